Context: an optimization exercise on an open-source flow, tuned for small area. The choices shown serve that exercise and are no tape-out recipe. Where RTL was checked, it was by simulation tests only, not by an equivalence proof against the original. Order is by start time. A run may have started before the one above it ended, and the first run may already hold edits. The series may have gaps, and a smaller design here may also do less where the tests do not look. Function not checked in runs 1, 3 to 6 and 9: the RTL went through the layout flow alone. Power and IR drop assume default switching activity.

==> flow/design.v <==
package matmul_pkg;
    localparam int slices = 4;
    localparam int weights_per_byte = 3;
    localparam int rows = weights_per_byte * slices;
    localparam int queue_len = rows * slices;
    localparam int acc_width = 18;
    localparam int out_lsb = 9;
    localparam int radix_first = 5;
    localparam int radix_rest = 7;
    localparam int weight_codes = radix_first * radix_rest * radix_rest;
    typedef logic [1:0] slice_t;
    typedef logic [7:0] wbyte_t;
    typedef logic signed [7:0] act_t;
    typedef logic signed [acc_width-1:0] acc_t;
    typedef logic [5:0] qidx_t;
    typedef logic [3:0] weight_ctl_t;
    localparam int w_zero = 3;
    localparam int w_sign = 2;
    localparam int w_mul2 = 1;
    localparam int w_div2 = 0;
    localparam weight_ctl_t weight_none = {1'b1, 1'b0, 1'b0, 1'b0};
    typedef enum logic [2:0] {
        idle,
        drain,
        capture,
        ack_wait,
        stream
    } readout_state_t;
endpackage
module weight_unpack (
    input  matmul_pkg::wbyte_t packed_byte,
    output logic [matmul_pkg::weights_per_byte-1:0][3:0] weights
);
    matmul_pkg::wbyte_t upper;
    logic [2:0] digit_first;
    logic [2:0] digit_mid;
    logic [2:0] digit_last;
    function automatic logic [3:0] decode_first(input logic [2:0] digit);
        logic [3:0] w;
        case (digit)
            3'd1: w = {1'b0, 1'b0, 1'b0, 1'b0};
            3'd2: w = {1'b0, 1'b0, 1'b1, 1'b0};
            3'd3: w = {1'b0, 1'b1, 1'b0, 1'b0};
            3'd4: w = {1'b0, 1'b1, 1'b1, 1'b0};
            default: w = matmul_pkg::weight_none;
        endcase
        decode_first = w;
    endfunction
    function automatic logic [3:0] decode_rest(input logic [2:0] digit);
        logic [3:0] w;
        case (digit)
            3'd1: w = {1'b0, 1'b0, 1'b0, 1'b1};
            3'd2: w = {1'b0, 1'b0, 1'b0, 1'b0};
            3'd3: w = {1'b0, 1'b0, 1'b1, 1'b0};
            3'd4: w = {1'b0, 1'b1, 1'b0, 1'b1};
            3'd5: w = {1'b0, 1'b1, 1'b0, 1'b0};
            3'd6: w = {1'b0, 1'b1, 1'b1, 1'b0};
            default: w = matmul_pkg::weight_none;
        endcase
        decode_rest = w;
    endfunction
    assign upper = packed_byte / matmul_pkg::wbyte_t'(matmul_pkg::radix_first);
    assign digit_first = 3'(packed_byte % matmul_pkg::wbyte_t'(matmul_pkg::radix_first));
    assign digit_mid = 3'(upper % matmul_pkg::wbyte_t'(matmul_pkg::radix_rest));
    assign digit_last = 3'(upper / matmul_pkg::wbyte_t'(matmul_pkg::radix_rest));
    always_comb begin
        if (packed_byte >= matmul_pkg::wbyte_t'(matmul_pkg::weight_codes)) begin
            weights = {matmul_pkg::weights_per_byte{matmul_pkg::weight_none}};
        end else begin
            weights[0] = decode_first(digit_first);
            weights[1] = decode_rest(digit_mid);
            weights[2] = decode_rest(digit_last);
        end
    end
endmodule
module operand_buffer (
    input  logic clk,
    input  logic reset,
    input  logic [matmul_pkg::weights_per_byte-1:0][3:0] weights_in,
    input  matmul_pkg::act_t act_in,
    input  logic flush,
    input  matmul_pkg::slice_t slice,
    output logic [matmul_pkg::rows-1:0][3:0] weights_cur,
    output matmul_pkg::act_t act_cur
);
    logic [matmul_pkg::rows-1:0][3:0] weights_load;
    logic [matmul_pkg::rows-1:0][3:0] weights_next;
    matmul_pkg::act_t [matmul_pkg::slices-1:0] acts_load;
    matmul_pkg::act_t [matmul_pkg::slices-1:0] acts_next;
    matmul_pkg::act_t [matmul_pkg::slices-1:0] acts_cur;
    assign weights_next = {weights_in,
                           weights_load[matmul_pkg::rows-1:matmul_pkg::weights_per_byte]};
    assign acts_next = {act_in, acts_load[matmul_pkg::slices-1:1]};
    always_ff @(posedge clk) begin
        weights_load <= weights_next;
        acts_load <= acts_next;
    end
    always_ff @(posedge clk) begin
        if (reset) begin
            weights_cur <= {matmul_pkg::rows{matmul_pkg::weight_none}};
        end else if (flush) begin
            weights_cur <= weights_next;
        end
    end
    always_ff @(posedge clk) begin
        if (flush) begin
            acts_cur <= acts_next;
        end
    end
    assign act_cur = acts_cur[slice];
endmodule
module mac_array (
    input  logic clk,
    input  logic reset,
    input  logic [matmul_pkg::rows-1:0][3:0] weights_cur,
    input  matmul_pkg::act_t act_cur,
    input  matmul_pkg::slice_t slice,
    input  logic acc_clear,
    output matmul_pkg::acc_t [matmul_pkg::queue_len-1:0] acc
);
    matmul_pkg::acc_t act_x1;
    matmul_pkg::acc_t act_x2;
    matmul_pkg::acc_t act_half;
    matmul_pkg::acc_t [matmul_pkg::rows-1:0] term;
    matmul_pkg::acc_t [matmul_pkg::queue_len-1:0] acc_next;
    assign act_x1 = matmul_pkg::acc_t'(act_cur);
    assign act_x2 = act_x1 <<< 1;
    assign act_half = act_x1 >>> 1;
    always_comb begin
        matmul_pkg::acc_t magnitude;
        for (int r = 0; r < matmul_pkg::rows; r++) begin
            if (weights_cur[r][matmul_pkg::w_mul2]) begin
                magnitude = act_x2;
            end else if (weights_cur[r][matmul_pkg::w_div2]) begin
                magnitude = act_half;
            end else begin
                magnitude = act_x1;
            end
            if (weights_cur[r][matmul_pkg::w_zero]) begin
                term[r] = '0;
            end else if (weights_cur[r][matmul_pkg::w_sign]) begin
                term[r] = -magnitude;
            end else begin
                term[r] = magnitude;
            end
        end
    end
    always_comb begin
        matmul_pkg::acc_t base;
        for (int r = 0; r < matmul_pkg::rows; r++) begin
            for (int c = 0; c < matmul_pkg::slices; c++) begin
                base = acc_clear ? '0 : acc[r * matmul_pkg::slices + c];
                if (slice == matmul_pkg::slice_t'(c) && !acc_clear) begin
                    acc_next[r * matmul_pkg::slices + c] = base + term[r];
                end else begin
                    acc_next[r * matmul_pkg::slices + c] = base;
                end
            end
        end
    end
    always_ff @(posedge clk) begin
        if (reset) begin
            acc <= '0;
        end else begin
            acc <= acc_next;
        end
    end
endmodule
module result_queue (
    input  logic clk,
    input  logic reset,
    input  logic capture,
    input  matmul_pkg::acc_t [matmul_pkg::queue_len-1:0] acc,
    output logic [7:0] out_data,
    output logic out_valid,
    output logic stream_done
);
    matmul_pkg::acc_t [matmul_pkg::queue_len-1:0] queue;
    matmul_pkg::qidx_t count;
    always_ff @(posedge clk) begin
        if (capture) begin
            queue <= acc;
        end else if (out_valid) begin
            queue <= {queue[matmul_pkg::queue_len-1], queue[matmul_pkg::queue_len-1:1]};
        end
    end
    always_ff @(posedge clk) begin
        if (reset) begin
            count <= '0;
            out_valid <= 1'b0;
            stream_done <= 1'b0;
        end else if (capture) begin
            count <= matmul_pkg::qidx_t'(matmul_pkg::queue_len);
            out_valid <= 1'b0;
            stream_done <= 1'b0;
        end else if (out_valid) begin
            count <= count - 1'b1;
            if (count == matmul_pkg::qidx_t'(1)) begin
                out_valid <= 1'b0;
                stream_done <= 1'b1;
            end
        end else if (count != '0) begin
            out_valid <= 1'b1;
        end
    end
    assign out_data = queue[0][matmul_pkg::out_lsb +: 8];
endmodule
module readout_ctrl (
    input  logic clk,
    input  logic reset,
    input  logic read_req,
    output logic read_ack,
    input  logic stream_done,
    output matmul_pkg::slice_t slice,
    output logic flush,
    output logic acc_clear,
    output logic capture
);
    matmul_pkg::readout_state_t state;
    matmul_pkg::readout_state_t state_next;
    logic end_seen;
    assign flush = (slice == matmul_pkg::slice_t'(matmul_pkg::slices - 1));
    assign capture = (state == matmul_pkg::capture);
    assign acc_clear = capture;
    assign read_ack = (state == matmul_pkg::ack_wait);
    always_ff @(posedge clk) begin
        if (reset || capture) begin
            slice <= '0;
        end else begin
            slice <= slice + 1'b1;
        end
    end
    always_comb begin
        state_next = state;
        case (state)
            matmul_pkg::idle: begin
                if (read_req) begin
                    state_next = matmul_pkg::drain;
                end
            end
            matmul_pkg::drain: begin
                if (flush && end_seen) begin
                    state_next = matmul_pkg::capture;
                end
            end
            matmul_pkg::capture: begin
                state_next = matmul_pkg::ack_wait;
            end
            matmul_pkg::ack_wait: begin
                if (!read_req) begin
                    state_next = matmul_pkg::stream;
                end
            end
            matmul_pkg::stream: begin
                if (stream_done) begin
                    state_next = matmul_pkg::idle;
                end
            end
            default: begin
                state_next = matmul_pkg::idle;
            end
        endcase
    end
    always_ff @(posedge clk) begin
        if (reset) begin
            state <= matmul_pkg::idle;
            end_seen <= 1'b0;
        end else begin
            state <= state_next;
            if (state == matmul_pkg::idle) begin
                end_seen <= flush;
            end else if (state == matmul_pkg::drain && flush) begin
                end_seen <= 1'b1;
            end
        end
    end
endmodule
module matmul_top (
    input  logic clk,
    input  logic reset,
    input  matmul_pkg::wbyte_t weight_in,
    input  matmul_pkg::act_t act_in,
    input  logic read_req,
    output logic read_ack,
    output logic [7:0] out_data,
    output logic out_valid
);
    logic [matmul_pkg::weights_per_byte-1:0][3:0] weights_dec;
    logic [matmul_pkg::rows-1:0][3:0] weights_cur;
    matmul_pkg::act_t act_cur;
    matmul_pkg::slice_t slice;
    matmul_pkg::acc_t [matmul_pkg::queue_len-1:0] acc;
    logic flush;
    logic acc_clear;
    logic capture;
    logic stream_done;
    weight_unpack u_unpack (
        .packed_byte (weight_in),
        .weights     (weights_dec)
    );
    operand_buffer u_operands (
        .clk         (clk),
        .reset       (reset),
        .weights_in  (weights_dec),
        .act_in      (act_in),
        .flush       (flush),
        .slice       (slice),
        .weights_cur (weights_cur),
        .act_cur     (act_cur)
    );
    mac_array u_mac (
        .clk         (clk),
        .reset       (reset),
        .weights_cur (weights_cur),
        .act_cur     (act_cur),
        .slice       (slice),
        .acc_clear   (acc_clear),
        .acc         (acc)
    );
    result_queue u_queue (
        .clk         (clk),
        .reset       (reset),
        .capture     (capture),
        .acc         (acc),
        .out_data    (out_data),
        .out_valid   (out_valid),
        .stream_done (stream_done)
    );
    readout_ctrl u_ctrl (
        .clk         (clk),
        .reset       (reset),
        .read_req    (read_req),
        .read_ack    (read_ack),
        .stream_done (stream_done),
        .slice       (slice),
        .flush       (flush),
        .acc_clear   (acc_clear),
        .capture     (capture)
    );
endmodule
==> flow/run.sh <==
#!/bin/bash
# synth_recipe.tcl (not shown) runs the flow's synth.tcl, then flattens the netlist and writes it again
# the make line also repeats each setting of config.mk as NAME=value (left out here)
make -C /OpenROAD-flow-scripts/flow DESIGN_CONFIG=/design/flow/config.mk WORK_HOME=/design/flow/orfs CLKGATE_MAP_FILE= SYNTH_SCRIPT=/design/flow/synth_recipe.tcl finish
==> flow/config.mk <==
export PLATFORM = sky130hd
export DESIGN_NAME = matmul_top
export DESIGN_NICKNAME = matmul_top
export VERILOG_FILES = /design/flow/design.v
export SDC_FILE = /design/flow/constraint.sdc
export NUM_CORES = 4
export LEC_CHECK = 0
export CAP_MARGIN = 20
export CORE_MARGIN = 2
export CORE_UTILIZATION = 40
export SLEW_MARGIN = 20
==> flow/constraint.sdc <==
create_clock -name core_clock -period 8.0 [get_ports {clk}]
set_input_delay 1.6000 -clock core_clock [delete_from_list [all_inputs] [get_ports {clk}]]
set_output_delay 1.6000 -clock core_clock [all_outputs]
set_load 0.01 [all_outputs]
==> run notes, run 1 <==
peak supply drop 0.252 mV; Starting DRT DRC Count 4856; Worst Setup Start Kind primary input; via density per instance approximately 5.4; initial antenna violation count 7; final period utilization 0.854; Cells after Synth 11222; Synth top area share 0.201; setup_tns 0 ns; WL per Instance 17.4 um; TritonCTS buffer count between 150 and 200; Clock Latency Late Sink between 0.8 and 0.9 ns; top-level I/O count 29; RSZ-0062 raised after global routing no; Logic pwr share 0.210; Post-DP HPWL 165000 um; die height 485 um; Post-DP Area roughly 0.096 mm2; DRC errors left 0; die area 0.236 mm2; Routed Wire Length between 200000 and 250000 um; worst slew pin tran 1.17 ns; share of cells above drive strength 1 0.0414; Area contributors post-synth dfxtp_1 (20%), edfxtp_1 (13%), ha_1 (11%); Avg Cell Area, Syn 8.26 um2; WS Path Type primary input to flop; FF+latch count, synth 1347; largest net degree at the start of global routing 139; Pwr Total roughly 21000 uW; Root Driver clkbuf_16; Area Overhead vs Synth 8.99%; Max Slew Vio Count 0; Highest Clock Rate 0.146 GHz; number of synthesized flops with an enable pin 416; Synth top cells by count nand2_1 (1720), nor2_1 (1376), dfxtp_1 (931), ha_1 (808), and2_1 (794); number of gates resized after cts 0; Sw Pwr 6730 uW; leakage power total approximately 0.045 uW; status no timing/DRC/antenna violations; GRT Total Usage 0.203; final setup vio count 0; Sw Share 0.319; Worst setup EP type flop; vias in the first global route between 70000 and 80000; max-cap violations 0; Port Buf Inserts 28; GRT overflow 0; clock skew between 0.03 and 0.04 ns; gpl congestion 0.856; CTS tree done; first-pass GRT wire length approximately 390000 um; Hold Buf Count CTS 0; post-synth cell types between 90 and 100; post-place setup slack 0.341 ns; sequential power share 0.432; P_int 14400 uW; clock share of power 0.358; # rows 176; final instance area 0.101 mm2; min-delay worst type flop to flop; synthesized net count 12097; CTS Buffer Depth 3; Seq/Total Area, Yosys 0.336; Worst Path Arrival 7.49 ns; Reg clk slew, reported paths roughly 0.060 ns; CP Max Fanout 20; nets@finish 11815; mapped cell area about 0.093 mm2; via count 76768; maximum level of the CTS H-tree 4; Post-CTS Setup Bufs 0; core box area 0.230 mm2; Num Clock Sinks 1347; initial core utilization 0.403; Die W around 490 um; Routed Antenna Nets 0; Async S/R FF share, synth 0; Yosys top cell by area dfxtp_1; Rel. slew slack 0.212; post-route setup slack between 1 and 1.5 ns; Worst Path Required 8.65 ns; Final Hold Fails 0; leading cell type by number of instances after synthesis nand2_1; Tmin final 6.84 ns; Pwr Density 209 mW/mm2; Yosys Warn Count 5; DR pass1 iterations 5; commonest register cell after synthesis dfxtp_1
power by group through the flow:
| stage | Combinational [uW] | Sequential [uW] | Clock (uW) |
|---|---|---|---|
| 2_1_floorplan | 3080 | 9150 | 0 |
| 3_3_place_gp | 4380 | 9230 | 0 |
| 3_5_place_dp | 4440 | 9240 | 0 |
| 4_1_cts | 4460 | 9110 | 7730 |
| 5_1_grt | 4900 | 9210 | 7990 |
| 6_report | 4420 | 9120 | 7560 |
cells in the final DEF, fill, tap and decap left out, types with 87 or more instances in the layout:
cell       instances
nor2b_1           95
mux2i_1          628
inv_1            357
a21o_1           246
xnor2_1          423
and2_1           794
nor3_1           224
nor2_1          1375
o21ai_0          384
ha_1             804
nand2_1         1718
edfxtp_1         416
clkbuf_16        163
o211ai_1          93
a21oi_1          672
dfxtp_1          931
nand2b_1          87
xor2_1           222
nand3_1          139
cell families after synthesis:
family / count (synthesis) / share of synthesized area
AND/OR/NAND/NOR: 4812 / 0.238
AO/OA/AOI/OAI: 1976 / 0.136
flip-flops: 1347 / 0.336
buffers and inverters: 942 / 0.0392
adder cells (fa/ha/maj): 856 / 0.119
XOR/XNOR: 645 / 0.0610
multiplexers: 644 / 0.0705
area by class of cell:
class / instances / area, um2
Fill cell: 22475 / 129000
Clock inverter: 76 / 941
Clock buffer: 227 / 4430
Timing Repair Buffer: 132 / 1300
Multi-Input combinational cell: 8933 / 58000
Sequential cell: 1347 / 31100
Inverter: 364 / 1400
Antenna cell: 2 / 5.00
Tap cell: 3026 / 3790
per-stage QoR:
stage | cells | hold WS [ns] | util
3_5_place_dp | 13802 | 0.332 | 0.415
3_3_place_gp | 13802 | 0.329 | 0.415
4_1_cts | 14105 | 0.345 | 0.439
6_report | 14107 | 0.347 | 0.439
2_1_floorplan | 11222 | 0.327 | -
5_1_grt | 14106 | 0.353 | 0.439
registers in the layout, indices dropped and copies added (netlist names):
signal,flops
u_queue.out_valid,1
u_mac.acc,816
u_operands.acts_load,24
u_ctrl.slice,2
u_queue.stream_done,1
u_operands.acts_cur,32
u_queue.queue,384
u_operands.weights_load,33
u_queue.count,6
u_ctrl.state,3
u_ctrl.end_seen,1
u_operands.weights_cur,44
critical path: stages:
cell and delay (ns):
clkdlybuf4s50_1 0.47, buf_4 0.26, nor4bb_1 0.40, a31o_2 0.20
nor2_2 0.05, ha_1 0.19, ha_1 0.21, xor2_1 0.21
ha_1 0.25, inv_1 0.10, o31a_1 0.33, xnor2_1 0.16
ha_1 0.27, a211oi_1 0.28, mux2i_1 0.12, o311ai_2 0.18
nand3_2 0.12, a211oi_1 0.24, a21oi_1 0.10, inv_1 0.08
ha_1 0.25, nand2_1 0.11, or3_1 0.34, o32ai_2 0.29
nor4_4 0.11, mux2_4 0.33, mux2i_1 0.15, nor2_1 0.06
routing by layer:
layer | vias to the layer above | global-route usage | part of all wire
li1 | 38268 | - | -
met4 | 0 | 0.0549 | 0.024
met5 | - | 0 | 0
met2 | 1423 | 0.343 | 0.46
met3 | 345 | 0.0236 | 0.042
met1 | 36732 | 0.274 | 0.47
worst paths after layout:
| check | slack, ns | start | to | cells past startpoint |
|---|---|---|---|---|
| max | 1.16 | weight_in[5] | u_operands.weights_cur[45] | 28 |
| max reg2reg | 1.20 | u_ctrl.slice[0] | u_mac.acc[663] | 21 |
| min | 0.35 | u_operands.acts_load[17] | u_operands.acts_load[9] | 0 |
| min reg2reg | 0.35 | u_operands.acts_load[17] | u_operands.acts_load[9] | 0 |
==> run 2: changes to the inputs <==
==> flow/design.v (replaced) <==
module weight_unpack (
    input  logic [7:0] packed_byte,
    output logic [8:0] weights
);
    always_comb begin
        case (packed_byte)
            8'd1: weights = 9'o002;
            8'd2: weights = 9'o003;
            8'd3: weights = 9'o006;
            8'd4: weights = 9'o007;
            8'd5: weights = 9'o010;
            8'd6: weights = 9'o012;
            8'd7: weights = 9'o013;
            8'd8: weights = 9'o016;
            8'd9: weights = 9'o017;
            8'd10: weights = 9'o020;
            8'd11: weights = 9'o022;
            8'd12: weights = 9'o023;
            8'd13: weights = 9'o026;
            8'd14: weights = 9'o027;
            8'd15: weights = 9'o030;
            8'd16: weights = 9'o032;
            8'd17: weights = 9'o033;
            8'd18: weights = 9'o036;
            8'd19: weights = 9'o037;
            8'd20: weights = 9'o050;
            8'd21: weights = 9'o052;
            8'd22: weights = 9'o053;
            8'd23: weights = 9'o056;
            8'd24: weights = 9'o057;
            8'd25: weights = 9'o060;
            8'd26: weights = 9'o062;
            8'd27: weights = 9'o063;
            8'd28: weights = 9'o066;
            8'd29: weights = 9'o067;
            8'd30: weights = 9'o070;
            8'd31: weights = 9'o072;
            8'd32: weights = 9'o073;
            8'd33: weights = 9'o076;
            8'd34: weights = 9'o077;
            8'd35: weights = 9'o100;
            8'd36: weights = 9'o102;
            8'd37: weights = 9'o103;
            8'd38: weights = 9'o106;
            8'd39: weights = 9'o107;
            8'd40: weights = 9'o110;
            8'd41: weights = 9'o112;
            8'd42: weights = 9'o113;
            8'd43: weights = 9'o116;
            8'd44: weights = 9'o117;
            8'd45: weights = 9'o120;
            8'd46: weights = 9'o122;
            8'd47: weights = 9'o123;
            8'd48: weights = 9'o126;
            8'd49: weights = 9'o127;
            8'd50: weights = 9'o130;
            8'd51: weights = 9'o132;
            8'd52: weights = 9'o133;
            8'd53: weights = 9'o136;
            8'd54: weights = 9'o137;
            8'd55: weights = 9'o150;
            8'd56: weights = 9'o152;
            8'd57: weights = 9'o153;
            8'd58: weights = 9'o156;
            8'd59: weights = 9'o157;
            8'd60: weights = 9'o160;
            8'd61: weights = 9'o162;
            8'd62: weights = 9'o163;
            8'd63: weights = 9'o166;
            8'd64: weights = 9'o167;
            8'd65: weights = 9'o170;
            8'd66: weights = 9'o172;
            8'd67: weights = 9'o173;
            8'd68: weights = 9'o176;
            8'd69: weights = 9'o177;
            8'd70: weights = 9'o200;
            8'd71: weights = 9'o202;
            8'd72: weights = 9'o203;
            8'd73: weights = 9'o206;
            8'd74: weights = 9'o207;
            8'd75: weights = 9'o210;
            8'd76: weights = 9'o212;
            8'd77: weights = 9'o213;
            8'd78: weights = 9'o216;
            8'd79: weights = 9'o217;
            8'd80: weights = 9'o220;
            8'd81: weights = 9'o222;
            8'd82: weights = 9'o223;
            8'd83: weights = 9'o226;
            8'd84: weights = 9'o227;
            8'd85: weights = 9'o230;
            8'd86: weights = 9'o232;
            8'd87: weights = 9'o233;
            8'd88: weights = 9'o236;
            8'd89: weights = 9'o237;
            8'd90: weights = 9'o250;
            8'd91: weights = 9'o252;
            8'd92: weights = 9'o253;
            8'd93: weights = 9'o256;
            8'd94: weights = 9'o257;
            8'd95: weights = 9'o260;
            8'd96: weights = 9'o262;
            8'd97: weights = 9'o263;
            8'd98: weights = 9'o266;
            8'd99: weights = 9'o267;
            8'd100: weights = 9'o270;
            8'd101: weights = 9'o272;
            8'd102: weights = 9'o273;
            8'd103: weights = 9'o276;
            8'd104: weights = 9'o277;
            8'd105: weights = 9'o300;
            8'd106: weights = 9'o302;
            8'd107: weights = 9'o303;
            8'd108: weights = 9'o306;
            8'd109: weights = 9'o307;
            8'd110: weights = 9'o310;
            8'd111: weights = 9'o312;
            8'd112: weights = 9'o313;
            8'd113: weights = 9'o316;
            8'd114: weights = 9'o317;
            8'd115: weights = 9'o320;
            8'd116: weights = 9'o322;
            8'd117: weights = 9'o323;
            8'd118: weights = 9'o326;
            8'd119: weights = 9'o327;
            8'd120: weights = 9'o330;
            8'd121: weights = 9'o332;
            8'd122: weights = 9'o333;
            8'd123: weights = 9'o336;
            8'd124: weights = 9'o337;
            8'd125: weights = 9'o350;
            8'd126: weights = 9'o352;
            8'd127: weights = 9'o353;
            8'd128: weights = 9'o356;
            8'd129: weights = 9'o357;
            8'd130: weights = 9'o360;
            8'd131: weights = 9'o362;
            8'd132: weights = 9'o363;
            8'd133: weights = 9'o366;
            8'd134: weights = 9'o367;
            8'd135: weights = 9'o370;
            8'd136: weights = 9'o372;
            8'd137: weights = 9'o373;
            8'd138: weights = 9'o376;
            8'd139: weights = 9'o377;
            8'd140: weights = 9'o500;
            8'd141: weights = 9'o502;
            8'd142: weights = 9'o503;
            8'd143: weights = 9'o506;
            8'd144: weights = 9'o507;
            8'd145: weights = 9'o510;
            8'd146: weights = 9'o512;
            8'd147: weights = 9'o513;
            8'd148: weights = 9'o516;
            8'd149: weights = 9'o517;
            8'd150: weights = 9'o520;
            8'd151: weights = 9'o522;
            8'd152: weights = 9'o523;
            8'd153: weights = 9'o526;
            8'd154: weights = 9'o527;
            8'd155: weights = 9'o530;
            8'd156: weights = 9'o532;
            8'd157: weights = 9'o533;
            8'd158: weights = 9'o536;
            8'd159: weights = 9'o537;
            8'd160: weights = 9'o550;
            8'd161: weights = 9'o552;
            8'd162: weights = 9'o553;
            8'd163: weights = 9'o556;
            8'd164: weights = 9'o557;
            8'd165: weights = 9'o560;
            8'd166: weights = 9'o562;
            8'd167: weights = 9'o563;
            8'd168: weights = 9'o566;
            8'd169: weights = 9'o567;
            8'd170: weights = 9'o570;
            8'd171: weights = 9'o572;
            8'd172: weights = 9'o573;
            8'd173: weights = 9'o576;
            8'd174: weights = 9'o577;
            8'd175: weights = 9'o600;
            8'd176: weights = 9'o602;
            8'd177: weights = 9'o603;
            8'd178: weights = 9'o606;
            8'd179: weights = 9'o607;
            8'd180: weights = 9'o610;
            8'd181: weights = 9'o612;
            8'd182: weights = 9'o613;
            8'd183: weights = 9'o616;
            8'd184: weights = 9'o617;
            8'd185: weights = 9'o620;
            8'd186: weights = 9'o622;
            8'd187: weights = 9'o623;
            8'd188: weights = 9'o626;
            8'd189: weights = 9'o627;
            8'd190: weights = 9'o630;
            8'd191: weights = 9'o632;
            8'd192: weights = 9'o633;
            8'd193: weights = 9'o636;
            8'd194: weights = 9'o637;
            8'd195: weights = 9'o650;
            8'd196: weights = 9'o652;
            8'd197: weights = 9'o653;
            8'd198: weights = 9'o656;
            8'd199: weights = 9'o657;
            8'd200: weights = 9'o660;
            8'd201: weights = 9'o662;
            8'd202: weights = 9'o663;
            8'd203: weights = 9'o666;
            8'd204: weights = 9'o667;
            8'd205: weights = 9'o670;
            8'd206: weights = 9'o672;
            8'd207: weights = 9'o673;
            8'd208: weights = 9'o676;
            8'd209: weights = 9'o677;
            8'd210: weights = 9'o700;
            8'd211: weights = 9'o702;
            8'd212: weights = 9'o703;
            8'd213: weights = 9'o706;
            8'd214: weights = 9'o707;
            8'd215: weights = 9'o710;
            8'd216: weights = 9'o712;
            8'd217: weights = 9'o713;
            8'd218: weights = 9'o716;
            8'd219: weights = 9'o717;
            8'd220: weights = 9'o720;
            8'd221: weights = 9'o722;
            8'd222: weights = 9'o723;
            8'd223: weights = 9'o726;
            8'd224: weights = 9'o727;
            8'd225: weights = 9'o730;
            8'd226: weights = 9'o732;
            8'd227: weights = 9'o733;
            8'd228: weights = 9'o736;
            8'd229: weights = 9'o737;
            8'd230: weights = 9'o750;
            8'd231: weights = 9'o752;
            8'd232: weights = 9'o753;
            8'd233: weights = 9'o756;
            8'd234: weights = 9'o757;
            8'd235: weights = 9'o760;
            8'd236: weights = 9'o762;
            8'd237: weights = 9'o763;
            8'd238: weights = 9'o766;
            8'd239: weights = 9'o767;
            8'd240: weights = 9'o770;
            8'd241: weights = 9'o772;
            8'd242: weights = 9'o773;
            8'd243: weights = 9'o776;
            8'd244: weights = 9'o777;
            default: weights = 9'o000;
        endcase
    end
endmodule
module mac_row (
    input  logic clk,
    input  logic [2:0] w,
    input  logic [7:0] act,
    input  logic fresh,
    output logic [16:0] head
);
    logic [3:0][16:0] ring;
    logic [8:0] mag;
    logic [8:0] x;
    logic [16:0] base;
    logic [16:0] b;
    logic [17:0] c;
    logic [16:0] sum;
    always_comb begin
        case (w[1:0])
            2'd1: mag = {act[7], act[7], act[7:1]};
            2'd2: mag = {act[7], act};
            2'd3: mag = {act, 1'b0};
            default: mag = 9'd0;
        endcase
    end
    assign x = mag ^ {9{w[2]}};
    assign b = {{8{x[8]}}, x};
    assign base = fresh ? 17'd0 : ring[0];
    assign c[0] = w[2];
    genvar i;
    generate
        for (i = 0; i < 17; i++) begin : g_add
            assign sum[i] = base[i] ^ b[i] ^ c[i];
            assign c[i+1] = (base[i] & b[i]) | (c[i] & (base[i] ^ b[i]));
        end
    endgenerate
    always_ff @(posedge clk) begin
        ring <= {sum, ring[3:1]};
    end
    assign head = ring[0];
endmodule
module matmul_top (
    input  logic clk,
    input  logic reset,
    input  logic [7:0] weight_in,
    input  logic [7:0] act_in,
    input  logic read_req,
    output logic read_ack,
    output logic [7:0] out_data,
    output logic out_valid
);
    localparam logic [2:0] st_idle = 3'd0;
    localparam logic [2:0] st_drain = 3'd1;
    localparam logic [2:0] st_capture = 3'd2;
    localparam logic [2:0] st_ack = 3'd3;
    localparam logic [2:0] st_stream = 3'd4;
    logic [1:0] slice;
    logic [2:0] state;
    logic end_seen;
    logic [5:0] cnt;        
    logic [1:0] frem;       
    logic late;             
    logic flush, capture, fresh, inj, stream_done;
    assign flush = (slice == 2'd3);
    assign capture = (state == st_capture);
    assign read_ack = (state == st_ack);
    assign fresh = (frem != 2'd0);
    assign inj = capture | (cnt == 6'd1) | (cnt == 6'd2) | (cnt == 6'd3);
    assign out_valid = (cnt[5:1] != 5'd0);
    assign stream_done = (cnt == 6'd0);
    always_ff @(posedge clk) begin
        if (reset || capture) begin
            slice <= 2'd0;
        end else begin
            slice <= slice + 2'd1;
        end
    end
    always_ff @(posedge clk) begin
        if (reset) begin
            state <= st_idle;
            end_seen <= 1'b0;
        end else begin
            case (state)
                st_idle: if (read_req) state <= st_drain;
                st_drain: if (flush && end_seen) state <= st_capture;
                st_capture: state <= st_ack;
                st_ack: if (!read_req) state <= st_stream;
                st_stream: if (stream_done) state <= st_idle;
                default: state <= st_idle;
            endcase
            if (state == st_idle) begin
                end_seen <= flush;
            end else if (state == st_drain && flush) begin
                end_seen <= 1'b1;
            end
        end
    end
    always_ff @(posedge clk) begin
        if (reset) begin
            cnt <= 6'd0;
        end else if (capture) begin
            cnt <= 6'd1;
        end else if (cnt == 6'd0 || cnt == 6'd49) begin
            cnt <= 6'd0;
        end else begin
            cnt <= cnt + 6'd1;
        end
    end
    always_ff @(posedge clk) begin
        if (reset) begin
            frem <= 2'd2;
        end else if (capture) begin
            frem <= 2'd1;
        end else if (flush && frem != 2'd0) begin
            frem <= frem - 2'd1;
        end
    end
    always_ff @(posedge clk) begin
        if (capture) begin
            late <= 1'b1;
        end else if (flush) begin
            late <= 1'b0;
        end
    end
    logic [8:0] wdec;
    logic [8:0] wl1, wl2, wl3;
    logic [11:0][2:0] wcur;
    logic [7:0] d1, d2, d3, d4, d5;
    logic [7:0] act;
    weight_unpack u_unpack (
        .packed_byte (weight_in),
        .weights     (wdec)
    );
    always_ff @(posedge clk) begin
        wl1 <= wdec;
        wl2 <= wl1;
        wl3 <= wl2;
        d1 <= act_in;
        d2 <= d1;
        d3 <= d2;
        d4 <= d3;
        d5 <= d4;
    end
    always_ff @(posedge clk) begin
        if (flush) begin
            wcur <= {wdec, wl1, wl2, wl3};
        end
    end
    assign act = late ? d5 : d4;
    logic [11:0][16:0] head;
    genvar r, k;
    generate
        for (r = 0; r < 12; r++) begin : g_row
            mac_row u_row (
                .clk   (clk),
                .w     (wcur[r]),
                .act   (act),
                .fresh (fresh),
                .head  (head[r])
            );
        end
    endgenerate
    logic [45:0][7:0] conv;
    generate
        for (k = 0; k < 45; k++) begin : g_conv
            if (k % 4 == 1) begin : g_inj
                always_ff @(posedge clk) begin
                    conv[k] <= inj ? head[k / 4][16:9] : conv[k + 1];
                end
            end else begin : g_shift
                always_ff @(posedge clk) begin
                    conv[k] <= conv[k + 1];
                end
            end
        end
    endgenerate
    always_ff @(posedge clk) begin
        conv[45] <= head[11][16:9];
    end
    assign out_data = conv[0];
endmodule
--- a/flow/config.mk
+++ b/flow/config.mk
@@ -5,7 +5,8 @@
 export SDC_FILE = /design/flow/constraint.sdc
 export NUM_CORES = 4
 export LEC_CHECK = 0
+export ABC_AREA = 1
 export CAP_MARGIN = 20
 export CORE_MARGIN = 2
-export CORE_UTILIZATION = 40
+export CORE_UTILIZATION = 55
 export SLEW_MARGIN = 20
==> run notes, run 2 <==
worst stage delay on the critical path roughly 0.46 ns; Num Clock Sinks 1302; number of synthesized flops with an enable pin 36; commonest non-fill, non-tap cells in the layout dfxtp_1 (1265), nand2_1 (447), inv_1 (285), fa_2 (153), buf_4 (144); Core Util, Final 0.653; Worst Setup Start Kind flop; Reg clk slew, reported paths 0.06 ns; Final Hold Fails 0; WL per Instance 15.6 um; vias in the first global route approximately 20000; final std cells w/o fill slightly above 4000; top-level I/O count 29; Async S/R FF share, synth 0; biggest regs g_row.u_row.ring (816), conv (368), wcur (36); leading cell type by number of instances after synthesis dfxtp_1; Post-DP HPWL 42200 um; leakage power total 0.0188 uW; Worst Hold Slack 0.307 ns; max-cap violations 0; most used cell, CP fa_2; CTS Buffer Depth 3; Root Driver clkbuf_16; Cells after Synth 2926; DRC errors left 0; clock skew 0.0342 ns; Rel. slew slack 0.297; mapped cell area 0.0379 mm2; final instance area 0.0447 mm2; Avg Cell Area, Syn 13.0 um2; Inst Count DP ~3900; Yosys Warn Count 3; Highest Clock Rate approximately 0.13 GHz; CTS tree done; CP Max Fanout 7; Ant. Diodes 0; die area 0.0711 mm2; DR pass1 iterations 5; commonest register cell after synthesis dfxtp_1; Post-CTS Setup Bufs 0; peak supply drop 0.232 mV; GRT overflow 0; Routed Antenna Nets 0; Tmin final 7.76 ns; CP max-delay cell fa_1; post-synth cell types 43; RSZ-0062 raised after global routing yes; Worst Path Required about 8.6 ns; Port Buf Inserts 28; core box area around 0.068 mm2; most common cell after layout, fill and taps aside dfxtp_1; Largest register FFs 816; Post-DP Area 0.0402 mm2; CP bufs+invs 4; largest net degree at the start of global routing 57; Routed Wire Length about 64000 um; delay-heaviest family, CP adder cells; WS Path Type flop to flop; first-pass GRT wire length ~100000 um; GRT Total Usage 0.184; Pwr Total 19200 uW; maximum level of the CTS H-tree 3; Worst Path Arrival 8.33 ns; TritonCTS buffer count 116; Synth top area share 0.668; status no timing/DRC/antenna violations; worst slew pin tran 1.05 ns; Starting DRT DRC Count 1001; via count 19376; Seq/Total Area, Yosys 0.697; synthesized net count ~3100; Max Slew Vio Count 0; min-delay worst type flop to flop; share of cells above drive strength 1 0.207; via density per instance about 4.7; Area Overhead vs Synth 17.9%; final period utilization 0.970; die height 267 um; gpl congestion 0.819; Worst setup EP type flop; Stages on worst setup path 25; final setup vio count 0; Pwr Density between 400 and 500 mW/mm2; FF+latch count, synth around 1300; nets@finish 3338; Yosys top cell by area dfxtp_1; initial antenna violation count 4; Die W ~270 um; path depth of the worst reg2reg path 25; # rows 96; Hold Crit Depth 0; Hold Buf Count CTS 0; Fillers 5079; register with the most flip-flops g_row.u_row.ring; Area contributors post-synth dfxtp_1 (67%), fa_1 (9.5%), nand2_1 (4.4%); initial core utilization 0.554; Synth top cells by count dfxtp_1 (1266), nand2_1 (447), inv_1 (285), fa_1 (180), nand3_1 (110); Clock Latency Late Sink 0.68 ns
## run 2: what timing repair did
action	4_1_cts	5_1_grt
endpoints found under the setup margin	24	21
gates resized for setup	54	58
hold endpoints to repair	0	0
pin swaps	14	19
## run 2: layout make-up
cell class                 count  area (um2)  area share
sequential                  1302       26400       0.591
multi-input combinational   1227       10400       0.233
timing repair buffer         179        1480      0.0332
clock buffer                 157        3340      0.0747
inverter                     300        1130      0.0253
clock inverter                60         793      0.0177
tap                          882        1100      0.0247
## run 2: cells by family after synthesis
family	count (synthesis)	share of synthesized area
XOR/XNOR	135	0.0312
multiplexers	88	0.0280
flip-flops	1302	0.697
AO/OA/AOI/OAI	208	0.0359
adder cells (fa/ha/maj)	193	0.0993
buffers and inverters	397	0.0441
AND/OR/NAND/NOR	603	0.0648
## run 2: worst reg2reg max path, cell delays in order (launching register included)
cell and delay [ns]:
dfxtp_4 0.37, inv_4 0.06, nand2_1 0.05, nand2_1 0.11, inv_2 0.07, buf_4 0.18
o221ai_4 0.21, xor2_2 0.18, fa_1 0.19, inv_1 0.06, fa_1 0.45, fa_2 0.41
fa_2 0.40, fa_2 0.40, fa_1 0.46, fa_2 0.41, fa_2 0.40, fa_2 0.41
fa_2 0.42, fa_2 0.41, fa_2 0.41, fa_2 0.41, fa_1 0.45, fa_1 0.44
xnor2_1 0.15, xor2_1 0.16
## run 2: worst paths after layout
path | endpoint | start | slack [ns]
hold reg to reg | g_row[6].u_row.ring[28] | g_row[6].u_row.ring[45] | 0.31
setup / recovery | g_row[11].u_row.ring[67] | late | 0.24
hold / removal | g_row[6].u_row.ring[28] | g_row[6].u_row.ring[45] | 0.31
setup reg to reg | g_row[11].u_row.ring[67] | late | 0.24
## run 2: routing by layer
layer	GRT usage	wire length (um)	vias up	share of wire
met5	0	0	-	0
met4	0.0635	1700	0	0.027
met3	0.0316	2640	140	0.041
met2	0.311	30900	479	0.48
met1	0.240	28700	9222	0.45
li1	-	-	9535	-
## run 2: stage by stage
stage	TNS [ns]	setup WS, ns
after detailed placement	-5.10	-0.367
after global routing	-0.0530	-0.0518
after global placement	-2.76	-0.264
after CTS	0	0.00166
after floorplan	-0.0267	-0.0267
final	0	0.239
## run 2: report_power, final
group	internal [uW]	switching, uW	leakage, uW
combinational	1250	1590	0.00574
clock	3410	2350	0.00206
sequential	9730	878	0.0110
total	14400	4810	0.0188
==> run 3: changes to the inputs <==
==> flow/design.v (replaced) <==
module weight_unpack (
    input  logic [7:0] packed_byte,
    output logic [8:0] weights
);
    logic [7:0] q;
    logic [2:0] d0, d1, d2;
    function automatic logic [2:0] code_first(input logic [2:0] d);
        case (d)
            3'd1: code_first = 3'b010;
            3'd2: code_first = 3'b011;
            3'd3: code_first = 3'b110;
            3'd4: code_first = 3'b111;
            default: code_first = 3'b000;
        endcase
    endfunction
    function automatic logic [2:0] code_rest(input logic [2:0] d);
        case (d)
            3'd1: code_rest = 3'b001;
            3'd2: code_rest = 3'b010;
            3'd3: code_rest = 3'b011;
            3'd4: code_rest = 3'b101;
            3'd5: code_rest = 3'b110;
            3'd6: code_rest = 3'b111;
            default: code_rest = 3'b000;
        endcase
    endfunction
    assign q = packed_byte / 8'd5;
    assign d0 = 3'(packed_byte % 8'd5);
    assign d1 = 3'(q % 8'd7);
    assign d2 = 3'(q / 8'd7);
    assign weights = (packed_byte >= 8'd245) ? 9'd0
                   : {code_rest(d2), code_rest(d1), code_first(d0)};
endmodule
module mac_row (
    input  logic clk,
    input  logic [2:0] w,
    input  logic [7:0] act,
    input  logic fresh,
    output logic [16:0] head
);
    logic [3:0][16:0] ring;
    logic [8:0] mag;
    logic [8:0] x;
    logic [9:0] t;
    logic [16:0] base;
    logic [17:0] c;
    logic [16:0] sum;
    always_comb begin
        case (w[1:0])
            2'd1: mag = {act[7], act[7], act[7:1]};
            2'd2: mag = {act[7], act};
            2'd3: mag = {act, 1'b0};
            default: mag = 9'd0;
        endcase
    end
    assign x = mag ^ {9{w[2]}};
    assign t = {~x[8], x};
    assign base = fresh ? 17'd0 : ring[0];
    assign c[0] = w[2];
    genvar i;
    generate
        for (i = 0; i < 10; i++) begin : g_add
            assign sum[i] = base[i] ^ t[i] ^ c[i];
            assign c[i+1] = (base[i] & t[i]) | (c[i] & (base[i] ^ t[i]));
        end
        for (i = 10; i < 17; i++) begin : g_inc
            assign sum[i] = base[i] ^ c[i];
            assign c[i+1] = base[i] & c[i];
        end
    endgenerate
    always_ff @(posedge clk) begin
        ring <= {sum, ring[3:1]};
    end
    assign head = ring[0];
endmodule
module matmul_top (
    input  logic clk,
    input  logic reset,
    input  logic [7:0] weight_in,
    input  logic [7:0] act_in,
    input  logic read_req,
    output logic read_ack,
    output logic [7:0] out_data,
    output logic out_valid
);
    localparam logic [2:0] st_idle = 3'd0;
    localparam logic [2:0] st_drain = 3'd1;
    localparam logic [2:0] st_capture = 3'd2;
    localparam logic [2:0] st_ack = 3'd3;
    localparam logic [2:0] st_stream = 3'd4;
    logic [1:0] slice;
    logic [2:0] state;
    logic end_seen;
    logic [5:0] cnt;        
    logic [1:0] frem;       
    logic late;             
    logic late_next;
    logic flush, capture, fresh, inj, stream_done;
    assign flush = (slice == 2'd3);
    assign capture = (state == st_capture);
    assign read_ack = (state == st_ack);
    assign fresh = (frem != 2'd0);
    assign inj = capture | (cnt == 6'd1) | (cnt == 6'd2) | (cnt == 6'd3);
    assign out_valid = (cnt[5:1] != 5'd0);
    assign stream_done = (cnt == 6'd0);
    always_ff @(posedge clk) begin
        if (reset || capture) begin
            slice <= 2'd0;
        end else begin
            slice <= slice + 2'd1;
        end
    end
    always_ff @(posedge clk) begin
        if (reset) begin
            state <= st_idle;
            end_seen <= 1'b0;
        end else begin
            case (state)
                st_idle: if (read_req) state <= st_drain;
                st_drain: if (flush && end_seen) state <= st_capture;
                st_capture: state <= st_ack;
                st_ack: if (!read_req) state <= st_stream;
                st_stream: if (stream_done) state <= st_idle;
                default: state <= st_idle;
            endcase
            if (state == st_idle) begin
                end_seen <= flush;
            end else if (state == st_drain && flush) begin
                end_seen <= 1'b1;
            end
        end
    end
    always_ff @(posedge clk) begin
        if (reset) begin
            cnt <= 6'd0;
        end else if (capture) begin
            cnt <= 6'd1;
        end else if (cnt == 6'd0 || cnt == 6'd49) begin
            cnt <= 6'd0;
        end else begin
            cnt <= cnt + 6'd1;
        end
    end
    always_ff @(posedge clk) begin
        if (reset) begin
            frem <= 2'd2;
        end else if (capture) begin
            frem <= 2'd1;
        end else if (flush && frem != 2'd0) begin
            frem <= frem - 2'd1;
        end
    end
    always_ff @(posedge clk) begin
        late <= late_next;
    end
    logic [7:0] nblk;
    logic [7:0] ncap;
    always_ff @(posedge clk) begin
        if (flush) begin
            nblk <= fresh ? 8'd1 : nblk + 8'd1;
        end
        if (capture) begin
            ncap <= nblk;
        end
    end
    logic [8:0] wdec;
    logic [8:0] wl1, wl2, wl3;
    logic [11:0][2:0] wcur;
    logic [7:0] d1, d2, d3;
    logic [7:0] act;
    logic [7:0] act_d4;
    weight_unpack u_unpack (
        .packed_byte (weight_in),
        .weights     (wdec)
    );
    always_ff @(posedge clk) begin
        wl1 <= wdec;
        wl2 <= wl1;
        wl3 <= wl2;
        d1 <= act_in;
        d2 <= d1;
        d3 <= d2;
        act_d4 <= d3;
    end
    always_ff @(posedge clk) begin
        if (flush) begin
            wcur <= {wdec, wl1, wl2, wl3};
        end
    end
    assign late_next = capture | (late & ~flush);
    always_ff @(posedge clk) begin
        act <= late_next ? act_d4 : d3;
    end
    logic [11:0][16:0] head;
    genvar r, k;
    generate
        for (r = 0; r < 12; r++) begin : g_row
            mac_row u_row (
                .clk   (clk),
                .w     (wcur[r]),
                .act   (act),
                .fresh (fresh),
                .head  (head[r])
            );
        end
    endgenerate
    logic [45:1][7:0] conv;
    generate
        for (k = 1; k < 45; k++) begin : g_conv
            if (k % 4 == 1) begin : g_inj
                always_ff @(posedge clk) begin
                    conv[k] <= inj ? head[k / 4][16:9] : conv[k + 1];
                end
            end else begin : g_shift
                always_ff @(posedge clk) begin
                    conv[k] <= conv[k + 1];
                end
            end
        end
    endgenerate
    always_ff @(posedge clk) begin
        conv[45] <= head[11][16:9];
    end
    always_ff @(posedge clk) begin
        out_data <= conv[1] - ncap;
    end
endmodule
--- a/flow/config.mk
+++ b/flow/config.mk
@@ -9,4 +9,5 @@
 export CAP_MARGIN = 20
 export CORE_MARGIN = 2
 export CORE_UTILIZATION = 55
+export CTS_BUF_LIST = sky130_fd_sc_hd__clkbuf_4
 export SLEW_MARGIN = 20
==> run notes, run 3 <==
max-cap violations 0; initial antenna violation count 2; Yosys top cell by area dfxtp_1; Root Driver clkbuf_4; Cells after Synth 2840; Final Hold Fails 0; leakage power total 0.0191 uW; Pwr Density 389 mW/mm2; Max Slew Vio Count 0; Port Buf Inserts 28; WL per Instance 13.5 um; gpl congestion between 0.7 and 0.8; maximum level of the CTS H-tree 5; Die W 265 um; WS Path Type flop to flop; GRT overflow 0; RSZ-0062 raised after global routing no; FF+latch count, synth approximately 1300; CTS Buffer Depth 4; peak supply drop around 0.21 mV; post-route setup slack 1.69 ns; synthesized net count 3063; Post-DP HPWL 34600 um; setup_tns 0 ns; Worst Setup SP act[0]; Highest Clock Rate 0.158 GHz; number of synthesized flops with an enable pin 52; Synth top cells by count dfxtp_1 (1266), nand2_1 (329), inv_1 (307), fa_1 (109), xor2_1 (105); die area 0.0701 mm2; via count 19491; CP Max Fanout 24; largest net degree at the start of global routing 58; Tmin final 6.31 ns; number of gates resized after cts 0; Post-CTS Setup Bufs 0; final period utilization 0.789; DR pass1 iterations 7; die height ~260 um; Routed Wire Length 56900 um; Reg2Reg Setup Slack 1.69 ns; top-level I/O count 29; most common cell after layout, fill and taps aside dfxtp_1; Avg Cell Area, Syn 13.2 um2; Synth top area share 0.677; Routed Antenna Nets 0; Yosys Warn Count 3; vias in the first global route 20521; Seq/Total Area, Yosys 0.719; share of cells above drive strength 1 0.193; leading cell type by number of instances after synthesis dfxtp_1; Worst Setup Start Kind flop; core box area 0.0673 mm2; Num Clock Sinks ~1300; Clock Latency Late Sink between 1 and 1.5 ns; worst slew pin tran around 1.1 ns; clock skew between 0.08 and 0.09 ns; Reg clk slew, reported paths roughly 0.06 ns; CP endpoint g_row[2].u_row.ring[66]; Post-DP Area 0.0387 mm2; Area Overhead vs Synth 13.8%; Worst setup EP type flop; biggest regs g_row.u_row.ring (816), conv (360), wcur (36); Starting DRT DRC Count 821; post-place setup slack 1.31 ns; Hold Buf Count CTS 0; path depth of the worst reg2reg path 19; Area contributors post-synth dfxtp_1 (68%), fa_1 (5.8%), edfxtp_1 (4.2%); min-delay worst type flop to flop; commonest non-fill, non-tap cells in the layout dfxtp_1 (1266), clkbuf_4 (455), nand2_1 (329), inv_1 (307), fa_1 (109); # rows 95; initial core utilization 0.556; Worst R2R Start act[0]; first-pass GRT wire length roughly 95000 um; status no timing/DRC/antenna violations; Worst Path Required roughly 8.9 ns; reg2reg end g_row[2].u_row.ring[66]; Worst Path Arrival 7.22 ns; register with the most flip-flops g_row.u_row.ring; post-synth cell types 47; via density per instance 4.61; commonest register cell after synthesis dfxtp_1; CTS tree done; mapped cell area 0.0374 mm2; final setup vio count 0; final instance area roughly 0.043 mm2; Rel. slew slack 0.272; GRT Total Usage 0.169; TritonCTS buffer count 324; nets@finish 3371; Largest register FFs 816; Async S/R FF share, synth 0; DRC errors left 0
[run 3: cell types whose count changed in the layout (fill, tap and decap cells not counted), sizes merged, moves of 71 or more]
cell and change:
buf -129, ha +82, nand3 -75, clkbuf +298, nand2 -95, fa -71
[run 3: area by class of cell]
cell class | count | area [um2]
Sequential cell | 1318 | 26900
Fill cell | 5320 | 24700
Multi-Input combinational cell | 1139 | 9090
Clock buffer | 455 | 3420
Inverter | 315 | 1180
Tap cell | 873 | 1090
Timing Repair Buffer | 50 | 458
Clock inverter | 69 | 395
Antenna cell | 5 | 12.5
[run 3: logic make-up (layout without fill, tap and decap cells)]
logic type      count (synthesis)  in the layout  share of synthesized area
other cells                     0              5                          0
flops                        1318           1318                      0.719
buf+inv                       383            889                     0.0384
simple gates                  477            477                     0.0559
mux                            97             97                     0.0292
xor+xnor                      135            135                     0.0316
fa+ha+maj                     204            204                     0.0901
compound gates                226            226                     0.0356
[run 3: stage by stage]
stage          std cells  total power [uW]  hold slack, ns   util
4_1_cts             4219             16900           0.271  0.632
3_3_place_gp        3695             11500           0.310  0.576
3_5_place_dp        3695             11600           0.312  0.576
2_1_floorplan       2840             10700           0.310      -
6_report            4224             16600           0.280  0.633
5_1_grt             4221             17700           0.265  0.632
[run 3: worst min path at each step]
| stage | from | endpoint | slack, ns | depth (start not counted) |
|---|---|---|---|---|
| after global placement | conv[324] | conv[316] | 0.31 | 0 |
| final | g_row[9].u_row.ring[40] | g_row[9].u_row.ring[23] | 0.28 | 0 |
| after detailed placement | conv[121] | conv[113] | 0.31 | 0 |
| after CTS | g_row[0].u_row.ring[35] | g_row[0].u_row.ring[18] | 0.27 | 0 |
| after global routing | g_row[9].u_row.ring[40] | g_row[9].u_row.ring[23] | 0.26 | 0 |
| after floorplan | conv[112] | conv[104] | 0.31 | 0 |
[run 3: where the power goes]
group	total, uW	switching [uW]	leakage, uW	internal, uW
logic	2610	1660	0.00589	956
clock network	5080	2320	0.00230	2760
registers	8870	485	0.0109	8390
[run 3: per-layer routing]
layer,vias up,track usage,share of wire
met5,-,0,0
met1,9172,0.209,0.45
li1,9745,-,-
met3,145,0.0464,0.050
met2,429,0.268,0.48
met4,0,0.0980,0.027
[run 3: worst max-delay path, stage by stage, from the launching register on]
cell	delay, ns
dfxtp_1	0.30
inv_1	0.77
o221ai_1	0.30
xor2_1	0.22
fa_1	0.43
fa_1	0.41
fa_1	0.39
fa_1	0.40
fa_1	0.40
fa_1	0.42
fa_1	0.46
fa_1	0.38
inv_1	0.07
fa_1	0.22
ha_1	0.18
ha_1	0.15
ha_1	0.16
ha_1	0.15
ha_1	0.16
ha_1	0.23
==> run 4: changes to the inputs <==
--- a/flow/config.mk
+++ b/flow/config.mk
@@ -10,4 +10,5 @@
 export CORE_MARGIN = 2
 export CORE_UTILIZATION = 55
 export CTS_BUF_LIST = sky130_fd_sc_hd__clkbuf_4
+export GPL_TIMING_DRIVEN = 0
 export SLEW_MARGIN = 20
==> run notes, run 4 <==
Final Hold Fails 0; gpl congestion 0.846; top-level I/O count 29; Synth top area share 0.677; RSZ-0062 raised after global routing no; commonest register cell after synthesis dfxtp_1; register with the most flip-flops g_row.u_row.ring; Reg clk slew, reported paths 0.06 ns; Fillers 5222; initial antenna violation count 1; Cells after Synth 2840; CP Max Fanout 10; via count 19931; Async S/R FF share, synth 0; Routed Wire Length 62600 um; Port Buf Inserts 28; Yosys Warn Count 3; Hold Buf Count CTS 0; Worst Hold Slack 0.253 ns; clock skew 0.113 ns; Root Driver clkbuf_4; reg2reg end g_row[0].u_row.ring[67]; Pwr Total ~17000 uW; WS Path Type flop to flop; number of synthesized flops with an enable pin 52; DRC errors left 0; Area Overhead vs Synth 14.5%; Worst R2R Start frem[0]; die height 265 um; Clock Latency Late Sink roughly 1.1 ns; Num Clock Sinks 1318; Starting DRT DRC Count 988; post-route setup slack 0.374 ns; min-delay worst type flop to flop; share of cells above drive strength 1 0.190; Post-DP HPWL 39800 um; post-place setup slack 0.313 ns; TritonCTS buffer count 329; Post-CTS Setup Bufs 0; Area contributors post-synth dfxtp_1 (68%), fa_1 (5.8%), edfxtp_1 (4.2%); GRT overflow 0; final std cells w/o fill around 4300; leading cell type by number of instances after synthesis dfxtp_1; # rows 95; maximum level of the CTS H-tree 5; status no timing/DRC/antenna violations; commonest non-fill, non-tap cells in the layout dfxtp_1 (1266), clkbuf_4 (478), nand2_1 (329), inv_1 (307), fa_1 (109); core box area 0.0673 mm2; Worst Path Required 8.98 ns; initial core utilization 0.556; vias in the first global route 21061; Hold EP g_row[10].u_row.ring[28]; Hold Crit Depth 0; Seq/Total Area, Yosys 0.719; final setup vio count 0; mapped cell area 0.0374 mm2; number of gates resized after cts 0; worst slew pin tran ~1.0 ns; leakage power total 0.0192 uW; Highest Clock Rate between 0.1 and 0.15 GHz; path depth of the worst reg2reg path 24; most common cell after layout, fill and taps aside dfxtp_1; Inst Count DP 3741; WL per Instance 14.6 um; synthesized net count 3063; Synth top cells by count dfxtp_1 (1266), nand2_1 (329), inv_1 (307), fa_1 (109), xor2_1 (105); Tmin final 7.63 ns; final period utilization 0.953; CTS tree done; largest net degree at the start of global routing 48; Routed Antenna Nets 0; DR pass1 iterations 8; GRT Total Usage 0.186; Worst Path Arrival 8.60 ns; Largest register FFs 816; post-synth cell types between 40 and 50; biggest regs g_row.u_row.ring (816), conv (360), wcur (36); FF+latch count, synth between 1000 and 1500; max-cap violations 0; peak supply drop ~0.25 mV; CTS Buffer Depth 4; Reg2Reg Setup Slack 0.37 ns; nets@finish around 3400; Yosys top cell by area dfxtp_1; Die W ~260 um; Max Slew Vio Count 0; die area 0.0701 mm2; hold_sp g_row[10].u_row.ring[45]; Pwr Density 395 mW/mm2; Worst Setup Start Kind flop; Core Util, Final 0.637; Avg Cell Area, Syn around 13 um2; via density per instance about 4.6; Rel. slew slack 0.317; Worst setup EP type flop; first-pass GRT wire length 102000 um
-- run 4: cell counts after synthesis --
No cell type changed its count.
-- run 4: final cells by class --
type                            count  area [um2]  area share
Tap cell                          873        1090      0.0255
Clock inverter                     65         425     0.00993
Multi-Input combinational cell   1139        9080       0.212
Timing Repair Buffer               28         280     0.00654
Antenna cell                        4        10.0    0.000234
Inverter                          315        1180      0.0276
Sequential cell                  1318       26900       0.628
Clock buffer                      478        3590      0.0838
Buffer                             68         258     0.00602
-- run 4: worst max-delay path by stage --
stage / start / to / slack (ns) / cells past startpoint
after CTS: frem[0] / g_row[0].u_row.ring[67] / 0.30 / 24
after global placement: frem[0] / g_row[0].u_row.ring[66] / -0.12 / 23
after global routing: frem[0] / g_row[0].u_row.ring[66] / 0.11 / 23
after detailed placement: frem[0] / g_row[0].u_row.ring[67] / 0.31 / 24
final: frem[0] / g_row[0].u_row.ring[67] / 0.37 / 24
after floorplan: frem[0] / g_row[8].u_row.ring[66] / 2.16 / 23
-- run 4: worst max-delay path, cell delays in order, from the launching register on --
cell	delay [ns]
dfxtp_1	0.31
inv_1	0.07
ha_1	0.15
clkbuf_1	0.28
clkbuf_1	0.51
clkbuf_2	0.63
clkbuf_1	0.72
nand2_1	0.18
fa_1	0.47
fa_1	0.39
fa_1	0.41
fa_1	0.42
fa_1	0.43
fa_1	0.41
fa_1	0.44
fa_1	0.43
inv_1	0.13
fa_1	0.21
ha_1	0.17
ha_1	0.14
ha_1	0.15
ha_1	0.15
ha_1	0.14
ha_1	0.15
xnor2_1	0.11
-- run 4: layer usage --
metal / vias to the layer above / wire length [um] / track usage / share of wire
met5: - / 0 / 0 / 0
met4: 0 / 2200 / 0.106 / 0.035
met3: 177 / 3590 / 0.0502 / 0.057
met2: 557 / 29100 / 0.290 / 0.46
met1: 9353 / 27800 / 0.234 / 0.44
li1: 9844 / - / - / -
-- run 4: power breakdown --
group | switching [uW] | internal (uW)
Sequential | 480 | 8390
Clock | 2370 | 2910
Combinational | 1820 | 950
-- run 4: per-stage QoR --
step / setup TNS [ns] / cell area (um2)
after global placement: -0.245 / 38800
after global routing: 0 / 42800
after detailed placement: 0 / 38800
after floorplan: 0 / 37400
after CTS: 0 / 42800
final: 0 / 42800
-- run 4: cell families (layout without fill, tap and decap cells) --
logic type,count (synthesis),in the layout,share of synthesized area
mux,97,97,0.0292
fa+ha+maj,204,204,0.0901
flops,1318,1318,0.719
compound gates,226,226,0.0356
other cells,0,4,0
simple gates,477,477,0.0559
xor+xnor,135,135,0.0316
buf+inv,383,954,0.0384
==> run 5: changes to the inputs <==
--- a/flow/config.mk
+++ b/flow/config.mk
@@ -9,6 +9,7 @@
 export CAP_MARGIN = 20
 export CORE_MARGIN = 2
 export CORE_UTILIZATION = 55
-export CTS_BUF_LIST = sky130_fd_sc_hd__clkbuf_4
-export GPL_TIMING_DRIVEN = 0
+export CTS_BUF_LIST = sky130_fd_sc_hd__clkbuf_16
+export CTS_CLUSTER_DIAMETER = 65
+export CTS_CLUSTER_SIZE = 25
 export SLEW_MARGIN = 20
==> run notes, run 5 <==
Post-CTS Setup Bufs 0; Starting DRT DRC Count roughly 880; final setup vio count 0; WL per Instance 14.2 um; Area contributors post-synth dfxtp_1 (68%), fa_1 (5.8%), edfxtp_1 (4.2%); post-place setup slack 1.31 ns; top-level I/O count 29; Cells after Synth 2840; Met1 Wirelength approximately 25000 um; share of cells above drive strength 1 0.0849; final period utilization 0.792; core box area 0.0673 mm2; metal2 WL around 25000 um; leading cell type by number of instances after synthesis dfxtp_1; FF+latch count, synth 1318; P_int 10800 uW; Final Hold Fails 0; Fillers 5319; number of gates resized after cts 0; Die W 265 um; commonest register cell after synthesis dfxtp_1; maximum level of the CTS H-tree 2; Async S/R FF share, synth 0; Post-DP HPWL about 35000 um; final std cells w/o fill 3783; WS Path Type flop to flop; commonest non-fill, non-tap cells in the layout dfxtp_1 (1266), nand2_1 (329), inv_1 (319), fa_1 (109), xor2_1 (105); Hold Buf Count CTS 0; Sw Share 0.273; Seq/Total Area, Yosys 0.719; via count 17877; Ant. Diodes 0; Root Driver clkbuf_16; post-synth cell types 47; worst slew pin tran 1.09 ns; Routed Antenna Nets 0; CP Max Fanout 24; Sw Pwr 4050 uW; TritonCTS buffer count a little over 60; Logic pwr share 0.175; post-route setup slack between 1.5 and 2 ns; sequential power share 0.597; nets@finish 3108; vias in the first global route 17810; DR pass1 iterations 6; RSZ-0062 raised after global routing no; Inst Count DP 3695; initial core utilization 0.556; Highest Clock Rate 0.158 GHz; CTS Buffer Depth 3; register with the most flip-flops g_row.u_row.ring; Pwr Density 366 mW/mm2; synthesized net count 3063; leakage power total about 0.018 uW; number of synthesized flops with an enable pin 52; GRT overflow 0; biggest regs g_row.u_row.ring (816), conv (360), wcur (36); Highest Signal Layer met4; die area 0.0701 mm2; hold_sp g_row[10].u_row.ring[36]; Rel. slew slack 0.270; Routed Wire Length 53900 um; max-cap violations 0; Worst Path Arrival 6.93 ns; Tmin final 6.34 ns; routed wl met3 about 2300 um; first-pass GRT wire length ~90000 um; gpl congestion between 0.7 and 0.8; Synth top area share 0.677; CTS tree done; mapped cell area about 0.037 mm2; largest net degree at the start of global routing 58; Core Util, Final 0.602; Synth top cells by count dfxtp_1 (1266), nand2_1 (329), inv_1 (307), fa_1 (109), xor2_1 (105); Worst setup EP type flop; FF+latch area between 0.02 and 0.03 mm2; Worst Path Required roughly 8.6 ns; final instance area 0.0405 mm2; initial antenna violation count 0; peak supply drop ~0.21 mV; Max Slew Vio Count 0; Largest register FFs ~820; die height 265 um; Worst Setup Start Kind flop; via density per instance 4.73; multi-input logic area a little over 0.009 mm2; most common cell after layout, fill and taps aside dfxtp_1; Post-DP Area 0.0387 mm2; Area Overhead vs Synth 8.31%; Reg clk slew, reported paths 0.09 ns; setup_tns 0 ns; status no timing/DRC/antenna violations; clock skew 0.0231 ns; Num Clock Sinks between 1000 and 1500; Worst Setup SP act[0]; min-delay worst type flop to flop; Port Buf Inserts 28; clock share of power 0.228; DRC errors left 0; Clock Latency Late Sink 0.66 ns; # rows 95; Yosys top cell by area dfxtp_1; GRT Total Usage 0.157; Worst R2R Start act[0]; Avg Cell Area, Syn 13.2 um2; Yosys Warn Count 3
run 5: cell count changes in the layout (fill, tap and decap cells not counted), sizes merged:
cell	change
diode	-4
inv	+13
clkinvlp	-3
clkbuf	-476
clkinv	-44
buf	+13
bufinv	-4
run 5: power groups by stage:
stage | combinational, uW | clock (uW) | sequential (uW)
after floorplan | 1880 | 0 | 8800
after global placement | 2560 | 0 | 8960
after detailed placement | 2620 | 0 | 9030
after CTS | 2660 | 3540 | 8900
after global routing | 2980 | 3770 | 9030
final | 2600 | 3390 | 8860
run 5: metrics by stage:
| stage | power, uW | hold WS, ns |
|---|---|---|
| 5_1_grt | 15800 | 0.319 |
| 3_3_place_gp | 11500 | 0.310 |
| 2_1_floorplan | 10700 | 0.310 |
| 6_report | 14800 | 0.315 |
| 4_1_cts | 15100 | 0.318 |
| 3_5_place_dp | 11600 | 0.312 |
run 5: worst max-delay path: stages (launching register included):
cell	delay (ns)
dfxtp_1	0.31
inv_1	0.77
o221ai_1	0.30
xor2_1	0.22
fa_1	0.43
fa_1	0.41
fa_1	0.39
fa_1	0.40
fa_1	0.40
fa_1	0.42
fa_1	0.46
fa_1	0.38
inv_1	0.07
fa_1	0.22
ha_1	0.19
ha_1	0.15
ha_1	0.15
ha_1	0.15
ha_1	0.16
ha_1	0.16
xnor2_1	0.11
run 5: worst paths after layout:
kind / cells after the start / slack (ns) / end
setup reg to reg: 20 / 1.66 / g_row[2].u_row.ring[67]
setup / recovery: 20 / 1.66 / g_row[2].u_row.ring[67]
hold reg to reg: 0 / 0.31 / g_row[10].u_row.ring[19]
hold / removal: 0 / 0.31 / g_row[10].u_row.ring[19]
run 5: final cells by class:
class / count / share of cell area
flip-flops and latches: 1318 / 0.664
multi-input cells: 1139 / 0.224
clock buffers: 61 / 0.0377
inverters: 315 / 0.0292
well taps: 873 / 0.0270
repair buffers: 50 / 0.0113
clock inverters: 27 / 0.00642
run 5: logic make-up (layout without fill, tap and decap cells):
| logic type | Yosys count | after routing | share of synthesized area |
|---|---|---|---|
| AO/OA/AOI/OAI | 226 | 226 | 0.0356 |
| XOR/XNOR | 135 | 135 | 0.0316 |
| adder cells (fa/ha/maj) | 204 | 204 | 0.0901 |
| buffers and inverters | 383 | 453 | 0.0384 |
| flip-flops | 1318 | 1318 | 0.719 |
| multiplexers | 97 | 97 | 0.0292 |
| AND/OR/NAND/NOR | 477 | 477 | 0.0559 |
run 5: layer usage:
layer | vias up | global-route usage
met3 | 100 | 0.0266
met2 | 300 | 0.256
li1 | 8932 | -
met1 | 8545 | 0.214
met4 | 0 | 0.0505
met5 | - | 0
==> run 6: changes to the inputs <==
--- a/flow/config.mk
+++ b/flow/config.mk
@@ -8,8 +8,8 @@
 export ABC_AREA = 1
 export CAP_MARGIN = 20
 export CORE_MARGIN = 2
-export CORE_UTILIZATION = 55
-export CTS_BUF_LIST = sky130_fd_sc_hd__clkbuf_16
-export CTS_CLUSTER_DIAMETER = 65
-export CTS_CLUSTER_SIZE = 25
+export CORE_UTILIZATION = 65
+export CTS_BUF_LIST = sky130_fd_sc_hd__clkbuf_8
+export CTS_CLUSTER_DIAMETER = 55
+export CTS_CLUSTER_SIZE = 20
 export SLEW_MARGIN = 20
==> run notes, run 6 <==
vias in the first global route 18122; core box area 0.0566 mm2; GRT overflow 0; final instance area 0.0401 mm2; min-delay worst type flop to flop; clock share of power 0.208; Sw Pwr approximately 4100 uW; final period utilization 0.814; Post-DP Area between 0.03 and 0.04 mm2; Avg Cell Area, Syn 13.2 um2; Post-DP HPWL 34000 um; DR pass1 iterations 5; Largest register FFs 816; clock skew 0.0248 ns; Inst Count DP approximately 3600; share of cells above drive strength 1 0.0946; RSZ-0062 raised after global routing no; synthesized net count 3063; CTS Buffer Depth 3; setup_tns 0 ns; leading cell type by number of instances after synthesis dfxtp_1; Routed Antenna Nets 0; Reg clk slew, reported paths 0.12 ns; worst slew pin tran 1.17 ns; Highest Clock Rate ~0.15 GHz; biggest regs g_row.u_row.ring (816), conv (360), wcur (36); Rel. slew slack 0.219; initial core utilization 0.661; mapped cell area ~0.037 mm2; number of synthesized flops with an enable pin between 50 and 60; Area Overhead vs Synth 7.10%; commonest non-fill, non-tap cells in the layout dfxtp_1 (1266), nand2_1 (329), inv_1 (318), fa_1 (109), xor2_1 (105); CTS tree done; Async S/R FF share, synth 0; via density per instance 4.82; Die W 244 um; Cells after Synth 2840; Core Util, Final 0.708; final setup vio count 0; Starting DRT DRC Count 888; FF+latch area 0.0269 mm2; peak supply drop about 0.23 mV; Root Driver clkbuf_8; Worst Path Arrival 7.15 ns; Clock Latency Late Sink approximately 0.7 ns; Num Clock Sinks 1318; initial antenna violation count 1; Seq/Total Area, Yosys 0.719; DRC errors left 0; register with the most flip-flops g_row.u_row.ring; Synth top cells by count dfxtp_1 (1266), nand2_1 (329), inv_1 (307), fa_1 (109), xor2_1 (105); Fillers slightly below 4000; top-level I/O count 29; GRT Total Usage 0.185; Area contributors post-synth dfxtp_1 (68%), fa_1 (5.8%), edfxtp_1 (4.2%); maximum level of the CTS H-tree 3; commonest register cell after synthesis dfxtp_1; Worst Setup Start Kind flop; post-synth cell types 47; status no timing/DRC/antenna violations; Logic pwr share 0.179; Port Buf Inserts 28; TritonCTS buffer count approximately 80; Final Hold Fails 0; Synth top area share 0.677; largest net degree at the start of global routing 59; multi-input logic area 0.00909 mm2; WS Path Type flop to flop; CP Max Fanout 30; WL per Instance 14.3 um; Tmin final about 6.5 ns; Pwr Density 361 mW/mm2; P_int 10400 uW; die height 244 um; number of gates resized after cts 0; Post-CTS Setup Bufs 0; die area between 0.05 and 0.06 mm2; Routed Wire Length around 53000 um; # rows 87; Yosys top cell by area dfxtp_1; gpl congestion 0.808; Yosys Warn Count 3; max-cap violations 0; Max Slew Vio Count 0; leakage power total 0.0176 uW; nets@finish 3126; sequential power share 0.612; Pwr Total 14500 uW; final std cells w/o fill 3695; via count 17816; Hold Buf Count CTS 0; FF+latch count, synth 1318; Sw Share 0.280; first-pass GRT wire length roughly 88000 um; Worst Path Required 8.64 ns; most common cell after layout, fill and taps aside dfxtp_1; Worst setup EP type flop
run 6: cell types whose count changed in the layout (fill, tap and decap cells not counted), moves of 2 or more:
| cell | delta |
|---|---|
| clkinv_1 | -2 |
| buf_4 | -3 |
| clkinv_8 | +5 |
| clkbuf_8 | +89 |
| inv_8 | +2 |
| clkbuf_16 | -61 |
| inv_6 | +4 |
| clkinv_16 | -2 |
| clkinv_4 | -2 |
run 6: final cells by class:
type | instances | area share
diodes | 1 | 0.0000625
clock inverters | 30 | 0.00693
inverters | 315 | 0.0295
multi-input cells | 1139 | 0.227
well taps | 756 | 0.0236
repair buffers | 47 | 0.0109
flip-flops and latches | 1318 | 0.671
clock buffers | 89 | 0.0306
run 6: critical path: stages (launching register included):
cell	delay [ns]
dfxtp_1	0.32
buf_4	0.15
inv_1	0.84
o22ai_1	0.34
nand2_1	0.13
o21ai_0	0.11
fa_1	0.41
fa_1	0.40
fa_1	0.40
fa_1	0.40
fa_1	0.39
fa_1	0.46
fa_1	0.43
fa_1	0.37
inv_1	0.07
fa_1	0.18
ha_1	0.15
ha_1	0.16
ha_1	0.15
ha_1	0.15
ha_1	0.15
ha_1	0.16
xnor2_1	0.11
run 6: power groups by stage:
stage	registers, uW	logic, uW	clock network (uW)
2_1_floorplan	8800	1880	0
4_1_cts	8890	2640	3130
5_1_grt	9040	2980	3360
3_3_place_gp	8950	2540	0
3_5_place_dp	9020	2610	0
6_report	8860	2600	3020
run 6: stage by stage:
| stage | hold slack (ns) | setup WS, ns |
|---|---|---|
| after floorplan | 0.310 | 2.16 |
| after global placement | 0.310 | 1.57 |
| after detailed placement | 0.312 | 1.33 |
| after CTS | 0.318 | 1.50 |
| after global routing | 0.312 | 1.21 |
| final | 0.312 | 1.49 |
run 6: final timing paths:
check	startpoint	to	slack, ns	cells past startpoint
worst max-delay path	act[1]	g_row[2].u_row.ring[67]	1.49	22
worst min-delay path	conv[100]	conv[92]	0.31	0
worst max register to register	act[1]	g_row[2].u_row.ring[67]	1.49	22
worst min register to register	conv[100]	conv[92]	0.31	0
run 6: routing by layer:
layer	track usage	part of all wire	wire, um	up-vias
met5	0	0	0	-
li1	-	-	-	8965
met4	0.0629	0.027	1450	0
met1	0.254	0.46	24600	8391
met3	0.0353	0.049	2570	112
met2	0.297	0.46	24300	348
run 6: cell families (layout without fill, tap and decap cells):
kind of cell               after synthesis  after routing  share of synthesized area
and+or+nand+nor                        477            477                     0.0559
xor gates and xnor gates               135            135                     0.0316
adders and majority gates              204            204                     0.0901
AOI/OAI and AO/OA                      226            226                     0.0356
muxes                                   97             97                     0.0292
buffers and inverters                  383            481                     0.0384
other                                    0              1                          0
DFF                                   1318           1318                      0.719
==> run 7: changes to the inputs <==
--- a/flow/design.v
+++ b/flow/design.v
@@ -1,35 +1,321 @@
-module weight_unpack (
-    input  logic [7:0] packed_byte,
-    output logic [8:0] weights
-);
-    logic [7:0] q;
-    logic [2:0] d0, d1, d2;
-    function automatic logic [2:0] code_first(input logic [2:0] d);
-        case (d)
-            3'd1: code_first = 3'b010;
-            3'd2: code_first = 3'b011;
-            3'd3: code_first = 3'b110;
-            3'd4: code_first = 3'b111;
-            default: code_first = 3'b000;
-        endcase
-    endfunction
-    function automatic logic [2:0] code_rest(input logic [2:0] d);
-        case (d)
-            3'd1: code_rest = 3'b001;
-            3'd2: code_rest = 3'b010;
-            3'd3: code_rest = 3'b011;
-            3'd4: code_rest = 3'b101;
-            3'd5: code_rest = 3'b110;
-            3'd6: code_rest = 3'b111;
-            default: code_rest = 3'b000;
-        endcase
-    endfunction
-    assign q = packed_byte / 8'd5;
-    assign d0 = 3'(packed_byte % 8'd5);
-    assign d1 = 3'(q % 8'd7);
-    assign d2 = 3'(q / 8'd7);
-    assign weights = (packed_byte >= 8'd245) ? 9'd0
-                   : {code_rest(d2), code_rest(d1), code_first(d0)};
+module weight_unpack(packed_byte, weights);
+  input [7:0] packed_byte;
+  wire [7:0] packed_byte;
+  output [8:0] weights;
+  wire [8:0] weights;
+  wire n0;
+  wire n1;
+  wire n10;
+  wire n100;
+  wire n101;
+  wire n102;
+  wire n103;
+  wire n104;
+  wire n105;
+  wire n106;
+  wire n107;
+  wire n108;
+  wire n109;
+  wire n11;
+  wire n110;
+  wire n111;
+  wire n112;
+  wire n113;
+  wire n114;
+  wire n115;
+  wire n116;
+  wire n117;
+  wire n118;
+  wire n119;
+  wire n12;
+  wire n120;
+  wire n121;
+  wire n122;
+  wire n123;
+  wire n124;
+  wire n125;
+  wire n126;
+  wire n127;
+  wire n128;
+  wire n129;
+  wire n13;
+  wire n130;
+  wire n131;
+  wire n132;
+  wire n133;
+  wire n134;
+  wire n135;
+  wire n136;
+  wire n137;
+  wire n138;
+  wire n139;
+  wire n14;
+  wire n140;
+  wire n141;
+  wire n142;
+  wire n143;
+  wire n144;
+  wire n145;
+  wire n146;
+  wire n147;
+  wire n148;
+  wire n149;
+  wire n15;
+  wire n150;
+  wire n16;
+  wire n17;
+  wire n18;
+  wire n19;
+  wire n2;
+  wire n20;
+  wire n21;
+  wire n22;
+  wire n23;
+  wire n24;
+  wire n25;
+  wire n26;
+  wire n27;
+  wire n28;
+  wire n29;
+  wire n3;
+  wire n30;
+  wire n31;
+  wire n32;
+  wire n33;
+  wire n34;
+  wire n35;
+  wire n36;
+  wire n37;
+  wire n38;
+  wire n39;
+  wire n4;
+  wire n40;
+  wire n41;
+  wire n42;
+  wire n43;
+  wire n44;
+  wire n45;
+  wire n46;
+  wire n47;
+  wire n48;
+  wire n49;
+  wire n5;
+  wire n50;
+  wire n51;
+  wire n52;
+  wire n53;
+  wire n54;
+  wire n55;
+  wire n56;
+  wire n57;
+  wire n58;
+  wire n59;
+  wire n6;
+  wire n60;
+  wire n61;
+  wire n62;
+  wire n63;
+  wire n64;
+  wire n65;
+  wire n66;
+  wire n67;
+  wire n68;
+  wire n69;
+  wire n7;
+  wire n70;
+  wire n71;
+  wire n72;
+  wire n73;
+  wire n74;
+  wire n75;
+  wire n76;
+  wire n77;
+  wire n78;
+  wire n79;
+  wire n8;
+  wire n80;
+  wire n81;
+  wire n82;
+  wire n83;
+  wire n84;
+  wire n85;
+  wire n86;
+  wire n87;
+  wire n88;
+  wire n89;
+  wire n9;
+  wire n90;
+  wire n91;
+  wire n92;
+  wire n93;
+  wire n94;
+  wire n95;
+  wire n96;
+  wire n97;
+  wire n98;
+  wire n99;
+  wire [7:0] q;
+  assign n133 = 4'h1 >> { packed_byte[5], packed_byte[6] };
+  assign n132 = 4'h2 >> { n133, packed_byte[7] };
+  assign n131 = 4'h8 >> { n133, packed_byte[7] };
+  assign n130 = 4'h4 >> { n132, packed_byte[5] };
+  assign n129 = 4'h2 >> { n130, packed_byte[6] };
+  assign n128 = 4'h2 >> { n132, packed_byte[5] };
+  assign n127 = 4'h1 >> { n128, packed_byte[4] };
+  assign n126 = 4'h2 >> { n127, n129 };
+  assign n125 = 4'h1 >> { n126, n131 };
+  assign n124 = 4'h1 >> { n125, packed_byte[4] };
+  assign n123 = 4'h1 >> { n129, n131 };
+  assign n122 = 4'h8 >> { n123, packed_byte[4] };
+  assign n121 = 4'h1 >> { n122, n124 };
+  assign n120 = 4'h4 >> { n121, packed_byte[3] };
+  assign n119 = 4'h1 >> { n128, n130 };
+  assign n118 = 4'h1 >> { n119, n124 };
+  assign n117 = 4'h4 >> { n131, packed_byte[4] };
+  assign n116 = 4'h1 >> { n117, n118 };
+  assign n115 = 4'h1 >> { n116, n120 };
+  assign n114 = 4'h1 >> { n123, n126 };
+  assign n113 = 4'h2 >> { n114, n116 };
+  assign n112 = 4'h1 >> { n113, n115 };
+  assign n111 = 4'h1 >> { n114, n115 };
+  assign n110 = 4'h1 >> { n111, packed_byte[3] };
+  assign n109 = 4'h8 >> { n113, packed_byte[3] };
+  assign n108 = 4'h1 >> { n109, n110 };
+  assign n107 = 4'h4 >> { n108, packed_byte[2] };
+  assign n106 = 4'h1 >> { n110, n121 };
+  assign n105 = 4'h8 >> { n114, n120 };
+  assign n104 = 4'h1 >> { n105, n106 };
+  assign n103 = 4'h1 >> { n104, n107 };
+  assign n102 = 4'h1 >> { n103, n112 };
+  assign n101 = 4'h2 >> { n102, packed_byte[7] };
+  assign n100 = 4'h8 >> { n101, n133 };
+  assign n99 = 4'h2 >> { n102, n131 };
+  assign n97 = 4'h1 >> { n98, n132 };
+  assign n96 = 4'h1 >> { n101, n132 };
+  assign n95 = 4'h1 >> { n102, packed_byte[2] };
+  assign n94 = 4'h1 >> { n106, n112 };
+  assign n93 = 4'h8 >> { n94, packed_byte[2] };
+  assign n92 = 4'h1 >> { n93, n95 };
+  assign n91 = 4'h4 >> { n92, packed_byte[1] };
+  assign n90 = 4'h1 >> { n95, n108 };
+  assign n89 = 4'h8 >> { n107, n112 };
+  assign n88 = 4'h1 >> { n89, n90 };
+  assign n87 = 4'h1 >> { n88, n91 };
+  assign n86 = 4'h1 >> { n94, n103 };
+  assign n85 = 4'h1 >> { n86, n87 };
+  assign n84 = 4'h4 >> { n101, n111 };
+  assign n83 = 4'h2 >> { n84, n125 };
+  assign n82 = 4'h1 >> { n83, n98 };
+  assign n81 = 4'h4 >> { n102, n132 };
+  assign n80 = 4'h1 >> { n81, n101 };
+  assign n79 = 4'h4 >> { n80, n111 };
+  assign n78 = 4'h4 >> { n79, n85 };
+  assign n77 = 4'h1 >> { n78, n82 };
+  assign n76 = 4'h1 >> { n79, n82 };
+  assign n75 = 4'h2 >> { n82, n85 };
+  assign n74 = 4'h1 >> { n75, n76 };
+  assign n72 = 4'h4 >> { n73, n85 };
+  assign n71 = 4'h1 >> { n76, n85 };
+  assign n69 = 4'h1 >> { n70, n75 };
+  assign n68 = 4'h2 >> { n86, n88 };
+  assign n67 = 4'h1 >> { n68, n87 };
+  assign n66 = 4'h1 >> { n85, packed_byte[1] };
+  assign n65 = 4'h8 >> { n68, packed_byte[1] };
+  assign n64 = 4'h1 >> { n65, n66 };
+  assign n63 = 4'h4 >> { n64, packed_byte[0] };
+  assign n62 = 4'h1 >> { n66, n92 };
+  assign n61 = 4'h8 >> { n86, n91 };
+  assign n60 = 4'h1 >> { n61, n62 };
+  assign n59 = 4'h1 >> { n60, n63 };
+  assign n58 = 4'h1 >> { n59, n67 };
+  assign n57 = 4'h2 >> { n58, n80 };
+  assign n56 = 4'h8 >> { n57, n69 };
+  assign n55 = 4'h8 >> { n69, n80 };
+  assign n54 = 4'h4 >> { n55, n58 };
+  assign n53 = 4'h8 >> { n70, n80 };
+  assign n52 = 4'h1 >> { n53, n101 };
+  assign n51 = 4'h1 >> { n52, n111 };
+  assign n50 = 4'h8 >> { n52, n111 };
+  assign n49 = 4'h1 >> { n50, n51 };
+  assign n48 = 4'h4 >> { n52, n111 };
+  assign n47 = 4'h2 >> { n52, n111 };
+  assign n46 = 4'h1 >> { n47, n48 };
+  assign n43 = 4'h4 >> { n44, n45 };
+  assign n41 = 4'h1 >> { n43, n42 };
+  assign n40 = 4'h8 >> { n41, n73 };
+  assign n39 = 4'h1 >> { n41, n73 };
+  assign weights[7] = 4'h1 >> { n39, n40 };
+  assign n38 = 4'h8 >> { n43, n42 };
+  assign weights[6] = 4'h1 >> { n38, n41 };
+  assign n37 = 4'h1 >> { n70, n80 };
+  assign n36 = 4'h1 >> { n37, n53 };
+  assign n35 = 4'h1 >> { n43, n58 };
+  assign n34 = 4'h8 >> { n35, n69 };
+  assign n33 = 4'h1 >> { n34, n36 };
+  assign weights[5] = 4'h1 >> { n33, n45 };
+  assign n32 = 4'h8 >> { n44, n58 };
+  assign n31 = 4'h1 >> { n32, n35 };
+  assign n30 = 4'h8 >> { n31, weights[5] };
+  assign n29 = 4'h1 >> { n35, n69 };
+  assign n28 = 4'h4 >> { n29, n30 };
+  assign n27 = 4'h1 >> { n34, n40 };
+  assign weights[4] = 4'h4 >> { n27, n28 };
+  assign n26 = 4'h1 >> { n31, weights[5] };
+  assign n25 = 4'h1 >> { n26, n40 };
+  assign n24 = 4'h4 >> { n25, n30 };
+  assign n23 = 4'h1 >> { n30, n40 };
+  assign n22 = 4'h4 >> { n23, n26 };
+  assign n21 = 4'h4 >> { n60, n67 };
+  assign n20 = 4'h2 >> { n64, packed_byte[0] };
+  assign n19 = 4'h2 >> { n20, n21 };
+  assign n18 = 4'h1 >> { n40, n59 };
+  assign n17 = 4'h4 >> { n18, n19 };
+  assign n16 = 4'h8 >> { n21, packed_byte[0] };
+  assign n15 = 4'h8 >> { n58, packed_byte[0] };
+  assign n13 = 4'h4 >> { n14, n64 };
+  assign n12 = 4'h2 >> { n63, n67 };
+  assign n11 = 4'h2 >> { n12, n60 };
+  assign n10 = 4'h1 >> { n11, n59 };
+  assign n9 = 4'h2 >> { n58, n63 };
+  assign n8 = 4'h1 >> { n9, n10 };
+  assign n7 = 4'h4 >> { n8, n13 };
+  assign n6 = 4'h1 >> { n19, n59 };
+  assign n4 = 4'h4 >> { n5, n40 };
+  assign n3 = 4'h1 >> { n58, packed_byte[0] };
+  assign n2 = 4'h1 >> { n3, n14 };
+  assign n1 = 4'h2 >> { n20, n59 };
+  assign n0 = 4'h8 >> { n60, n63 };
+  assign n150 = 4'h1 >> { n0, n1 };
+  assign n149 = 4'h4 >> { n150, n14 };
+  assign n148 = 4'h4 >> { n2, n64 };
+  assign n147 = 4'h1 >> { n148, n10 };
+  assign n145 = 4'h8 >> { n146, n2 };
+  assign n144 = 4'h1 >> { n21, packed_byte[0] };
+  assign n143 = 4'h8 >> { n60, packed_byte[0] };
+  assign n142 = 4'h2 >> { n143, n64 };
+  assign n141 = 4'h4 >> { n142, n144 };
+  assign weights[1] = 4'h1 >> { n140, n40 };
+  assign n139 = 4'h2 >> { n67, packed_byte[0] };
+  assign n138 = 4'h1 >> { n139, n63 };
+  assign n137 = 4'h2 >> { n138, n60 };
+  assign n136 = 4'h1 >> { n137, n40 };
+  assign n135 = 4'h4 >> { n136, n1 };
+  assign n134 = 4'h1 >> { n146, n40 };
+  assign weights[8] = 4'h1 >> { n40, n42 };
+  assign n98 = 4'he >> { n100, n99 };
+  assign n42 = 4'he >> { n97, n96 };
+  assign n73 = 4'hb >> { n77, n74 };
+  assign n70 = 4'he >> { n72, n71 };
+  assign n45 = 4'he >> { n56, n54 };
+  assign n44 = 4'hb >> { n49, n46 };
+  assign weights[3] = 4'he >> { n24, n22 };
+  assign n14 = 4'he >> { n16, n15 };
+  assign n5 = 4'hb >> { n7, n6 };
+  assign weights[2] = 4'he >> { n17, n4 };
+  assign n146 = 4'hb >> { n149, n147 };
+  assign n140 = 4'he >> { n145, n141 };
+  assign weights[0] = 4'he >> { n135, n134 };
+  assign q[7:6] = 2'h0;
 endmodule
 module mac_row (
     input  logic clk,
--- a/flow/config.mk
+++ b/flow/config.mk
@@ -10,6 +10,6 @@
 export CORE_MARGIN = 2
 export CORE_UTILIZATION = 65
 export CTS_BUF_LIST = sky130_fd_sc_hd__clkbuf_8
-export CTS_CLUSTER_DIAMETER = 55
+export CTS_CLUSTER_DIAMETER = 50
 export CTS_CLUSTER_SIZE = 20
 export SLEW_MARGIN = 20
==> run notes, run 7 <==
status no timing/DRC/antenna violations; nets@finish just over 3000; leakage power total 0.0173 uW; Area Overhead vs Synth 7.38%; final std cells w/o fill 3624; TritonCTS buffer count 87; delay-heaviest family, CP adder cells; RSZ-0062 raised after global routing no; Avg Cell Area, Syn 13.4 um2; Post-DP HPWL 33200 um; Cells after Synth 2759; CTS Buffer Depth 3; Starting DRT DRC Count approximately 840; Highest Clock Rate 0.148 GHz; Yosys top cell by area dfxtp_1; Die W 242 um; commonest non-fill, non-tap cells in the layout dfxtp_1 (1266), nand2_1 (314), inv_1 (299), fa_1 (109), xor2_1 (97); setup_tns 0 ns; Hold Buf Count CTS 0; die area 0.0586 mm2; Fillers ~4000; top-level I/O count 29; share of cells above drive strength 1 0.0956; Final Hold Fails 0; number of synthesized flops with an enable pin 52; Port Buf Inserts 28; vias in the first global route 18093; Post-CTS Setup Bufs 0; synthesized net count 2978; DRC errors left 0; # rows 87; Num Clock Sinks 1318; Tmin final 6.77 ns; WL per Instance 14.3 um; register with the most flip-flops g_row.u_row.ring; Pwr Density 355 mW/mm2; CP Max Fanout 24; CTS tree done; final period utilization 0.846; FF+latch count, synth 1318; initial core utilization 0.656; Worst setup EP type flop; Worst Path Required 8.62 ns; Area contributors post-synth dfxtp_1 (69%), fa_1 (5.9%), edfxtp_1 (4.2%); Seq/Total Area, Yosys 0.730; Rel. slew slack 0.214; Worst Setup Start Kind flop; Routed Antenna Nets 0; gpl congestion 0.809; clock skew 0.0293 ns; initial antenna violation count 1; most common cell after layout, fill and taps aside dfxtp_1; largest net degree at the start of global routing 66; worst stage delay on the critical path 0.68 ns; post-synth cell types between 40 and 50; die height 242 um; Reg clk slew, reported paths 0.11 ns; Yosys Warn Count 2; GRT overflow 0; worst slew pin tran about 1.2 ns; DR pass1 iterations 6; CP max-delay cell inv_1; GRT Total Usage 0.184; Critical Path, Cell by Cell inv_1 -> o21ai_0 -> nand2_1 -> o21ai_0 -> fa_1 -> fa_1 -> fa_1 -> fa_1 -> fa_1 -> fa_1 -> fa_1 -> fa_1 -> inv_1 -> fa_1 -> ha_1 -> ha_1 -> ha_1 -> ha_1 -> ha_1 -> ha_1 -> xnor2_1; mapped cell area 0.0368 mm2; Largest register FFs 816; min-delay worst type flop to flop; biggest regs g_row.u_row.ring (816), conv (360), wcur (36); leading cell type by number of instances after synthesis dfxtp_1; Root Driver clkbuf_8; number of gates resized after cts 0; most used cell, CP fa_1; Synth top cells by count dfxtp_1 (1266), nand2_1 (314), inv_1 (290), fa_1 (109), xor2_1 (97); Max Slew Vio Count 0; max-cap violations 0; Inst Count DP 3490; maximum level of the CTS H-tree 3; Async S/R FF share, synth 0; Synth top area share 0.688; peak supply drop 0.234 mV; Worst Path Arrival 7.39 ns; final setup vio count 0; CP bufs+invs 2; core box area 0.0562 mm2; first-pass GRT wire length 87100 um; Clock Latency Late Sink 0.70 ns; via count 17357; Routed Wire Length 51900 um; via density per instance 4.79; WS Path Type flop to flop; commonest register cell after synthesis dfxtp_1
==> run 7: changes by cell type in the layout (fill, tap and decap cells not counted), moves of 5 or more <==
cell,delta
inv_1,-19
nand2_1,-15
nand3_1,-12
nand2_4,-8
xor2_1,-8
clkinv_4,+5
o21ai_0,-5
==> run 7: where the power goes <==
part	switching, uW	internal (uW)	total (uW)
Sequential	488	8330	8820
Clock	1980	1120	3100
Combinational	1340	800	2140
==> run 7: cells by family after synthesis <==
logic type,after synthesis,share of synthesized area
AND/OR/NAND/NOR,434,0.0482
flip-flops,1318,0.730
AO/OA/AOI/OAI,216,0.0339
multiplexers,96,0.0293
buffers and inverters,366,0.0373
adder cells (fa/ha/maj),200,0.0901
XOR/XNOR,129,0.0307
==> run 7: final timing paths <==
check,from,endpoint,slack (ns),depth (start not counted)
max,act[0],g_row[0].u_row.ring[67],1.23,21
min,d2[6],d3[6],0.31,0
max reg2reg,act[0],g_row[0].u_row.ring[67],1.23,21
min reg2reg,d2[6],d3[6],0.31,0
==> run 7: layout make-up <==
type | instances | area, um2 | share of cell area
Multi-Input combinational cell | 1075 | 8580 | 0.217
Antenna cell | 1 | 2.50 | 0.0000633
Inverter | 299 | 1120 | 0.0284
Sequential cell | 1318 | 26900 | 0.680
Timing Repair Buffer | 42 | 385 | 0.00974
Clock buffer | 91 | 1250 | 0.0317
Clock inverter | 42 | 357 | 0.00902
Tap cell | 756 | 946 | 0.0239
==> run 7: worst register-to-register path: cells and delay by family (launching register included) <==
family | cells | cell delay [ns]
adders and majority gates | 15 | 4.87
AOI/OAI and AO/OA | 2 | 0.49
buffers and inverters | 2 | 0.77
xor gates and xnor gates | 1 | 0.12
and+or+nand+nor | 1 | 0.12
DFF | 1 | 0.32
==> run 7: metrics by stage <==
step                setup WS [ns]  total power, uW   util  hold WS, ns  area [um2]
floorplan                    1.89            10300      -        0.310       36800
global placement             1.38            11000  0.676        0.310       37900
detailed placement           1.22            11100  0.676        0.312       37900
CTS                          1.14            14300  0.704        0.312       39600
global route                0.904            14900  0.704        0.312       39600
finish                       1.23            14100  0.704        0.314       39600
==> run 7: layer usage <==
metal	vias to the layer above	global-route usage	routed length [um]
met5	-	0	0
met4	0	0.0675	1170
met3	101	0.0371	2720
met2	338	0.312	24800
met1	8186	0.236	23200
li1	8732	-	-
==> run 8: changes to the inputs <==
--- a/flow/config.mk
+++ b/flow/config.mk
@@ -9,7 +9,7 @@
 export CAP_MARGIN = 20
 export CORE_MARGIN = 2
 export CORE_UTILIZATION = 65
-export CTS_BUF_LIST = sky130_fd_sc_hd__clkbuf_8
-export CTS_CLUSTER_DIAMETER = 50
-export CTS_CLUSTER_SIZE = 20
+export CTS_BUF_LIST = sky130_fd_sc_hd__clkbuf_16
+export CTS_CLUSTER_DIAMETER = 65
+export CTS_CLUSTER_SIZE = 25
 export SLEW_MARGIN = 20
==> run notes, run 8 <==
Async S/R FF share, synth 0; Area contributors post-synth dfxtp_1 (69%), fa_1 (5.9%), edfxtp_1 (4.2%); Worst Path Arrival 7.34 ns; Post-DP HPWL 33200 um; Yosys Warn Count 2; delay-heaviest family, CP adder cells; WL per Instance 14.5 um; post-place setup slack 1.22 ns; Cells after Synth 2759; number of gates resized after cts 0; Num Clock Sinks 1318; Ant. Diodes 0; Final Hold Fails 0; DRC errors left 0; share of cells above drive strength 1 0.0782; Port Buf Inserts 28; CTS Buffer Depth 3; vias in the first global route 17871; first-pass GRT wire length slightly below 90000 um; final setup vio count 0; Post-DP Area 0.0379 mm2; final period utilization 0.847; top-level I/O count 29; Critical Path, Cell by Cell inv_1 -> o21ai_0 -> nand2_1 -> o21ai_0 -> fa_1 -> fa_1 -> fa_1 -> fa_1 -> fa_1 -> fa_1 -> fa_1 -> fa_1 -> inv_1 -> fa_1 -> ha_1 -> ha_1 -> ha_1 -> ha_1 -> ha_1 -> ha_1 -> xnor2_1; TritonCTS buffer count 60; Highest Clock Rate 0.147 GHz; synthesized net count 2978; die area 0.0586 mm2; mapped cell area 0.0368 mm2; CP Max Fanout 24; GRT Total Usage 0.184; # rows just under 90; GRT overflow 0; Reg clk slew, reported paths approximately 0.09 ns; WS Path Type flop to flop; max-cap violations 0; post-synth cell types 41; register with the most flip-flops g_row.u_row.ring; Largest register FFs 816; Pwr Total 14200 uW; core box area 0.0562 mm2; nets@finish 3015; leakage power total roughly 0.017 uW; setup_tns 0 ns; Max Slew Vio Count 0; Seq/Total Area, Yosys 0.730; clock skew 0.0151 ns; Avg Cell Area, Syn 13.4 um2; initial antenna violation count 0; Die W 242 um; most used cell, CP fa_1; Post-CTS Setup Bufs 0; post-route setup slack approximately 1.2 ns; final instance area roughly 0.040 mm2; Routed Wire Length slightly above 50000 um; Yosys top cell by area dfxtp_1; via density per instance 4.81; Area Overhead vs Synth 7.56%; peak supply drop 0.256 mV; Routed Antenna Nets 0; initial core utilization 0.656; Worst Path Required 8.56 ns; Worst setup EP type flop; FF+latch count, synth 1318; Pwr Density about 360 mW/mm2; CTS tree done; CP bufs+invs 2; leading cell type by number of instances after synthesis dfxtp_1; Synth top area share 0.688; Starting DRT DRC Count roughly 900; RSZ-0062 raised after global routing no; die height 242 um; Worst Hold Slack approximately 0.33 ns; DR pass1 iterations 7; Root Driver clkbuf_16; largest net degree at the start of global routing 66; Tmin final roughly 6.8 ns; biggest regs g_row.u_row.ring (816), conv (360), wcur (36); min-delay worst type flop to flop; via count 17194; status no timing/DRC/antenna violations; commonest non-fill, non-tap cells in the layout dfxtp_1 (1266), nand2_1 (314), inv_1 (296), fa_1 (109), xor2_1 (97); commonest register cell after synthesis dfxtp_1; gpl congestion a little over 0.8; most common cell after layout, fill and taps aside dfxtp_1; maximum level of the CTS H-tree 2; CP max-delay cell inv_1; Rel. slew slack 0.209; Synth top cells by count dfxtp_1 (1266), nand2_1 (314), inv_1 (290), fa_1 (109), xor2_1 (97); Clock Latency Late Sink between 0.6 and 0.7 ns; worst stage delay on the critical path 0.70 ns; Hold Buf Count CTS 0; Worst Setup Start Kind flop; worst slew pin tran 1.19 ns; number of synthesized flops with an enable pin 52
[run 8: cell counts after synthesis]
Identical to the previous run, type by type.
[run 8: area by class of cell]
cell class,count,area [um2]
Timing Repair Buffer,42,385
Tap cell,756,946
Multi-Input combinational cell,1075,8580
Clock inverter,20,151
Fill cell,3948,16500
Inverter,299,1120
Sequential cell,1318,26900
Clock buffer,61,1530
[run 8: worst paths after layout]
| kind | from | endpoint | slack [ns] | cells after the start |
|---|---|---|---|---|
| worst max register to register | act[0] | g_row[0].u_row.ring[67] | 1.22 | 21 |
| worst min-delay path | g_row[10].u_row.ring[25] | g_row[10].u_row.ring[8] | 0.33 | 0 |
| worst min register to register | g_row[10].u_row.ring[25] | g_row[10].u_row.ring[8] | 0.33 | 0 |
| worst max-delay path | act[0] | g_row[0].u_row.ring[67] | 1.22 | 21 |
[run 8: cells by family (layout without fill, tap and decap cells)]
logic type / count (synthesis) / count (layout) / share of synthesized area
XOR/XNOR: 129 / 129 / 0.0307
flip-flops: 1318 / 1318 / 0.730
adder cells (fa/ha/maj): 200 / 200 / 0.0901
AND/OR/NAND/NOR: 434 / 434 / 0.0482
AO/OA/AOI/OAI: 216 / 216 / 0.0339
multiplexers: 96 / 96 / 0.0293
buffers and inverters: 366 / 422 / 0.0373
[run 8: stage by stage]
step                instances   util
floorplan                2759      -
global placement         3490  0.676
detailed placement       3490  0.676
CTS                      3571  0.705
global route             3571  0.705
finish                   3571  0.705
[run 8: power breakdown]
part,switching (uW),internal [uW]
Clock,1860,1420
Combinational,1350,801
Sequential,491,8330
Total,3700,10500
[run 8: metal layers]
metal,track usage,up-vias,wire [um],part of all wire
li1,-,8653,-,-
met5,0,-,0,0
met3,0.0335,98,2430,0.047
met2,0.315,301,25000,0.48
met1,0.241,8142,23400,0.45
met4,0.0508,0,1150,0.022
==> run 9: changes to the inputs <==
--- a/flow/design.v
+++ b/flow/design.v
@@ -327,7 +327,7 @@
     logic [3:0][16:0] ring;
     logic [8:0] mag;
     logic [8:0] x;
-    logic [9:0] t;
+    logic [16:0] t;
     logic [16:0] base;
     logic [17:0] c;
     logic [16:0] sum;
@@ -340,19 +340,15 @@
         endcase
     end
     assign x = mag ^ {9{w[2]}};
-    assign t = {~x[8], x};
+    assign t = {{8{x[8]}}, x};
     assign base = fresh ? 17'd0 : ring[0];
     assign c[0] = w[2];
     genvar i;
     generate
-        for (i = 0; i < 10; i++) begin : g_add
+        for (i = 0; i < 17; i++) begin : g_add
             assign sum[i] = base[i] ^ t[i] ^ c[i];
             assign c[i+1] = (base[i] & t[i]) | (c[i] & (base[i] ^ t[i]));
         end
-        for (i = 10; i < 17; i++) begin : g_inc
-            assign sum[i] = base[i] ^ c[i];
-            assign c[i+1] = base[i] & c[i];
-        end
     endgenerate
     always_ff @(posedge clk) begin
         ring <= {sum, ring[3:1]};
@@ -439,16 +435,6 @@
     always_ff @(posedge clk) begin
         late <= late_next;
     end
-    logic [7:0] nblk;
-    logic [7:0] ncap;
-    always_ff @(posedge clk) begin
-        if (flush) begin
-            nblk <= fresh ? 8'd1 : nblk + 8'd1;
-        end
-        if (capture) begin
-            ncap <= nblk;
-        end
-    end
     logic [8:0] wdec;
     logic [8:0] wl1, wl2, wl3;
     logic [11:0][2:0] wcur;
@@ -508,6 +494,6 @@
         conv[45] <= head[11][16:9];
     end
     always_ff @(posedge clk) begin
-        out_data <= conv[1] - ncap;
+        out_data <= conv[1];
     end
 endmodule
==> run notes, run 9 <==
die area 0.0582 mm2; Inst Count DP 3482; Sw Pwr 5040 uW; Worst Hold Slack 0.317 ns; Final Hold Fails 0; Port Buf Inserts 28; Worst Path Arrival 8.30 ns; Logic pwr share 0.218; GRT Total Usage 0.207; WS Path Type flop to flop; final period utilization 0.971; gpl congestion 0.859; Reg clk slew, reported paths 0.09 ns; Ant. Diodes 0; biggest regs g_row.u_row.ring (816), conv (360), wcur (36); first-pass GRT wire length around 93000 um; Async S/R FF share, synth 0; CP max-delay cell fa_1; DR pass1 iterations 6; CTS Buffer Depth 3; final instance area around 0.04 mm2; CTS tree done; Clock Latency Late Sink 0.65 ns; commonest register cell after synthesis dfxtp_1; status no timing/DRC/antenna violations; Avg Cell Area, Syn 13.7 um2; core box area ~0.055 mm2; Area contributors post-synth dfxtp_1 (69%), fa_1 (9.9%), nand2_1 (3.2%); Largest register FFs 816; sequential power share 0.602; Yosys Warn Count 2; min-delay worst type flop to flop; share of cells above drive strength 1 0.160; Routed Antenna Nets 0; post-synth cell types 40; final std cells w/o fill approximately 3600; clock skew 0.0183 ns; via density per instance about 4.8; Routed Wire Length 57700 um; Tmin final 7.77 ns; clock share of power 0.179; Die W 241 um; Critical Path, Cell by Cell nor2_2 -> inv_1 -> o22ai_2 -> o21ai_2 -> fa_2 -> fa_2 -> fa_1 -> fa_2 -> fa_2 -> fa_1 -> fa_2 -> fa_2 -> fa_2 -> fa_2 -> fa_2 -> fa_2 -> fa_2 -> fa_2 -> fa_1 -> xnor2_2 -> xor2_1; Num Clock Sinks 1302; worst slew pin tran 0.986 ns; vias in the first global route 18308; # rows 86; Rel. slew slack 0.343; FF+latch count, synth 1302; maximum level of the CTS H-tree 2; max-cap violations 0; most common cell after layout, fill and taps aside dfxtp_1; Max Slew Vio Count 0; final setup vio count 0; die height 241 um; WL per Instance around 16 um; Synth top cells by count dfxtp_1 (1266), nand2_1 (307), inv_1 (267), fa_1 (180), xor2_1 (105); via count 17188; Post-DP HPWL 38200 um; initial core utilization 0.661; Worst Setup Start Kind flop; Worst setup EP type flop; Cells after Synth ~2700; mapped cell area between 0.03 and 0.04 mm2; most used cell, CP fa_2; Seq/Total Area, Yosys 0.723; Synth top area share 0.693; Area Overhead vs Synth 11.0%; Highest Clock Rate between 0.1 and 0.15 GHz; Starting DRT DRC Count 861; GRT overflow 0; Yosys top cell by area dfxtp_1; initial antenna violation count 0; leakage power total between 0.015 and 0.02 uW; leading cell type by number of instances after synthesis dfxtp_1; Pwr Density 445 mW/mm2; DRC errors left 0; peak supply drop 0.300 mV; Pwr Total 18100 uW; register with the most flip-flops g_row.u_row.ring; worst stage delay on the critical path around 0.46 ns; Post-DP Area 0.0385 mm2; largest net degree at the start of global routing between 60 and 70; top-level I/O count 29; P_int 13000 uW; Sw Share 0.279; synthesized net count 2884; TritonCTS buffer count between 50 and 60; number of synthesized flops with an enable pin 36; setup_tns 0 ns; commonest non-fill, non-tap cells in the layout dfxtp_1 (1266), nand2_1 (306), inv_1 (270), buf_4 (104); CP Max Fanout 3; nets@finish 3019; Root Driver clkbuf_16; Worst Path Required around 8.5 ns
-- run 9: layer usage --
metal / vias up / share of wire / track usage
met5: - / 0 / 0
met3: 120 / 0.037 / 0.0268
met1: 8259 / 0.44 / 0.272
li1: 8501 / - / -
met2: 308 / 0.49 / 0.357
met4: 0 / 0.028 / 0.0685
-- run 9: path summary, 6_finish.rpt --
check                          start                       to  slack, ns  cells past startpoint
max reg2reg                  wcur[4]  g_row[1].u_row.ring[67]       0.23                     21
max                          wcur[4]  g_row[1].u_row.ring[67]       0.23                     21
min reg2reg  g_row[7].u_row.ring[21]   g_row[7].u_row.ring[4]       0.32                      0
min          g_row[7].u_row.ring[21]   g_row[7].u_row.ring[4]       0.32                      0
-- run 9: what timing repair did --
item | 4_1_cts | 5_1_grt
hold buffers | 0 | 0
cloned | 0 | 1
setup endpoints to repair | 16 | 19
resized for setup | 34 | 60
pin swaps | 4 | 20
setup buffers | 10 | 3
-- run 9: metrics by stage --
stage,worst slack (ns),utilization
floorplan,-0.0424,-
global placement,-0.233,0.696
detailed placement,-0.291,0.696
CTS,0.00250,0.729
global route,-0.0126,0.734
finish,0.228,0.734
-- run 9: cell families after synthesis --
logic type / count (synthesis) / synth area share
compound gates: 197 / 0.0318
xor+xnor: 134 / 0.0321
fa+ha+maj: 191 / 0.102
buf+inv: 342 / 0.0351
flops: 1302 / 0.723
mux: 96 / 0.0296
simple gates: 412 / 0.0463
-- run 9: critical path: cells and delay by family, from the launching register on --
kind	cells	cell delay, ns
buffers and inverters	1	0.11
and+or+nand+nor	1	0.13
adders and majority gates	15	6.31
xor gates and xnor gates	2	0.31
DFF	1	0.43
AOI/OAI and AO/OA	2	0.33
-- run 9: power groups by stage --
stage | Sequential, uW | Clock [uW] | Combinational, uW
after global placement | 10900 | 0 | 3670
after global routing | 11200 | 3560 | 4510
after detailed placement | 11000 | 0 | 3770
final | 10900 | 3240 | 3940
after CTS | 10900 | 3340 | 3930
after floorplan | 10500 | 0 | 2670
-- run 9: layout make-up --
class / instances / area, um2
Inverter: 275 / 1040
Clock buffer: 60 / 1500
Timing Repair Buffer: 141 / 1250
Fill cell: 3704 / 14700
Tap cell: 748 / 936
Sequential cell: 1302 / 26400
Clock inverter: 16 / 129
Multi-Input combinational cell: 1030 / 9300
==> run 10: changes to the inputs <==
--- a/flow/design.v
+++ b/flow/design.v
@@ -327,7 +327,7 @@
     logic [3:0][16:0] ring;
     logic [8:0] mag;
     logic [8:0] x;
-    logic [16:0] t;
+    logic [9:0] t;
     logic [16:0] base;
     logic [17:0] c;
     logic [16:0] sum;
@@ -340,15 +340,19 @@
         endcase
     end
     assign x = mag ^ {9{w[2]}};
-    assign t = {{8{x[8]}}, x};
+    assign t = {~x[8], x};
     assign base = fresh ? 17'd0 : ring[0];
     assign c[0] = w[2];
     genvar i;
     generate
-        for (i = 0; i < 17; i++) begin : g_add
+        for (i = 0; i < 10; i++) begin : g_add
             assign sum[i] = base[i] ^ t[i] ^ c[i];
             assign c[i+1] = (base[i] & t[i]) | (c[i] & (base[i] ^ t[i]));
         end
+        for (i = 10; i < 17; i++) begin : g_inc
+            assign sum[i] = base[i] ^ c[i];
+            assign c[i+1] = base[i] & c[i];
+        end
     endgenerate
     always_ff @(posedge clk) begin
         ring <= {sum, ring[3:1]};
@@ -435,6 +439,16 @@
     always_ff @(posedge clk) begin
         late <= late_next;
     end
+    logic [7:0] nblk;
+    logic [7:0] ncap;
+    always_ff @(posedge clk) begin
+        if (flush) begin
+            nblk <= fresh ? 8'd1 : nblk + 8'd1;
+        end
+        if (capture) begin
+            ncap <= nblk;
+        end
+    end
     logic [8:0] wdec;
     logic [8:0] wl1, wl2, wl3;
     logic [11:0][2:0] wcur;
@@ -494,6 +508,6 @@
         conv[45] <= head[11][16:9];
     end
     always_ff @(posedge clk) begin
-        out_data <= conv[1];
+        out_data <= conv[1] - ncap;
     end
 endmodule
==> flow/flow/run.sh (new file) <==
#!/bin/bash
set -euo pipefail
export CTS_ARGS="-sink_clustering_enable -repair_clock_nets -buf_list sky130_fd_sc_hd__clkbuf_16 -sink_clustering_size 25 -sink_clustering_max_diameter 65 -dont_use_dummy_load"
bash standard.sh > standard_flow.log 2>&1
==> flow/standard.sh (new file) <==
#!/bin/bash
# synth_recipe.tcl (not shown) runs the flow's synth.tcl, then flattens the netlist and writes it again
# the make line also repeats each setting of config.mk as NAME=value (left out here)
make -C /OpenROAD-flow-scripts/flow DESIGN_CONFIG=/design/flow/config.mk WORK_HOME=/design/flow/orfs CLKGATE_MAP_FILE= SYNTH_SCRIPT=/design/flow/synth_recipe.tcl "${@:-finish}"
removed: flow/run.sh
==> run notes, run 10 <==
status no timing/DRC/antenna violations; Port Buf Inserts 28; top-level I/O count 29; M2 GR Usage 0.313; Reg2Reg Setup Slack 1.22 ns; Starting DRT DRC Count 934; Seq/Total Area, Yosys 0.730; Worst Hold Slack between 0.2 and 0.3 ns; DRC errors left 0; Critical Path, Cell by Cell inv_1 -> o21ai_0 -> nand2_1 -> o21ai_0 -> fa_1 -> fa_1 -> fa_1 -> fa_1 -> fa_1 -> fa_1 -> fa_1 -> fa_1 -> inv_1 -> fa_1 -> ha_1 -> ha_1 -> ha_1 -> ha_1 -> ha_1 -> ha_1 -> xnor2_1; Final Hold Fails 0; leakage power total ~0.017 uW; WS Path Type flop to flop; Worst Setup SP act[0]; most used cell, CP fa_1; Worst R2R Start act[0]; RSZ-0062 raised after global routing no; CTS Buffer Depth 3; Synth top area share 0.688; Async S/R FF share, synth 0; commonest register cell after synthesis dfxtp_1; register with the most flip-flops g_row.u_row.ring; clock skew roughly 0.035 ns; Die W approximately 240 um; nets@finish ~3000; Stages on worst setup path 21; Hold Buf Count CTS 0; first-pass GRT wire length between 80000 and 90000 um; Yosys top cell by area dfxtp_1; Routed Wire Length 51700 um; Rel. slew slack 0.200; maximum level of the CTS H-tree 2; post-synth cell types 41; Worst Setup Start Kind flop; worst slew pin tran 1.20 ns; initial antenna violation count 0; CP bufs+invs 2; final instance area 0.0394 mm2; Largest register FFs 816; Area Overhead vs Synth 7.08%; max-cap violations 0; commonest non-fill, non-tap cells in the layout dfxtp_1 (1266), nand2_1 (314), inv_1 (290), fa_1 (109), xor2_1 (97); GRT Total Usage 0.183; met3 GRT Util 0.0343; leading cell type by number of instances after synthesis dfxtp_1; number of synthesized flops with an enable pin 52; via count 17172; Area contributors post-synth dfxtp_1 (69%), fa_1 (5.9%), edfxtp_1 (4.2%); Global Route met1 Usage 0.239; Worst Path Required 8.54 ns; via density per instance just under 5; most common cell after layout, fill and taps aside dfxtp_1; worst stage delay on the critical path 0.68 ns; Worst Path Arrival 7.32 ns; min-delay worst type flop to flop; Routed Antenna Nets 0; CP endpoint g_row[0].u_row.ring[67]; final std cells w/o fill 3550; initial core utilization 0.656; GRT overflow 0; path depth of the worst reg2reg path 21; synthesized net count 2978; Post-DP HPWL between 30000 and 40000 um; Post-CTS Setup Bufs 0; Worst setup EP type flop; DR pass1 iterations 7; Num Clock Sinks 1318; vias in the first global route 17827; reg2reg end g_row[0].u_row.ring[67]; FF+latch count, synth 1318; Inst Count DP 3490; Synth top cells by count dfxtp_1 (1266), nand2_1 (314), inv_1 (290), fa_1 (109), xor2_1 (97); TritonCTS buffer count 60; Reg clk slew, reported paths about 0.09 ns; setup_tns 0 ns; Avg Cell Area, Syn 13.4 um2; Cells after Synth 2759; Clock Latency Late Sink 0.64 ns; CP max-delay cell inv_1; die height about 240 um; WL per Instance 14.6 um; Highest Clock Rate 0.147 GHz; CP Max Fanout 24; number of gates resized after cts 0; final setup vio count 0; biggest regs g_row.u_row.ring (816), conv (360), wcur (36); Post-DP Area between 0.03 and 0.04 mm2; share of cells above drive strength 1 0.0752; # rows 87; peak supply drop 0.251 mV; Tmin final 6.78 ns; CTS tree done; mapped cell area between 0.03 and 0.04 mm2; Ant. Diodes 0; largest net degree at the start of global routing 66; core box area 0.0562 mm2; delay-heaviest family, CP adder cells; gpl congestion 0.809; die area 0.0586 mm2; Yosys Warn Count 2; Max Slew Vio Count 0; Pwr Density 357 mW/mm2; busiest grt layer met2; final period utilization 0.848; Root Driver clkbuf_16
[run 10: changes by cell type in the layout (fill, tap and decap cells not counted), moves of 7 or more]
cell      delta
buf_12       -7
nor2_1      +22
a21oi_1     +14
ha_1        +80
o22ai_2      -7
fa_1        +32
o21ai_0     +12
nand2_1      +8
fa_2       -103
buf_4       -90
inv_1       +20
edfxtp_1    +16
o22ai_1      +9
xnor2_1      +9
[run 10: final cells by class]
type                    instances  area [um2]
clock buffers                  60        1500
fillers                      3974       16700
inverters                     299        1120
multi-input cells            1075        8580
flip-flops and latches       1318       26900
well taps                     756         946
repair buffers                 42         385
[run 10: cell families after synthesis]
group	count (synthesis)	share of synthesized area
AO/OA/AOI/OAI	216	0.0339
flip-flops	1318	0.730
multiplexers	96	0.0293
adder cells (fa/ha/maj)	200	0.0901
XOR/XNOR	129	0.0307
buffers and inverters	366	0.0373
AND/OR/NAND/NOR	434	0.0482
[run 10: where the power goes]
group | internal [uW] | switching, uW
sequential | 8330 | 490
combinational | 801 | 1350
clock | 1330 | 1800
[run 10: worst min path at each step]
stage                       startpoint                       to  slack (ns)  cells after the start
2_1_floorplan                conv[112]                conv[104]        0.31                      0
3_3_place_gp   g_row[1].u_row.ring[54]  g_row[1].u_row.ring[37]        0.31                      0
3_5_place_dp   g_row[0].u_row.ring[25]   g_row[0].u_row.ring[8]        0.31                      0
4_1_cts        g_row[8].u_row.ring[52]  g_row[8].u_row.ring[35]        0.29                      0
5_1_grt        g_row[8].u_row.ring[52]  g_row[8].u_row.ring[35]        0.28                      0
6_report       g_row[8].u_row.ring[52]  g_row[8].u_row.ring[35]        0.29                      0
[run 10: metal layers]
metal	up-vias	part of all wire
met2	306	0.48
met1	8127	0.45
met4	0	0.025
met5	-	0
li1	8635	-
met3	104	0.049
[run 10: worst register-to-register path, stage by stage, from the launching register on]
cell     delay [ns]
dfxtp_1        0.31
inv_1          0.68
o21ai_0        0.36
nand2_1        0.12
o21ai_0        0.13
fa_1           0.49
fa_1           0.48
fa_1           0.46
fa_1           0.49
fa_1           0.47
fa_1           0.47
fa_1           0.46
fa_1           0.42
inv_1          0.09
fa_1           0.22
ha_1           0.16
ha_1           0.15
ha_1           0.15
ha_1           0.15
ha_1           0.15
ha_1           0.15
xnor2_1        0.12
[run 10: through the flow]
step	setup slack (ns)	power [uW]	utilization
finish	1.22	14100	0.702
floorplan	1.89	10300	-
CTS	1.15	14300	0.702
global route	0.923	14900	0.702
global placement	1.38	11000	0.676
detailed placement	1.22	11100	0.676
==> run 11: changes to the inputs <==
--- a/flow/design.v
+++ b/flow/design.v
@@ -374,10 +374,12 @@
     localparam logic [2:0] st_capture = 3'd2;
     localparam logic [2:0] st_ack = 3'd3;
     localparam logic [2:0] st_stream = 3'd4;
+    logic [9:0] cyc;        
     logic [1:0] slice;
+    logic [7:0] nblk;       
     logic [2:0] state;
     logic end_seen;
-    logic [5:0] cnt;        
+    logic busy;             
     logic [1:0] frem;       
     logic late;             
     logic late_next;
@@ -386,14 +388,27 @@
     assign capture = (state == st_capture);
     assign read_ack = (state == st_ack);
     assign fresh = (frem != 2'd0);
-    assign inj = capture | (cnt == 6'd1) | (cnt == 6'd2) | (cnt == 6'd3);
-    assign out_valid = (cnt[5:1] != 5'd0);
-    assign stream_done = (cnt == 6'd0);
+    assign slice = cyc[1:0];
+    assign nblk = cyc[9:2];
+    assign inj = capture | (busy & (cyc[9:2] == 8'd0) & (cyc[1:0] != 2'd3));
+    assign out_valid = busy & (cyc != 10'd0);
+    assign stream_done = ~busy;
     always_ff @(posedge clk) begin
-        if (reset || capture) begin
-            slice <= 2'd0;
+        if (reset) begin
+            cyc <= {8'hff, 2'd0};
+        end else if (capture) begin
+            cyc <= 10'd0;
         end else begin
-            slice <= slice + 2'd1;
+            cyc <= cyc + 10'd1;
+        end
+    end
+    always_ff @(posedge clk) begin
+        if (reset) begin
+            busy <= 1'b0;
+        end else if (capture) begin
+            busy <= 1'b1;
+        end else if (cyc == 10'd48) begin
+            busy <= 1'b0;
         end
     end
     always_ff @(posedge clk) begin
@@ -418,17 +433,6 @@
     end
     always_ff @(posedge clk) begin
         if (reset) begin
-            cnt <= 6'd0;
-        end else if (capture) begin
-            cnt <= 6'd1;
-        end else if (cnt == 6'd0 || cnt == 6'd49) begin
-            cnt <= 6'd0;
-        end else begin
-            cnt <= cnt + 6'd1;
-        end
-    end
-    always_ff @(posedge clk) begin
-        if (reset) begin
             frem <= 2'd2;
         end else if (capture) begin
             frem <= 2'd1;
@@ -439,12 +443,8 @@
     always_ff @(posedge clk) begin
         late <= late_next;
     end
-    logic [7:0] nblk;
     logic [7:0] ncap;
     always_ff @(posedge clk) begin
-        if (flush) begin
-            nblk <= fresh ? 8'd1 : nblk + 8'd1;
-        end
         if (capture) begin
             ncap <= nblk;
         end
==> run notes, run 11 <==
Highest Clock Rate between 0.1 and 0.15 GHz; Yosys top cell by area dfxtp_1; Yosys Warn Count 2; TritonCTS buffer count 60; leakage power total ~0.017 uW; Post-CTS Setup Bufs 0; Inst Count DP 3459; Starting DRT DRC Count 969; synthesized net count 2956; CP max-delay cell inv_1; Worst setup EP type flop; compound-gate portion of the synthesized area 0.0354; Synth top cells by count dfxtp_1 (1269), inv_1 (297), nand2_1 (297), fa_1 (109), xor2_1 (99); initial core utilization 0.660; first-pass GRT wire length 83700 um; top-level I/O count 29; Worst Path Arrival a little over 7 ns; area share of and/or/nand/nor cells after synthesis 0.0461; commonest register cell after synthesis dfxtp_1; Adder-Cell Fraction of Synth Area 0.0894; WL per Instance 14.5 um; most common cell after layout, fill and taps aside dfxtp_1; mapped cell area 0.0366 mm2; die area 0.0582 mm2; clock skew roughly 0.06 ns; GRT overflow 0; number of synthesized flops with an enable pin 44; peak supply drop approximately 0.23 mV; Clock Latency Late Sink 0.64 ns; core box area 0.0554 mm2; RSZ-0062 raised after global routing no; worst slew pin tran 1.10 ns; largest net degree at the start of global routing 58; final setup vio count 0; largest family of logic cells by synthesized area adder cells; max-cap violations 0; register with the most flip-flops g_row.u_row.ring; share of cells above drive strength 1 0.0743; post-place setup slack 1.30 ns; Area Overhead vs Synth 6.99%; Port Buf Inserts 28; final instance area 0.0391 mm2; post-route setup slack 1.26 ns; nets@finish 2988; via density per instance 4.83; Synth top area share 0.694; Post-DP HPWL roughly 33000 um; Max Slew Vio Count 0; Hold Buf Count CTS 0; biggest regs g_row.u_row.ring (816), conv (360), wcur (36); Num Clock Sinks around 1300; die height 241 um; DRC errors left 0; CTS tree done; Die W 241 um; Post-DP Area 0.0376 mm2; CP Max Fanout 24; Routed Antenna Nets 0; initial antenna violation count 0; Worst Path Required around 8.5 ns; mux contribution to synthesized area 0.0296; CTS Buffer Depth 3; Worst Setup Start Kind flop; GRT Total Usage 0.181; Largest register FFs between 800 and 900; setup_tns 0 ns; vias in the first global route 16945; min-delay worst type flop to flop; Routed Wire Length between 50000 and 60000 um; status no timing/DRC/antenna violations; Cells after Synth 2741; Pwr Density roughly 370 mW/mm2; WS Path Type flop to flop; number of gates resized after cts 0; most used cell, CP fa_1; post-synthesis xor/xnor area fraction 0.0309; Rel. slew slack 0.267; post-synth cell types 39; Seq/Total Area, Yosys 0.731; Fillers 3901; gpl congestion 0.831; # rows 86; FF+latch count, synth approximately 1300; Reg clk slew, reported paths around 0.09 ns; final std cells w/o fill 3519; Final Hold Fails 0; Area contributors post-synth dfxtp_1 (69%), fa_1 (6.0%), edfxtp_1 (3.6%); worst stage delay on the critical path between 0.6 and 0.7 ns; commonest non-fill, non-tap cells in the layout dfxtp_1 (1269), inv_1 (297), nand2_1 (296), fa_1 (109), xor2_1 (99); maximum level of the CTS H-tree 2; Ant. Diodes 0; final period utilization 0.842; Root Driver clkbuf_16; leading cell type by number of instances after synthesis dfxtp_1; Avg Cell Area, Syn 13.3 um2; DR pass1 iterations 5; Tmin final 6.74 ns; Async S/R FF share, synth 0; via count 16992; Critical Path, Cell by Cell inv_1 -> o21ai_0 -> nand2_1 -> o21ai_0 -> fa_1 -> fa_1 -> fa_1 -> fa_1 -> fa_1 -> fa_1 -> fa_1 -> fa_1 -> inv_1 -> fa_1 -> ha_1 -> ha_1 -> ha_1 -> ha_1 -> ha_1 -> ha_1; Pwr Total 14400 uW
==> run 11: final timing paths <==
kind / from / to / slack [ns] / depth (start not counted)
worst max-delay path: act[0] / g_row[0].u_row.ring[66] / 1.26 / 20
worst min-delay path: g_row[0].u_row.ring[20] / g_row[0].u_row.ring[3] / 0.29 / 0
worst max register to register: act[0] / g_row[0].u_row.ring[66] / 1.26 / 20
worst min register to register: g_row[0].u_row.ring[20] / g_row[0].u_row.ring[3] / 0.29 / 0
==> run 11: metrics by stage <==
step                      hold slack, ns   util
final                              0.292  0.706
after global routing               0.300  0.706
after CTS                          0.293  0.706
after detailed placement           0.312  0.679
after global placement             0.309  0.679
after floorplan                    0.310      -
==> run 11: routing by layer <==
| metal | share of wire | global-route usage | up-vias |
|---|---|---|---|
| met5 | 0 | 0 | - |
| met1 | 0.47 | 0.245 | 8074 |
| met3 | 0.036 | 0.0270 | 88 |
| met4 | 0.023 | 0.0576 | 0 |
| li1 | - | - | 8557 |
| met2 | 0.47 | 0.303 | 273 |
==> run 11: where the power goes <==
group | switching (uW) | total, uW | leakage (uW) | internal, uW
combinational | 1480 | 2380 | 0.00560 | 897
clock | 1780 | 3110 | 0.000739 | 1330
sequential | 525 | 8910 | 0.0108 | 8390
total | 3790 | 14400 | 0.0172 | 10600
==> run 11: critical path: cells and delay by family (launching register included) <==
kind	cells	cell delay (ns)
DFF	1	0.30
AOI/OAI and AO/OA	2	0.50
buffers and inverters	2	0.74
and+or+nand+nor	1	0.13
adders and majority gates	15	4.95
==> run 11: area by class of cell <==
cell class,count,area (um2),share of cell area
Timing Repair Buffer,37,348,0.00889
Sequential cell,1313,26700,0.683
Tap cell,748,936,0.0239
Clock buffer,60,1500,0.0384
Multi-Input combinational cell,1057,8490,0.217
Inverter,304,1140,0.0292
==> run 11: cells by family (layout without fill, tap and decap cells) <==
kind of cell,after synthesis,after routing
DFF,1313,1313
and+or+nand+nor,412,412
buffers and inverters,371,401
AOI/OAI and AO/OA,224,224
adders and majority gates,196,196
xor gates and xnor gates,129,129
muxes,96,96
==> run 12: changes to the inputs <==
==> flow/flow/run.sh (replaced) <==
#!/bin/bash
set -euo pipefail
export CTS_ARGS="-sink_clustering_enable -repair_clock_nets -buf_list sky130_fd_sc_hd__clkbuf_4 -sink_clustering_size 12 -sink_clustering_max_diameter 35 -dont_use_dummy_load"
bash standard.sh > standard_flow.log 2>&1
==> run notes, run 12 <==
status no timing/DRC/antenna violations; FF+latch count, synth 1313; Highest Clock Rate 0.149 GHz; CTS tree done; Avg Cell Area, Syn 13.3 um2; most common cell after layout, fill and taps aside dfxtp_1; number of synthesized flops with an enable pin 44; Num Clock Sinks about 1300; via density per instance 4.85; Post-DP HPWL 32800 um; Rel. slew slack 0.246; Pwr Density 359 mW/mm2; compound-gate portion of the synthesized area 0.0354; Worst Path Arrival 7.60 ns; clock skew between 0.1 and 0.15 ns; Worst Setup Start Kind flop; Core Util, Final 0.699; WL per Instance 14.3 um; mapped cell area around 0.037 mm2; worst slew pin tran approximately 1.1 ns; Yosys Warn Count 2; commonest register cell after synthesis dfxtp_1; Port Buf Inserts 28; DR pass1 iterations 5; peak supply drop 0.228 mV; post-synth cell types 39; delay-heaviest family, CP adder cells; final period utilization 0.840; number of gates resized after cts 0; die area 0.0582 mm2; largest family of logic cells by synthesized area adder cells; gpl congestion ~0.83; final setup vio count 0; Async S/R FF share, synth 0; first-pass GRT wire length approximately 85000 um; core box area 0.0554 mm2; GRT Total Usage 0.187; Fillers 3981; commonest non-fill, non-tap cells in the layout dfxtp_1 (1269), inv_1 (297), nand2_1 (296), clkbuf_4 (145), fa_1 (109); die height roughly 240 um; Yosys top cell by area dfxtp_1; Max Slew Vio Count 0; Area contributors post-synth dfxtp_1 (69%), fa_1 (6.0%), edfxtp_1 (3.6%); top-level I/O count 29; CP bufs+invs 2; biggest regs g_row.u_row.ring (816), conv (360), wcur (36); post-place setup slack 1.30 ns; max-cap violations 0; initial core utilization 0.660; CTS Buffer Depth 3; Seq/Total Area, Yosys 0.731; post-route setup slack between 1 and 1.5 ns; CP Max Fanout 24; Routed Antenna Nets 0; mux contribution to synthesized area 0.0296; vias in the first global route 17603; Routed Wire Length between 50000 and 60000 um; worst stage delay on the critical path 0.65 ns; Synth top area share 0.694; via count 17499; leading cell type by number of instances after synthesis dfxtp_1; most used cell, CP fa_1; Pwr Total 13900 uW; CP max-delay cell inv_1; min-delay worst type flop to flop; Critical Path, Cell by Cell inv_1 -> o21ai_0 -> nand2_1 -> o21ai_0 -> fa_1 -> fa_1 -> fa_1 -> fa_1 -> fa_1 -> fa_1 -> fa_1 -> fa_1 -> inv_1 -> fa_1 -> ha_1 -> ha_1 -> ha_1 -> ha_1 -> ha_1 -> ha_1; Adder-Cell Fraction of Synth Area 0.0894; Clock Latency Late Sink around 1 ns; TritonCTS buffer count 145; largest net degree at the start of global routing 58; Die W roughly 240 um; nets@finish 3073; Tmin final between 6 and 7 ns; setup_tns 0 ns; share of cells above drive strength 1 0.102; synthesized net count 2956; Hold Buf Count CTS 0; Worst Hold Slack 0.255 ns; Worst Path Required slightly below 9 ns; post-synthesis xor/xnor area fraction 0.0309; DRC errors left 0; area share of and/or/nand/nor cells after synthesis 0.0461; # rows 86; initial antenna violation count 2; Largest register FFs 816; Worst setup EP type flop; Cells after Synth 2741; leakage power total 0.0171 uW; Final Hold Fails 0; register with the most flip-flops g_row.u_row.ring; Reg clk slew, reported paths 0.11 ns; GRT overflow 0; Post-CTS Setup Bufs 0; RSZ-0062 raised after global routing no; Area Overhead vs Synth 5.91%; Synth top cells by count dfxtp_1 (1269), inv_1 (297), nand2_1 (297), fa_1 (109), xor2_1 (99); Root Driver clkbuf_4; WS Path Type flop to flop; Starting DRT DRC Count approximately 980; maximum level of the CTS H-tree 4
## run 12: metrics by stage
stage | instance area [um2] | std cells
finish | 38700 | 3611
global route | 38700 | 3609
CTS | 38700 | 3604
global placement | 37600 | 3459
detailed placement | 37600 | 3459
floorplan | 36600 | 2741
## run 12: cells by family (layout without fill, tap and decap cells)
group,count (synthesis),in the layout
compound gates,224,224
xor+xnor,129,129
fa+ha+maj,196,196
buf+inv,371,486
flops,1313,1313
mux,96,96
other cells,0,7
simple gates,412,412
## run 12: final timing paths
| kind | slack [ns] | depth (start not counted) | to | from |
|---|---|---|---|---|
| setup reg to reg | 1.28 | 20 | g_row[0].u_row.ring[66] | act[0] |
| hold reg to reg | 0.25 | 0 | g_row[2].u_row.ring[37] | g_row[2].u_row.ring[54] |
| hold / removal | 0.25 | 0 | g_row[2].u_row.ring[37] | g_row[2].u_row.ring[54] |
| setup / recovery | 1.28 | 20 | g_row[0].u_row.ring[66] | act[0] |
## run 12: layout make-up
type / count / area (um2) / area share
multi-input combinational: 1057 / 8490 / 0.219
tap: 748 / 936 / 0.0242
antenna: 7 / 17.5 / 0.000452
clock buffer: 145 / 1090 / 0.0281
timing repair buffer: 37 / 348 / 0.00898
inverter: 304 / 1140 / 0.0295
sequential: 1313 / 26700 / 0.690
## run 12: report_power, final
group / leakage [uW] / switching (uW) / internal [uW]
Sequential: 0.0108 / 523 / 8390
Combinational: 0.00560 / 1480 / 896
Clock: 0.000667 / 1780 / 838
Total: 0.0171 / 3780 / 10100
## run 12: metal layers
metal	routed length, um	global-route usage	vias to the layer above
met5	0	0	-
met4	1330	0.0907	0
met3	2500	0.0449	119
met2	24200	0.301	368
met1	23600	0.240	8231
li1	-	-	8781
==> run 13: changes to the inputs <==
--- a/flow/config.mk
+++ b/flow/config.mk
@@ -8,7 +8,7 @@
 export ABC_AREA = 1
 export CAP_MARGIN = 20
 export CORE_MARGIN = 2
-export CORE_UTILIZATION = 65
+export CORE_UTILIZATION = 78
 export CTS_BUF_LIST = sky130_fd_sc_hd__clkbuf_16
 export CTS_CLUSTER_DIAMETER = 65
 export CTS_CLUSTER_SIZE = 25
==> run notes, run 13 <==
Max Slew Vio Count 0; Die W 221 um; gpl congestion 0.853; Hold EP g_row[2].u_row.ring[24]; top-level I/O count 29; Root Driver clkbuf_4; nets@finish 3076; synthesized net count between 2000 and 3000; Clock Latency Late Sink 0.99 ns; final std cells w/o fill 3469; Highest Clock Rate between 0.1 and 0.15 GHz; setup_tns 0 ns; hold_sp g_row[2].u_row.ring[41]; share of cells above drive strength 1 0.103; CP Max Fanout 67; Port Buf Inserts 28; number of synthesized flops with an enable pin 44; CP max-delay cell ha_4; Critical Path, Cell by Cell inv_1 -> ha_4 -> buf_4 -> buf_4 -> nand2_1 -> fa_1 -> fa_1 -> fa_1 -> fa_1 -> fa_1 -> fa_1 -> fa_1 -> fa_1 -> inv_1 -> fa_1 -> ha_1 -> ha_1 -> ha_1 -> ha_1 -> ha_1 -> ha_1; Area contributors post-synth dfxtp_1 (69%), fa_1 (6.0%), edfxtp_1 (3.6%); CP bufs+invs 4; Fillers 2476; Async S/R FF share, synth 0; vias in the first global route 18660; final period utilization 0.847; final setup vio count 0; commonest register cell after synthesis dfxtp_1; leading cell type by number of instances after synthesis dfxtp_1; first-pass GRT wire length 88300 um; WS Path Type flop to flop; initial core utilization 0.787; GRT Total Usage 0.235; die height between 200 and 250 um; Largest register FFs 816; status no timing/DRC/antenna violations; CTS Buffer Depth 3; register with the most flip-flops g_row.u_row.ring; CTS tree done; RSZ-0062 raised after global routing no; Yosys Warn Count 2; biggest regs g_row.u_row.ring (816), conv (360), wcur (36); Pwr Density 363 mW/mm2; WL per Instance 15.5 um; mapped cell area 0.0366 mm2; Routed Wire Length 53800 um; maximum level of the CTS H-tree 4; Reg clk slew, reported paths between 0.1 and 0.15 ns; Worst setup EP type flop; Final Hold Fails 0; Hold Crit Depth 0; # rows 79; worst slew pin tran 1.16 ns; Routed Antenna Nets 0; number of gates resized after cts 0; max-cap violations 0; worst stage delay on the critical path 0.69 ns; post-synth cell types 39; TritonCTS buffer count roughly 140; Cells after Synth 2741; post-place setup slack 1.19 ns; core box area 0.0465 mm2; peak supply drop around 0.33 mV; delay-heaviest family, CP adder cells; FF+latch count, synth 1313; DRC errors left 0; Seq/Total Area, Yosys 0.731; Post-DP HPWL about 35000 um; leakage power total 0.0171 uW; path depth of the worst reg2reg path 21; die area 0.0486 mm2; Worst Path Arrival 7.67 ns; Post-DP Area 0.0375 mm2; final instance area 0.0386 mm2; initial antenna violation count 2; Yosys top cell by area dfxtp_1; Tmin final 6.78 ns; via density per instance roughly 5.1; Synth top area share 0.694; largest net degree at the start of global routing slightly below 70; Hold Buf Count CTS 0; Core Util, Final 0.830; DR pass1 iterations 6; Rel. slew slack 0.228; Reg2Reg Setup Slack 1.22 ns; Worst R2R Start frem[0]; most used cell, CP fa_1; post-route setup slack around 1.2 ns; reg2reg end g_row[3].u_row.ring[66]; Area Overhead vs Synth 5.47%; Synth top cells by count dfxtp_1 (1269), inv_1 (297), nand2_1 (297), fa_1 (109), xor2_1 (99); GRT overflow 0; Num Clock Sinks roughly 1300; most common cell after layout, fill and taps aside dfxtp_1; Inst Count DP 3322; Worst Path Required slightly below 9 ns; via count 17784; Avg Cell Area, Syn between 10 and 15 um2; Worst Setup Start Kind flop; Starting DRT DRC Count 1249; commonest non-fill, non-tap cells in the layout dfxtp_1 (1269), inv_1 (297), nand2_1 (296), clkbuf_4 (144), fa_1 (109); Post-CTS Setup Bufs 0; min-delay worst type flop to flop; clock skew 0.0798 ns
-- run 13: worst register-to-register path: cells and delay by family, from the launching register on --
kind	cells	cell delay, ns
AND/OR/NAND/NOR	1	0.14
buffers and inverters	4	1.02
adder cells (fa/ha/maj)	16	5.21
flip-flops	1	0.32
-- run 13: worst max-delay path by stage --
stage | start | slack [ns] | cells after the start | endpoint
finish | frem[0] | 1.22 | 21 | g_row[3].u_row.ring[66]
global route | frem[0] | 0.83 | 22 | g_row[11].u_row.ring[67]
CTS | frem[0] | 1.18 | 21 | g_row[3].u_row.ring[66]
detailed placement | frem[0] | 1.19 | 22 | g_row[11].u_row.ring[67]
global placement | frem[0] | 1.37 | 21 | g_row[3].u_row.ring[66]
floorplan | frem[0] | 1.88 | 23 | g_row[0].u_row.ring[66]
-- run 13: layout make-up --
| class | count | area, um2 | share of cell area |
|---|---|---|---|
| antenna | 3 | 7.51 | 0.000195 |
| clock buffer | 144 | 1080 | 0.0280 |
| multi-input combinational | 1057 | 8490 | 0.220 |
| tap | 607 | 759 | 0.0197 |
| timing repair buffer | 41 | 378 | 0.00979 |
| inverter | 304 | 1140 | 0.0296 |
| sequential | 1313 | 26700 | 0.693 |
-- run 13: cells by family after synthesis --
kind of cell | synth area share
AND/OR/NAND/NOR | 0.0461
multiplexers | 0.0296
buffers and inverters | 0.0381
adder cells (fa/ha/maj) | 0.0894
XOR/XNOR | 0.0309
flip-flops | 0.731
AO/OA/AOI/OAI | 0.0354
-- run 13: power by group --
group | switching, uW | internal (uW)
Clock | 1790 | 833
Combinational | 1520 | 910
Sequential | 545 | 8390
-- run 13: stage by stage --
step / total power, uW / hold slack (ns)
2_1_floorplan: 10600 / 0.310
3_3_place_gp: 11300 / 0.310
3_5_place_dp: 11500 / 0.312
4_1_cts: 14100 / 0.251
5_1_grt: 14800 / 0.247
6_report: 14000 / 0.265
-- run 13: metal layers --
metal,global-route usage,part of all wire,vias up
met5,0,0,-
met4,0.102,0.032,0
met3,0.0628,0.057,157
met2,0.398,0.49,468
met1,0.284,0.42,8377
li1,-,-,8782
==> run 14: changes to the inputs <==
==> flow/flow/run.sh (replaced) <==
#!/bin/bash
set -euo pipefail
export CTS_ARGS="-sink_clustering_enable -repair_clock_nets -buf_list sky130_fd_sc_hd__clkbuf_4 -sink_clustering_size 12 -sink_clustering_max_diameter 35 -dont_use_dummy_load"
export BUFFER_PORTS_ARGS="-buffer_cell sky130_fd_sc_hd__buf_1"
bash standard.sh > standard_flow.log 2>&1
--- a/flow/config.mk
+++ b/flow/config.mk
@@ -8,7 +8,7 @@
 export ABC_AREA = 1
 export CAP_MARGIN = 20
 export CORE_MARGIN = 2
-export CORE_UTILIZATION = 78
+export CORE_UTILIZATION = 65
 export CTS_BUF_LIST = sky130_fd_sc_hd__clkbuf_16
 export CTS_CLUSTER_DIAMETER = 65
 export CTS_CLUSTER_SIZE = 25
==> run notes, run 14 <==
WS Path Type flop to flop; Synth top area share 0.694; synthesized net count 2956; Worst setup EP type flop; area share of and/or/nand/nor cells after synthesis 0.0461; top-level I/O count 29; clock skew 0.121 ns; compound-gate portion of the synthesized area 0.0354; peak supply drop 0.280 mV; largest net degree at the start of global routing 65; post-synthesis xor/xnor area fraction 0.0309; DRC errors left 0; Port Buf Inserts 28; min-delay worst type flop to flop; Rel. slew slack 0.254; mux contribution to synthesized area 0.0296; Adder-Cell Fraction of Synth Area 0.0894; number of synthesized flops with an enable pin 44; Area contributors post-synth dfxtp_1 (69%), fa_1 (6.0%), edfxtp_1 (3.6%); commonest register cell after synthesis dfxtp_1; Seq/Total Area, Yosys 0.731; leading cell type by number of instances after synthesis dfxtp_1; die area just under 0.06 mm2; Core Util, Final 0.696; WL per Instance roughly 14 um; largest family of logic cells by synthesized area adder cells; setup_tns 0 ns; Die W ~240 um; Worst Setup Start Kind flop; mapped cell area 0.0366 mm2; via density per instance 4.84; Inst Count DP roughly 3500; GRT Total Usage 0.187; Worst Path Arrival between 7 and 8 ns; Worst Hold Slack 0.255 ns; Post-CTS Setup Bufs 0; max-cap violations 0; number of gates resized after cts 0; delay-heaviest family, CP adder cells; Routed Antenna Nets 0; Post-DP HPWL 32200 um; Cells after Synth 2741; Max Slew Vio Count 0; most common cell after layout, fill and taps aside dfxtp_1; final period utilization 0.846; vias in the first global route 17884; Area Overhead vs Synth 5.48%; Num Clock Sinks between 1000 and 1500; post-synth cell types 39; RSZ-0062 raised after global routing no; initial core utilization 0.660; final setup vio count 0; worst stage delay on the critical path 0.66 ns; Avg Cell Area, Syn ~13 um2; Async S/R FF share, synth 0; CP max-delay cell dfxtp_1; GRT overflow 0; Reg clk slew, reported paths 0.12 ns; die height 241 um; Synth top cells by count dfxtp_1 (1269), inv_1 (297), nand2_1 (297), fa_1 (109), xor2_1 (99); gpl congestion 0.777; initial antenna violation count 2; first-pass GRT wire length 85400 um; Final Hold Fails 0; Worst Path Required 8.90 ns; Routed Wire Length 51200 um; # rows between 80 and 90; Hold Buf Count CTS 0; final std cells w/o fill 3612; commonest non-fill, non-tap cells in the layout dfxtp_1 (1269), inv_1 (297), nand2_1 (296), clkbuf_4 (150), fa_1 (109); Critical Path, Cell by Cell inv_2 -> o22ai_1 -> o21ai_0 -> fa_1 -> fa_1 -> fa_1 -> fa_1 -> fa_1 -> fa_1 -> fa_1 -> fa_1 -> inv_1 -> fa_1 -> ha_1 -> ha_1 -> ha_1 -> ha_1 -> ha_1 -> ha_1 -> xnor2_1; Pwr Density ~360 mW/mm2; biggest regs g_row.u_row.ring (816), conv (360), wcur (36); most used cell, CP fa_1; DR pass1 iterations 5; Tmin final between 6 and 7 ns; Clock Latency Late Sink 0.99 ns; Pwr Total between 10000 and 15000 uW; TritonCTS buffer count 150; CTS tree done; leakage power total 0.0171 uW; status no timing/DRC/antenna violations; Highest Clock Rate 0.148 GHz; core box area 0.0554 mm2; Yosys Warn Count 2; maximum level of the CTS H-tree 4; CP Max Fanout 28; share of cells above drive strength 1 0.103; FF+latch count, synth 1313; Yosys top cell by area dfxtp_1; worst slew pin tran between 1 and 1.5 ns; Largest register FFs 816; nets@finish 3076; Root Driver clkbuf_4; CP bufs+invs 2; via count 17488; Starting DRT DRC Count 806; register with the most flip-flops g_row.u_row.ring; CTS Buffer Depth 3
run 14: cell counts after synthesis:
Identical to the previous run, type by type.
run 14: worst reg2reg max path: cells and delay by family, from the launching register on:
| family | cells | cell delay [ns] |
|---|---|---|
| xor+xnor | 1 | 0.11 |
| compound gates | 2 | 0.57 |
| flops | 1 | 0.66 |
| buf+inv | 2 | 0.49 |
| fa+ha+maj | 15 | 4.92 |
run 14: final timing paths:
path	cells after the start	endpoint	start	slack, ns
max	20	g_row[10].u_row.ring[67]	act[1]	1.23
min	0	g_row[2].u_row.ring[34]	g_row[2].u_row.ring[51]	0.26
max reg2reg	20	g_row[10].u_row.ring[67]	act[1]	1.23
min reg2reg	0	g_row[2].u_row.ring[34]	g_row[2].u_row.ring[51]	0.26
run 14: stage by stage:
step | setup slack (ns) | cell area (um2)
final | 1.23 | 38600
after global placement | 1.42 | 37400
after global routing | 0.847 | 38600
after CTS | 1.15 | 38600
after floorplan | 1.88 | 36600
after detailed placement | 1.10 | 37400
run 14: layout make-up:
cell class	count	area [um2]
flip-flops and latches	1313	26700
multi-input cells	1057	8490
clock buffers	150	1130
inverters	304	1140
diodes	5	12.5
fillers	4020	16800
well taps	748	936
repair buffers	35	158
run 14: logic make-up (layout without fill, tap and decap cells):
logic type,after synthesis,in the layout
buf+inv,371,489
other cells,0,5
compound gates,224,224
simple gates,412,412
mux,96,96
fa+ha+maj,196,196
xor+xnor,129,129
flops,1313,1313
run 14: power by group:
group,switching [uW],internal [uW],total [uW]
registers,527,8390,8920
logic,1470,858,2330
clock network,1790,865,2660
run 14: layer usage:
layer	vias to the layer above	wire length [um]	track usage
li1	8787	-	-
met1	8207	23300	0.237
met2	363	24100	0.304
met3	131	2220	0.0457
met4	0	1600	0.0920
met5	-	0	0
==> run 15: changes to the inputs <==
--- a/flow/config.mk
+++ b/flow/config.mk
@@ -9,7 +9,5 @@
 export CAP_MARGIN = 20
 export CORE_MARGIN = 2
 export CORE_UTILIZATION = 65
-export CTS_BUF_LIST = sky130_fd_sc_hd__clkbuf_16
-export CTS_CLUSTER_DIAMETER = 65
-export CTS_CLUSTER_SIZE = 25
+export GPL_ROUTABILITY_DRIVEN = 0
 export SLEW_MARGIN = 20
==> run notes, run 15 <==
peak supply drop 0.280 mV; Critical Path, Cell by Cell inv_2 -> o22ai_1 -> o21ai_0 -> fa_1 -> fa_1 -> fa_1 -> fa_1 -> fa_1 -> fa_1 -> fa_1 -> fa_1 -> inv_1 -> fa_1 -> ha_1 -> ha_1 -> ha_1 -> ha_1 -> ha_1 -> ha_1 -> xnor2_1; Post-DP HPWL 32200 um; P_int 10100 uW; Synth top cells by count dfxtp_1 (1269), inv_1 (297), nand2_1 (297), fa_1 (109), xor2_1 (99); leakage power total approximately 0.017 uW; biggest regs g_row.u_row.ring (816), conv (360), wcur (36); commonest non-fill, non-tap cells in the layout dfxtp_1 (1269), inv_1 (297), nand2_1 (296), clkbuf_4 (150), fa_1 (109); Worst Path Required 8.90 ns; WL per Instance ~14 um; initial core utilization 0.660; number of synthesized flops with an enable pin 44; Async S/R FF share, synth 0; largest net degree at the start of global routing 65; top-level I/O count 29; # rows 86; TritonCTS buffer count 150; Clock Latency Late Sink 0.99 ns; Max Slew Vio Count 0; via count 17488; first-pass GRT wire length around 85000 um; Reg clk slew, reported paths 0.12 ns; CTS tree done; Logic pwr share 0.168; worst slew pin tran 1.12 ns; WS Path Type flop to flop; Worst Path Arrival 7.67 ns; min-delay worst type flop to flop; Yosys Warn Count 2; Avg Cell Area, Syn 13.3 um2; nets@finish between 3000 and 4000; Num Clock Sinks 1313; commonest register cell after synthesis dfxtp_1; core box area about 0.055 mm2; FF+latch area 0.0267 mm2; Rel. slew slack 0.254; Worst setup EP type flop; final setup vio count 0; Sw Share 0.273; Fillers ~4000; most common cell after layout, fill and taps aside dfxtp_1; Cells after Synth 2741; Seq/Total Area, Yosys 0.731; Post-CTS Setup Bufs 0; clock skew 0.121 ns; RSZ-0062 raised after global routing no; status no timing/DRC/antenna violations; multi-input logic area between 0.008 and 0.009 mm2; CTS Buffer Depth 3; initial antenna violation count 2; FF+latch count, synth 1313; Synth top area share 0.694; Starting DRT DRC Count 806; Routed Antenna Nets 0; Worst Setup Start Kind flop; GRT overflow 0; post-synth cell types 39; share of cells above drive strength 1 0.103; number of gates resized after cts 0; vias in the first global route 17884; synthesized net count 2956; setup_tns 0 ns; Root Driver clkbuf_4; Final Hold Fails 0; Yosys top cell by area dfxtp_1; leading cell type by number of instances after synthesis dfxtp_1; Largest register FFs 816; sequential power share 0.641; die height between 200 and 250 um; Pwr Density 360 mW/mm2; via density per instance 4.84; CP Max Fanout 28; die area 0.0582 mm2; Pwr Total 13900 uW; Port Buf Inserts 28; Routed Wire Length 51200 um; CP max-delay cell dfxtp_1; Hold Buf Count CTS 0; Area Overhead vs Synth 5.48%; most used cell, CP fa_1; mapped cell area 0.0366 mm2; final period utilization 0.846; max-cap violations 0; GRT Total Usage 0.187; maximum level of the CTS H-tree 4; worst stage delay on the critical path 0.66 ns; clock share of power 0.191; register with the most flip-flops g_row.u_row.ring; Highest Clock Rate 0.148 GHz; Tmin final 6.77 ns; Area contributors post-synth dfxtp_1 (69%), fa_1 (6.0%), edfxtp_1 (3.6%); Sw Pwr 3790 uW; DRC errors left 0; Die W approximately 240 um; DR pass1 iterations 5
## run 15: cell counts in the layout (fill, tap and decap cells not counted)
Identical to the previous run, type by type.
## run 15: layer usage
| metal | wire, um | share of wire | track usage |
|---|---|---|---|
| met3 | 2220 | 0.043 | 0.0457 |
| met1 | 23300 | 0.46 | 0.237 |
| met5 | 0 | 0 | 0 |
| met2 | 24100 | 0.47 | 0.304 |
| met4 | 1600 | 0.031 | 0.0920 |
## run 15: path summary, 6_finish.rpt
path,start,endpoint,slack (ns),depth (start not counted)
setup / recovery,act[1],g_row[10].u_row.ring[67],1.23,20
hold / removal,g_row[2].u_row.ring[51],g_row[2].u_row.ring[34],0.26,0
setup reg to reg,act[1],g_row[10].u_row.ring[67],1.23,20
hold reg to reg,g_row[2].u_row.ring[51],g_row[2].u_row.ring[34],0.26,0
## run 15: cell families (layout without fill, tap and decap cells)
| group | count (synthesis) | count (layout) | share of synthesized area |
|---|---|---|---|
| buffers and inverters | 371 | 489 | 0.0381 |
| AOI/OAI and AO/OA | 224 | 224 | 0.0354 |
| xor gates and xnor gates | 129 | 129 | 0.0309 |
| DFF | 1313 | 1313 | 0.731 |
| and+or+nand+nor | 412 | 412 | 0.0461 |
| other | 0 | 5 | 0 |
| muxes | 96 | 96 | 0.0296 |
| adders and majority gates | 196 | 196 | 0.0894 |
## run 15: area by class of cell
cell class                 count  share of cell area
inverter                     304              0.0296
clock buffer                 150              0.0292
antenna                        5            0.000324
tap                          748              0.0243
multi-input combinational   1057               0.220
timing repair buffer          35             0.00409
sequential                  1313               0.693
## run 15: power groups by stage
stage,registers (uW),clock network (uW),logic [uW]
CTS,8940,2800,2380
global route,9090,3050,2700
floorplan,8830,0,1730
finish,8920,2660,2330
global placement,9010,0,2290
detailed placement,9070,0,2340
## run 15: stage by stage
| stage | setup WS, ns | area (um2) | cells | utilization | hold slack, ns |
|---|---|---|---|---|---|
| finish | 1.23 | 38600 | 3612 | 0.696 | 0.255 |
| detailed placement | 1.10 | 37400 | 3457 | 0.676 | 0.312 |
| floorplan | 1.88 | 36600 | 2741 | - | 0.310 |
| global route | 0.847 | 38600 | 3612 | 0.696 | 0.251 |
| CTS | 1.15 | 38600 | 3607 | 0.696 | 0.237 |
| global placement | 1.42 | 37400 | 3457 | 0.676 | 0.310 |
## run 15: critical path, delay by kind of cell, from the launching register on
| kind | cells | cell delay [ns] |
|---|---|---|
| AO/OA/AOI/OAI | 2 | 0.56 |
| adder cells (fa/ha/maj) | 15 | 4.92 |
| XOR/XNOR | 1 | 0.11 |
| buffers and inverters | 2 | 0.49 |
| flip-flops | 1 | 0.66 |
==> run 16: changes to the inputs <==
--- a/flow/config.mk
+++ b/flow/config.mk
@@ -9,5 +9,5 @@
 export CAP_MARGIN = 20
 export CORE_MARGIN = 2
 export CORE_UTILIZATION = 65
-export GPL_ROUTABILITY_DRIVEN = 0
+export GPL_TIMING_DRIVEN = 0
 export SLEW_MARGIN = 20
==> run notes, run 16 <==
Worst Path Required 8.83 ns; Reg clk slew, reported paths 0.12 ns; peak supply drop 0.244 mV; via count 17991; Starting DRT DRC Count roughly 1300; GRT overflow 0; Seq/Total Area, Yosys 0.731; setup_tns 0 ns; # rows between 80 and 90; leakage power total 0.0171 uW; most common cell after layout, fill and taps aside dfxtp_1; register with the most flip-flops g_row.u_row.ring; GRT Total Usage 0.204; initial core utilization 0.660; Hold EP g_row[11].u_row.ring[36]; commonest register cell after synthesis dfxtp_1; Avg Cell Area, Syn about 13 um2; biggest regs g_row.u_row.ring (816), conv (360), wcur (36); Fillers 4022; die area slightly below 0.06 mm2; leading cell type by number of instances after synthesis dfxtp_1; FF+latch count, synth 1313; synthesized net count 2956; RSZ-0062 raised after global routing no; Cells after Synth ~2700; Die W 241 um; gpl congestion 0.886; Highest Clock Rate 0.133 GHz; final setup vio count 0; Routed Antenna Nets 0; max-cap violations 0; number of gates resized after cts 0; path depth of the worst reg2reg path 22; Hold Buf Count CTS 0; die height 241 um; mapped cell area 0.0366 mm2; CP Max Fanout 10; TritonCTS buffer count 149; Reg2Reg Setup Slack between 0.5 and 0.6 ns; Synth top area share 0.694; Worst R2R Start act[1]; worst slew pin tran around 1.1 ns; Max Slew Vio Count 0; FF+latch area 0.0267 mm2; Pwr Density between 300 and 400 mW/mm2; Synth top cells by count dfxtp_1 (1269), inv_1 (297), nand2_1 (297), fa_1 (109), xor2_1 (99); largest net degree at the start of global routing 30; post-synth cell types 39; core box area 0.0554 mm2; initial antenna violation count 1; DR pass1 iterations 10; WL per Instance between 15 and 20 um; Area Overhead vs Synth 6.01%; Root Driver clkbuf_4; via density per instance 4.90; Hold Crit Depth 0; status no timing/DRC/antenna violations; Post-CTS Setup Bufs 0; Routed Wire Length 56500 um; Final Hold Fails 0; DRC errors left 0; Worst setup EP type flop; nets@finish between 3000 and 4000; final period utilization 0.937; Yosys top cell by area dfxtp_1; top-level I/O count 29; hold_sp g_row[11].u_row.ring[53]; first-pass GRT wire length 90900 um; CTS tree done; WS Path Type flop to flop; maximum level of the CTS H-tree 4; number of synthesized flops with an enable pin 44; CTS Buffer Depth 3; share of cells above drive strength 1 0.0983; Yosys Warn Count 2; Port Buf Inserts 28; Async S/R FF share, synth 0; Num Clock Sinks 1313; multi-input logic area 0.00847 mm2; reg2reg end g_row[0].u_row.ring[66]; Tmin final about 7.5 ns; min-delay worst type flop to flop; clock skew 0.128 ns; Post-DP HPWL 37400 um; Worst Path Arrival 8.33 ns; commonest non-fill, non-tap cells in the layout dfxtp_1 (1269), inv_1 (297), nand2_1 (297), clkbuf_4 (149), fa_1 (109); Largest register FFs 816; Core Util, Final 0.700; Worst Setup Start Kind flop; Clock Latency Late Sink 1.00 ns; vias in the first global route roughly 18000; Rel. slew slack 0.275; Area contributors post-synth dfxtp_1 (69%), fa_1 (6.0%), edfxtp_1 (3.6%)
-- run 16: worst max-delay path: stages, from the launching register on --
cell	delay [ns]
dfxtp_1	0.33
clkbuf_1	0.61
inv_2	0.32
buf_1	0.47
o22ai_1	0.24
a21oi_1	0.07
xor2_1	0.20
fa_1	0.45
fa_1	0.46
fa_1	0.46
fa_1	0.47
fa_1	0.47
fa_1	0.47
fa_1	0.46
fa_1	0.52
inv_1	0.13
fa_1	0.21
ha_1	0.16
ha_1	0.15
ha_1	0.16
ha_1	0.16
ha_1	0.15
ha_1	0.22
-- run 16: cells by family after synthesis --
logic type | count (synthesis) | synth area share
fa+ha+maj | 196 | 0.0894
flops | 1313 | 0.731
xor+xnor | 129 | 0.0309
simple gates | 412 | 0.0461
mux | 96 | 0.0296
buf+inv | 371 | 0.0381
compound gates | 224 | 0.0354
-- run 16: worst max path at each step --
stage,from,endpoint,slack (ns),cells after the start
finish,act[1],g_row[0].u_row.ring[66],0.51,22
global route,act[1],g_row[11].u_row.ring[67],0.23,22
CTS,frem[0],g_row[0].u_row.ring[66],0.20,22
detailed placement,frem[0],g_row[10].u_row.ring[67],0.25,23
global placement,frem[0],g_row[10].u_row.ring[67],0.38,23
floorplan,frem[0],g_row[0].u_row.ring[66],1.88,23
-- run 16: cell type report --
type,count,area share
Tap cell,748,0.0241
Timing Repair Buffer,29,0.00323
Inverter,304,0.0294
Antenna cell,4,0.000258
Sequential cell,1313,0.689
Clock buffer,149,0.0288
Buffer,67,0.00655
Multi-Input combinational cell,1057,0.218
-- run 16: metal layers --
metal  part of all wire  wire length [um]  GRT usage
met4              0.029              1660     0.0885
met5                  0                 0          0
met3              0.068              3830     0.0525
met2               0.47             26300      0.331
met1               0.44             24700      0.262
-- run 16: power by group --
group          internal (uW)  total, uW  switching [uW]  leakage (uW)
Sequential              8390       8880             491        0.0108
Clock                    860       2670            1810      0.000686
Combinational            875       2530            1650       0.00557
Total                  10100      14100            3950        0.0171
-- run 16: metrics by stage --
step	hold WS (ns)	instance area (um2)	setup WS (ns)	total power, uW	cells
6_report	0.229	38800	0.507	14100	3671
3_5_place_dp	0.312	37600	0.246	11600	3518
4_1_cts	0.233	38800	0.204	14300	3667
2_1_floorplan	0.310	36600	1.88	10600	2741
5_1_grt	0.232	38800	0.232	15000	3668
3_3_place_gp	0.309	37600	0.383	11400	3517
==> run 17: changes to the inputs <==
--- a/flow/design.v
+++ b/flow/design.v
@@ -59,9 +59,7 @@
   wire n146;
   wire n147;
   wire n148;
-  wire n149;
   wire n15;
-  wire n150;
   wire n16;
   wire n17;
   wire n18;
@@ -155,76 +153,74 @@
   wire n98;
   wire n99;
   wire [7:0] q;
-  assign n133 = 4'h1 >> { packed_byte[5], packed_byte[6] };
-  assign n132 = 4'h2 >> { n133, packed_byte[7] };
-  assign n131 = 4'h8 >> { n133, packed_byte[7] };
-  assign n130 = 4'h4 >> { n132, packed_byte[5] };
-  assign n129 = 4'h2 >> { n130, packed_byte[6] };
-  assign n128 = 4'h2 >> { n132, packed_byte[5] };
-  assign n127 = 4'h1 >> { n128, packed_byte[4] };
-  assign n126 = 4'h2 >> { n127, n129 };
-  assign n125 = 4'h1 >> { n126, n131 };
-  assign n124 = 4'h1 >> { n125, packed_byte[4] };
-  assign n123 = 4'h1 >> { n129, n131 };
-  assign n122 = 4'h8 >> { n123, packed_byte[4] };
-  assign n121 = 4'h1 >> { n122, n124 };
-  assign n120 = 4'h4 >> { n121, packed_byte[3] };
-  assign n119 = 4'h1 >> { n128, n130 };
-  assign n118 = 4'h1 >> { n119, n124 };
-  assign n117 = 4'h4 >> { n131, packed_byte[4] };
-  assign n116 = 4'h1 >> { n117, n118 };
-  assign n115 = 4'h1 >> { n116, n120 };
-  assign n114 = 4'h1 >> { n123, n126 };
-  assign n113 = 4'h2 >> { n114, n116 };
-  assign n112 = 4'h1 >> { n113, n115 };
-  assign n111 = 4'h1 >> { n114, n115 };
+  assign n131 = 4'h1 >> { packed_byte[5], packed_byte[6] };
+  assign n130 = 4'h2 >> { n131, packed_byte[7] };
+  assign n129 = 4'h4 >> { n130, packed_byte[5] };
+  assign n128 = 4'h2 >> { n129, packed_byte[6] };
+  assign n127 = 4'h2 >> { n130, packed_byte[5] };
+  assign n126 = 4'h1 >> { n127, packed_byte[4] };
+  assign n125 = 4'h2 >> { n126, n128 };
+  assign n124 = 4'h8 >> { n131, packed_byte[7] };
+  assign n123 = 4'h1 >> { n124, n125 };
+  assign n122 = 4'h1 >> { n123, packed_byte[4] };
+  assign n121 = 4'h1 >> { n124, n128 };
+  assign n120 = 4'h8 >> { n121, packed_byte[4] };
+  assign n119 = 4'h1 >> { n120, n122 };
+  assign n118 = 4'h4 >> { n119, packed_byte[3] };
+  assign n117 = 4'h1 >> { n127, n129 };
+  assign n116 = 4'h1 >> { n117, n122 };
+  assign n115 = 4'h4 >> { n124, packed_byte[4] };
+  assign n114 = 4'h1 >> { n115, n116 };
+  assign n113 = 4'h1 >> { n114, n118 };
+  assign n112 = 4'h1 >> { n121, n125 };
+  assign n111 = 4'h1 >> { n112, n113 };
   assign n110 = 4'h1 >> { n111, packed_byte[3] };
-  assign n109 = 4'h8 >> { n113, packed_byte[3] };
-  assign n108 = 4'h1 >> { n109, n110 };
-  assign n107 = 4'h4 >> { n108, packed_byte[2] };
-  assign n106 = 4'h1 >> { n110, n121 };
-  assign n105 = 4'h8 >> { n114, n120 };
-  assign n104 = 4'h1 >> { n105, n106 };
-  assign n103 = 4'h1 >> { n104, n107 };
-  assign n102 = 4'h1 >> { n103, n112 };
-  assign n101 = 4'h2 >> { n102, packed_byte[7] };
-  assign n100 = 4'h8 >> { n101, n133 };
-  assign n99 = 4'h2 >> { n102, n131 };
-  assign n97 = 4'h1 >> { n98, n132 };
-  assign n96 = 4'h1 >> { n101, n132 };
-  assign n95 = 4'h1 >> { n102, packed_byte[2] };
-  assign n94 = 4'h1 >> { n106, n112 };
-  assign n93 = 4'h8 >> { n94, packed_byte[2] };
-  assign n92 = 4'h1 >> { n93, n95 };
-  assign n91 = 4'h4 >> { n92, packed_byte[1] };
-  assign n90 = 4'h1 >> { n95, n108 };
-  assign n89 = 4'h8 >> { n107, n112 };
-  assign n88 = 4'h1 >> { n89, n90 };
-  assign n87 = 4'h1 >> { n88, n91 };
-  assign n86 = 4'h1 >> { n94, n103 };
-  assign n85 = 4'h1 >> { n86, n87 };
-  assign n84 = 4'h4 >> { n101, n111 };
-  assign n83 = 4'h2 >> { n84, n125 };
-  assign n82 = 4'h1 >> { n83, n98 };
-  assign n81 = 4'h4 >> { n102, n132 };
-  assign n80 = 4'h1 >> { n81, n101 };
+  assign n109 = 4'h2 >> { n112, n114 };
+  assign n108 = 4'h8 >> { n109, packed_byte[3] };
+  assign n107 = 4'h1 >> { n108, n110 };
+  assign n106 = 4'h4 >> { n107, packed_byte[2] };
+  assign n105 = 4'h1 >> { n110, n119 };
+  assign n104 = 4'h8 >> { n112, n118 };
+  assign n103 = 4'h1 >> { n104, n105 };
+  assign n102 = 4'h1 >> { n103, n106 };
+  assign n101 = 4'h1 >> { n109, n113 };
+  assign n100 = 4'h1 >> { n101, n102 };
+  assign n99 = 4'h1 >> { n100, packed_byte[2] };
+  assign n98 = 4'h1 >> { n101, n105 };
+  assign n97 = 4'h8 >> { n98, packed_byte[2] };
+  assign n96 = 4'h1 >> { n97, n99 };
+  assign n95 = 4'h4 >> { n96, packed_byte[1] };
+  assign n94 = 4'h1 >> { n99, n107 };
+  assign n93 = 4'h8 >> { n101, n106 };
+  assign n92 = 4'h1 >> { n93, n94 };
+  assign n91 = 4'h1 >> { n92, n95 };
+  assign n90 = 4'h1 >> { n98, n102 };
+  assign n89 = 4'h1 >> { n90, n91 };
+  assign n88 = 4'h2 >> { n100, packed_byte[7] };
+  assign n87 = 4'h4 >> { n88, n111 };
+  assign n86 = 4'h2 >> { n87, n123 };
+  assign n85 = 4'h8 >> { n88, n131 };
+  assign n84 = 4'h2 >> { n100, n124 };
+  assign n82 = 4'h1 >> { n83, n86 };
+  assign n81 = 4'h4 >> { n100, n130 };
+  assign n80 = 4'h1 >> { n81, n88 };
   assign n79 = 4'h4 >> { n80, n111 };
-  assign n78 = 4'h4 >> { n79, n85 };
+  assign n78 = 4'h4 >> { n79, n89 };
   assign n77 = 4'h1 >> { n78, n82 };
   assign n76 = 4'h1 >> { n79, n82 };
-  assign n75 = 4'h2 >> { n82, n85 };
+  assign n75 = 4'h2 >> { n82, n89 };
   assign n74 = 4'h1 >> { n75, n76 };
-  assign n72 = 4'h4 >> { n73, n85 };
-  assign n71 = 4'h1 >> { n76, n85 };
+  assign n72 = 4'h4 >> { n73, n89 };
+  assign n71 = 4'h1 >> { n76, n89 };
   assign n69 = 4'h1 >> { n70, n75 };
-  assign n68 = 4'h2 >> { n86, n88 };
-  assign n67 = 4'h1 >> { n68, n87 };
-  assign n66 = 4'h1 >> { n85, packed_byte[1] };
+  assign n68 = 4'h2 >> { n90, n92 };
+  assign n67 = 4'h1 >> { n68, n91 };
+  assign n66 = 4'h1 >> { n89, packed_byte[1] };
   assign n65 = 4'h8 >> { n68, packed_byte[1] };
   assign n64 = 4'h1 >> { n65, n66 };
   assign n63 = 4'h4 >> { n64, packed_byte[0] };
-  assign n62 = 4'h1 >> { n66, n92 };
-  assign n61 = 4'h8 >> { n86, n91 };
+  assign n62 = 4'h1 >> { n66, n96 };
+  assign n61 = 4'h8 >> { n90, n95 };
   assign n60 = 4'h1 >> { n61, n62 };
   assign n59 = 4'h1 >> { n60, n63 };
   assign n58 = 4'h1 >> { n59, n67 };
@@ -233,7 +229,7 @@
   assign n55 = 4'h8 >> { n69, n80 };
   assign n54 = 4'h4 >> { n55, n58 };
   assign n53 = 4'h8 >> { n70, n80 };
-  assign n52 = 4'h1 >> { n53, n101 };
+  assign n52 = 4'h1 >> { n53, n88 };
   assign n51 = 4'h1 >> { n52, n111 };
   assign n50 = 4'h8 >> { n52, n111 };
   assign n49 = 4'h1 >> { n50, n51 };
@@ -241,80 +237,80 @@
   assign n47 = 4'h2 >> { n52, n111 };
   assign n46 = 4'h1 >> { n47, n48 };
   assign n43 = 4'h4 >> { n44, n45 };
-  assign n41 = 4'h1 >> { n43, n42 };
-  assign n40 = 4'h8 >> { n41, n73 };
-  assign n39 = 4'h1 >> { n41, n73 };
-  assign weights[7] = 4'h1 >> { n39, n40 };
-  assign n38 = 4'h8 >> { n43, n42 };
-  assign weights[6] = 4'h1 >> { n38, n41 };
-  assign n37 = 4'h1 >> { n70, n80 };
-  assign n36 = 4'h1 >> { n37, n53 };
-  assign n35 = 4'h1 >> { n43, n58 };
-  assign n34 = 4'h8 >> { n35, n69 };
-  assign n33 = 4'h1 >> { n34, n36 };
-  assign weights[5] = 4'h1 >> { n33, n45 };
-  assign n32 = 4'h8 >> { n44, n58 };
-  assign n31 = 4'h1 >> { n32, n35 };
-  assign n30 = 4'h8 >> { n31, weights[5] };
-  assign n29 = 4'h1 >> { n35, n69 };
-  assign n28 = 4'h4 >> { n29, n30 };
-  assign n27 = 4'h1 >> { n34, n40 };
-  assign weights[4] = 4'h4 >> { n27, n28 };
-  assign n26 = 4'h1 >> { n31, weights[5] };
-  assign n25 = 4'h1 >> { n26, n40 };
-  assign n24 = 4'h4 >> { n25, n30 };
-  assign n23 = 4'h1 >> { n30, n40 };
-  assign n22 = 4'h4 >> { n23, n26 };
-  assign n21 = 4'h4 >> { n60, n67 };
-  assign n20 = 4'h2 >> { n64, packed_byte[0] };
-  assign n19 = 4'h2 >> { n20, n21 };
-  assign n18 = 4'h1 >> { n40, n59 };
-  assign n17 = 4'h4 >> { n18, n19 };
-  assign n16 = 4'h8 >> { n21, packed_byte[0] };
-  assign n15 = 4'h8 >> { n58, packed_byte[0] };
-  assign n13 = 4'h4 >> { n14, n64 };
-  assign n12 = 4'h2 >> { n63, n67 };
-  assign n11 = 4'h2 >> { n12, n60 };
-  assign n10 = 4'h1 >> { n11, n59 };
-  assign n9 = 4'h2 >> { n58, n63 };
-  assign n8 = 4'h1 >> { n9, n10 };
-  assign n7 = 4'h4 >> { n8, n13 };
-  assign n6 = 4'h1 >> { n19, n59 };
-  assign n4 = 4'h4 >> { n5, n40 };
-  assign n3 = 4'h1 >> { n58, packed_byte[0] };
-  assign n2 = 4'h1 >> { n3, n14 };
-  assign n1 = 4'h2 >> { n20, n59 };
-  assign n0 = 4'h8 >> { n60, n63 };
-  assign n150 = 4'h1 >> { n0, n1 };
-  assign n149 = 4'h4 >> { n150, n14 };
-  assign n148 = 4'h4 >> { n2, n64 };
-  assign n147 = 4'h1 >> { n148, n10 };
-  assign n145 = 4'h8 >> { n146, n2 };
-  assign n144 = 4'h1 >> { n21, packed_byte[0] };
-  assign n143 = 4'h8 >> { n60, packed_byte[0] };
-  assign n142 = 4'h2 >> { n143, n64 };
-  assign n141 = 4'h4 >> { n142, n144 };
-  assign weights[1] = 4'h1 >> { n140, n40 };
-  assign n139 = 4'h2 >> { n67, packed_byte[0] };
-  assign n138 = 4'h1 >> { n139, n63 };
-  assign n137 = 4'h2 >> { n138, n60 };
-  assign n136 = 4'h1 >> { n137, n40 };
-  assign n135 = 4'h4 >> { n136, n1 };
-  assign n134 = 4'h1 >> { n146, n40 };
-  assign weights[8] = 4'h1 >> { n40, n42 };
-  assign n98 = 4'he >> { n100, n99 };
-  assign n42 = 4'he >> { n97, n96 };
+  assign n42 = 4'h1 >> { n83, n130 };
+  assign n41 = 4'h1 >> { n88, n130 };
+  assign n39 = 4'h1 >> { n40, n43 };
+  assign n38 = 4'h2 >> { n43, n130 };
+  assign n36 = 4'h8 >> { n37, n125 };
+  assign n35 = 4'h8 >> { n125, n130 };
+  assign n34 = 4'h4 >> { n35, n43 };
+  assign n33 = 4'h1 >> { n37, n73 };
+  assign n31 = 4'h1 >> { n33, n32 };
+  assign n30 = 4'h2 >> { n32, n73 };
+  assign weights[8] = 4'h1 >> { n32, n40 };
+  assign n29 = 4'h4 >> { weights[8], n43 };
+  assign n28 = 4'h1 >> { n29, n30 };
+  assign n27 = 4'h8 >> { n40, n43 };
+  assign n26 = 4'h1 >> { n27, n73 };
+  assign n25 = 4'h8 >> { n27, n73 };
+  assign n24 = 4'h1 >> { n25, n26 };
+  assign n23 = 4'h2 >> { n27, n73 };
+  assign n22 = 4'h4 >> { n27, n73 };
+  assign n21 = 4'h1 >> { n22, n23 };
+  assign n20 = 4'h1 >> { n70, n80 };
+  assign n19 = 4'h1 >> { n20, n53 };
+  assign n18 = 4'h1 >> { n43, n58 };
+  assign n17 = 4'h8 >> { n18, n69 };
+  assign n16 = 4'h1 >> { n17, n19 };
+  assign weights[5] = 4'h1 >> { n16, n45 };
+  assign n15 = 4'h8 >> { n44, n58 };
+  assign n14 = 4'h1 >> { n15, n18 };
+  assign n13 = 4'h8 >> { n14, weights[5] };
+  assign n12 = 4'h1 >> { n18, n69 };
+  assign n11 = 4'h1 >> { n12, n17 };
+  assign n10 = 4'h1 >> { n11, n13 };
+  assign weights[4] = 4'h1 >> { n10, n32 };
+  assign n9 = 4'h1 >> { n14, weights[5] };
+  assign n8 = 4'h1 >> { n9, n11 };
+  assign n7 = 4'h8 >> { n9, n11 };
+  assign n6 = 4'h1 >> { n7, n8 };
+  assign n5 = 4'h1 >> { n6, n32 };
+  assign n4 = 4'h4 >> { n9, n11 };
+  assign n3 = 4'h2 >> { n9, n11 };
+  assign n2 = 4'h1 >> { n3, n32 };
+  assign n1 = 4'h4 >> { n2, n4 };
+  assign n0 = 4'h1 >> { n4, n32 };
+  assign n148 = 4'h4 >> { n0, n3 };
+  assign n147 = 4'h1 >> { n62, n67 };
+  assign n146 = 4'h1 >> { n147, n59 };
+  assign n145 = 4'h8 >> { n147, packed_byte[0] };
+  assign n144 = 4'h1 >> { n145, n146 };
+  assign n143 = 4'h2 >> { n146, n64 };
+  assign n142 = 4'h1 >> { n143, n144 };
+  assign n141 = 4'h4 >> { n145, n64 };
+  assign n140 = 4'h1 >> { n141, n146 };
+  assign weights[2] = 4'h1 >> { n139, n32 };
+  assign n138 = 4'h4 >> { n143, n145 };
+  assign n137 = 4'h2 >> { n145, n64 };
+  assign n136 = 4'h4 >> { n137, n146 };
+  assign weights[1] = 4'h1 >> { n135, n32 };
+  assign n134 = 4'h1 >> { n58, packed_byte[0] };
+  assign n133 = 4'h1 >> { n134, n145 };
+  assign weights[0] = 4'h1 >> { n133, n32 };
+  assign n83 = 4'he >> { n85, n84 };
   assign n73 = 4'hb >> { n77, n74 };
   assign n70 = 4'he >> { n72, n71 };
   assign n45 = 4'he >> { n56, n54 };
   assign n44 = 4'hb >> { n49, n46 };
-  assign weights[3] = 4'he >> { n24, n22 };
-  assign n14 = 4'he >> { n16, n15 };
-  assign n5 = 4'hb >> { n7, n6 };
-  assign weights[2] = 4'he >> { n17, n4 };
-  assign n146 = 4'hb >> { n149, n147 };
-  assign n140 = 4'he >> { n145, n141 };
-  assign weights[0] = 4'he >> { n135, n134 };
+  assign n40 = 4'he >> { n42, n41 };
+  assign n37 = 4'he >> { n39, n38 };
+  assign n32 = 4'he >> { n36, n34 };
+  assign n132 = 4'hb >> { n31, n28 };
+  assign weights[6] = 4'hb >> { n24, n21 };
+  assign weights[3] = 8'hfe >> { n5, n1, n148 };
+  assign n139 = 4'hb >> { n142, n140 };
+  assign n135 = 4'he >> { n138, n136 };
+  assign weights[7] = 2'h1 >> n132;
   assign q[7:6] = 2'h0;
 endmodule
 module mac_row (
@@ -334,8 +330,8 @@
     always_comb begin
         case (w[1:0])
             2'd1: mag = {act[7], act[7], act[7:1]};
-            2'd2: mag = {act[7], act};
-            2'd3: mag = {act, 1'b0};
+            2'd3: mag = {act[7], act};
+            2'd2: mag = {act, 1'b0};
             default: mag = 9'd0;
         endcase
     end
--- a/flow/config.mk
+++ b/flow/config.mk
@@ -9,5 +9,7 @@
 export CAP_MARGIN = 20
 export CORE_MARGIN = 2
 export CORE_UTILIZATION = 65
-export GPL_TIMING_DRIVEN = 0
+export CTS_BUF_LIST = sky130_fd_sc_hd__clkbuf_16
+export CTS_CLUSTER_DIAMETER = 65
+export CTS_CLUSTER_SIZE = 25
 export SLEW_MARGIN = 20
==> run notes, run 17 <==
Worst Setup Start Kind flop; GRT overflow 0; Die W 241 um; post-place setup slack between 1 and 1.5 ns; maximum level of the CTS H-tree 4; Yosys Warn Count 2; peak supply drop 0.212 mV; Max Slew Vio Count 0; Routed Antenna Nets 0; worst slew pin tran 1.02 ns; Final Hold Fails 0; # rows 86; Worst R2R Start frem[0]; mapped cell area 0.0365 mm2; TritonCTS buffer count 146; Pwr Density 360 mW/mm2; number of synthesized flops with an enable pin 44; core box area 0.0553 mm2; number of gates resized after cts 0; Hold Buf Count CTS 0; hold_sp d2[3]; Post-DP Area 0.0374 mm2; clock skew 0.0698 ns; DR pass1 iterations 6; multi-input logic area 0.00853 mm2; most common cell after layout, fill and taps aside dfxtp_1; DRC errors left 0; Worst Path Arrival 7.56 ns; commonest non-fill, non-tap cells in the layout dfxtp_1 (1269), nand2_1 (303), inv_1 (267), clkbuf_4 (146), fa_1 (109); register with the most flip-flops g_row.u_row.ring; Avg Cell Area, Syn 13.5 um2; Area Overhead vs Synth 5.55%; die height 241 um; Synth top area share 0.696; post-route setup slack 1.34 ns; nets@finish 3053; Post-DP HPWL 33300 um; Core Util, Final 0.697; final setup vio count 0; FF+latch count, synth 1313; gpl congestion 0.784; via count 17526; top-level I/O count 29; die area 0.0581 mm2; Rel. slew slack 0.323; largest net degree at the start of global routing 67; Clock Latency Late Sink 0.98 ns; GRT Total Usage 0.192; CTS tree done; Worst setup EP type flop; via density per instance 4.88; RSZ-0062 raised after global routing no; Seq/Total Area, Yosys 0.732; CP Max Fanout 66; Tmin final 6.66 ns; Routed Wire Length 52000 um; synthesized net count 2930; initial antenna violation count 2; WL per Instance between 10 and 15 um; leading cell type by number of instances after synthesis dfxtp_1; share of cells above drive strength 1 0.105; Post-CTS Setup Bufs 0; status no timing/DRC/antenna violations; first-pass GRT wire length 87300 um; initial core utilization 0.660; post-synth cell types 39; Fillers between 3000 and 4000; Area contributors post-synth dfxtp_1 (70%), fa_1 (6.0%), edfxtp_1 (3.6%); Yosys top cell by area dfxtp_1; CTS Buffer Depth 3; WS Path Type flop to flop; Highest Clock Rate approximately 0.15 GHz; Cells after Synth between 2000 and 3000; Num Clock Sinks 1313; final period utilization 0.832; leakage power total 0.0169 uW; FF+latch area 0.0267 mm2; min-delay worst type flop to flop; Largest register FFs 816; max-cap violations 0; Reg clk slew, reported paths 0.10 ns; setup_tns 0 ns; commonest register cell after synthesis dfxtp_1; Port Buf Inserts 28; Async S/R FF share, synth 0; Synth top cells by count dfxtp_1 (1269), nand2_1 (304), inv_1 (267), fa_1 (109), mux2_2 (96); Worst Path Required 8.91 ns; Root Driver clkbuf_4; Worst Setup SP frem[0]; Starting DRT DRC Count 770; final instance area 0.0386 mm2; vias in the first global route approximately 18000; biggest regs g_row.u_row.ring (816), conv (360), wcur (36)
==> run 17: changes by cell type in the layout (fill, tap and decap cells not counted), sizes merged, moves of 4 or more <==
cell / before / now
clkbuf: 197 / 146
nor2: 60 / 45
buf: 48 / 43
nand3: 17 / 21
xnor2: 30 / 37
o22ai: 66 / 80
nand2: 319 / 324
o221ai: 13 / 5
xor2: 99 / 92
inv: 304 / 275
==> run 17: path summary, 6_finish.rpt <==
check | slack [ns] | end | depth (start not counted)
min | 0.27 | d3[3] | 0
min reg2reg | 0.27 | d3[3] | 0
max reg2reg | 1.34 | g_row[7].u_row.ring[67] | 23
max | 1.34 | g_row[7].u_row.ring[67] | 23
==> run 17: cell type report <==
type	instances	share of cell area
Timing Repair Buffer	43	0.00565
Clock buffer	146	0.0284
Inverter	276	0.0269
Multi-Input combinational cell	1057	0.221
Tap cell	748	0.0243
Sequential cell	1313	0.693
Antenna cell	5	0.000325
==> run 17: per-stage QoR <==
stage	hold WS (ns)	instances	total power, uW
6_report	0.275	3588	13900
5_1_grt	0.268	3585	14800
4_1_cts	0.271	3583	14100
3_5_place_dp	0.312	3437	11400
3_3_place_gp	0.310	3437	11300
2_1_floorplan	0.310	2714	10600
==> run 17: power breakdown <==
part           internal, uW  switching [uW]
Clock                   844            1780
Combinational           874            1490
Sequential             8370             503
Total                 10100            3780
==> run 17: per-layer routing <==
metal	global-route usage	vias up	wire length [um]
met3	0.0459	154	2650
met1	0.244	8251	23300
met5	0	-	0
met2	0.312	386	24500
met4	0.0885	0	1580
li1	-	8735	-
==> run 17: logic make-up after synthesis <==
kind of cell | Yosys count | share of synthesized area
AO/OA/AOI/OAI | 228 | 0.0359
XOR/XNOR | 129 | 0.0309
adder cells (fa/ha/maj) | 197 | 0.0899
buffers and inverters | 344 | 0.0354
flip-flops | 1313 | 0.732
multiplexers | 96 | 0.0296
AND/OR/NAND/NOR | 407 | 0.0466
==> run 17: critical path: stages, from the launching register on <==
cell and delay, ns:
dfxtp_1 0.32, inv_1 0.11, ha_4 0.55, buf_4 0.72, nand2_1 0.19, nand2_1 0.11, o21ai_0 0.12, fa_1 0.42
fa_1 0.40, fa_1 0.39, fa_1 0.40, fa_1 0.40, fa_1 0.39, fa_1 0.39, fa_1 0.37, inv_1 0.07
fa_1 0.16, ha_1 0.15, ha_1 0.14, ha_1 0.15, ha_1 0.16, ha_1 0.17, ha_1 0.17, xnor2_1 0.11
==> run 18: changes to the inputs <==
==> flow/flow/run.sh (replaced) <==
#!/bin/bash
set -euo pipefail
export CTS_ARGS="-sink_clustering_enable -repair_clock_nets -buf_list sky130_fd_sc_hd__clkbuf_4 -sink_clustering_size 12 -sink_clustering_max_diameter 40 -dont_use_dummy_load"
export BUFFER_PORTS_ARGS="-buffer_cell sky130_fd_sc_hd__buf_1"
bash standard.sh > standard_flow.log 2>&1
==> run notes, run 18 <==
status no timing/DRC/antenna violations; path depth of the worst reg2reg path 23; Port Buf Inserts 28; share of cells above drive strength 1 0.103; Reg2Reg Setup Slack 1.35 ns; leading cell type by number of instances after synthesis dfxtp_1; maximum level of the CTS H-tree 4; reg2reg end g_row[7].u_row.ring[67]; # rows 86; Final Hold Fails 0; Root Driver clkbuf_4; Yosys top cell by area dfxtp_1; initial core utilization 0.660; Core Util, Final 0.696; Post-CTS Setup Bufs 0; area share of and/or/nand/nor cells after synthesis 0.0466; setup_tns 0 ns; Clock Latency Late Sink 0.95 ns; Worst Path Arrival 7.53 ns; final setup vio count 0; die height approximately 240 um; Highest Clock Rate 0.150 GHz; Num Clock Sinks ~1300; clock skew approximately 0.086 ns; Hold EP g_row[9].u_row.ring[18]; Synth top cells by count dfxtp_1 (1269), nand2_1 (304), inv_1 (267), fa_1 (109), mux2_2 (96); via density per instance 4.90; DR pass1 iterations 5; Critical Path, Cell by Cell inv_1 -> ha_4 -> buf_4 -> nand2_1 -> nand2_1 -> o21ai_0 -> fa_1 -> fa_1 -> fa_1 -> fa_1 -> fa_1 -> fa_1 -> fa_1 -> fa_1 -> inv_1 -> fa_1 -> ha_1 -> ha_1 -> ha_1 -> ha_1 -> ha_1 -> ha_1 -> xnor2_1; Post-DP HPWL 33300 um; Yosys Warn Count 2; TritonCTS buffer count between 100 and 150; RSZ-0062 raised after global routing no; Largest register FFs 816; CTS tree done; Worst Setup Start Kind flop; largest family of logic cells by synthesized area adder cells; Starting DRT DRC Count 707; commonest register cell after synthesis dfxtp_1; Worst R2R Start frem[0]; Hold Crit Depth 0; mux contribution to synthesized area 0.0296; leakage power total 0.0169 uW; die area 0.0581 mm2; Rel. slew slack 0.325; WS Path Type flop to flop; Reg clk slew, reported paths ~0.11 ns; FF+latch count, synth between 1000 and 1500; Die W 241 um; Area contributors post-synth dfxtp_1 (70%), fa_1 (6.0%), edfxtp_1 (3.6%); register with the most flip-flops g_row.u_row.ring; CP max-delay cell buf_4; compound-gate portion of the synthesized area 0.0359; nets@finish 3046; Max Slew Vio Count 0; Routed Wire Length between 50000 and 60000 um; top-level I/O count 29; Seq/Total Area, Yosys 0.732; Synth top area share 0.696; most used cell, CP fa_1; worst stage delay on the critical path around 0.7 ns; biggest regs g_row.u_row.ring (816), conv (360), wcur (36); CTS Buffer Depth 3; max-cap violations 0; final period utilization 0.831; CP bufs+invs 3; DRC errors left 0; Pwr Density ~360 mW/mm2; Hold Buf Count CTS 0; min-delay worst type flop to flop; worst slew pin tran 1.01 ns; post-synthesis xor/xnor area fraction 0.0309; WL per Instance 14.5 um; Routed Antenna Nets 0; mapped cell area ~0.037 mm2; Adder-Cell Fraction of Synth Area 0.0899; Tmin final about 6.6 ns; gpl congestion 0.784; Area Overhead vs Synth 5.40%; GRT Total Usage 0.191; post-synth cell types 39; Cells after Synth 2714; largest net degree at the start of global routing 67; Async S/R FF share, synth 0; Avg Cell Area, Syn 13.5 um2; core box area 0.0553 mm2; via count ~18000; GRT overflow 0; most common cell after layout, fill and taps aside dfxtp_1; number of gates resized after cts 0; number of synthesized flops with an enable pin 44; Worst Path Required just under 9 ns; CP Max Fanout 66; initial antenna violation count 1; vias in the first global route 18168; delay-heaviest family, CP adder cells; synthesized net count 2930; peak supply drop 0.214 mV; commonest non-fill, non-tap cells in the layout dfxtp_1 (1269), nand2_1 (303), inv_1 (267), clkbuf_4 (139), fa_1 (109); first-pass GRT wire length roughly 87000 um; Worst setup EP type flop; hold_sp g_row[9].u_row.ring[35]
-- run 18: logic make-up (layout without fill, tap and decap cells) --
| family | count (synthesis) | after routing |
|---|---|---|
| fa+ha+maj | 197 | 197 |
| compound gates | 228 | 228 |
| simple gates | 407 | 407 |
| xor+xnor | 129 | 129 |
| other cells | 0 | 3 |
| buf+inv | 344 | 458 |
| flops | 1313 | 1313 |
| mux | 96 | 96 |
-- run 18: how the worst max path moves through the flow --
| stage | start | endpoint | slack (ns) | cells past startpoint |
|---|---|---|---|---|
| 2_1_floorplan | frem[0] | g_row[0].u_row.ring[66] | 1.88 | 23 |
| 3_3_place_gp | frem[0] | g_row[8].u_row.ring[66] | 1.43 | 22 |
| 3_5_place_dp | frem[0] | g_row[7].u_row.ring[67] | 1.26 | 23 |
| 4_1_cts | frem[0] | g_row[7].u_row.ring[67] | 1.28 | 23 |
| 5_1_grt | frem[0] | g_row[7].u_row.ring[67] | 0.89 | 23 |
| 6_report | frem[0] | g_row[7].u_row.ring[67] | 1.35 | 23 |
-- run 18: report_power, final --
| part | switching, uW | internal (uW) | leakage, uW | total [uW] |
|---|---|---|---|---|
| Combinational | 1500 | 874 | 0.00540 | 2370 |
| Clock | 1770 | 805 | 0.000640 | 2570 |
| Sequential | 500 | 8370 | 0.0108 | 8870 |
-- run 18: per-layer routing --
| layer | up-vias | share of wire | GRT usage |
|---|---|---|---|
| met2 | 432 | 0.47 | 0.311 |
| met3 | 134 | 0.051 | 0.0406 |
| met4 | 0 | 0.031 | 0.0941 |
| met5 | - | 0 | 0 |
| li1 | 8732 | - | - |
| met1 | 8247 | 0.45 | 0.244 |
-- run 18: metrics by stage --
stage               hold WS, ns  worst slack, ns  total power [uW]  std cells  area [um2]
floorplan                 0.310             1.88             10600       2714       36500
detailed placement        0.312             1.26             11400       3437       37400
global placement          0.310             1.43             11300       3437       37400
CTS                       0.249             1.28             14000       3576       38500
finish                    0.259             1.35             13800       3579       38500
global route              0.259            0.886             14800       3577       38500
-- run 18: cell type report --
type	count	area (um2)
Sequential cell	1313	26700
Inverter	276	1040
Multi-Input combinational cell	1057	8530
Timing Repair Buffer	43	218
Clock buffer	139	1040
Tap cell	748	936
Fill cell	3977	16800
Antenna cell	3	7.51
==> run 19: changes to the inputs <==
==> flow/flow/run.sh (replaced) <==
#!/bin/bash
set -euo pipefail
export CTS_ARGS="-sink_clustering_enable -repair_clock_nets -buf_list sky130_fd_sc_hd__clkbuf_4 -sink_clustering_size 12 -sink_clustering_max_diameter 40 -dont_use_dummy_load"
export BUFFER_PORTS_ARGS="-buffer_cell sky130_fd_sc_hd__buf_1"
bash standard.sh synth > synth.log 2>&1
NET=orfs/results/${FLOW_PLATFORM:-sky130hd}/matmul_top/base/1_2_yosys.v
cp "$NET" 1_2_yosys.standard.v
if ! python3 flow/peephole.py "$NET" > peephole.log 2>&1; then
  cp 1_2_yosys.standard.v "$NET"
fi
touch "$NET"
bash standard.sh > standard_flow.log 2>&1
==> flow/flow/peephole.py (new file) <==
#!/usr/bin/env python3
"""Local clean-ups of the synthesized gate netlist (ORFS 1_2_yosys.v), each
replacing cells by ones of the same function and smaller total area:
  A) a nand2/nor2 whose only load is an inverter becomes an and2/or2;
  B) a ripple chain of full adders whose sum outputs are all inverted is
     turned around (the full adder of the complemented inputs gives the
     complemented outputs), dropping those inverters.
Registers are not touched.  Usage: peephole.py NETLIST (rewritten in place)."""
import re, sys, collections

path = sys.argv[1]
text = open(path).read()
m = re.search(r'^(module .*?;\n)(.*?)(^endmodule)', text, re.S | re.M)
head, body, tail = text[:m.start(2)], m.group(2), text[m.end(2):]
inst_re = re.compile(r'^  (sky130_fd_sc_hd__\w+) (\S+) \((.*?)\);\n', re.S | re.M)
decls, cells = [], collections.OrderedDict()
pos = 0
for im in inst_re.finditer(body):
    decls.append(body[pos:im.start()])
    pos = im.end()
    pins = collections.OrderedDict((p, n.strip()) for p, n in re.findall(r'\.(\w+)\(([^()]*)\)', im.group(3)))
    cells[im.group(2)] = [im.group(1).replace('sky130_fd_sc_hd__', ''), pins]
decls.append(body[pos:])
OUTS = {'X', 'Y', 'Q', 'Q_N', 'SUM', 'COUT'}
ports = set()
for line in head.split('\n'):
    mm = re.match(r'\s*(input|output)\s*(\[\d+:\d+\])?\s*(\S+);', line)
    if mm:
        if mm.group(2):
            hi, lo = map(int, mm.group(2)[1:-1].split(':'))
            for i in range(lo, hi + 1):
                ports.add('%s[%d]' % (mm.group(3), i))
        else:
            ports.add(mm.group(3))

def index():
    drv, loads = {}, collections.defaultdict(list)
    for name, (typ, pins) in cells.items():
        for p, n in pins.items():
            if p in OUTS:
                drv[n] = (name, p)
            else:
                loads[n].append((name, p))
    return drv, loads

newid = [0]
def fresh_net():
    newid[0] += 1
    n = '_pp%05d_' % newid[0]
    extra_wires.append(n)
    return n
extra_wires = []
stats = collections.Counter()

# ---- B: full-adder chains with inverted sums ----
drv, loads = index()
def only_load(n):
    l = loads.get(n, [])
    return l[0] if len(l) == 1 and n not in ports else None
def sum_inverted(fa):
    l = only_load(cells[fa][1]['SUM'])
    return l is not None and cells[l[0]][0] == 'inv_1'
nxt, inpin = {}, {}
for name, (typ, pins) in cells.items():
    if typ.startswith('fa_'):
        l = only_load(pins['COUT'])
        if l and cells[l[0]][0].startswith('fa_'):
            nxt[name] = l[0]
            inpin[l[0]] = l[1]
prev = {v: k for k, v in nxt.items()}
flip_pairs = {('nand2_1', 'and2_1'), ('and2_1', 'nand2_1'), ('nor2_1', 'or2_1'), ('or2_1', 'nor2_1'),
              ('xor2_1', 'xnor2_1'), ('xnor2_1', 'xor2_1')}
flip_of = dict(flip_pairs)
def complement_input(fa, pin, dead):
    """Make pin of fa see the complement of its net; return area change."""
    n = cells[fa][1][pin]
    d = drv.get(n)
    if d and only_load(n) and n not in ports:
        dtyp = cells[d[0]][0]
        if dtyp in flip_of:
            ntyp = flip_of[dtyp]
            opin = 'Y' if ntyp in ('nand2_1', 'nor2_1', 'xnor2_1') else 'X'
            pins = cells[d[0]][1]
            cells[d[0]] = [ntyp, collections.OrderedDict(
                [(p, v) for p, v in pins.items() if p not in OUTS] + [(opin, n)])]
            return 0.0 if dtyp.startswith('x') else (2.5 if dtyp in ('nand2_1', 'nor2_1') else -2.5)
        if dtyp == 'inv_1':
            cells[fa][1][pin] = cells[d[0]][1]['A']
            dead.add(d[0])
            return -3.75
    nn = fresh_net()
    cells['_ppi%05d_' % newid[0]] = ['inv_1', collections.OrderedDict([('A', n), ('Y', nn)])]
    cells[fa][1][pin] = nn
    return 3.75
dead = set()
for start in [f for f in cells if cells[f][0].startswith('fa_') and f not in prev]:
    chain = [start]
    while chain[-1] in nxt:
        chain.append(nxt[chain[-1]])
    # keep the longest runs whose sums are all inverted
    runs, cur = [], []
    for f in chain:
        if sum_inverted(f):
            cur.append(f)
        else:
            if cur: runs.append(cur)
            cur = []
    if cur: runs.append(cur)
    for run in runs:
        if len(run) < 2:
            continue
        # estimate: inverters on sums go away (-3.75 each); inputs are flipped
        gain = -3.75 * len(run)
        snapshot = {k: (v[0], collections.OrderedDict(v[1])) for k, v in cells.items() if k in run or True}
        trial_dead = set()
        delta = gain
        for i, f in enumerate(run):
            for p in ('A', 'B', 'CIN'):
                if i > 0 and inpin.get(f) == p:
                    continue  # the carry from the previous, flipped, adder
                delta += complement_input(f, p, trial_dead)
        # last carry out: its loads need the true value back
        last = run[-1]
        co = cells[last][1]['COUT']
        lco = only_load(co)
        if lco and cells[lco[0]][0] == 'inv_1':
            cells[last][1]['COUT'] = cells[lco[0]][1]['Y']
            trial_dead.add(lco[0])
            delta -= 3.75
        elif loads.get(co) or co in ports:
            nn = fresh_net()
            cells[last][1]['COUT'] = nn
            cells['_ppi%05d_' % newid[0]] = ['inv_1', collections.OrderedDict([('A', nn), ('Y', co)])]
            delta += 3.75
        if delta < 0:
            for f in run:
                s = cells[f][1]['SUM']
                inv = only_load(s)[0]
                cells[f][1]['SUM'] = cells[inv][1]['Y']
                dead.add(inv)
            dead |= trial_dead
            stats['B_runs'] += 1
            stats['B_fas'] += len(run)
            stats['B_area'] += delta
        else:
            # undo
            for k in list(cells):
                if k not in snapshot:
                    del cells[k]
            for k, v in snapshot.items():
                cells[k] = [v[0], v[1]]
        drv, loads = index()
for d in dead:
    cells.pop(d, None)

# ---- A: nand2/nor2 -> inverter ----
drv, loads = index()
for name in list(cells):
    if name not in cells:
        continue
    typ, pins = cells[name]
    if typ in ('nand2_1', 'nor2_1'):
        n = pins['Y']
        l = loads.get(n, [])
        if len(l) == 1 and n not in ports and cells[l[0][0]][0] == 'inv_1':
            inv = l[0][0]
            cells[name] = ['and2_1' if typ == 'nand2_1' else 'or2_1',
                           collections.OrderedDict([('A', pins['A']), ('B', pins['B']), ('X', cells[inv][1]['Y'])])]
            del cells[inv]
            stats['A'] += 1
drv, loads = index()

out = [head]
out.append(decls[0])
for w in extra_wires:
    out.append('  wire %s;\n' % w)
for name, (typ, pins) in cells.items():
    out.append('  sky130_fd_sc_hd__%s %s (\n%s\n  );\n' % (typ, name, ',\n'.join(
        '    .%s(%s%s)' % (p, n, ' ' if n.startswith('\\') else '') for p, n in pins.items())))
out.append(''.join(decls[1:]))
out.append(tail)
open(path, 'w').write(''.join(out))
print('peephole:', dict(stats))
==> run notes, run 19 <==
WS Path Type flop to flop; Sw Pwr ~3700 uW; Worst Path Arrival 7.83 ns; biggest regs g_row.u_row.ring (816), conv (360), wcur (36); peak supply drop 0.180 mV; post-route setup slack 1.00 ns; Worst Path Required 8.83 ns; share of cells above drive strength 1 0.112; mapped cell area 0.0363 mm2; gpl congestion 0.828; Routed Wire Length about 53000 um; CP bufs+invs 2; core box area approximately 0.055 mm2; Clock Latency Late Sink a little under 1 ns; worst slew pin tran between 0.8 and 0.9 ns; CTS tree done; Sw Share 0.267; GRT overflow 0; status no timing/DRC/antenna violations; Tmin final 7.00 ns; most common cell after layout, fill and taps aside dfxtp_1; die height between 200 and 250 um; sequential power share 0.644; GRT Total Usage 0.193; Pwr Density 358 mW/mm2; delay-heaviest family, CP adder cells; Port Buf Inserts 28; Worst Hold Slack 0.266 ns; Logic pwr share 0.165; commonest non-fill, non-tap cells in the layout dfxtp_1 (1269), and2_1 (182), clkbuf_4 (142), nand2_1 (121), fa_1 (109); nets@finish between 2000 and 3000; Highest Clock Rate 0.143 GHz; first-pass GRT wire length slightly below 90000 um; DRC errors left 0; Starting DRT DRC Count 1033; min-delay worst type flop to flop; CTS Buffer Depth 3; initial core utilization 0.658; synthesized net count around 2800; leakage power total 0.0163 uW; worst stage delay on the critical path 0.48 ns; vias in the first global route between 15000 and 20000; final setup vio count 0; Post-CTS Setup Bufs 0; clock share of power 0.192; most used cell, CP fa_1; Largest register FFs 816; via count 17015; Hold Buf Count CTS 0; via density per instance 4.99; register with the most flip-flops g_row.u_row.ring; die area 0.0578 mm2; Root Driver clkbuf_4; final period utilization 0.875; CP Max Fanout 12; max-cap violations 0; maximum level of the CTS H-tree 4; top-level I/O count 29; Critical Path, Cell by Cell inv_1 -> buf_4 -> o22ai_1 -> a21oi_1 -> xnor2_1 -> fa_1 -> fa_1 -> fa_1 -> fa_1 -> fa_1 -> fa_1 -> fa_1 -> fa_1 -> fa_1 -> ha_1 -> ha_1 -> ha_1 -> ha_1 -> ha_1 -> ha_1 -> xnor2_1; Routed Antenna Nets 0; Worst setup EP type flop; Post-DP HPWL 32800 um; clock skew 0.0826 ns; Cells after Synth 2543; Worst Setup Start Kind flop; WL per Instance 15.4 um; largest net degree at the start of global routing 129; Area Overhead vs Synth 5.64%; RSZ-0062 raised after global routing no; Die W 240 um; Reg2Reg Setup Slack between 0.9 and 1 ns; CP max-delay cell fa_1; Final Hold Fails 0; Yosys Warn Count 2; post-place setup slack 1.00 ns; Avg Cell Area, Syn 14.3 um2; number of gates resized after cts 0; Num Clock Sinks 1313; TritonCTS buffer count between 100 and 150; Max Slew Vio Count 0; Reg clk slew, reported paths between 0.1 and 0.15 ns; Rel. slew slack 0.423; initial antenna violation count 2; DR pass1 iterations 6; # rows 86; setup_tns 0 ns; P_int 10100 uW
run 19: cell types whose count changed in the layout (fill, tap and decap cells not counted), sizes merged:
cell | before | now
and2 | 0 | 182
nand2 | 324 | 142
inv | 275 | 104
xnor2 | 37 | 99
xor2 | 92 | 30
buf | 43 | 46
clkbuf | 139 | 142
diode | 3 | 2
nor2 | 45 | 44
or2 | 3 | 4
run 19: power groups by stage:
stage	Combinational (uW)	Clock [uW]	Sequential (uW)
after floorplan	1600	0	8790
after global placement	2230	0	8930
after detailed placement	2270	0	9010
after CTS	2310	2760	8870
after global routing	2590	3010	9020
final	2260	2630	8850
run 19: path summary, 6_finish.rpt:
| kind | startpoint | depth (start not counted) | end |
|---|---|---|---|
| setup reg to reg | act[0] | 21 | g_row[0].u_row.ring[67] |
| setup / recovery | act[0] | 21 | g_row[0].u_row.ring[67] |
| hold / removal | conv[88] | 0 | conv[80] |
| hold reg to reg | conv[88] | 0 | conv[80] |
run 19: area by class of cell:
class | instances | area (um2)
Antenna cell | 2 | 5.00
Fill cell | 3949 | 16800
Tap cell | 748 | 936
Clock buffer | 142 | 1070
Sequential cell | 1313 | 26700
Timing Repair Buffer | 46 | 273
Multi-Input combinational cell | 1057 | 8990
Inverter | 105 | 394
run 19: routing by layer:
| layer | GRT usage | vias to the layer above | share of wire |
|---|---|---|---|
| met4 | 0.0885 | 0 | 0.029 |
| met2 | 0.298 | 443 | 0.45 |
| met5 | 0 | - | 0 |
| met3 | 0.0451 | 137 | 0.050 |
| met1 | 0.262 | 8032 | 0.47 |
| li1 | - | 8403 | - |
run 19: per-stage QoR:
stage / instances / instance area (um2) / utilization / total power, uW
floorplan: 2543 / 36300 / - / 10400
global placement: 3268 / 37300 / 0.675 / 11200
detailed placement: 3268 / 37300 / 0.676 / 11300
CTS: 3410 / 38400 / 0.695 / 13900
global route: 3413 / 38400 / 0.695 / 14600
finish: 3413 / 38400 / 0.695 / 13700

-- re-timing with driven ports --
No port has a modelled driver above. Below, the same layouts with a new extraction and two added sets of constraints. Step 1, drivers: a clkbuf_16 drives clk and a buf_2 each remaining input, both assumed. Step 2 also shifts input and output timing later by t, the mid clock arrival at the registers, as if the neighbouring blocks saw the same clock. Three values: ideal ports, drivers, drivers and shift; two values: the first two.
run	t, ns	setup WS [ns]	latest minus earliest clock arrival (ns)
run 1	0.887	1.165 / 1.203 / 0.333	0.039 / 0.039
run 2	0.722	0.239 / 0.239 / 0.239	0.036 / 0.035
run 3	1.085	1.686 / 1.686 / 1.286	0.113 / 0.113
run 4	1.090	0.374 / 0.374 / 0.374	0.127 / 0.127
run 5	0.712	1.664 / 1.664 / 1.242	0.030 / 0.031
run 6	0.748	1.492 / 1.492 / 1.233	0.028 / 0.029
run 7	0.737	1.228 / 1.228 / 1.228	0.031 / 0.030
run 8	0.700	1.220 / 1.220 / 1.220	0.018 / 0.018
run 9	0.698	0.228 / 0.228 / 0.228	0.020 / 0.020
run 10	0.684	1.219 / 1.219 / 1.219	0.035 / 0.036
run 11	0.668	1.263 / 1.263 / 1.263	0.061 / 0.061
run 12	0.994	1.277 / 1.277 / 1.277	0.142 / 0.142
run 13	1.005	1.224 / 1.224 / 1.224	0.084 / 0.084
run 14	0.984	1.235 / 1.235 / 1.235	0.121 / 0.121
run 15	0.984	1.235 / 1.235 / 1.235	0.121 / 0.121
run 16	0.996	0.507 / 0.507 / 0.507	0.129 / 0.129
run 17	0.996	1.342 / 1.342 / 1.342	0.079 / 0.079
run 18	0.963	1.352 / 1.352 / 1.352	0.087 / 0.087
run 19	0.999	1.000 / 1.000 / 1.000	0.082 / 0.083
After both steps setup and hold are still met in every run listed. For run 1, which loses most, drivers alone change the setup slack by +0.038 ns; drivers and shift together by -0.832 ns.
